What follows belongs to an exercise in optimizing a design on an open flow for small area, a short achievable clock period and few clock cycles per item; a production flow would make more cautious choices.
Where RTL was checked, it was by simulation tests only, not by an equivalence proof against the original.
Order is by start time. A run may have started before the one above it ended, and the first run may already hold edits.
The series may have gaps, and a smaller design here may also do less where the tests do not look.
Only the layout flow was run in runs 1, 2, 7, 8, 12, 13, 16 and 18; the RTL was not checked for function there.
Power is estimated from default activity; no workload was simulated.

--- flow/config.mk ---
export PLATFORM = sky130hd
export DESIGN_NAME = requant_pack
export DESIGN_NICKNAME = requant_pack
export VERILOG_FILES = /design/flow/design.v
export SDC_FILE = /design/flow/constraint.sdc
export NUM_CORES = 4
export LEC_CHECK = 0
export CAP_MARGIN = 20
export CORE_MARGIN = 2
export CORE_UTILIZATION = 40
export SLEW_MARGIN = 20
--- flow/constraint.sdc ---
create_clock -name core_clock -period 10.0 [get_ports {ACLK}]
set_input_delay 2.0000 -clock core_clock [delete_from_list [all_inputs] [get_ports {ACLK}]]
set_output_delay 2.0000 -clock core_clock [all_outputs]
set_load 0.01 [all_outputs]
--- flow/design.v ---
module requant_pack #(
  parameter int MULT_W = 16,
  parameter int LANES  = 4
) (
  input  logic              ACLK,
  input  logic              ARESETN,
  input  logic [31:0]       SD_AXIS_TDATA,
  input  logic              SD_AXIS_TVALID,
  input  logic              SD_AXIS_TLAST,
  output logic              SD_AXIS_TREADY,
  input  logic [MULT_W-1:0] CFG_MULT,
  input  logic [4:0]        CFG_SHIFT,
  input  logic [7:0]        CFG_ZP,
  output logic [31:0]       MO_AXIS_TDATA,
  output logic [3:0]        MO_AXIS_TKEEP,
  output logic              MO_AXIS_TLAST,
  output logic              MO_AXIS_TVALID,
  input  logic              MO_AXIS_TREADY
);
  logic [7:0] one_q, two_q, neg_q;
  logic       top_q;           
  logic [4:0] sh_q;
  logic [7:0] zp_q;
  logic [17:0] mx;
  assign mx = {2'b00, CFG_MULT, 1'b0};
  always_ff @(posedge ACLK) begin
    for (int j = 0; j < 8; j++) begin
      one_q[j] <= mx[2*j+1] ^ mx[2*j];
      two_q[j] <= (mx[2*j+2] & ~mx[2*j+1] & ~mx[2*j]) | (~mx[2*j+2] & mx[2*j+1] & mx[2*j]);
      neg_q[j] <= mx[2*j+2] & ~(mx[2*j+1] & mx[2*j]);
    end
    top_q <= CFG_MULT[15];
    sh_q  <= CFG_SHIFT;
    zp_q  <= CFG_ZP;
  end
  logic       in_xfer;
  logic [1:0] cred_q;          
  logic       pack;            
  assign SD_AXIS_TREADY = (cred_q != 2'd3);
  assign in_xfer        = SD_AXIS_TVALID && SD_AXIS_TREADY;
  always_ff @(posedge ACLK or negedge ARESETN) begin
    if (!ARESETN) cred_q <= 2'd0;
    else          cred_q <= cred_q + {1'b0, in_xfer} - {1'b0, pack};
  end
  logic [31:0] a_q;
  logic        v1_q, l1_q;
  always_ff @(posedge ACLK) begin
    a_q  <= SD_AXIS_TDATA;
    l1_q <= SD_AXIS_TLAST;
  end
  logic [33:0] ax;
  logic [33:0] zr [8];
  logic [47:0] negk;
  logic [47:0] prod;
  assign ax = {{2{a_q[31]}}, a_q};
  always_comb begin
    negk = 48'hD556_0000_0000;      
    for (int j = 0; j < 8; j++) begin
      for (int i = 0; i < 34; i++) begin
        zr[j][i] = ((one_q[j] & ax[i]) | (two_q[j] & (i > 0 ? ax[i-1] : 1'b0))) ^ neg_q[j];
      end
      zr[j][33] = ~zr[j][33];
      negk[2*j] = neg_q[j];
    end
  end
  logic [31:0] z8;
  assign z8 = {~(a_q[31] & top_q), a_q[30:0] & {31{top_q}}};
  assign prod = {14'd0, zr[0]}
              + {12'd0, zr[1],  2'd0}
              + {10'd0, zr[2],  4'd0}
              + { 8'd0, zr[3],  6'd0}
              + { 6'd0, zr[4],  8'd0}
              + { 4'd0, zr[5], 10'd0}
              + { 2'd0, zr[6], 12'd0}
              + {       zr[7], 14'd0}
              + {       z8,    16'd0}
              + negk;
  logic [47:0] p_q;
  logic        v2_q, l2_q;
  always_ff @(posedge ACLK) begin
    p_q  <= prod;
    l2_q <= l1_q;
  end
  always_ff @(posedge ACLK or negedge ARESETN) begin
    if (!ARESETN) begin
      v1_q <= 1'b0;
      v2_q <= 1'b0;
    end else begin
      v1_q <= in_xfer;
      v2_q <= v1_q;
    end
  end
  logic [48:0] px;
  logic [9:0]  win;            
  logic        ovf;
  logic [9:0]  v;
  logic [7:0]  q;
  assign px = {p_q, 1'b0};
  always_comb begin
    win = 10'(px >> sh_q);
    ovf = 1'b0;
    for (int i = 8; i < 47; i++) begin
      if (i >= 39 || 5'(i - 8) >= sh_q) ovf = ovf | (p_q[i] ^ p_q[47]);
    end
    v = {win[9], win[9:1]} + {{2{zp_q[7]}}, zp_q} + {9'd0, win[0]};
    if (ovf)                        q = p_q[47] ? 8'h80 : 8'h7F;
    else if (!v[9] && v[8:7] != 2'b00) q = 8'h7F;
    else if (v[9] && v[8:7] != 2'b11)  q = 8'h80;
    else                            q = v[7:0];
  end
  logic [8:0] fifo_q [3];
  logic [1:0] wp_q, rp_q, fcnt_q;
  logic       can_pack, fifo_push, fifo_pop;
  logic [7:0] pq;
  logic       pl;
  assign can_pack  = !MO_AXIS_TVALID || MO_AXIS_TREADY;
  assign fifo_pop  = can_pack && (fcnt_q != 2'd0);
  assign fifo_push = v2_q && !(can_pack && (fcnt_q == 2'd0));
  assign pack      = can_pack && ((fcnt_q != 2'd0) || v2_q);
  assign {pl, pq}  = (fcnt_q != 2'd0) ? fifo_q[rp_q] : {l2_q, q};
  always_ff @(posedge ACLK) begin
    if (fifo_push) fifo_q[wp_q] <= {l2_q, q};
  end
  always_ff @(posedge ACLK or negedge ARESETN) begin
    if (!ARESETN) begin
      wp_q   <= 2'd0;
      rp_q   <= 2'd0;
      fcnt_q <= 2'd0;
    end else begin
      if (fifo_push) wp_q <= (wp_q == 2'd2) ? 2'd0 : wp_q + 2'd1;
      if (fifo_pop)  rp_q <= (rp_q == 2'd2) ? 2'd0 : rp_q + 2'd1;
      fcnt_q <= fcnt_q + {1'b0, fifo_push} - {1'b0, fifo_pop};
    end
  end
  logic [31:0] tdata_q;
  logic [3:1]  tkeep_q;
  logic        tlast_q, tvalid_q;
  logic [1:0]  lane_q;
  logic        done;
  assign done = (lane_q == 2'd3) || pl;
  always_ff @(posedge ACLK) begin
    if (pack) begin
      for (int k = 0; k < 4; k++) begin
        if (lane_q == 2'(k))     tdata_q[8*k +: 8] <= pq;
        else if (lane_q < 2'(k)) tdata_q[8*k +: 8] <= 8'd0;
      end
      for (int k = 1; k < 4; k++) tkeep_q[k] <= (lane_q >= 2'(k));
      tlast_q <= pl;
    end
  end
  always_ff @(posedge ACLK or negedge ARESETN) begin
    if (!ARESETN) begin
      lane_q   <= 2'd0;
      tvalid_q <= 1'b0;
    end else begin
      if (pack) begin
        lane_q   <= done ? 2'd0 : lane_q + 2'd1;
        tvalid_q <= done;
      end else if (MO_AXIS_TREADY) begin
        tvalid_q <= 1'b0;
      end
    end
  end
  assign MO_AXIS_TDATA  = tdata_q;
  assign MO_AXIS_TKEEP  = {tkeep_q, 1'b1};
  assign MO_AXIS_TLAST  = tlast_q;
  assign MO_AXIS_TVALID = tvalid_q;
endmodule
--- flow/run.sh ---
#!/bin/bash
# synth_recipe.tcl (not shown) runs the flow's synth.tcl, then flattens the netlist and writes it again
# the make line also repeats each setting of config.mk as NAME=value (left out here)
make -C /OpenROAD-flow-scripts/flow DESIGN_CONFIG=/design/flow/config.mk WORK_HOME=/design/flow/orfs CLKGATE_MAP_FILE= SYNTH_SCRIPT=/design/flow/synth_recipe.tcl finish
==> notes.md, run 1 <==
- Setup TNS: 0 ns
- Mean Syn Cell Area: 9.69 sq um
- Largest net degree at the start of global routing: 60
- # Post-CTS Setup Buffers: 0
- Final GP Congestion: 0.895
- Post-synthesis async set-or-reset flop share: 6.63%
- CP peak stage delay: 0.97 ns
- Drt total wl: 61700 um
- Hold depth: 0
- Grt total ovfl: 0
- Final setup fails: 0
- Hold slack final: 0.335 ns
- Mux share of post-synthesis cell area: 4.55%
- Clock Tree Root: clkbuf_16
- Main area contributors after synthesis: fa_1, dfxtp_1, xnor2_1, ha_1, edfxtp_1
- Synth area leader: fa_1
- Hold/Removal Path Class: reg -> reg
- Adder-Cell Fraction of Synth Area: 29.0%
- Period utilization: 66.0%
- Vias in the first global route: 17149
- Primary FF master, synth: dfxtp_1
- Die Span Y: 238 um
- Starting Density: 40.5%
- Worst Setup End Kind: flop
- Final antenna-violating net count: 0
- Synth top area share: 20.0%
- Status: timing/DRC/antenna clean
- Hold Path End: l2_q
- PortBufs: 103
- Critical path launch point type: flop
- H-Tree Depth: 4
- Crit path depth: 17
- Hold buffer count at CTS: 0
- Worst Reg2Reg Path Length in Cells: 17
- Max Fanout on Critical Path: 17
- Clock Skew: 0.0251 ns
- Most frequent CP cell: fa_1
- Fillers: 5119
- Max_cap viols: 0
- Initial antenna violation count: 0
- Largest family of logic cells by synthesized area: adder cells
- TritonCTS clock tree: built
- RSZ-0062 raised after global routing: false
- CTS max path bufs: 2
- Vias/cell: 5.77
- Reg2Reg Launch Point: a_q[11]
- Fraction of the mapped netlist area in compound gates: 17.7%
- Crit path DAT: 6.96 ns
- Final Hold Fails: 0
- Fin util: 44.1%
- Share of post-route cells with drive strength above 1: 5.73%
- Skew-Pair Late Insertion Delay: 0.49 ns
- F_max: 0.152 GHz
- Synthesized cell area: 21800 sq um
- Worst-Margin Slew: 1.00 ns
- Yosys cell types: 82
- Gate Count Post-Synth: 2251
- Crit-path cells: a22oi_1 -> xnor2_1 -> fa_1 -> fa_1 -> fa_1 -> fa_1 -> ha_1 -> ha_1 -> nand3_1 -> nor2_1 -> a211oi_1 -> o31ai_1 -> o21ai_0 -> o21ai_1 -> a311oi_1 -> o221ai_1 -> xnor2_1
- Hold Startpoint: l1_q
- Synth-to-layout area growth: 9.02%
- Sequential-to-total area share from yosys stat: 21.2%
- Setup CP Type: reg -> reg
- Simple-Gate Fraction of Synth Area: 7.64%
- Vias: 16795
- Worst R2R Setup Slack: 3.40 ns
- I/O pin total: 105
- Post-synth EDFFs: 63
- # nets final: 2642
- FF-to-FF End: p_q[32]
- Slowest cell on crit path: dfxtp_1
- CP top delay family: adder cells
- Xor-xnor portion of the synthesized cell area: 12.8%
- Gr usage total: 21.9%
- Ant. Diodes: 0
- HPWL after detailed placement: 43400 um
- Worst Path Required: 10.36 ns
- Detailed-route wire length per cell: 21.2 um
- First-pass GRT wire length: 97300 um
- Reg clk slew, reported paths: 0.08 ns
- Die W: 238 um
- CTS Sinks: 196
- Row cnt: 85
- CP Buf/Inv Count: 0
- TritonRoute pass-1 iters: 6
- TritonCTS Buffers: 17
- DRC: 0
- Max-slew violation count: 0
- Die area: 56400 sq um
- Most frequent cells in the layout: a22oi_1, xnor2_1, fa_1
- Number of synthesized register bits: 196
- CORE AREA: 53900 sq um
- Yosys warnings: 2
- Most common cell after layout, fill and taps aside: a22oi_1
- Slew margin rel.: 33.0%
- # resized after CTS: 0
- Initial drt markers: 1814
- Final min period: 6.60 ns
-- layer usage --
layer  track usage [%]  up-vias  wire length, um
met1              29.4     8324            26900
li1                  -     7659                -
met5                 0        -                0
met4              7.64        0             1630
met2              35.4      710            28500
met3              4.33      102             4670
-- cells by family (layout without fill, tap and decap cells) --
logic type	count (synthesis)	after routing
buffers and inverters	396	360
other	1	1
and+or+nand+nor	341	341
AOI/OAI and AO/OA	548	548
DFF	196	196
muxes	75	75
adders and majority gates	375	375
xor gates and xnor gates	319	319
-- registers in the layout (all words and copies together), names as in the netlist --
signal    cells
lane_q        2
neg_q         8
one_q         8
tvalid_q      1
a_q          32
l1_q          1
cred_q        2
l2_q          1
wp_q          2
rp_q          2
fifo_q       27
v1_q          1
tkeep_q       3
two_q         8
sh_q          5
p_q          48
tdata_q      32
tlast_q       1
v2_q          1
fcnt_q        2
top_q         1
zp_q          8
-- stage by stage --
stage,cells,setup slack [ns],area [sq um]
final,2911,3.40,23800
after global routing,2911,3.01,23800
after CTS,2911,3.44,23800
after detailed placement,2879,3.48,23100
after global placement,2879,3.49,23100
after floorplan,2251,3.76,21800
-- worst max path at each step --
stage                     slack, ns  startpoint       to
after global routing           3.01     a_q[11]  p_q[41]
after global placement         3.49      a_q[6]  p_q[41]
after floorplan                3.76    neg_q[4]  p_q[32]
after CTS                      3.44      a_q[6]  p_q[41]
after detailed placement       3.48      a_q[6]  p_q[41]
final                          3.40     a_q[11]  p_q[32]
-- cell type report --
class	count	area, sq um	area share, %
Multi-Input combinational cell	1659	15700	65.8
Timing Repair Buffer	130	1230	5.19
Clock buffer	17	425	1.79
Inverter	198	743	3.12
Sequential cell	196	4630	19.5
Tap cell	696	871	3.66
Clock inverter	15	218	0.915
-- cell usage after synthesis (15+ instances only) --
library cell	number
a211oi_1	16
buf_1	20
nand3_1	15
ha_1	156
a21o_1	22
nor2b_1	23
clkbuf_1	157
xor2_1	73
mux2i_1	43
xnor2_1	246
o21ai_0	77
inv_1	194
and2_1	26
edfxtp_1	63
nand2b_1	22
mux4_2	18
fa_1	218
a21oi_1	67
dfxtp_1	120
nand2_1	127
a22oi_1	251
nor2_1	65
-- worst reg2reg max path, stage by stage (launching register included) --
cell and delay [ns]:
dfxtp_1 0.97, a22oi_1 0.24, xnor2_1 0.37, fa_1 0.53, fa_1 0.53, fa_1 0.52
fa_1 0.52, ha_1 0.32, ha_1 0.35, nand3_1 0.13, nor2_1 0.08, a211oi_1 0.42
o31ai_1 0.18, o21ai_0 0.36, o21ai_1 0.19, a311oi_1 0.44, o221ai_1 0.19, xnor2_1 0.16
Power of run 1 is left out: the tool's default activity adds up to more than one toggle a clock period on the data nets, which glitch-free logic cannot reach.
==> run 2, diff against run 1 <==
--- a/flow/config.mk
+++ b/flow/config.mk
@@ -8,4 +8,5 @@
 export CAP_MARGIN = 20
 export CORE_MARGIN = 2
 export CORE_UTILIZATION = 40
+export SETUP_SLACK_MARGIN = 5
 export SLEW_MARGIN = 20
==> notes.md, run 2 <==
- HPWL after detailed placement: 43100 um (-0.77%)
- Worst Reg2Reg Path Length in Cells: 19 (+2)
- Crit-path cells: buf_16 -> buf_12 -> a22oi_2 -> xnor2_1 -> fa_1 -> fa_2 -> fa_2 -> fa_2 -> ha_4 -> ha_4 -> nand3_4 -> nor2_4 -> a2111oi_4 -> buf_4 -> nor3_4 -> or3_4 -> a31o_4 -> a21boi_2 -> xnor2_1
- Period utilization: 55.1% (-11 points)
- TritonCTS clock tree: built
- Place WS: 3.53 ns (+0.0483 ns)
- H-Tree Depth: 4 (unchanged)
- Initial drt markers: 1715 (-5.5%)
- F_max: 0.181 GHz (+20%)
- Setup ws final: 4.49 ns (+1.08 ns)
- Worst Setup End Kind: flop
- Die area: 56400 sq um (unchanged)
- First-pass GRT wire length: 109000 um (+12%)
- Reg area: 4820 sq um (+4.1%)
- Multi-input logic area: 17300 sq um (+11%)
- Post-synth EDFFs: 63 (unchanged)
- DRC: 0 (unchanged)
- Grt total ovfl: 0 (unchanged)
- Reg with most FFs: p_q
- Synth top area share: 20.0% (unchanged)
- Hold slack final: 0.349 ns (+0.0141 ns)
- I/O pin total: 105 (unchanged)
- CTS Sinks: 196 (unchanged)
- Number of flip-flops under the largest register name: 48 (unchanged)
- Hold depth: 0 (unchanged)
- Gate Count Post-Synth: 2251 (unchanged)
- Count leader, synth: a22oi_1
- Crit path DAT: 5.93 ns (-1.03 ns)
- RSZ-0062 raised after global routing: true
- Most frequent cells in the layout: xnor2_1, fa_1, inv_1
- Yosys warnings: 2 (unchanged)
- Final min period: 5.51 ns (-1.08 ns)
- Synth cell count leaders: a22oi_1, xnor2_1, fa_1, inv_1, clkbuf_1
- Setup CP Type: reg -> reg
- Main area contributors after synthesis: fa_1, dfxtp_1, xnor2_1, ha_1, edfxtp_1
- Drt total wl: 71800 um (+16%)
- Synth-to-layout area growth: 28.5%
- Final GP Congestion: 0.881 (-1.5%)
- Starting Density: 40.5% (unchanged)
- PortBufs: 103 (unchanged)
- Ant. Diodes: 0 (unchanged)
- Fillers: 4610 (-9.9%)
- CP peak stage delay: 0.61 ns (-0.36 ns)
- Vias/cell: 5.92 (+2.5%)
- Clock Skew: 0.0155 ns (-0.00965 ns)
- Max Fanout on Critical Path: 6 (-11)
- Clock Tree Root: clkbuf_16
- Initial antenna violation count: 0 (unchanged)
- Worst Path Required: 10.42 ns (+0.06 ns)
- Synth area leader: fa_1
- Die W: 238 um (unchanged)
- Final setup fails: 0 (unchanged)
- Most common cell after layout, fill and taps aside: xnor2_1
- Critical path launch point type: flop
- Worst-Margin Slew: 0.917 ns (-0.0865 ns)
- Status: timing/DRC/antenna clean
- TritonRoute pass-1 iters: 6 (unchanged)
- Worst R2R Setup Slack: 4.49 ns (+1.08 ns)
- Hold buffer count at CTS: 0 (unchanged)
- Gr usage total: 25.1% (+3.2 points)
- Sequential-to-total area share from yosys stat: 21.2% (unchanged)
- Most frequent CP cell: fa_2
- Reg clk slew, reported paths: 0.08 ns (about the same)
- Hold/Removal Path Class: reg -> reg
- Vias: 18270 (+8.8%)
- Share of post-route cells with drive strength above 1: 24.5% (+19 points)
- Yosys cell types: 82 (unchanged)
- Post-synthesis async set-or-reset flop share: 6.63% (unchanged)
- Number of synthesized register bits: 196 (unchanged)
- TritonCTS Buffers: 17 (unchanged)
- Setup TNS: 0 ns (unchanged)
- Die Span Y: 238 um (unchanged)
- Slowest cell on crit path: fa_2
- CTS max path bufs: 2 (unchanged)
- Slew margin rel.: 38.6% (+5.6 points)
- Final antenna-violating net count: 0 (unchanged)
- Primary FF master, synth: dfxtp_1
- Detailed-route wire length per cell: 23.3 um (+9.6%)
- Synthesized cell area: 21800 sq um (unchanged)
- Largest net degree at the start of global routing: 60 (unchanged)
- Row cnt: 85 (unchanged)
- Max-slew violation count: 0 (unchanged)
- # nets final: 2819 (+6.7%)
- Vias in the first global route: 18821 (+9.7%)
- Max_cap viols: 0 (unchanged)
- Skew-Pair Late Insertion Delay: 0.50 ns (about the same)
- CORE AREA: 53900 sq um (unchanged)
- Mean Syn Cell Area: 9.69 sq um (unchanged)
- Final Hold Fails: 0 (unchanged)
==> run 2: cell count changes in the layout (fill, tap and decap cells not counted), sizes merged <==
cell,before,now
clkinv,4,6
buf,27,196
bufbuf,0,4
clkinvlp,0,3
inv,209,205
clkbuf,17,20
==> run 2: critical path: cells and delay by family (launching register included) <==
family	cells	cell delay, ns
simple gates	4	0.66
fa+ha+maj	6	2.58
flops	1	0.40
buf+inv	3	0.50
compound gates	4	0.96
xor+xnor	2	0.32
==> run 2: metrics by stage <==
stage	utilization [%]	cell area [sq um]	cells
after floorplan	-	22900	2251
after global placement	43.8	23600	2873
after detailed placement	43.8	23600	2874
after CTS	49.9	26900	3025
after global routing	52.0	28000	3088
final	52.0	28000	3088
==> run 2: cell type report <==
| cell class | count | area share (%) |
|---|---|---|
| multi-input cells | 1659 | 61.8 |
| flip-flops and latches | 196 | 17.2 |
| repair buffers | 306 | 12.9 |
| well taps | 696 | 3.11 |
| inverters | 198 | 2.75 |
| clock buffers | 17 | 1.52 |
| clock inverters | 15 | 0.741 |
| repair inverters | 1 | 0.0268 |
==> run 2: kinds of logic after synthesis <==
logic type / count (synthesis) / share of synthesized area (%)
AO/OA/AOI/OAI: 548 / 17.7
buffers and inverters: 396 / 7.11
adder cells (fa/ha/maj): 375 / 29.0
AND/OR/NAND/NOR: 341 / 7.64
XOR/XNOR: 319 / 12.8
flip-flops: 196 / 21.2
multiplexers: 75 / 4.55
other: 1 / 0.0172
==> run 2: worst paths after layout <==
path	start	endpoint
min	l1_q	l2_q
max in group asynchronous	ARESETN	wp_q[0]
max reg2reg	one_q[0]	p_q[42]
min reg2reg	l1_q	l2_q
min in group asynchronous	ARESETN	tvalid_q
max	one_q[0]	p_q[42]
==> run 2: layer usage <==
metal  GRT usage, %  part of all wire (%)  vias to the layer above
li1               -                     -                     8047
met1           31.4                    39                     8921
met2           40.2                    45                     1014
met3           5.18                   8.9                      288
met4           14.8                   6.6                        0
met5          0.346                     0                        -
==> run 2: repair_timing <==
item / CTS / global route
resized for setup: 270 / 100
pin swaps: 91 / 85
gates cloned: 13 / 3
endpoints found under the setup margin: 83 / 78
setup buffers: 106 / 60
Power of run 2 is left out for the same reason.
==> run 3, diff against run 2 <==
==> flow/design.v (replaced) <==
module requant_pack #(
  parameter int MULT_W = 16,
  parameter int LANES  = 4
) (
  input  logic              ACLK,
  input  logic              ARESETN,
  input  logic [31:0]       SD_AXIS_TDATA,
  input  logic              SD_AXIS_TVALID,
  input  logic              SD_AXIS_TLAST,
  output logic              SD_AXIS_TREADY,
  input  logic [MULT_W-1:0] CFG_MULT,
  input  logic [4:0]        CFG_SHIFT,
  input  logic [7:0]        CFG_ZP,
  output logic [31:0]       MO_AXIS_TDATA,
  output logic [3:0]        MO_AXIS_TKEEP,
  output logic              MO_AXIS_TLAST,
  output logic              MO_AXIS_TVALID,
  input  logic              MO_AXIS_TREADY
);
  logic [7:0] p1_q, p2_q, n1_q;    
  logic       t8_q;                
  logic [4:0] sh_q;
  logic [7:0] zp_q;
  logic [7:0] rp1, rp2, rn1;
  logic [8:0] rc;                  
  logic [7:0] rg, rpp, rcy;
  always_comb begin
    for (int j = 0; j < 8; j++) begin
      rg[j]  = CFG_MULT[2*j+1] & CFG_MULT[2*j];
      rpp[j] = CFG_MULT[2*j+1];
    end
  end
  rp_ks8c u_rcarry (.g(rg), .p(rpp), .c(rcy));
  always_comb begin
    rc = {rcy, 1'b0};
    for (int j = 0; j < 8; j++) begin
      rp1[j]   = (CFG_MULT[2*j +: 2] == 2'd1 && !rc[j]) || (CFG_MULT[2*j +: 2] == 2'd0 && rc[j]);
      rp2[j]   = (CFG_MULT[2*j +: 2] == 2'd2 && !rc[j]) || (CFG_MULT[2*j +: 2] == 2'd1 && rc[j]);
      rn1[j]   = (CFG_MULT[2*j +: 2] == 2'd3 && !rc[j]) || (CFG_MULT[2*j +: 2] == 2'd2 && rc[j]);
    end
  end
  always_ff @(posedge ACLK) begin
    p1_q <= rp1;
    p2_q <= rp2;
    n1_q <= rn1;
    t8_q <= rc[8];
    sh_q <= CFG_SHIFT;
    zp_q <= CFG_ZP;
  end
  logic       in_xfer;
  logic [3:0] cred_q;
  logic       rdy_q;
  logic       pack;            
  logic [3:0] cred_d;
  assign SD_AXIS_TREADY = rdy_q;
  assign in_xfer        = SD_AXIS_TVALID && rdy_q;
  always_comb begin
    cred_d = cred_q;
    if (in_xfer && !pack)      cred_d = {cred_q[2:0], 1'b1};
    else if (!in_xfer && pack) cred_d = {1'b0, cred_q[3:1]};
  end
  always_ff @(posedge ACLK or negedge ARESETN) begin
    if (!ARESETN) begin
      cred_q <= 4'd0;
      rdy_q  <= 1'b1;
    end else begin
      cred_q <= cred_d;
      rdy_q  <= !cred_d[3];
    end
  end
  logic [31:0] a_q;
  logic        v1_q, l1_q;
  always_ff @(posedge ACLK) begin
    a_q  <= SD_AXIS_TDATA;
    l1_q <= SD_AXIS_TLAST;
  end
  logic [33:0] ax, ax2;
  logic [33:0] nr0, nr1, nr2, nr3, nr4, nr5, nr6, nr7;
  logic [31:0] nr8;
  logic        pr033, pr133, pr233, pr333, pr433, pr533, pr633, pr733, pr831;
  logic [7:0]  nneg;
  assign ax  = {{2{a_q[31]}}, a_q};
  assign ax2 = {a_q[31], a_q, 1'b0};
  function automatic logic [33:0] nrow(input logic d1, input logic d2, input logic dn);
    nrow = ~(({34{d1}} & ax) | ({34{d2}} & ax2) | ({34{dn}} & ~ax));
  endfunction
  assign nr0 = nrow(p1_q[0], p2_q[0], n1_q[0]);
  assign nr1 = nrow(p1_q[1], p2_q[1], n1_q[1]);
  assign nr2 = nrow(p1_q[2], p2_q[2], n1_q[2]);
  assign nr3 = nrow(p1_q[3], p2_q[3], n1_q[3]);
  assign nr4 = nrow(p1_q[4], p2_q[4], n1_q[4]);
  assign nr5 = nrow(p1_q[5], p2_q[5], n1_q[5]);
  assign nr6 = nrow(p1_q[6], p2_q[6], n1_q[6]);
  assign nr7 = nrow(p1_q[7], p2_q[7], n1_q[7]);
  assign nr8 = ~({32{t8_q}} & a_q);
  assign pr033 = ~nr0[33];
  assign pr133 = ~nr1[33];
  assign pr233 = ~nr2[33];
  assign pr333 = ~nr3[33];
  assign pr433 = ~nr4[33];
  assign pr533 = ~nr5[33];
  assign pr633 = ~nr6[33];
  assign pr733 = ~nr7[33];
  assign pr831 = ~nr8[31];
  assign nneg  = ~n1_q;
  logic ts1, tc1, ts2, tc2, ts3, tc3, ts4, tc4, ts5, tc5, ts6, tc6;
  logic ts7, tc7, ts8, tc8, ts9, tc9, ts10, tc10, ts11, tc11, ts12, tc12;
  logic ts13, tc13, ts14, tc14, ts15, tc15, ts16, tc16, ts17, tc17, ts18, tc18;
  logic ts19, tc19, ts20, tc20, ts21, tc21, ts22, tc22, ts23, tc23, ts24, tc24;
  logic ts25, tc25, ts26, tc26, ts27, tc27, ts28, tc28, ts29, tc29, ts30, tc30;
  logic ts31, tc31, ts32, tc32, ts33, tc33, ts34, tc34, ts35, tc35, ts36, tc36;
  logic ts37, tc37, ts38, tc38, ts39, tc39, ts40, tc40, ts41, tc41, ts42, tc42;
  logic ts43, tc43, ts44, tc44, ts45, tc45, ts46, tc46, ts47, tc47, ts48, tc48;
  logic ts49, tc49, ts50, tc50, ts51, tc51, ts52, tc52, ts53, tc53, ts54, tc54;
  logic ts55, tc55, ts56, tc56, ts57, tc57, ts58, tc58, ts59, tc59, ts60, tc60;
  logic ts61, tc61, ts62, tc62, ts63, tc63, ts64, tc64, ts65, tc65, ts66, tc66;
  logic ts67, tc67, ts68, tc68, ts69, tc69, ts70, tc70, ts71, tc71, ts72, tc72;
  logic ts73, tc73, ts74, tc74, ts75, tc75, ts76, tc76, ts77, tc77, ts78, tc78;
  logic ts79, tc79, ts80, tc80, ts81, tc81, ts82, tc82, ts83, tc83, ts84, tc84;
  logic ts85, tc85, ts86, tc86, ts87, tc87, ts88, tc88, ts89, tc89, ts90, tc90;
  logic ts91, tc91, ts92, tc92, ts93, tc93, ts94, tc94, ts95, tc95, ts96, tc96;
  logic ts97, tc97, ts98, tc98, ts99, tc99, ts100, tc100, ts101, tc101, ts102, tc102;
  logic ts103, tc103, ts104, tc104, ts105, tc105, ts106, tc106, ts107, tc107, ts108, tc108;
  logic ts109, tc109, ts110, tc110, ts111, tc111, ts112, tc112, ts113, tc113, ts114, tc114;
  logic ts115, tc115, ts116, tc116, ts117, tc117, ts118, tc118, ts119, tc119, ts120, tc120;
  logic ts121, tc121, ts122, tc122, ts123, tc123, ts124, tc124, ts125, tc125, ts126, tc126;
  logic ts127, tc127, ts128, tc128, ts129, tc129, ts130, tc130, ts131, tc131, ts132, tc132;
  logic ts133, tc133, ts134, tc134, ts135, tc135, ts136, tc136, ts137, tc137, ts138, tc138;
  logic ts139, tc139, ts140, tc140, ts141, tc141, ts142, tc142, ts143, tc143, ts144, tc144;
  logic ts145, tc145, ts146, tc146, ts147, tc147, ts148, tc148, ts149, tc149, ts150, tc150;
  logic ts151, tc151, ts152, tc152, ts153, tc153, ts154, tc154, ts155, tc155, ts156, tc156;
  logic ts157, tc157, ts158, tc158, ts159, tc159, ts160, tc160, ts161, tc161, ts162, tc162;
  logic ts163, tc163, ts164, tc164, ts165, tc165, ts166, tc166, ts167, tc167, ts168, tc168;
  logic ts169, tc169, ts170, tc170, ts171, tc171, ts172, tc172, ts173, tc173, ts174, tc174;
  logic ts175, tc175, ts176, tc176, ts177, tc177, ts178, tc178, ts179, tc179, ts180, tc180;
  logic ts181, tc181, ts182, tc182, ts183, tc183, ts184, tc184, ts185, tc185, ts186, tc186;
  logic ts187, tc187, ts188, tc188, ts189, tc189, ts190, tc190, ts191, tc191, ts192, tc192;
  logic ts193, tc193, ts194, tc194, ts195, tc195, ts196, tc196, ts197, tc197, ts198, tc198;
  logic ts199, tc199, ts200, tc200, ts201, tc201, ts202, tc202, ts203, tc203, ts204, tc204;
  logic ts205, tc205, ts206, tc206, ts207, tc207, ts208, tc208, ts209, tc209, ts210, tc210;
  logic ts211, tc211, ts212, tc212, ts213, tc213, ts214, tc214, ts215, tc215, ts216, tc216;
  logic ts217, tc217, ts218, tc218, ts219, tc219, ts220, tc220, ts221, tc221, ts222, tc222;
  logic ts223, tc223, ts224, tc224, ts225, tc225, ts226, tc226, ts227, tc227, ts228, tc228;
  logic ts229, tc229, ts230, tc230, ts231, tc231, ts232, tc232, ts233, tc233, ts234, tc234;
  logic ts235, tc235, ts236, tc236, ts237, tc237, ts238, tc238, ts239, tc239, ts240, tc240;
  logic ts241, tc241, ts242, tc242, ts243, tc243, ts244, tc244, ts245, tc245;
  assign ts1 = ~(nr0[10] ^ nr1[8]);
  assign tc1 = nr0[10] | nr1[8];
  assign ts2 = ~(nr0[11] ^ nr1[9]);
  assign tc2 = nr0[11] | nr1[9];
  rp_fa u_fa3 (.x(nr0[12]), .y(nr1[10]), .z(nr2[8]), .s(ts3), .c(tc3));
  assign ts4 = ~(nr3[6] ^ nr4[4]);
  assign tc4 = nr3[6] | nr4[4];
  rp_fa u_fa5 (.x(nr0[13]), .y(nr1[11]), .z(nr2[9]), .s(ts5), .c(tc5));
  assign ts6 = ~(nr3[7] ^ nr4[5]);
  assign tc6 = nr3[7] | nr4[5];
  rp_fa u_fa7 (.x(nr0[14]), .y(nr1[12]), .z(nr2[10]), .s(ts7), .c(tc7));
  rp_fa u_fa8 (.x(nr3[8]), .y(nr4[6]), .z(nr5[4]), .s(ts8), .c(tc8));
  assign ts9 = ~(nr6[2] ^ nr7[0]);
  assign tc9 = nr6[2] | nr7[0];
  rp_fa u_fa10 (.x(nr0[15]), .y(nr1[13]), .z(nr2[11]), .s(ts10), .c(tc10));
  rp_fa u_fa11 (.x(nr3[9]), .y(nr4[7]), .z(nr5[5]), .s(ts11), .c(tc11));
  assign ts12 = ~(nr6[3] ^ nr7[1]);
  assign tc12 = nr6[3] | nr7[1];
  rp_fa u_fa13 (.x(nr0[16]), .y(nr1[14]), .z(nr2[12]), .s(ts13), .c(tc13));
  rp_fa u_fa14 (.x(nr3[10]), .y(nr4[8]), .z(nr5[6]), .s(ts14), .c(tc14));
  rp_fa u_fa15 (.x(nr6[4]), .y(nr7[2]), .z(nr8[0]), .s(ts15), .c(tc15));
  rp_fa u_fa16 (.x(nr0[17]), .y(nr1[15]), .z(nr2[13]), .s(ts16), .c(tc16));
  rp_fa u_fa17 (.x(nr3[11]), .y(nr4[9]), .z(nr5[7]), .s(ts17), .c(tc17));
  rp_fa u_fa18 (.x(nr6[5]), .y(nr7[3]), .z(nr8[1]), .s(ts18), .c(tc18));
  rp_fa u_fa19 (.x(nr0[18]), .y(nr1[16]), .z(nr2[14]), .s(ts19), .c(tc19));
  rp_fa u_fa20 (.x(nr3[12]), .y(nr4[10]), .z(nr5[8]), .s(ts20), .c(tc20));
  rp_fa u_fa21 (.x(nr6[6]), .y(nr7[4]), .z(nr8[2]), .s(ts21), .c(tc21));
  rp_fa u_fa22 (.x(nr0[19]), .y(nr1[17]), .z(nr2[15]), .s(ts22), .c(tc22));
  rp_fa u_fa23 (.x(nr3[13]), .y(nr4[11]), .z(nr5[9]), .s(ts23), .c(tc23));
  rp_fa u_fa24 (.x(nr6[7]), .y(nr7[5]), .z(nr8[3]), .s(ts24), .c(tc24));
  rp_fa u_fa25 (.x(nr0[20]), .y(nr1[18]), .z(nr2[16]), .s(ts25), .c(tc25));
  rp_fa u_fa26 (.x(nr3[14]), .y(nr4[12]), .z(nr5[10]), .s(ts26), .c(tc26));
  rp_fa u_fa27 (.x(nr6[8]), .y(nr7[6]), .z(nr8[4]), .s(ts27), .c(tc27));
  rp_fa u_fa28 (.x(nr0[21]), .y(nr1[19]), .z(nr2[17]), .s(ts28), .c(tc28));
  rp_fa u_fa29 (.x(nr3[15]), .y(nr4[13]), .z(nr5[11]), .s(ts29), .c(tc29));
  rp_fa u_fa30 (.x(nr6[9]), .y(nr7[7]), .z(nr8[5]), .s(ts30), .c(tc30));
  rp_fa u_fa31 (.x(nr0[22]), .y(nr1[20]), .z(nr2[18]), .s(ts31), .c(tc31));
  rp_fa u_fa32 (.x(nr3[16]), .y(nr4[14]), .z(nr5[12]), .s(ts32), .c(tc32));
  rp_fa u_fa33 (.x(nr6[10]), .y(nr7[8]), .z(nr8[6]), .s(ts33), .c(tc33));
  rp_fa u_fa34 (.x(nr0[23]), .y(nr1[21]), .z(nr2[19]), .s(ts34), .c(tc34));
  rp_fa u_fa35 (.x(nr3[17]), .y(nr4[15]), .z(nr5[13]), .s(ts35), .c(tc35));
  rp_fa u_fa36 (.x(nr6[11]), .y(nr7[9]), .z(nr8[7]), .s(ts36), .c(tc36));
  rp_fa u_fa37 (.x(nr0[24]), .y(nr1[22]), .z(nr2[20]), .s(ts37), .c(tc37));
  rp_fa u_fa38 (.x(nr3[18]), .y(nr4[16]), .z(nr5[14]), .s(ts38), .c(tc38));
  rp_fa u_fa39 (.x(nr6[12]), .y(nr7[10]), .z(nr8[8]), .s(ts39), .c(tc39));
  rp_fa u_fa40 (.x(nr0[25]), .y(nr1[23]), .z(nr2[21]), .s(ts40), .c(tc40));
  rp_fa u_fa41 (.x(nr3[19]), .y(nr4[17]), .z(nr5[15]), .s(ts41), .c(tc41));
  rp_fa u_fa42 (.x(nr6[13]), .y(nr7[11]), .z(nr8[9]), .s(ts42), .c(tc42));
  rp_fa u_fa43 (.x(nr0[26]), .y(nr1[24]), .z(nr2[22]), .s(ts43), .c(tc43));
  rp_fa u_fa44 (.x(nr3[20]), .y(nr4[18]), .z(nr5[16]), .s(ts44), .c(tc44));
  rp_fa u_fa45 (.x(nr6[14]), .y(nr7[12]), .z(nr8[10]), .s(ts45), .c(tc45));
  rp_fa u_fa46 (.x(nr0[27]), .y(nr1[25]), .z(nr2[23]), .s(ts46), .c(tc46));
  rp_fa u_fa47 (.x(nr3[21]), .y(nr4[19]), .z(nr5[17]), .s(ts47), .c(tc47));
  rp_fa u_fa48 (.x(nr6[15]), .y(nr7[13]), .z(nr8[11]), .s(ts48), .c(tc48));
  rp_fa u_fa49 (.x(nr0[28]), .y(nr1[26]), .z(nr2[24]), .s(ts49), .c(tc49));
  rp_fa u_fa50 (.x(nr3[22]), .y(nr4[20]), .z(nr5[18]), .s(ts50), .c(tc50));
  rp_fa u_fa51 (.x(nr6[16]), .y(nr7[14]), .z(nr8[12]), .s(ts51), .c(tc51));
  rp_fa u_fa52 (.x(nr0[29]), .y(nr1[27]), .z(nr2[25]), .s(ts52), .c(tc52));
  rp_fa u_fa53 (.x(nr3[23]), .y(nr4[21]), .z(nr5[19]), .s(ts53), .c(tc53));
  rp_fa u_fa54 (.x(nr6[17]), .y(nr7[15]), .z(nr8[13]), .s(ts54), .c(tc54));
  rp_fa u_fa55 (.x(nr0[30]), .y(nr1[28]), .z(nr2[26]), .s(ts55), .c(tc55));
  rp_fa u_fa56 (.x(nr3[24]), .y(nr4[22]), .z(nr5[20]), .s(ts56), .c(tc56));
  rp_fa u_fa57 (.x(nr6[18]), .y(nr7[16]), .z(nr8[14]), .s(ts57), .c(tc57));
  rp_fa u_fa58 (.x(nr0[31]), .y(nr1[29]), .z(nr2[27]), .s(ts58), .c(tc58));
  rp_fa u_fa59 (.x(nr3[25]), .y(nr4[23]), .z(nr5[21]), .s(ts59), .c(tc59));
  rp_fa u_fa60 (.x(nr6[19]), .y(nr7[17]), .z(nr8[15]), .s(ts60), .c(tc60));
  rp_fa u_fa61 (.x(nr0[32]), .y(nr1[30]), .z(nr2[28]), .s(ts61), .c(tc61));
  rp_fa u_fa62 (.x(nr3[26]), .y(nr4[24]), .z(nr5[22]), .s(ts62), .c(tc62));
  rp_fa u_fa63 (.x(nr6[20]), .y(nr7[18]), .z(nr8[16]), .s(ts63), .c(tc63));
  rp_fa u_fa64 (.x(nr1[31]), .y(nr2[29]), .z(nr3[27]), .s(ts64), .c(tc64));
  rp_fa u_fa65 (.x(nr4[25]), .y(nr5[23]), .z(nr6[21]), .s(ts65), .c(tc65));
  rp_fa u_fa66 (.x(nr7[19]), .y(nr8[17]), .z(nr0[33]), .s(ts66), .c(tc66));
  rp_fa u_fa67 (.x(nr1[32]), .y(nr2[30]), .z(nr3[28]), .s(ts67), .c(tc67));
  rp_fa u_fa68 (.x(nr4[26]), .y(nr5[24]), .z(nr6[22]), .s(ts68), .c(tc68));
  rp_fa u_fa69 (.x(nr7[20]), .y(nr8[18]), .z(nr0[33]), .s(ts69), .c(tc69));
  rp_fa u_fa70 (.x(pr133), .y(nr2[31]), .z(nr3[29]), .s(ts70), .c(tc70));
  rp_fa u_fa71 (.x(nr4[27]), .y(nr5[25]), .z(nr6[23]), .s(ts71), .c(tc71));
  rp_fa u_fa72 (.x(nr7[21]), .y(nr8[19]), .z(pr033), .s(ts72), .c(tc72));
  rp_fa u_fa73 (.x(nr2[32]), .y(nr3[30]), .z(nr4[28]), .s(ts73), .c(tc73));
  rp_fa u_fa74 (.x(nr5[26]), .y(nr6[24]), .z(nr7[22]), .s(ts74), .c(tc74));
  assign ts75 = ~(nr8[20] ^ 1'b0);
  assign tc75 = nr8[20] | 1'b0;
  rp_fa u_fa76 (.x(pr233), .y(nr3[31]), .z(nr4[29]), .s(ts76), .c(tc76));
  rp_fa u_fa77 (.x(nr5[27]), .y(nr6[25]), .z(nr7[23]), .s(ts77), .c(tc77));
  rp_fa u_fa78 (.x(nr3[32]), .y(nr4[30]), .z(nr5[28]), .s(ts78), .c(tc78));
  assign ts79 = ~(nr6[26] ^ nr7[24]);
  assign tc79 = nr6[26] | nr7[24];
  rp_fa u_fa80 (.x(pr333), .y(nr4[31]), .z(nr5[29]), .s(ts80), .c(tc80));
  assign ts81 = ~(nr4[32] ^ nr5[30]);
  assign tc81 = nr4[32] | nr5[30];
  assign ts82 = ~(nr0[6] ^ nr1[4]);
  assign tc82 = nr0[6] | nr1[4];
  assign ts83 = ~(nr0[7] ^ nr1[5]);
  assign tc83 = nr0[7] | nr1[5];
  rp_fa u_fa84 (.x(nr0[8]), .y(nr1[6]), .z(nr2[4]), .s(ts84), .c(tc84));
  assign ts85 = ~(nr3[2] ^ nr4[0]);
  assign tc85 = nr3[2] | nr4[0];
  rp_fa u_fa86 (.x(nr0[9]), .y(nr1[7]), .z(nr2[5]), .s(ts86), .c(tc86));
  assign ts87 = ~(nr3[3] ^ nr4[1]);
  assign tc87 = nr3[3] | nr4[1];
  rp_fa u_fa88 (.x(nr2[6]), .y(nr3[4]), .z(nr4[2]), .s(ts88), .c(tc88));
  rp_fa u_fa89 (.x(nr5[0]), .y(nneg[5]), .z(ts1), .s(ts89), .c(tc89));
  rp_fa u_fa90 (.x(nr2[7]), .y(nr3[5]), .z(nr4[3]), .s(ts90), .c(tc90));
  rp_fa u_fa91 (.x(nr5[1]), .y(tc1), .z(ts2), .s(ts91), .c(tc91));
  rp_fa u_fa92 (.x(nr5[2]), .y(nr6[0]), .z(nneg[6]), .s(ts92), .c(tc92));
  rp_fa u_fa93 (.x(tc2), .y(ts3), .z(ts4), .s(ts93), .c(tc93));
  rp_fa u_fa94 (.x(nr5[3]), .y(nr6[1]), .z(tc3), .s(ts94), .c(tc94));
  rp_fa u_fa95 (.x(tc4), .y(ts5), .z(ts6), .s(ts95), .c(tc95));
  rp_fa u_fa96 (.x(nneg[7]), .y(tc5), .z(tc6), .s(ts96), .c(tc96));
  rp_fa u_fa97 (.x(ts7), .y(ts8), .z(ts9), .s(ts97), .c(tc97));
  rp_fa u_fa98 (.x(tc7), .y(tc8), .z(tc9), .s(ts98), .c(tc98));
  rp_fa u_fa99 (.x(ts10), .y(ts11), .z(ts12), .s(ts99), .c(tc99));
  rp_fa u_fa100 (.x(tc10), .y(tc11), .z(tc12), .s(ts100), .c(tc100));
  rp_fa u_fa101 (.x(ts13), .y(ts14), .z(ts15), .s(ts101), .c(tc101));
  rp_fa u_fa102 (.x(tc13), .y(tc14), .z(tc15), .s(ts102), .c(tc102));
  rp_fa u_fa103 (.x(ts16), .y(ts17), .z(ts18), .s(ts103), .c(tc103));
  rp_fa u_fa104 (.x(tc16), .y(tc17), .z(tc18), .s(ts104), .c(tc104));
  rp_fa u_fa105 (.x(ts19), .y(ts20), .z(ts21), .s(ts105), .c(tc105));
  rp_fa u_fa106 (.x(tc19), .y(tc20), .z(tc21), .s(ts106), .c(tc106));
  rp_fa u_fa107 (.x(ts22), .y(ts23), .z(ts24), .s(ts107), .c(tc107));
  rp_fa u_fa108 (.x(tc22), .y(tc23), .z(tc24), .s(ts108), .c(tc108));
  rp_fa u_fa109 (.x(ts25), .y(ts26), .z(ts27), .s(ts109), .c(tc109));
  rp_fa u_fa110 (.x(tc25), .y(tc26), .z(tc27), .s(ts110), .c(tc110));
  rp_fa u_fa111 (.x(ts28), .y(ts29), .z(ts30), .s(ts111), .c(tc111));
  rp_fa u_fa112 (.x(tc28), .y(tc29), .z(tc30), .s(ts112), .c(tc112));
  rp_fa u_fa113 (.x(ts31), .y(ts32), .z(ts33), .s(ts113), .c(tc113));
  rp_fa u_fa114 (.x(tc31), .y(tc32), .z(tc33), .s(ts114), .c(tc114));
  rp_fa u_fa115 (.x(ts34), .y(ts35), .z(ts36), .s(ts115), .c(tc115));
  rp_fa u_fa116 (.x(tc34), .y(tc35), .z(tc36), .s(ts116), .c(tc116));
  rp_fa u_fa117 (.x(ts37), .y(ts38), .z(ts39), .s(ts117), .c(tc117));
  rp_fa u_fa118 (.x(tc37), .y(tc38), .z(tc39), .s(ts118), .c(tc118));
  rp_fa u_fa119 (.x(ts40), .y(ts41), .z(ts42), .s(ts119), .c(tc119));
  rp_fa u_fa120 (.x(tc40), .y(tc41), .z(tc42), .s(ts120), .c(tc120));
  rp_fa u_fa121 (.x(ts43), .y(ts44), .z(ts45), .s(ts121), .c(tc121));
  rp_fa u_fa122 (.x(tc43), .y(tc44), .z(tc45), .s(ts122), .c(tc122));
  rp_fa u_fa123 (.x(ts46), .y(ts47), .z(ts48), .s(ts123), .c(tc123));
  rp_fa u_fa124 (.x(tc46), .y(tc47), .z(tc48), .s(ts124), .c(tc124));
  rp_fa u_fa125 (.x(ts49), .y(ts50), .z(ts51), .s(ts125), .c(tc125));
  rp_fa u_fa126 (.x(tc49), .y(tc50), .z(tc51), .s(ts126), .c(tc126));
  rp_fa u_fa127 (.x(ts52), .y(ts53), .z(ts54), .s(ts127), .c(tc127));
  rp_fa u_fa128 (.x(tc52), .y(tc53), .z(tc54), .s(ts128), .c(tc128));
  rp_fa u_fa129 (.x(ts55), .y(ts56), .z(ts57), .s(ts129), .c(tc129));
  rp_fa u_fa130 (.x(tc55), .y(tc56), .z(tc57), .s(ts130), .c(tc130));
  rp_fa u_fa131 (.x(ts58), .y(ts59), .z(ts60), .s(ts131), .c(tc131));
  rp_fa u_fa132 (.x(tc58), .y(tc59), .z(tc60), .s(ts132), .c(tc132));
  rp_fa u_fa133 (.x(ts61), .y(ts62), .z(ts63), .s(ts133), .c(tc133));
  rp_fa u_fa134 (.x(tc61), .y(tc62), .z(tc63), .s(ts134), .c(tc134));
  rp_fa u_fa135 (.x(ts64), .y(ts65), .z(ts66), .s(ts135), .c(tc135));
  rp_fa u_fa136 (.x(tc64), .y(tc65), .z(tc66), .s(ts136), .c(tc136));
  rp_fa u_fa137 (.x(ts67), .y(ts68), .z(ts69), .s(ts137), .c(tc137));
  rp_fa u_fa138 (.x(tc67), .y(tc68), .z(tc69), .s(ts138), .c(tc138));
  rp_fa u_fa139 (.x(ts70), .y(ts71), .z(ts72), .s(ts139), .c(tc139));
  rp_fa u_fa140 (.x(tc70), .y(tc71), .z(tc72), .s(ts140), .c(tc140));
  rp_fa u_fa141 (.x(ts73), .y(ts74), .z(ts75), .s(ts141), .c(tc141));
  rp_fa u_fa142 (.x(nr8[21]), .y(tc73), .z(tc74), .s(ts142), .c(tc142));
  rp_fa u_fa143 (.x(tc75), .y(ts76), .z(ts77), .s(ts143), .c(tc143));
  rp_fa u_fa144 (.x(nr8[22]), .y(1'b0), .z(tc76), .s(ts144), .c(tc144));
  rp_fa u_fa145 (.x(tc77), .y(ts78), .z(ts79), .s(ts145), .c(tc145));
  rp_fa u_fa146 (.x(nr6[27]), .y(nr7[25]), .z(nr8[23]), .s(ts146), .c(tc146));
  rp_fa u_fa147 (.x(tc78), .y(tc79), .z(ts80), .s(ts147), .c(tc147));
  rp_fa u_fa148 (.x(nr6[28]), .y(nr7[26]), .z(nr8[24]), .s(ts148), .c(tc148));
  rp_fa u_fa149 (.x(1'b0), .y(tc80), .z(ts81), .s(ts149), .c(tc149));
  rp_fa u_fa150 (.x(pr433), .y(nr5[31]), .z(nr6[29]), .s(ts150), .c(tc150));
  rp_fa u_fa151 (.x(nr7[27]), .y(nr8[25]), .z(tc81), .s(ts151), .c(tc151));
  rp_fa u_fa152 (.x(nr5[32]), .y(nr6[30]), .z(nr7[28]), .s(ts152), .c(tc152));
  assign ts153 = ~(nr8[26] ^ 1'b0);
  assign tc153 = nr8[26] | 1'b0;
  rp_fa u_fa154 (.x(pr533), .y(nr6[31]), .z(nr7[29]), .s(ts154), .c(tc154));
  assign ts155 = ~(nr6[32] ^ nr7[30]);
  assign tc155 = nr6[32] | nr7[30];
  assign ts156 = ~(nr0[4] ^ nr1[2]);
  assign tc156 = nr0[4] | nr1[2];
  assign ts157 = ~(nr0[5] ^ nr1[3]);
  assign tc157 = nr0[5] | nr1[3];
  rp_fa u_fa158 (.x(nr2[2]), .y(nr3[0]), .z(nneg[3]), .s(ts158), .c(tc158));
  rp_fa u_fa159 (.x(nr2[3]), .y(nr3[1]), .z(tc82), .s(ts159), .c(tc159));
  rp_fa u_fa160 (.x(nneg[4]), .y(tc83), .z(ts84), .s(ts160), .c(tc160));
  rp_fa u_fa161 (.x(tc84), .y(tc85), .z(ts86), .s(ts161), .c(tc161));
  rp_fa u_fa162 (.x(tc86), .y(tc87), .z(ts88), .s(ts162), .c(tc162));
  rp_fa u_fa163 (.x(tc88), .y(tc89), .z(ts90), .s(ts163), .c(tc163));
  rp_fa u_fa164 (.x(tc90), .y(tc91), .z(ts92), .s(ts164), .c(tc164));
  rp_fa u_fa165 (.x(tc92), .y(tc93), .z(ts94), .s(ts165), .c(tc165));
  rp_fa u_fa166 (.x(tc94), .y(tc95), .z(ts96), .s(ts166), .c(tc166));
  rp_fa u_fa167 (.x(tc96), .y(tc97), .z(ts98), .s(ts167), .c(tc167));
  rp_fa u_fa168 (.x(tc98), .y(tc99), .z(ts100), .s(ts168), .c(tc168));
  rp_fa u_fa169 (.x(tc100), .y(tc101), .z(ts102), .s(ts169), .c(tc169));
  rp_fa u_fa170 (.x(tc102), .y(tc103), .z(ts104), .s(ts170), .c(tc170));
  rp_fa u_fa171 (.x(tc104), .y(tc105), .z(ts106), .s(ts171), .c(tc171));
  rp_fa u_fa172 (.x(tc106), .y(tc107), .z(ts108), .s(ts172), .c(tc172));
  rp_fa u_fa173 (.x(tc108), .y(tc109), .z(ts110), .s(ts173), .c(tc173));
  rp_fa u_fa174 (.x(tc110), .y(tc111), .z(ts112), .s(ts174), .c(tc174));
  rp_fa u_fa175 (.x(tc112), .y(tc113), .z(ts114), .s(ts175), .c(tc175));
  rp_fa u_fa176 (.x(tc114), .y(tc115), .z(ts116), .s(ts176), .c(tc176));
  rp_fa u_fa177 (.x(tc116), .y(tc117), .z(ts118), .s(ts177), .c(tc177));
  rp_fa u_fa178 (.x(tc118), .y(tc119), .z(ts120), .s(ts178), .c(tc178));
  rp_fa u_fa179 (.x(tc120), .y(tc121), .z(ts122), .s(ts179), .c(tc179));
  rp_fa u_fa180 (.x(tc122), .y(tc123), .z(ts124), .s(ts180), .c(tc180));
  rp_fa u_fa181 (.x(tc124), .y(tc125), .z(ts126), .s(ts181), .c(tc181));
  rp_fa u_fa182 (.x(tc126), .y(tc127), .z(ts128), .s(ts182), .c(tc182));
  rp_fa u_fa183 (.x(tc128), .y(tc129), .z(ts130), .s(ts183), .c(tc183));
  rp_fa u_fa184 (.x(tc130), .y(tc131), .z(ts132), .s(ts184), .c(tc184));
  rp_fa u_fa185 (.x(tc132), .y(tc133), .z(ts134), .s(ts185), .c(tc185));
  rp_fa u_fa186 (.x(tc134), .y(tc135), .z(ts136), .s(ts186), .c(tc186));
  rp_fa u_fa187 (.x(tc136), .y(tc137), .z(ts138), .s(ts187), .c(tc187));
  rp_fa u_fa188 (.x(tc138), .y(tc139), .z(ts140), .s(ts188), .c(tc188));
  rp_fa u_fa189 (.x(tc140), .y(tc141), .z(ts142), .s(ts189), .c(tc189));
  rp_fa u_fa190 (.x(tc142), .y(tc143), .z(ts144), .s(ts190), .c(tc190));
  rp_fa u_fa191 (.x(tc144), .y(tc145), .z(ts146), .s(ts191), .c(tc191));
  rp_fa u_fa192 (.x(tc146), .y(tc147), .z(ts148), .s(ts192), .c(tc192));
  rp_fa u_fa193 (.x(tc148), .y(tc149), .z(ts150), .s(ts193), .c(tc193));
  rp_fa u_fa194 (.x(tc150), .y(tc151), .z(ts152), .s(ts194), .c(tc194));
  rp_fa u_fa195 (.x(nr8[27]), .y(tc152), .z(tc153), .s(ts195), .c(tc195));
  rp_fa u_fa196 (.x(nr8[28]), .y(1'b0), .z(tc154), .s(ts196), .c(tc196));
  rp_fa u_fa197 (.x(pr633), .y(nr7[31]), .z(nr8[29]), .s(ts197), .c(tc197));
  assign ts198 = ~(nr7[32] ^ nr8[30]);
  assign tc198 = nr7[32] | nr8[30];
  assign ts199 = ~(pr733 ^ pr831);
  assign tc199 = pr733 | pr831;
  assign ts200 = ~(nr0[2] ^ nr1[0]);
  assign tc200 = nr0[2] | nr1[0];
  assign ts201 = ~(nr0[3] ^ nr1[1]);
  assign tc201 = nr0[3] | nr1[1];
  rp_fa u_fa202 (.x(nr2[0]), .y(nneg[2]), .z(ts156), .s(ts202), .c(tc202));
  rp_fa u_fa203 (.x(nr2[1]), .y(tc156), .z(ts157), .s(ts203), .c(tc203));
  rp_fa u_fa204 (.x(ts82), .y(tc157), .z(ts158), .s(ts204), .c(tc204));
  rp_fa u_fa205 (.x(ts83), .y(tc158), .z(ts159), .s(ts205), .c(tc205));
  rp_fa u_fa206 (.x(ts85), .y(tc159), .z(ts160), .s(ts206), .c(tc206));
  rp_fa u_fa207 (.x(ts87), .y(tc160), .z(ts161), .s(ts207), .c(tc207));
  rp_fa u_fa208 (.x(ts89), .y(tc161), .z(ts162), .s(ts208), .c(tc208));
  rp_fa u_fa209 (.x(ts91), .y(tc162), .z(ts163), .s(ts209), .c(tc209));
  rp_fa u_fa210 (.x(ts93), .y(tc163), .z(ts164), .s(ts210), .c(tc210));
  rp_fa u_fa211 (.x(ts95), .y(tc164), .z(ts165), .s(ts211), .c(tc211));
  rp_fa u_fa212 (.x(ts97), .y(tc165), .z(ts166), .s(ts212), .c(tc212));
  rp_fa u_fa213 (.x(ts99), .y(tc166), .z(ts167), .s(ts213), .c(tc213));
  rp_fa u_fa214 (.x(ts101), .y(tc167), .z(ts168), .s(ts214), .c(tc214));
  rp_fa u_fa215 (.x(ts103), .y(tc168), .z(ts169), .s(ts215), .c(tc215));
  rp_fa u_fa216 (.x(ts105), .y(tc169), .z(ts170), .s(ts216), .c(tc216));
  rp_fa u_fa217 (.x(ts107), .y(tc170), .z(ts171), .s(ts217), .c(tc217));
  rp_fa u_fa218 (.x(ts109), .y(tc171), .z(ts172), .s(ts218), .c(tc218));
  rp_fa u_fa219 (.x(ts111), .y(tc172), .z(ts173), .s(ts219), .c(tc219));
  rp_fa u_fa220 (.x(ts113), .y(tc173), .z(ts174), .s(ts220), .c(tc220));
  rp_fa u_fa221 (.x(ts115), .y(tc174), .z(ts175), .s(ts221), .c(tc221));
  rp_fa u_fa222 (.x(ts117), .y(tc175), .z(ts176), .s(ts222), .c(tc222));
  rp_fa u_fa223 (.x(ts119), .y(tc176), .z(ts177), .s(ts223), .c(tc223));
  rp_fa u_fa224 (.x(ts121), .y(tc177), .z(ts178), .s(ts224), .c(tc224));
  rp_fa u_fa225 (.x(ts123), .y(tc178), .z(ts179), .s(ts225), .c(tc225));
  rp_fa u_fa226 (.x(ts125), .y(tc179), .z(ts180), .s(ts226), .c(tc226));
  rp_fa u_fa227 (.x(ts127), .y(tc180), .z(ts181), .s(ts227), .c(tc227));
  rp_fa u_fa228 (.x(ts129), .y(tc181), .z(ts182), .s(ts228), .c(tc228));
  rp_fa u_fa229 (.x(ts131), .y(tc182), .z(ts183), .s(ts229), .c(tc229));
  rp_fa u_fa230 (.x(ts133), .y(tc183), .z(ts184), .s(ts230), .c(tc230));
  rp_fa u_fa231 (.x(ts135), .y(tc184), .z(ts185), .s(ts231), .c(tc231));
  rp_fa u_fa232 (.x(ts137), .y(tc185), .z(ts186), .s(ts232), .c(tc232));
  rp_fa u_fa233 (.x(ts139), .y(tc186), .z(ts187), .s(ts233), .c(tc233));
  rp_fa u_fa234 (.x(ts141), .y(tc187), .z(ts188), .s(ts234), .c(tc234));
  rp_fa u_fa235 (.x(ts143), .y(tc188), .z(ts189), .s(ts235), .c(tc235));
  rp_fa u_fa236 (.x(ts145), .y(tc189), .z(ts190), .s(ts236), .c(tc236));
  rp_fa u_fa237 (.x(ts147), .y(tc190), .z(ts191), .s(ts237), .c(tc237));
  rp_fa u_fa238 (.x(ts149), .y(tc191), .z(ts192), .s(ts238), .c(tc238));
  rp_fa u_fa239 (.x(ts151), .y(tc192), .z(ts193), .s(ts239), .c(tc239));
  rp_fa u_fa240 (.x(ts153), .y(tc193), .z(ts194), .s(ts240), .c(tc240));
  rp_fa u_fa241 (.x(ts154), .y(tc194), .z(ts195), .s(ts241), .c(tc241));
  rp_fa u_fa242 (.x(ts155), .y(tc195), .z(ts196), .s(ts242), .c(tc242));
  rp_fa u_fa243 (.x(tc155), .y(tc196), .z(ts197), .s(ts243), .c(tc243));
  rp_fa u_fa244 (.x(1'b0), .y(tc197), .z(ts198), .s(ts244), .c(tc244));
  rp_fa u_fa245 (.x(1'b0), .y(tc198), .z(ts199), .s(ts245), .c(tc245));
  logic [47:0] nra, nrb;
  assign nra = {tc244, tc243, tc242, tc241, tc240, tc239, tc238, tc237, tc236, tc235, tc234, tc233, tc232, tc231, tc230, tc229, tc228, tc227, tc226, tc225, tc224, tc223, tc222, tc221, tc220, tc219, tc218, tc217, tc216, tc215, tc214, tc213, tc212, tc211, tc210, tc209, tc208, tc207, tc206, tc205, tc204, tc203, tc202, tc201, tc200, nneg[1], nr0[1], nr0[0]};
  assign nrb = {ts245, ts244, ts243, ts242, ts241, ts240, ts239, ts238, ts237, ts236, ts235, ts234, ts233, ts232, ts231, ts230, ts229, ts228, ts227, ts226, ts225, ts224, ts223, ts222, ts221, ts220, ts219, ts218, ts217, ts216, ts215, ts214, ts213, ts212, ts211, ts210, ts209, ts208, ts207, ts206, ts205, ts204, ts203, ts202, ts201, ts200, 1'b1, nneg[0]};
  logic [47:0] nra_q, nrb_q;
  logic        v2_q, l2_q;
  always_ff @(posedge ACLK) begin
    nra_q <= nra;
    nrb_q <= nrb;
    l2_q  <= l1_q;
  end
  logic [47:0] p;
  logic [48:0] px;
  logic [12:0] win4;           
  logic        ovf;
  assign p  = ~nra_q + ~nrb_q;
  assign px = {p, 1'b0};
  always_comb begin
    win4 = 13'(px >> {sh_q[4:2], 2'b00});
    ovf  = 1'b0;
    for (int i = 8; i < 47; i++) begin
      if (i >= 39 || 5'(i - 8) >= sh_q) ovf = ovf | (p[i] ^ p[47]);
    end
  end
  logic [12:0] win4_q;
  logic        ovf_q, sgn_q;
  logic        v3_q, l3_q;
  always_ff @(posedge ACLK) begin
    win4_q <= win4;
    ovf_q  <= ovf;
    sgn_q  <= p[47];
    l3_q   <= l2_q;
  end
  always_ff @(posedge ACLK or negedge ARESETN) begin
    if (!ARESETN) begin
      v1_q <= 1'b0;
      v2_q <= 1'b0;
      v3_q <= 1'b0;
    end else begin
      v1_q <= in_xfer;
      v2_q <= v1_q;
      v3_q <= v2_q;
    end
  end
  logic [9:0] win;             
  logic [9:0] v;
  logic [7:0] q;
  logic [9:0] zsum;
  rp_ks10 u_zadd (
    .x  ({win[9], win[9:1]}),
    .y  ({{2{zp_q[7]}}, zp_q}),
    .ci (win[0]),
    .s  (zsum)
  );
  always_comb begin
    win = 10'(win4_q >> sh_q[1:0]);
    v = zsum;
    if (ovf_q)                         q = sgn_q ? 8'h80 : 8'h7F;
    else if (!v[9] && v[8:7] != 2'b00) q = 8'h7F;
    else if (v[9] && v[8:7] != 2'b11)  q = 8'h80;
    else                               q = v[7:0];
  end
  logic [8:0] fifo_q [4];
  logic [2:0] wp_q, rp_q;
  logic       fempty;
  logic       can_pack, fifo_push, fifo_pop;
  logic [7:0] pq;
  logic       pl;
  assign fempty    = (wp_q == rp_q);
  assign can_pack  = !MO_AXIS_TVALID || MO_AXIS_TREADY;
  assign fifo_pop  = can_pack && !fempty;
  assign fifo_push = v3_q && !(can_pack && fempty);
  assign pack      = can_pack && (!fempty || v3_q);
  assign {pl, pq}  = fempty ? {l3_q, q} : fifo_q[rp_q[1:0]];
  always_ff @(posedge ACLK) begin
    if (fifo_push) fifo_q[wp_q[1:0]] <= {l3_q, q};
  end
  always_ff @(posedge ACLK or negedge ARESETN) begin
    if (!ARESETN) begin
      wp_q <= 3'd0;
      rp_q <= 3'd0;
    end else begin
      if (fifo_push) wp_q <= wp_q + 3'd1;
      if (fifo_pop)  rp_q <= rp_q + 3'd1;
    end
  end
  logic [31:0] tdata_q;
  logic [3:1]  tkeep_q;
  logic        tlast_q, tvalid_q;
  logic [1:0]  lane_q;
  logic        done;
  assign done = (lane_q == 2'd3) || pl;
  always_ff @(posedge ACLK) begin
    if (pack) begin
      for (int k = 0; k < 4; k++) begin
        if (lane_q == 2'(k))     tdata_q[8*k +: 8] <= pq;
        else if (lane_q < 2'(k)) tdata_q[8*k +: 8] <= 8'd0;
      end
      for (int k = 1; k < 4; k++) tkeep_q[k] <= (lane_q >= 2'(k));
      tlast_q <= pl;
    end
  end
  always_ff @(posedge ACLK or negedge ARESETN) begin
    if (!ARESETN) begin
      lane_q   <= 2'd0;
      tvalid_q <= 1'b0;
    end else begin
      if (pack) begin
        lane_q   <= done ? 2'd0 : lane_q + 2'd1;
        tvalid_q <= done;
      end else if (MO_AXIS_TREADY) begin
        tvalid_q <= 1'b0;
      end
    end
  end
  assign MO_AXIS_TDATA  = tdata_q;
  assign MO_AXIS_TKEEP  = {tkeep_q, 1'b1};
  assign MO_AXIS_TLAST  = tlast_q;
  assign MO_AXIS_TVALID = tvalid_q;
endmodule
module rp_fa (
  input  logic x,
  input  logic y,
  input  logic z,
  output logic s,
  output logic c
);
  assign s = x ^ y ^ z;
  assign c = (x & y) | (x & z) | (y & z);
endmodule
module rp_gp (
  input  logic gh,
  input  logic ph,
  input  logic gl,
  input  logic pl,
  output logic g,
  output logic p
);
  assign g = gh | (ph & gl);
  assign p = ph & pl;
endmodule
module rp_g (
  input  logic gh,
  input  logic ph,
  input  logic gl,
  output logic g
);
  assign g = gh | (ph & gl);
endmodule
module rp_ks8c (
  input  logic [7:0] g,
  input  logic [7:0] p,
  output logic [7:0] c
);
  logic [7:0] g1, p1, g2, p2;
  assign g1[0] = g[0];
  assign p1[0] = p[0];
  for (genvar j = 1; j < 8; j++) begin : l1
    rp_gp u (.gh(g[j]), .ph(p[j]), .gl(g[j-1]), .pl(p[j-1]), .g(g1[j]), .p(p1[j]));
  end
  assign g2[1:0] = g1[1:0];
  assign p2[1:0] = p1[1:0];
  for (genvar j = 2; j < 8; j++) begin : l2
    rp_gp u (.gh(g1[j]), .ph(p1[j]), .gl(g1[j-2]), .pl(p1[j-2]), .g(g2[j]), .p(p2[j]));
  end
  assign c[3:0] = g2[3:0];
  for (genvar j = 4; j < 8; j++) begin : l3
    rp_g u (.gh(g2[j]), .ph(p2[j]), .gl(g2[j-4]), .g(c[j]));
  end
endmodule
module rp_ks10 (
  input  logic [9:0] x,
  input  logic [9:0] y,
  input  logic       ci,
  output logic [9:0] s
);
  logic [9:0] g0, p0, g1, p1, g2, p2, g3, p3, c;
  assign p0 = x ^ y;
  rp_g u_b0 (.gh(x[0] & y[0]), .ph(p0[0]), .gl(ci), .g(g0[0]));
  assign g0[9:1] = x[9:1] & y[9:1];
  assign g1[0] = g0[0];
  assign p1[0] = p0[0];
  for (genvar i = 1; i < 10; i++) begin : l1
    rp_gp u (.gh(g0[i]), .ph(p0[i]), .gl(g0[i-1]), .pl(p0[i-1]), .g(g1[i]), .p(p1[i]));
  end
  assign g2[1:0] = g1[1:0];
  assign p2[1:0] = p1[1:0];
  for (genvar i = 2; i < 10; i++) begin : l2
    rp_gp u (.gh(g1[i]), .ph(p1[i]), .gl(g1[i-2]), .pl(p1[i-2]), .g(g2[i]), .p(p2[i]));
  end
  assign g3[3:0] = g2[3:0];
  assign p3[3:0] = p2[3:0];
  for (genvar i = 4; i < 10; i++) begin : l3
    rp_gp u (.gh(g2[i]), .ph(p2[i]), .gl(g2[i-4]), .pl(p2[i-4]), .g(g3[i]), .p(p3[i]));
  end
  assign c[7:0] = g3[7:0];
  for (genvar i = 8; i < 10; i++) begin : l4
    rp_g u (.gh(g3[i]), .ph(p3[i]), .gl(g3[i-8]), .g(c[i]));
  end
  assign s = p0 ^ {c[8:0], ci};
endmodule
--- a/flow/config.mk
+++ b/flow/config.mk
@@ -10,3 +10,5 @@
 export CORE_UTILIZATION = 40
 export SETUP_SLACK_MARGIN = 5
 export SLEW_MARGIN = 20
+export SYNTH_HIERARCHICAL = 1
+export SYNTH_MINIMUM_KEEP_SIZE = 0
==> notes.md, run 3 <==
- Worst Path Required: 10.42 ns (about the same)
- F_max: 0.228 GHz (+26%)
- CTS Sinks: 272 (+39%)
- # resized after CTS: 0 (-100%)
- Worst R2R Setup Slack: 5.62 ns (+1.13 ns)
- Number of flip-flops under the largest register name: 48 (unchanged)
- Fillers: 5533 (+20%)
- Skew-Pair Late Insertion Delay: 0.56 ns (+0.06 ns)
- Max_cap viols: 0 (unchanged)
- Total Power: 0.00889 W
- Period utilization: 43.8% (-11 points)
- Hold/Removal Path Class: reg -> reg
- Status: timing/DRC/antenna clean
- RSZ-0062 raised after global routing: false
- Reg clk slew, reported paths: 0.06 ns (-0.02 ns)
- Row cnt: 88 (+3.5%)
- Gr usage total: 23.2% (-1.9 points)
- TritonCTS Buffers: 36 (+19)
- Hold Path End: l3_q
- H-Tree Depth: 2 (-2)
- Yosys warnings: 7 (+5)
- Mean Syn Cell Area: 9.63 sq um (-0.66%)
- Initial drt markers: 1642 (-4.3%)
- Pwr Density: 345 nW/um^2
- Grt total ovfl: 0 (unchanged)
- Vias in the first global route: 19548 (+3.9%)
- TritonRoute pass-1 iters: 6 (unchanged)
- Die W: 245 um (+3.3%)
- Crit path DAT: 4.81 ns (-1.12 ns)
- Max Fanout on Critical Path: 19 (+13)
- Drt total wl: 70100 um (-2.4%)
- Final Hold Fails: 0 (unchanged)
- DRC: 0 (unchanged)
- Final GP Congestion: 0.903 (+2.4%)
- Die area: 60200 sq um (+6.7%)
- Reg with most FFs: nra_q
- Fin cells: 3152 (+2.1%)
- Critical path launch point type: flop
- Synthesized cell area: 23300 sq um (+6.8%)
- Vias: 18767 (+2.7%)
- Hold buffer count at CTS: 0 (unchanged)
- Synth-to-layout area growth: 10.5%
- Final antenna-violating net count: 0 (unchanged)
- Slew margin rel.: 19.6% (-19 points)
- Worst-Margin Slew: 1.20 ns (+0.287 ns)
- Reg2Reg Launch Point: sh_q[0]
- Leak pwr: 9.91 nW
- Clock Skew: 0.0164 ns (+0.000901 ns)
- Worst Setup End Kind: flop
- Peak supply drop: 0.147 mV
- Starting Density: 40.4% (-0.075 points)
- # Post-CTS Setup Buffers: 0 (-100%)
- Final setup fails: 0 (unchanged)
- Placed cell count: 3086 (+7.4%)
- Hold depth: 0 (unchanged)
- Hold Startpoint: l2_q
- Most common cell after layout, fill and taps aside: fa_1
- CORE AREA: 57700 sq um (+7.0%)
- Place WS: 5.63 ns (+2.10 ns)
- Worst Reg2Reg Path Length in Cells: 13 (-6)
- TritonCTS clock tree: built
- PortBufs: 103 (unchanged)
- Largest net degree at the start of global routing: 42 (-30%)
- Setup CP Type: reg -> reg
- Clock Tree Root: clkbuf_16
- Gate Count Post-Synth: 2420 (+7.5%)
- Ant. Diodes: 0 (unchanged)
- I/O pin total: 105 (unchanged)
- Detailed-route wire length per cell: 22.2 um (-4.4%)
- Final min period: 4.38 ns (-1.13 ns)
- Vias/cell: 5.95 (+0.63%)
- Die Span Y: 245 um (+3.3%)
- CTS max path bufs: 3 (+1)
- Initial antenna violation count: 0 (unchanged)
- Setup ws final: 5.62 ns (+1.13 ns)
- Fin util: 44.6% (-7.4 points)
- First-pass GRT wire length: 111000 um (+1.7%)
- Share of post-route cells with drive strength above 1: 7.42% (-17 points)
- # nets final: 2735 (-3.0%)
- Max-slew violation count: 0 (unchanged)
- Most frequent cells in the layout: fa_1, a22oi_1, o21a_1
- Setup TNS: 0 ns (unchanged)
- HPWL after detailed placement: 48200 um (+12%)
- FF-to-FF End: tdata_q[18]
run 3: worst max path at each step:
stage | start | to | slack (ns) | depth (start not counted)
4_1_cts | sh_q[0] | tdata_q[20] | 5.62 | 13
3_5_place_dp | sh_q[0] | tdata_q[20] | 5.63 | 13
2_1_floorplan | sh_q[0] | tdata_q[24] | 6.12 | 15
3_3_place_gp | sh_q[0] | tdata_q[27] | 5.75 | 13
5_1_grt | sh_q[0] | tdata_q[28] | 5.16 | 13
6_report | sh_q[0] | tdata_q[18] | 5.62 | 13
run 3: critical path, stage by stage, from the launching register on:
cell and delay (ns):
dfxtp_1 0.88, mux4_2 0.60, ha_1 0.32, a21o_1 0.26, a21o_1 0.23, a21o_1 0.20, a21o_1 0.20, xor2_1 0.18
nor2_1 0.07, nor2_1 0.38, nor2_1 0.06, o21ai_0 0.43, mux2_2 0.30, and2_1 0.13
run 3: layout make-up:
cell class | count | area [sq um] | area share [%]
inverter | 164 | 616 | 2.39
tap | 765 | 957 | 3.72
sequential | 272 | 6260 | 24.3
clock buffer | 43 | 937 | 3.64
multi-input combinational | 1753 | 15500 | 60.2
timing repair buffer | 133 | 1260 | 4.91
clock inverter | 22 | 211 | 0.821
run 3: where the power goes:
part / internal, W / switching, W
registers: 0.00160 / 0.000225
clock network: 0.000713 / 0.000518
logic: 0.00241 / 0.00342
run 3: metal layers:
layer | up-vias | routed length, um | track usage, % | share of wire (%)
met3 | 147 | 5360 | 4.13 | 7.7
met4 | 0 | 2170 | 8.59 | 3.1
met5 | - | 0 | 0 | 0
li1 | 8475 | - | - | -
met2 | 847 | 32300 | 37.8 | 46
met1 | 9298 | 30200 | 31.0 | 43
run 3: per-stage QoR:
stage,hold WS (ns),area [sq um]
after floorplan,0.310,23300
after global placement,0.315,24600
after detailed placement,0.318,24600
after CTS,0.330,25700
after global routing,0.344,25700
final,0.330,25700
Testbench counts for the RTL of run 3, summed over its fixed seeds: cycles 16,416, items 16,384.
==> run 4, diff against run 3 <==
--- a/flow/config.mk
+++ b/flow/config.mk
@@ -7,7 +7,7 @@
 export LEC_CHECK = 0
 export CAP_MARGIN = 20
 export CORE_MARGIN = 2
-export CORE_UTILIZATION = 40
+export CORE_UTILIZATION = 30
 export SETUP_SLACK_MARGIN = 5
 export SLEW_MARGIN = 20
 export SYNTH_HIERARCHICAL = 1
==> notes.md, run 4 <==
- Gr usage total: 17.4% (-5.9 points)
- Hold Path End: l2_q
- Detailed-route wire length per cell: 20.3 um (-8.8%)
- Fillers: 7833 (+42%)
- Reg2Reg Launch Point: sh_q[0]
- Multi-input logic area: 15500 sq um (unchanged)
- Die area: 79900 sq um (+33%)
- DR WL met2: 30700 um (-5.1%)
- Largest net degree at the start of global routing: 42 (unchanged)
- Clock Tree Root: clkbuf_16
- Most frequent cells in the layout: fa_1, a22oi_1, o21a_1
- Reg with most FFs: nra_q
- Vias/cell: 5.41 (-9.1%)
- # nets final: 2727 (-0.29%)
- Final min period: 4.45 ns (+0.0633 ns)
- Synthesized cell area: 23300 sq um (unchanged)
- Final Hold Fails: 0 (unchanged)
- Share of post-route cells with drive strength above 1: 7.57% (+0.15 points)
- M1 WL: 31100 um (+3.0%)
- Crit path DAT: 4.88 ns (+0.07 ns)
- RSZ-0062 raised after global routing: false
- DRC: 0 (unchanged)
- Crit-path cells: mux4_2 -> ha_1 -> a21o_1 -> a21o_1 -> a21o_1 -> a21o_1 -> xor2_1 -> nor2_1 -> nor2_1 -> nor2_1 -> o21ai_0 -> mux2_2 -> and2_1
- I/O pin total: 105 (unchanged)
- Fin cells: 3419 (+8.5%)
- CTS max path bufs: 3 (unchanged)
- H-Tree Depth: 2 (unchanged)
- Hold/Removal Path Class: reg -> reg
- Critical path launch point type: flop
- Most common cell after layout, fill and taps aside: fa_1
- Max_cap viols: 0 (unchanged)
- Final GP Congestion: 0.910 (+0.78%)
- Place WS: 5.60 ns (-0.0359 ns)
- Row cnt: 102 (+16%)
- Status: timing/DRC/antenna clean
- Leak pwr: 9.91 nW (about the same)
- Setup TNS: 0 ns (unchanged)
- HPWL after detailed placement: 47200 um (-2.0%)
- Grt total ovfl: 0 (unchanged)
- Placed cell count: 3355 (+8.7%)
- # Post-CTS Setup Buffers: 0 (unchanged)
- Initial drt markers: 1766 (+7.6%)
- Max Fanout on Critical Path: 19 (unchanged)
- Max-slew violation count: 0 (unchanged)
- Setup CP Type: reg -> reg
- CP top delay family: compound AO/OA/AOI/OAI gates
- Synth-to-layout area growth: 12.1%
- Pwr Density: 344 nW/um^2 (-0.26%)
- Drt total wl: 69300 um (-1.1%)
- Reg clk slew, reported paths: 0.06 ns (about the same)
- TritonCTS Buffers: 35 (-2.8%)
- PortBufs: 103 (unchanged)
- TritonRoute pass-1 iters: 6 (unchanged)
- Clock Skew: 0.0221 ns (+0.00575 ns)
- Mean Syn Cell Area: 9.63 sq um (unchanged)
- Fin util: 33.8% (-11 points)
- Peak supply drop: 0.138 mV (-5.9%)
- F_max: 0.225 GHz (-1.4%)
- Worst R2R Setup Slack: 5.55 ns (-0.06 ns)
- First-pass GRT wire length: 109000 um (-1.8%)
- Hold Startpoint: l1_q
- Max Used Layer: met5
- Skew-Pair Late Insertion Delay: 0.57 ns (about the same)
- Worst-Margin Slew: 1.19 ns (-0.0173 ns)
- Setup ws final: 5.55 ns (-0.0633 ns)
- Worst Path Required: 10.43 ns (about the same)
- CP peak stage delay: 0.90 ns (+0.02 ns)
- Number of flip-flops under the largest register name: 48 (unchanged)
- Vias in the first global route: 18410 (-5.8%)
- Starting Density: 30.2% (-10 points)
- Slew margin rel.: 20.7% (+1.2 points)
- CTS Sinks: 272 (unchanged)
- Slowest cell on crit path: dfxtp_1
- Vias: 18504 (-1.4%)
- Hold buffer count at CTS: 0 (unchanged)
- Most frequent CP cell: a21o_1
- FF-to-FF End: tdata_q[24]
- # resized after CTS: 0 (unchanged)
- Final setup fails: 0 (unchanged)
- Period utilization: 44.5% (+0.63 points)
- Worst Reg2Reg Path Length in Cells: 13 (unchanged)
- CORE AREA: 77200 sq um (+34%)
- Routed wl met3: 5440 um (+1.4%)
- Hold depth: 0 (unchanged)
- Yosys warnings: 7 (unchanged)
- TritonCTS clock tree: built
- CP Buf/Inv Count: 0 (unchanged)
- Gate Count Post-Synth: 2420 (unchanged)
- Worst Setup End Kind: flop
- Initial antenna violation count: 1 (+1)
- Final Cell Area: 26100 sq um (+1.5%)
- Die Span Y: 283 um (+15%)
- Placed inst area: 24900 sq um (+1.3%)
- Reg area: 6270 sq um (+0.20%)
- Die W: 283 um (+15%)
- Final antenna-violating net count: 0 (unchanged)
-- run 4: layout make-up --
class	instances	area share, %
Antenna cell	1	0.00958
Tap cell	1040	4.98
Timing Repair Buffer	126	4.61
Sequential cell	272	24.0
Inverter	164	2.36
Multi-Input combinational cell	1753	59.4
Clock buffer	41	3.52
Clock inverter	22	1.17
-- run 4: stage by stage --
| step | power [W] | hold slack (ns) |
|---|---|---|
| floorplan | 0.00583 | 0.310 |
| global placement | 0.00756 | 0.311 |
| detailed placement | 0.00758 | 0.314 |
| CTS | 0.00896 | 0.327 |
| global route | 0.00971 | 0.329 |
| finish | 0.00900 | 0.325 |
-- run 4: report_power, final --
part / internal, W / total, W / switching [W]
registers: 0.00160 / 0.00186 / 0.000259
clock network: 0.000803 / 0.00134 / 0.000537
logic: 0.00242 / 0.00579 / 0.00337
-- run 4: routing by layer --
| layer | GRT usage, % | vias to the layer above |
|---|---|---|
| li1 | - | 8469 |
| met1 | 24.1 | 9044 |
| met2 | 26.8 | 866 |
| met3 | 3.73 | 123 |
| met4 | 5.77 | 2 |
| met5 | 0 | - |
-- run 4: worst max path at each step --
stage,start,end,slack [ns],depth (start not counted)
after floorplan,sh_q[0],tdata_q[24],6.12,15
after global placement,sh_q[0],tdata_q[8],5.67,13
after detailed placement,sh_q[0],tdata_q[24],5.60,13
after CTS,sh_q[0],tdata_q[24],5.56,13
after global routing,sh_q[0],tdata_q[24],5.09,13
final,sh_q[0],tdata_q[24],5.55,13
==> run 5, diff against run 4 <==
==> flow/flow/run.sh (new file) <==
#!/bin/bash
set -e
echo "export SETUP_SLACK_MARGIN = 6.6" >> "$FLOW_CONFIG"
bash standard.sh > standard.log 2>&1
==> flow/standard.sh (new file) <==
#!/bin/bash
# synth_recipe.tcl (not shown) runs the flow's synth.tcl, then flattens the netlist and writes it again
# the make line also repeats each setting of config.mk as NAME=value (left out here)
make -C /OpenROAD-flow-scripts/flow DESIGN_CONFIG=/design/flow/config.mk WORK_HOME=/design/flow/orfs CLKGATE_MAP_FILE= SYNTH_SCRIPT=/design/flow/synth_recipe.tcl "${@:-finish}"
--- a/flow/config.mk
+++ b/flow/config.mk
@@ -7,8 +7,8 @@
 export LEC_CHECK = 0
 export CAP_MARGIN = 20
 export CORE_MARGIN = 2
-export CORE_UTILIZATION = 30
-export SETUP_SLACK_MARGIN = 5
+export CORE_UTILIZATION = 40
 export SLEW_MARGIN = 20
 export SYNTH_HIERARCHICAL = 1
 export SYNTH_MINIMUM_KEEP_SIZE = 0
+export SETUP_SLACK_MARGIN = 6.6
removed: flow/run.sh
==> notes.md, run 5 <==
- Yosys warnings: 7 (unchanged)
- TritonRoute pass-1 iters: 6 (unchanged)
- Largest net degree at the start of global routing: 42 (unchanged)
- FF-to-FF End: ovf_q
- Skew-Pair Late Insertion Delay: 0.56 ns (about the same)
- Reg with most FFs: nra_q
- Final Hold Fails: 0 (unchanged)
- Hold/Removal Path Class: reg -> reg
- Gate Count Post-Synth: 2420 (unchanged)
- Number of flip-flops under the largest register name: 48 (unchanged)
- Starting Density: 40.4% (+10 points)
- Worst R2R Setup Slack: 6.55 ns (+1.00 ns)
- Worst setup path start: nra_q[3]
- Max_cap viols: 0 (unchanged)
- HPWL after detailed placement: 48600 um (+2.9%)
- Gr usage total: 23.5% (+6.1 points)
- First-pass GRT wire length: 112000 um (+3.3%)
- Clock Tree Root: clkbuf_16
- Worst Setup End Kind: flop
- Total Power: 0.00957 W (+6.4%)
- Fillers: 5429 (-31%)
- Max Fanout on Critical Path: 5 (-14)
- Die W: 245 um (-13%)
- Share of post-route cells with drive strength above 1: 15.3% (+7.7 points)
- Die area: 60200 sq um (-25%)
- Crit path DAT: 3.88 ns (-1.00 ns)
- Reg2Reg Launch Point: nra_q[3]
- Initial antenna violation count: 0 (-1)
- Final antenna-violating net count: 0 (unchanged)
- RSZ-0062 raised after global routing: true
- Leak pwr: 10.3 nW (+3.9%)
- Critical path launch point type: flop
- Row cnt: 88 (-14%)
- Fin util: 46.8% (+13 points)
- Status: timing/DRC/antenna clean
- Final GP Congestion: 0.918 (+0.87%)
- CTS max path bufs: 3 (unchanged)
- Detailed-route wire length per cell: 22.5 um (+11%)
- Drt total wl: 71700 um (+3.5%)
- Most frequent cells in the layout: fa_1, a22oi_1, o21a_1
- Slew margin rel.: 40.0% (+19 points)
- Setup CP Type: reg -> reg
- Die Span Y: 245 um (-13%)
- Synth-to-layout area growth: 15.9%
- Ant. Diodes: 0 (-1)
- Worst Reg2Reg Path Length in Cells: 15 (+2)
- Multi-input logic area: 16400 sq um (+5.9%)
- PortBufs: 103 (unchanged)
- Worst-Margin Slew: 0.892 ns (-0.295 ns)
- Setup TNS: 0 ns (unchanged)
- # nets final: 2773 (+1.7%)
- Vias: 19030 (+2.8%)
- Synthesized cell area: 23300 sq um (unchanged)
- Mean Syn Cell Area: 9.63 sq um (unchanged)
- Reg area: 6330 sq um (+0.96%)
- TritonCTS clock tree: built
- Max-slew violation count: 0 (unchanged)
- CORE AREA: 57700 sq um (-25%)
- Hold Startpoint: l1_q
- DRC: 0 (unchanged)
- Period utilization: 34.5% (-10 points)
- Setup crit end: ovf_q
- Reg clk slew, reported paths: 0.06 ns (about the same)
- Final min period: 3.45 ns (-0.997 ns)
- TritonCTS Buffers: 34 (-2.9%)
- Peak supply drop: 0.179 mV (+30%)
- Grt total ovfl: 0 (unchanged)
- Clock Skew: 0.0210 ns (-0.00116 ns)
- H-Tree Depth: 2 (unchanged)
- Initial drt markers: 1693 (-4.1%)
- CTS Sinks: 272 (unchanged)
- I/O pin total: 105 (unchanged)
- Vias in the first global route: 19786 (+7.5%)
- F_max: 0.290 GHz (+29%)
- Vias/cell: 5.97 (+10%)
- Final setup fails: 0 (unchanged)
- Most common cell after layout, fill and taps aside: fa_1
- Pwr Density: 354 nW/um^2 (+2.9%)
- Worst Path Required: 10.43 ns (about the same)
[run 5: cell type report]
type,count,share of cell area [%]
inverter,164,2.30
sequential,272,23.4
clock inverter,15,0.649
timing repair buffer,173,5.79
multi-input combinational,1753,60.8
clock buffer,46,3.50
tap,765,3.54
[run 5: timing repair]
action,CTS,global route
setup buffers,32,13
gates resized for setup,211,76
setup endpoints to repair,182,103
hold buffers,0,0
pin swaps,31,20
[run 5: how the worst min path moves through the flow]
stage	endpoint	cells after the start	slack [ns]
3_3_place_gp	l3_q	0	0.32
6_report	l2_q	0	0.33
4_1_cts	l2_q	0	0.34
5_1_grt	l2_q	0	0.34
3_5_place_dp	l2_q	0	0.32
2_1_floorplan	l2_q	0	0.31
[run 5: metal layers]
metal / global-route usage, % / part of all wire, % / vias to the layer above
li1: - / - / 8548
met1: 31.0 / 42 / 9430
met2: 38.4 / 47 / 911
met3: 4.71 / 8.2 / 141
met4: 8.16 / 2.9 / 0
met5: 0 / 0 / -
[run 5: power breakdown]
part,switching (W),internal [W],total (W)
clock network,0.000502,0.000705,0.00121
logic,0.00374,0.00279,0.00653
registers,0.000233,0.00160,0.00184
[run 5: critical path: stages (launching register included)]
cell     delay, ns
dfxtp_1       0.30
inv_1         0.04
ha_1          0.25
or3_1         0.38
o22a_4        0.29
buf_4         0.15
nand4_1       0.19
nand3_2       0.19
xor2_2        0.23
o32a_1        0.16
nand3_1       0.07
a211o_1       0.31
nor4_4        0.30
a41oi_1       0.19
nor4_2        0.19
nand3_1       0.09
[run 5: metrics by stage]
step	hold slack, ns	worst slack [ns]	cell area [sq um]	instances
3_3_place_gp	0.316	5.88	24600	3082
6_report	0.329	6.55	27000	3188
5_1_grt	0.339	6.36	27000	3188
2_1_floorplan	0.310	6.56	23300	2424
3_5_place_dp	0.321	5.73	24600	3082
4_1_cts	0.335	6.56	26600	3175
==> run 6, diff against run 5 <==
==> flow/flow/run.sh (replaced) <==
#!/bin/bash
set -e
echo "export SETUP_SLACK_MARGIN = 6.6" >> "$FLOW_CONFIG"
echo "export BUFFER_PORTS_ARGS = -buffer_cell sky130_fd_sc_hd__buf_2" >> "$FLOW_CONFIG"
bash standard.sh > standard.log 2>&1
--- a/flow/config.mk
+++ b/flow/config.mk
@@ -8,7 +8,9 @@
 export CAP_MARGIN = 20
 export CORE_MARGIN = 2
 export CORE_UTILIZATION = 40
+export CTS_BUF_LIST = sky130_fd_sc_hd__clkbuf_8
 export SLEW_MARGIN = 20
 export SYNTH_HIERARCHICAL = 1
 export SYNTH_MINIMUM_KEEP_SIZE = 0
 export SETUP_SLACK_MARGIN = 6.6
+export BUFFER_PORTS_ARGS = -buffer_cell sky130_fd_sc_hd__buf_2
==> notes.md, run 6 <==
- CORE AREA: 57700 sq um (unchanged)
- PortBufs: 103 (unchanged)
- Worst-Margin Slew: 0.979 ns (+0.0868 ns)
- Pwr Density: 353 nW/um^2 (-0.28%)
- Synth-to-layout area growth: 12.9%
- Yosys warnings: 7 (unchanged)
- Period utilization: 34.2% (-0.27 points)
- Number of flip-flops under the largest register name: 48 (unchanged)
- Setup CP Type: reg -> reg
- Final antenna-violating net count: 0 (unchanged)
- Worst Path Required: 10.57 ns (+0.14 ns)
- Mean Syn Cell Area: 9.63 sq um (unchanged)
- Detailed-route wire length per cell: 22.3 um (-1.1%)
- Final GP Congestion: 0.880 (-4.1%)
- Vias: 19188 (+0.83%)
- Clock Tree Root: clkbuf_8
- RSZ-0062 raised after global routing: true
- Max Fanout on Critical Path: 8 (+3)
- Slew margin rel.: 34.2% (-5.8 points)
- Vias/cell: 5.95 (-0.30%)
- Gr usage total: 23.7% (+0.16 points)
- CTS Sinks: 272 (unchanged)
- Reg with most FFs: nra_q
- Hold buffer count at CTS: 0 (unchanged)
- Final setup fails: 0 (unchanged)
- Initial antenna violation count: 1 (+1)
- Fin util: 45.6% (-1.2 points)
- First-pass GRT wire length: 113000 um (+0.34%)
- Initial drt markers: 1553 (-8.3%)
- Die W: 245 um (unchanged)
- Crit path DAT: 3.99 ns (+0.11 ns)
- DRC: 0 (unchanged)
- I/O pin total: 105 (unchanged)
- Clock Skew: 0.0556 ns (+0.0347 ns)
- Max_cap viols: 0 (unchanged)
- Most common cell after layout, fill and taps aside: fa_1
- Gate Count Post-Synth: 2420 (unchanged)
- Final min period: 3.42 ns (-0.0273 ns)
- Worst Setup End Kind: flop
- Largest net degree at the start of global routing: 42 (unchanged)
- TritonCTS Buffers: 49 (+44%)
- Setup TNS: 0 ns (unchanged)
- Final Cell Area: 26300 sq um (-2.6%)
- F_max: 0.292 GHz (+0.80%)
- Skew-Pair Late Insertion Delay: 0.69 ns (+0.13 ns)
- Final Hold Fails: 0 (unchanged)
- CTS max path bufs: 3 (unchanged)
- Share of post-route cells with drive strength above 1: 19.6% (+4.3 points)
- Reg area: 6320 sq um (-0.20%)
- Max-slew violation count: 0 (unchanged)
- Row cnt: 88 (unchanged)
- Status: timing/DRC/antenna clean
- Grt total ovfl: 0 (unchanged)
- Die Span Y: 245 um (unchanged)
- Place WS: 5.71 ns (-0.0168 ns)
- Drt total wl: 71800 um (about the same)
- Critical path launch point type: flop
- # nets final: 2793 (+0.72%)
- H-Tree Depth: 2 (unchanged)
- HPWL after detailed placement: 48000 um (-1.1%)
- Placed inst area: 24100 sq um (-2.0%)
- Leak pwr: 10.3 nW (about the same)
- Synthesized cell area: 23300 sq um (unchanged)
- Vias in the first global route: 19739 (-0.24%)
- Multi-input logic area: 16200 sq um (-1.0%)
- Die area: 60200 sq um (unchanged)
- Hold/Removal Path Class: reg -> reg
- Most frequent cells in the layout: fa_1, a22oi_1, o21a_1
- Fillers: 5522 (+1.7%)
- Peak supply drop: 0.148 mV (-17%)
- Reg clk slew, reported paths: 0.07 ns (about the same)
- Setup ws final: 6.58 ns (+0.0273 ns)
- Starting Density: 40.4% (unchanged)
- TritonCTS clock tree: built
- TritonRoute pass-1 iters: 7 (+1)
[run 6: cell count changes in the layout (fill, tap and decap cells not counted), sizes merged]
cell / change
inv: +16
bufinv: +1
clkinv: +1
clkbuf: +12
clkdlybuf4s15: -1
diode: +1
dlygate4sd2: -37
buf: +108
clkdlybuf4s50: -65
[run 6: through the flow]
stage | hold slack [ns] | std cells | power [W]
6_report | 0.324 | 3224 | 0.00930
4_1_cts | 0.326 | 3204 | 0.00905
3_3_place_gp | 0.316 | 3086 | 0.00743
3_5_place_dp | 0.312 | 3086 | 0.00748
2_1_floorplan | 0.310 | 2424 | 0.00584
5_1_grt | 0.337 | 3224 | 0.0100
[run 6: area by class of cell]
type / count / area share (%)
clock buffer: 58 / 3.03
inverter: 164 / 2.36
clock inverter: 33 / 0.880
timing repair buffer: 178 / 4.30
sequential: 272 / 24.0
multi-input combinational: 1753 / 61.8
tap: 765 / 3.64
antenna: 1 / 0.00951
[run 6: what timing repair did]
item | in CTS | in global routing
resized for setup | 164 | 51
setup buffers | 27 | 19
setup endpoints to repair | 143 | 70
pin swaps | 26 | 10
[run 6: worst max-delay path, cell delays in order, from the launching register on]
cell and delay, ns:
dfxtp_1 0.30, inv_1 0.04, ha_1 0.33, and3b_1 0.20, o22a_2 0.26, nand3_1 0.14, a211o_1 0.40, a21o_1 0.23
a21oi_2 0.16, o221ai_1 0.15, xnor2_1 0.16, buf_4 0.18, or4b_1 0.53, a32oi_1 0.19, nand3_1 0.09
[run 6: final timing paths]
path                       slack, ns   endpoint  cells past startpoint     start
min in group asynchronous       1.27  lane_q[1]                      1   ARESETN
max reg2reg                     6.58      ovf_q                     14  nra_q[2]
max                             6.58      ovf_q                     14  nra_q[2]
min                             0.32       l2_q                      0      l1_q
max in group asynchronous       8.42      rdy_q                      1   ARESETN
min reg2reg                     0.32       l2_q                      0      l1_q
[run 6: layer usage]
metal / part of all wire, % / vias to the layer above / global-route usage, %
li1: - / 8612 / -
met1: 42 / 9473 / 30.9
met2: 46 / 924 / 38.5
met3: 8.0 / 179 / 4.66
met4: 3.5 / 0 / 9.59
met5: 0 / - / 0
[run 6: where the power goes]
group          total, W  internal [W]  switching [W]
Sequential      0.00182       0.00160       0.000219
Combinational   0.00639       0.00271        0.00368
Clock           0.00109      0.000589       0.000497
==> run 7, diff against run 6 <==
--- a/flow/design.v
+++ b/flow/design.v
@@ -423,15 +423,20 @@
   logic [47:0] p;
   logic [48:0] px;
   logic [12:0] win4;           
-  logic        ovf;
+  logic        ovf, allz, allo;
   assign p  = ~nra_q + ~nrb_q;
   assign px = {p, 1'b0};
   always_comb begin
     win4 = 13'(px >> {sh_q[4:2], 2'b00});
-    ovf  = 1'b0;
+    allz = 1'b1;
+    allo = 1'b1;
     for (int i = 8; i < 47; i++) begin
-      if (i >= 39 || 5'(i - 8) >= sh_q) ovf = ovf | (p[i] ^ p[47]);
+      if (i >= 39 || 5'(i - 8) >= sh_q) begin
+        allz = allz & ~p[i];
+        allo = allo & p[i];
+      end
     end
+    ovf = p[47] ? !allo : !allz;
   end
   logic [12:0] win4_q;
   logic        ovf_q, sgn_q;
--- a/flow/config.mk
+++ b/flow/config.mk
@@ -9,6 +9,8 @@
 export CORE_MARGIN = 2
 export CORE_UTILIZATION = 40
 export CTS_BUF_LIST = sky130_fd_sc_hd__clkbuf_8
+export CTS_CLUSTER_DIAMETER = 60
+export CTS_CLUSTER_SIZE = 20
 export SLEW_MARGIN = 20
 export SYNTH_HIERARCHICAL = 1
 export SYNTH_MINIMUM_KEEP_SIZE = 0
==> notes.md, run 7 <==
- Final antenna-violating net count: 0 (unchanged)
- Initial drt markers: 1558 (+0.32%)
- Die Span Y: 244 um (-0.63%)
- Final min period: 3.53 ns (+0.104 ns)
- Mean Syn Cell Area: 9.62 sq um (about the same)
- Pwr Density: 355 nW/um^2 (+0.33%)
- Hold/Removal Path Class: reg -> reg
- Detailed-route wire length per cell: 22.0 um (-1.1%)
- Critical path launch point type: flop
- Max_cap viols: 0 (unchanged)
- Starting Density: 40.6% (+0.25 points)
- Die area: 59400 sq um (-1.3%)
- DRC: 0 (unchanged)
- Final GP Congestion: 0.873 (-0.85%)
- Worst Path Required: 10.56 ns (about the same)
- Reg with most FFs: nra_q
- CTS max path bufs: 3 (unchanged)
- Share of post-route cells with drive strength above 1: 20.3% (+0.65 points)
- Leak pwr: 10.1 nW (-2.3%)
- Max-slew violation count: 0 (unchanged)
- TritonCTS clock tree: built
- Skew-Pair Late Insertion Delay: 0.70 ns (about the same)
- HPWL after detailed placement: 47100 um (-1.9%)
- I/O pin total: 105 (unchanged)
- Final setup fails: 0 (unchanged)
- Gate Count Post-Synth: 2391 (-1.2%)
- Reg clk slew, reported paths: 0.11 ns (+0.04 ns)
- Most frequent cells in the layout: fa_1, a22oi_1, o21a_1
- Setup CP Type: reg -> reg
- Worst Setup End Kind: flop
- Slew margin rel.: 43.2% (+9.0 points)
- Setup TNS: 0 ns (unchanged)
- Gr usage total: 23.2% (-0.49 points)
- Crit-path cells: inv_1 -> ha_4 -> nand4_1 -> nor3_2 -> o211ai_1 -> nand3_2 -> buf_4 -> xor2_4 -> a21boi_1 -> a211o_1 -> or4_4 -> nor4_4 -> and4b_1 -> a22oi_1
- Slowest cell on crit path: or4_4
- Fillers: 5442 (-1.4%)
- Number of flip-flops under the largest register name: 48 (unchanged)
- H-Tree Depth: 1 (-1)
- Worst-Margin Slew: 0.851 ns (-0.128 ns)
- Clock Skew: 0.0309 ns (-0.0247 ns)
- Most common cell after layout, fill and taps aside: fa_1
- Final Hold Fails: 0 (unchanged)
- Vias in the first global route: 19436 (-1.5%)
- F_max: 0.284 GHz (-2.9%)
- TritonRoute pass-1 iters: 6 (-1)
- Vias: 18747 (-2.3%)
- Largest net degree at the start of global routing: 41 (-2.4%)
- Crit path DAT: 4.09 ns (+0.10 ns)
- # nets final: 2755 (-1.4%)
- Row cnt: 87 (-1.1%)
- Peak supply drop: 0.161 mV (+9.1%)
- Yosys warnings: 7 (unchanged)
- Fin util: 46.1% (+0.47 points)
- Grt total ovfl: 0 (unchanged)
- RSZ-0062 raised after global routing: true
- Clock Tree Root: clkbuf_8
- Synthesized cell area: 23000 sq um (-1.3%)
- Drt total wl: 69600 um (-3.1%)
- First-pass GRT wire length: 111000 um (-1.6%)
- Period utilization: 35.3% (+1.0 points)
- TritonCTS Buffers: 31 (-37%)
- Vias/cell: 5.93 (-0.35%)
- PortBufs: 103 (unchanged)
- Max Fanout on Critical Path: 8 (unchanged)
- CP peak stage delay: 0.56 ns (+0.03 ns)
- Synth-to-layout area growth: 13.3%
- CORE AREA: 56600 sq um (-1.9%)
- Status: timing/DRC/antenna clean
- Die W: 244 um (-0.63%)
- Initial antenna violation count: 2 (+1)
- CTS Sinks: 272 (unchanged)
-- run 7: per-stage QoR --
step	cell area, sq um	hold slack [ns]	instances	total power, W	setup slack [ns]
after CTS	25700	0.342	3149	0.00892	6.47
after detailed placement	23800	0.313	3052	0.00739	5.83
after global routing	26100	0.345	3161	0.00994	6.32
after floorplan	23100	0.310	2395	0.00572	6.62
after global placement	23800	0.313	3052	0.00732	5.92
final	26100	0.338	3161	0.00925	6.47
-- run 7: worst paths after layout --
kind / start / endpoint / slack (ns) / depth (start not counted)
max: nra_q[13] / ovf_q / 6.47 / 14
min: l1_q / l2_q / 0.34 / 0
max reg2reg: nra_q[13] / ovf_q / 6.47 / 14
min reg2reg: l1_q / l2_q / 0.34 / 0
max in group asynchronous: ARESETN / rdy_q / 8.47 / 1
min in group asynchronous: ARESETN / lane_q[1] / 1.22 / 1
-- run 7: cell type report --
cell class	instances	area [sq um]	area share (%)
Tap cell	756	946	3.63
Clock inverter	25	345	1.32
Inverter	169	642	2.46
Clock buffer	32	440	1.69
Sequential cell	272	6360	24.4
Multi-Input combinational cell	1731	16200	62.1
Timing Repair Buffer	175	1160	4.43
Antenna cell	1	2.50	0.00960
-- run 7: critical path, delay by kind of cell, from the launching register on --
family | cells | cell delay [ns]
buffers and inverters | 2 | 0.22
AO/OA/AOI/OAI | 4 | 0.68
AND/OR/NAND/NOR | 6 | 1.68
adder cells (fa/ha/maj) | 1 | 0.34
flip-flops | 1 | 0.33
XOR/XNOR | 1 | 0.16
-- run 7: repair_timing --
action / in CTS / in global routing
setup buffers: 39 / 11
pin swaps: 33 / 25
setup endpoints to repair: 129 / 96
hold buffers: 0 / 0
cloned: 1 / 0
resized for setup: 176 / 74
-- run 7: power by group --
group          switching [W]  internal (W)
combinational        0.00370       0.00276
clock               0.000554      0.000370
sequential          0.000262       0.00160
-- run 7: routing by layer --
metal  vias to the layer above  global-route usage [%]  share of wire [%]
met5                         -                       0              0.019
met4                         2                    8.91                3.8
met3                       199                    3.72                6.9
met2                       833                    38.7                 47
met1                      9263                    30.1                 42
li1                       8450                       -                  -
==> run 8, diff against run 7 <==
==> flow/flow/run.sh (replaced) <==
#!/bin/bash
set -e
echo "export SETUP_SLACK_MARGIN = 6.8" >> "$FLOW_CONFIG"
echo "export BUFFER_PORTS_ARGS = -buffer_cell sky130_fd_sc_hd__buf_2" >> "$FLOW_CONFIG"
bash standard.sh > standard.log 2>&1
--- a/flow/config.mk
+++ b/flow/config.mk
@@ -14,5 +14,5 @@
 export SLEW_MARGIN = 20
 export SYNTH_HIERARCHICAL = 1
 export SYNTH_MINIMUM_KEEP_SIZE = 0
-export SETUP_SLACK_MARGIN = 6.6
+export SETUP_SLACK_MARGIN = 6.8
 export BUFFER_PORTS_ARGS = -buffer_cell sky130_fd_sc_hd__buf_2
==> notes.md, run 8 <==
- Status: timing/DRC/antenna clean
- Initial drt markers: 1750 (+12%)
- Share of post-route cells with drive strength above 1: 23.0% (+2.7 points)
- Pwr Density: 348 nW/um^2 (-1.9%)
- Reg with most FFs: nra_q
- CP Buf/Inv Count: 1 (-1)
- Die W: 244 um (unchanged)
- Grt total ovfl: 0 (unchanged)
- Gr usage total: 23.0% (-0.16 points)
- Starting Density: 40.6% (unchanged)
- RSZ-0062 raised after global routing: true
- Synthesized cell area: 23000 sq um (unchanged)
- Initial antenna violation count: 1 (-1)
- CP peak stage delay: 0.58 ns (+0.02 ns)
- Slowest cell on crit path: or4_4
- TritonCTS Buffers: 29 (-6.5%)
- Reg clk slew, reported paths: 0.11 ns (about the same)
- Leak pwr: 10.3 nW (+2.5%)
- Crit path DAT: 4.01 ns (-0.08 ns)
- Final setup fails: 0 (unchanged)
- Most common cell after layout, fill and taps aside: fa_1
- TritonRoute pass-1 iters: 6 (unchanged)
- TritonCTS clock tree: built
- Fillers: 5343 (-1.8%)
- Largest net degree at the start of global routing: 41 (unchanged)
- Vias/cell: 5.94 (+0.18%)
- Clock Tree Root: clkbuf_8
- Setup TNS: 0 ns (unchanged)
- Critical path launch point type: flop
- Die area: 59400 sq um (unchanged)
- Number of flip-flops under the largest register name: 48 (unchanged)
- I/O pin total: 105 (unchanged)
- Vias: 18964 (+1.2%)
- Worst-Margin Slew: 0.860 ns (+0.00926 ns)
- Crit-path cells: inv_2 -> ha_4 -> ha_4 -> a211oi_4 -> o21ai_4 -> a22o_4 -> o2111a_2 -> nor4_4 -> o32a_1 -> o211ai_1 -> or4_4 -> nor4_4 -> and4b_1 -> a22oi_2
- Skew-Pair Late Insertion Delay: 0.66 ns (-0.04 ns)
- Final GP Congestion: 0.888 (+1.8%)
- Peak supply drop: 0.153 mV (-4.9%)
- Worst Setup End Kind: flop
- Worst Path Required: 10.53 ns (-0.03 ns)
- Slew margin rel.: 42.6% (-0.62 points)
- Drt total wl: 70600 um (+1.5%)
- Gate Count Post-Synth: 2391 (unchanged)
- Mean Syn Cell Area: 9.62 sq um (unchanged)
- DRC: 0 (unchanged)
- Yosys warnings: 7 (unchanged)
- Row cnt: 87 (unchanged)
- Final Hold Fails: 0 (unchanged)
- PortBufs: 103 (unchanged)
- Max-slew violation count: 0 (unchanged)
- Final min period: 3.48 ns (-0.0498 ns)
- Placed cell count: 3055 (+0.098%)
- Setup CP Type: reg -> reg
- Period utilization: 34.8% (-0.50 points)
- Detailed-route wire length per cell: 22.1 um (+0.48%)
- Most frequent cells in the layout: fa_1, a22oi_1, o21a_1
- First-pass GRT wire length: 110000 um (-0.90%)
- Hold/Removal Path Class: reg -> reg
- Max Fanout on Critical Path: 4 (-4)
- Max_cap viols: 0 (unchanged)
- Vias in the first global route: 19529 (+0.48%)
- CORE AREA: 56600 sq um (unchanged)
- HPWL after detailed placement: 47400 um (+0.53%)
- H-Tree Depth: 1 (unchanged)
- Fin cells: 3192 (+0.98%)
- Die Span Y: 244 um (unchanged)
- # nets final: 2788 (+1.2%)
- CP top delay family: simple AND/OR/NAND/NOR gates
- Synth-to-layout area growth: 16.4%
- F_max: 0.288 GHz (+1.4%)
- Clock Skew: 0.0238 ns (-0.00708 ns)
- CTS Sinks: 272 (unchanged)
- CTS max path bufs: 3 (unchanged)
- Final antenna-violating net count: 0 (unchanged)
==> run 8: cell types whose count changed in the layout (fill, tap and decap cells not counted), moves of 5 or more <==
cell	change
dfxtp_2	-20
buf_12	+5
a221oi_1	-17
o21ai_1	+5
o21ai_0	-6
a221oi_2	+17
buf_4	+15
dfxtp_4	+22
buf_16	+6
==> run 8: report_power, final <==
part	internal, W	total [W]	switching (W)
clock network	0.000333	0.000852	0.000518
logic	0.00287	0.00664	0.00377
registers	0.00159	0.00182	0.000226
==> run 8: final timing paths <==
kind / start / endpoint / slack (ns) / cells past startpoint
worst max-delay path: nra_q[0] / ovf_q / 6.52 / 14
worst min-delay path: l2_q / l3_q / 0.34 / 0
worst max register to register: nra_q[0] / ovf_q / 6.52 / 14
worst min register to register: l2_q / l3_q / 0.34 / 0
max in group asynchronous: ARESETN / rdy_q / 8.45 / 1
min in group asynchronous: ARESETN / rp_q[1] / 1.24 / 1
==> run 8: cell type report <==
cell class / instances / area [sq um] / share of cell area (%)
diodes: 1 / 2.50 / 0.00935
clock buffers: 29 / 399 / 1.49
clock inverters: 24 / 312 / 1.16
inverters: 169 / 644 / 2.41
multi-input cells: 1731 / 16400 / 61.2
flip-flops and latches: 272 / 6420 / 24.0
well taps: 756 / 946 / 3.53
repair buffers: 210 / 1660 / 6.21
==> run 8: repair_timing <==
action	CTS	global route
resized for setup	185	144
endpoints found under the setup margin	179	153
pin swaps	34	41
cloned	1	1
hold buffers	0	0
setup buffers	50	31
==> run 8: routing by layer <==
layer / GRT usage (%) / vias up / wire length, um
met5: 0 / - / 0
met4: 7.50 / 0 / 2350
met3: 3.49 / 180 / 5510
met2: 38.3 / 869 / 33300
met1: 30.7 / 9391 / 29400
li1: - / 8524 / -
==> run 8: through the flow <==
step	worst slack, ns	hold slack (ns)	utilization [%]	total power [W]	area, sq um
floorplan	6.70	0.310	-	0.00579	23200
global placement	6.18	0.317	42.3	0.00736	24000
detailed placement	6.15	0.315	42.3	0.00741	24000
CTS	6.55	0.339	45.5	0.00881	25800
global route	6.42	0.345	47.3	0.0100	26800
finish	6.52	0.337	47.3	0.00931	26800
==> run 9, diff against run 8 <==
--- a/flow/design.v
+++ b/flow/design.v
@@ -81,17 +81,40 @@
   logic [7:0]  nneg;
   assign ax  = {{2{a_q[31]}}, a_q};
   assign ax2 = {a_q[31], a_q, 1'b0};
-  function automatic logic [33:0] nrow(input logic d1, input logic d2, input logic dn);
-    nrow = ~(({34{d1}} & ax) | ({34{d2}} & ax2) | ({34{dn}} & ~ax));
-  endfunction
-  assign nr0 = nrow(p1_q[0], p2_q[0], n1_q[0]);
-  assign nr1 = nrow(p1_q[1], p2_q[1], n1_q[1]);
-  assign nr2 = nrow(p1_q[2], p2_q[2], n1_q[2]);
-  assign nr3 = nrow(p1_q[3], p2_q[3], n1_q[3]);
-  assign nr4 = nrow(p1_q[4], p2_q[4], n1_q[4]);
-  assign nr5 = nrow(p1_q[5], p2_q[5], n1_q[5]);
-  assign nr6 = nrow(p1_q[6], p2_q[6], n1_q[6]);
-  assign nr7 = nrow(p1_q[7], p2_q[7], n1_q[7]);
+  logic [33:0] nax;
+  assign nax = ~ax;
+  for (genvar i = 0; i < 34; i++) begin : g_sel0
+    rp_sel u (.d1(p1_q[0]), .a1(ax[i]), .d2(p2_q[0]), .a2(ax2[i]), .dn(n1_q[0]), .an(nax[i]),
+              .y(nr0[i]));
+  end
+  for (genvar i = 0; i < 34; i++) begin : g_sel1
+    rp_sel u (.d1(p1_q[1]), .a1(ax[i]), .d2(p2_q[1]), .a2(ax2[i]), .dn(n1_q[1]), .an(nax[i]),
+              .y(nr1[i]));
+  end
+  for (genvar i = 0; i < 34; i++) begin : g_sel2
+    rp_sel u (.d1(p1_q[2]), .a1(ax[i]), .d2(p2_q[2]), .a2(ax2[i]), .dn(n1_q[2]), .an(nax[i]),
+              .y(nr2[i]));
+  end
+  for (genvar i = 0; i < 34; i++) begin : g_sel3
+    rp_sel u (.d1(p1_q[3]), .a1(ax[i]), .d2(p2_q[3]), .a2(ax2[i]), .dn(n1_q[3]), .an(nax[i]),
+              .y(nr3[i]));
+  end
+  for (genvar i = 0; i < 34; i++) begin : g_sel4
+    rp_sel u (.d1(p1_q[4]), .a1(ax[i]), .d2(p2_q[4]), .a2(ax2[i]), .dn(n1_q[4]), .an(nax[i]),
+              .y(nr4[i]));
+  end
+  for (genvar i = 0; i < 34; i++) begin : g_sel5
+    rp_sel u (.d1(p1_q[5]), .a1(ax[i]), .d2(p2_q[5]), .a2(ax2[i]), .dn(n1_q[5]), .an(nax[i]),
+              .y(nr5[i]));
+  end
+  for (genvar i = 0; i < 34; i++) begin : g_sel6
+    rp_sel u (.d1(p1_q[6]), .a1(ax[i]), .d2(p2_q[6]), .a2(ax2[i]), .dn(n1_q[6]), .an(nax[i]),
+              .y(nr6[i]));
+  end
+  for (genvar i = 0; i < 34; i++) begin : g_sel7
+    rp_sel u (.d1(p1_q[7]), .a1(ax[i]), .d2(p2_q[7]), .a2(ax2[i]), .dn(n1_q[7]), .an(nax[i]),
+              .y(nr7[i]));
+  end
   assign nr8 = ~({32{t8_q}} & a_q);
   assign pr033 = ~nr0[33];
   assign pr133 = ~nr1[33];
@@ -423,27 +446,32 @@
   logic [47:0] p;
   logic [48:0] px;
   logic [12:0] win4;           
-  logic        ovf, allz, allo;
-  assign p  = ~nra_q + ~nrb_q;
+  logic [4:0]  gz, go;
+  logic [48:0] psum;
+  assign psum = {nra_q, 1'b1} + {nrb_q, 1'b1};
+  assign p    = ~psum[48:1];
   assign px = {p, 1'b0};
   always_comb begin
     win4 = 13'(px >> {sh_q[4:2], 2'b00});
-    allz = 1'b1;
-    allo = 1'b1;
-    for (int i = 8; i < 47; i++) begin
-      if (i >= 39 || 5'(i - 8) >= sh_q) begin
-        allz = allz & ~p[i];
-        allo = allo & p[i];
+    for (int g = 0; g < 5; g++) begin
+      gz[g] = 1'b1;
+      go[g] = 1'b1;
+      for (int i = 8 + 8 * g; i < 16 + 8 * g && i < 47; i++) begin
+        if (i >= 39 || 5'(i - 8) >= sh_q) begin
+          gz[g] = gz[g] & ~p[i];
+          go[g] = go[g] & p[i];
+        end
       end
     end
-    ovf = p[47] ? !allo : !allz;
   end
   logic [12:0] win4_q;
-  logic        ovf_q, sgn_q;
+  logic [4:0]  gz_q, go_q;
+  logic        sgn_q;
   logic        v3_q, l3_q;
   always_ff @(posedge ACLK) begin
     win4_q <= win4;
-    ovf_q  <= ovf;
+    gz_q   <= gz;
+    go_q   <= go;
     sgn_q  <= p[47];
     l3_q   <= l2_q;
   end
@@ -461,6 +489,8 @@
   logic [9:0] win;             
   logic [9:0] v;
   logic [7:0] q;
+  logic       ovf;
+  assign ovf = sgn_q ? !(&go_q) : !(&gz_q);
   logic [9:0] zsum;
   rp_ks10 u_zadd (
     .x  ({win[9], win[9:1]}),
@@ -471,7 +501,7 @@
   always_comb begin
     win = 10'(win4_q >> sh_q[1:0]);
     v = zsum;
-    if (ovf_q)                         q = sgn_q ? 8'h80 : 8'h7F;
+    if (ovf)                           q = sgn_q ? 8'h80 : 8'h7F;
     else if (!v[9] && v[8:7] != 2'b00) q = 8'h7F;
     else if (v[9] && v[8:7] != 2'b11)  q = 8'h80;
     else                               q = v[7:0];
@@ -615,3 +645,14 @@
   end
   assign s = p0 ^ {c[8:0], ci};
 endmodule
+module rp_sel (
+  input  logic d1,
+  input  logic a1,
+  input  logic d2,
+  input  logic a2,
+  input  logic dn,
+  input  logic an,
+  output logic y
+);
+  assign y = ~((d1 & a1) | (d2 & a2) | (dn & an));
+endmodule
==> flow/flow/run.sh (replaced) <==
#!/bin/bash
set -e
echo "export SETUP_SLACK_MARGIN = 6.6" >> "$FLOW_CONFIG"
echo "export BUFFER_PORTS_ARGS = -buffer_cell sky130_fd_sc_hd__buf_2" >> "$FLOW_CONFIG"
bash standard.sh > standard.log 2>&1
--- a/flow/config.mk
+++ b/flow/config.mk
@@ -9,10 +9,8 @@
 export CORE_MARGIN = 2
 export CORE_UTILIZATION = 40
 export CTS_BUF_LIST = sky130_fd_sc_hd__clkbuf_8
-export CTS_CLUSTER_DIAMETER = 60
-export CTS_CLUSTER_SIZE = 20
 export SLEW_MARGIN = 20
 export SYNTH_HIERARCHICAL = 1
 export SYNTH_MINIMUM_KEEP_SIZE = 0
-export SETUP_SLACK_MARGIN = 6.8
+export SETUP_SLACK_MARGIN = 6.6
 export BUFFER_PORTS_ARGS = -buffer_cell sky130_fd_sc_hd__buf_2
==> notes.md, run 9 <==
- Status: timing/DRC/antenna clean
- F_max: 0.295 GHz (+2.6%)
- First-pass GRT wire length: 99700 um (-9.2%)
- CTS max path bufs: 3 (unchanged)
- Ant. Diodes: 0 (-1)
- Die W: 233 um (-4.3%)
- Hold buffer count at CTS: 0 (unchanged)
- Period utilization: 33.9% (-0.87 points)
- Crit-path cells: clkinvlp_4 -> buf_4 -> a222oi_1 -> fa_1 -> fa_1 -> fa_1 -> fa_1
- Mean Syn Cell Area: 11.2 sq um (+16%)
- Reg2Reg Launch Point: a_q[12]
- Crit path DAT: 3.89 ns (-0.12 ns)
- Fin cells: 2818 (-12%)
- Vias in the first global route: 17878 (-8.5%)
- Final setup fails: 0 (unchanged)
- Initial antenna violation count: 0 (-1)
- Initial drt markers: 3570 (+100%)
- Hold Path End: l2_q
- Most common cell after layout, fill and taps aside: a222oi_1
- Worst-Margin Slew: 0.984 ns (+0.124 ns)
- CP peak stage delay: 0.55 ns (-0.03 ns)
- Fillers: 4802 (-10%)
- Detailed-route wire length per cell: 22.6 um (+2.2%)
- H-Tree Depth: 2 (+1)
- PortBufs: 103 (unchanged)
- Reg clk slew, reported paths: 0.07 ns (-0.04 ns)
- Slowest cell on crit path: fa_1
- Clock Tree Root: clkbuf_8
- Row cnt: 84 (-3.4%)
- Max-slew violation count: 0 (unchanged)
- Reg with most FFs: nra_q
- DRC: 0 (unchanged)
- Drt total wl: 63600 um (-9.8%)
- TritonRoute pass-1 iters: 19 (+13)
- Share of post-route cells with drive strength above 1: 20.6% (-2.4 points)
- Number of flip-flops under the largest register name: 48 (unchanged)
- Grt total ovfl: 0 (unchanged)
- Slew margin rel.: 33.7% (-8.9 points)
- Worst Reg2Reg Path Length in Cells: 7 (-7)
- RSZ-0062 raised after global routing: true
- Critical path launch point type: flop
- Most frequent CP cell: fa_1
- Gate Count Post-Synth: 1880 (-21%)
- Worst Path Required: 10.50 ns (-0.03 ns)
- FF-to-FF End: nrb_q[24]
- Gr usage total: 23.1% (+0.082 points)
- Multi-input logic area: 14300 sq um (-13%)
- Worst R2R Setup Slack: 6.61 ns (+0.09 ns)
- Die Span Y: 233 um (-4.3%)
- Hold depth: 0 (unchanged)
- Final Hold Fails: 0 (unchanged)
- Final min period: 3.39 ns (-0.0868 ns)
- Hold Startpoint: l1_q
- Largest net degree at the start of global routing: 50 (+22%)
- Final antenna-violating net count: 0 (unchanged)
- Setup CP Type: reg -> reg
- Starting Density: 40.3% (-0.36 points)
- Final GP Congestion: 0.899 (+1.2%)
- HPWL after detailed placement: 43000 um (-9.2%)
- Placed cell count: 2662 (-13%)
- TritonCTS Buffers: 51 (+76%)
- Hold/Removal Path Class: reg -> reg
- Vias/cell: 6.33 (+6.5%)
- Synth-to-layout area growth: 17.6%
- Max Fanout on Critical Path: 18 (+14)
- Setup TNS: 0 ns (unchanged)
- Synthesized cell area: 21000 sq um (-8.5%)
- CTS Sinks: 281 (+3.3%)
- Clock Skew: 0.0412 ns (+0.0174 ns)
- TritonCTS clock tree: built
- Vias: 17838 (-5.9%)
- I/O pin total: 105 (unchanged)
- Max_cap viols: 0 (unchanged)
- CORE AREA: 52200 sq um (-7.7%)
- Skew-Pair Late Insertion Delay: 0.65 ns (about the same)
- Yosys warnings: 7 (unchanged)
- Reg area: 6560 sq um (+2.2%)
- Worst Setup End Kind: flop
- Die area: 54400 sq um (-8.4%)
- # nets final: 2463 (-12%)
- Most frequent cells in the layout: a222oi_1, fa_1, inv_1, dfxtp_1, nand2_1
run 9: cell types whose count changed in the layout (fill, tap and decap cells not counted), moves of 21 or more:
cell / previous run / this run
o21a_1: 199 / 6
ha_1: 52 / 78
o21ai_0: 86 / 63
nand2_1: 139 / 109
a222oi_1: 0 / 273
a22oi_1: 212 / 5
dfxtp_1: 136 / 157
clkbuf_8: 31 / 61
nor2_1: 121 / 76
run 9: layer usage:
| metal | global-route usage (%) | vias up | wire length (um) |
|---|---|---|---|
| li1 | - | 7793 | - |
| met5 | 0 | - | 0 |
| met3 | 5.21 | 191 | 6840 |
| met4 | 7.74 | 0 | 2040 |
| met1 | 30.0 | 8674 | 25000 |
| met2 | 38.0 | 1180 | 29800 |
run 9: per-stage QoR:
stage	util (%)	setup slack [ns]	instance area, sq um	hold slack [ns]
final	47.3	6.61	24700	0.333
after global placement	43.0	5.91	22500	0.321
after floorplan	-	6.47	21100	0.310
after detailed placement	43.0	5.76	22500	0.321
after global routing	47.3	6.49	24700	0.345
after CTS	45.7	6.60	23900	0.339
run 9: area by class of cell:
| cell class | count | share of cell area, % |
|---|---|---|
| Sequential cell | 281 | 26.5 |
| Inverter | 157 | 2.53 |
| Timing Repair Buffer | 191 | 4.94 |
| Timing Repair inverter | 1 | 0.0304 |
| Clock buffer | 61 | 3.39 |
| Clock inverter | 34 | 1.42 |
| Tap cell | 688 | 3.48 |
| Multi-Input combinational cell | 1405 | 57.7 |
run 9: worst max-delay path by stage:
| stage | from | endpoint | slack, ns | cells past startpoint |
|---|---|---|---|---|
| final | a_q[12] | nrb_q[24] | 6.61 | 7 |
| after floorplan | a_q[31] | nrb_q[36] | 6.47 | 7 |
| after detailed placement | sh_q[0] | tdata_q[29] | 5.76 | 13 |
| after global placement | sh_q[0] | tdata_q[27] | 5.91 | 13 |
| after CTS | a_q[10] | nrb_q[21] | 6.60 | 6 |
| after global routing | nrb_q[20] | win4_q[7] | 6.49 | 11 |
run 9: repair_timing:
| item | 4_1_cts | 5_1_grt |
|---|---|---|
| gates cloned | 1 | 0 |
| endpoints found under the setup margin | 128 | 104 |
| gates resized for setup | 62 | 82 |
| pin swaps | 3 | 27 |
| setup buffers | 8 | 52 |
run 9: worst max-delay path: cells and delay by family (launching register included):
kind / cells / cell delay (ns)
adder cells (fa/ha/maj): 4 / 2.01
flip-flops: 1 / 0.49
buffers and inverters: 2 / 0.37
AO/OA/AOI/OAI: 1 / 0.39
Testbench counts for the RTL of run 9, summed over its fixed seeds: cycles 16,416, items 16,384.
Power of run 9 is not shown: the default activity estimate is doubtful for this run.
==> run 10, diff against run 9 <==
--- a/flow/config.mk
+++ b/flow/config.mk
@@ -5,6 +5,7 @@
 export SDC_FILE = /design/flow/constraint.sdc
 export NUM_CORES = 4
 export LEC_CHECK = 0
+export ABC_AREA = 1
 export CAP_MARGIN = 20
 export CORE_MARGIN = 2
 export CORE_UTILIZATION = 40
==> notes.md, run 10 <==
- Status: timing/DRC/antenna clean
- HPWL after detailed placement: 61900 um (+44%)
- CP Buf/Inv Count: 1 (-1)
- Placed cell count: 5133 (+93%)
- CORE AREA: 67000 sq um (+28%)
- Worst Reg2Reg Path Length in Cells: 8 (+1)
- Initial antenna violation count: 1 (+1)
- # nets final: 4714 (+91%)
- F_max: 0.302 GHz (+2.5%)
- Seq pwr share: 21.8%
- Setup CP Type: reg -> out
- Gr usage total: 24.1% (+1.0 points)
- Clock Skew: 0.0551 ns (+0.0138 ns)
- PortBufs: 103 (unchanged)
- Skew-Pair Late Insertion Delay: 0.68 ns (+0.03 ns)
- Vias/cell: 4.76 (-25%)
- Setup TNS: 0 ns (unchanged)
- FF-to-FF End: nrb_q[25]
- Detailed-route wire length per cell: 16.0 um (-29%)
- First-pass GRT wire length: 133000 um (+34%)
- Comb pwr share: 65.6%
- Fin cells: 5252 (+86%)
- TritonCTS Buffers: 52 (+2.0%)
- Most frequent cells in the layout: nand2_1, inv_1, nor2_2
- DRC: 0 (unchanged)
- Hold/Removal Path Class: reg -> reg
- Final setup fails: 0 (unchanged)
- Reg with most FFs: nra_q
- Hold slack final: 0.326 ns (-0.00675 ns)
- Reg clk slew, reported paths: 0.06 ns (about the same)
- Share of post-route cells with drive strength above 1: 13.7% (-6.9 points)
- Starting Density: 40.3% (+0.053 points)
- Gate Count Post-Synth: 4158 (+120%)
- Worst-Margin Slew: 1.01 ns (+0.0264 ns)
- Crit-path cells: buf_2
- Max-slew violation count: 0 (unchanged)
- Max Fanout on Critical Path: 2 (-16)
- TritonRoute pass-1 iters: 5 (-14)
- Reg2Reg Launch Point: a_q[14]
- Switching fraction of total power: 51.7%
- Initial drt markers: 1993 (-44%)
- Drt total wl: 83800 um (+32%)
- Final antenna-violating net count: 0 (unchanged)
- Vias: 25006 (+40%)
- CTS Sinks: 281 (unchanged)
- Worst Path Required: 8.00 ns (-2.50 ns)
- Most common cell after layout, fill and taps aside: nand2_1
- Yosys warnings: 7 (unchanged)
- Worst Setup End Kind: output port
- Critical path launch point type: flop
- Clock Tree Root: clkbuf_8
- TritonCTS clock tree: built
- RSZ-0062 raised after global routing: false
- Peak supply drop: 0.173 mV
- Leak pwr: 17.3 nW
- Row cnt: 95 (+13%)
- Internal power: 0.00439 W
- Period utilization: 33.1% (-0.84 points)
- H-Tree Depth: 2 (unchanged)
- Final GP Congestion: 0.977 (+8.7%)
- I/O pin total: 105 (unchanged)
- Die area: 69700 sq um (+28%)
- Worst R2R Setup Slack: 6.74 ns (+0.13 ns)
- Max_cap viols: 0 (unchanged)
- Slowest cell on crit path: dfstp_2
- Die Span Y: 264 um (+13%)
- Pwr Density: 302 nW/um^2
- Die W: 264 um (+13%)
- Fillers: 7051 (+47%)
- CP peak stage delay: 0.52 ns (-0.03 ns)
- Setup crit end: SD_AXIS_TREADY
- Vias in the first global route: 24488 (+37%)
- Clock share of power: 12.7%
- Synth-to-layout area growth: 11.6%
- CTS max path bufs: 3 (unchanged)
- Total Power: 0.00910 W
- Net Sw Power: 0.00471 W
- Grt total ovfl: 0 (unchanged)
- Crit path DAT: 1.31 ns (-2.58 ns)
- Final min period: 3.31 ns (-0.0839 ns)
- CP top delay family: flip-flops
- Worst setup path start: rdy_q
- Largest net degree at the start of global routing: 44 (-12%)
- Crit path depth: 1 (-6)
- Number of flip-flops under the largest register name: 48 (unchanged)
- Slew margin rel.: 32.4% (-1.3 points)
- Mean Syn Cell Area: 6.50 sq um (-42%)
- Final Hold Fails: 0 (unchanged)
- Synthesized cell area: 27000 sq um (+29%)
-- run 10: cell count changes in the layout (fill, tap and decap cells not counted), moves of 45 or more --
cell	change
a21o_1	-54
a222oi_1	-273
buf_4	-45
inv_1	+646
nand2_1	+1696
nand3_1	+146
nor2_1	+138
nor2_2	+275
-- run 10: metal layers --
| metal | share of wire [%] | wire length, um | up-vias | track usage (%) |
|---|---|---|---|---|
| met3 | 6.3 | 5280 | 165 | 3.37 |
| met2 | 46 | 38500 | 794 | 40.4 |
| met1 | 45 | 37400 | 11341 | 32.1 |
| met4 | 3.1 | 2620 | 0 | 7.89 |
| li1 | - | - | 12706 | - |
| met5 | 0 | 0 | - | 0 |
-- run 10: timing repair --
action / CTS / global route
gates cloned: 1 / 0
resized for setup: 43 / 53
endpoints found under the setup margin: 116 / 86
hold buffers: 0 / 0
setup buffers: 3 / 21
pin swaps: 0 / 12
-- run 10: worst min path at each step --
stage / startpoint / endpoint / slack [ns] / depth (start not counted)
3_3_place_gp: l2_q / l3_q / 0.31 / 0
4_1_cts: l2_q / l3_q / 0.33 / 0
3_5_place_dp: l2_q / l3_q / 0.31 / 0
6_report: l1_q / l2_q / 0.33 / 0
2_1_floorplan: l1_q / l2_q / 0.31 / 0
5_1_grt: l2_q / l3_q / 0.33 / 0
-- run 10: area by class of cell --
type / count / area [sq um] / share of cell area (%)
Clock buffer: 61 / 840 / 2.78
Timing Repair inverter: 1 / 7.51 / 0.0249
Tap cell: 873 / 1090 / 3.62
Antenna cell: 1 / 2.50 / 0.00829
Timing Repair Buffer: 143 / 821 / 2.72
Inverter: 791 / 2970 / 9.85
Clock inverter: 32 / 241 / 0.800
Sequential cell: 281 / 6550 / 21.7
Multi-Input combinational cell: 3069 / 17600 / 58.5
-- run 10: power by group through the flow --
stage               Clock, W  Combinational (W)  Sequential, W
floorplan                  0            0.00410        0.00191
global placement           0            0.00573        0.00200
detailed placement         0            0.00579        0.00200
CTS                  0.00120            0.00581        0.00198
global route         0.00125            0.00679        0.00202
finish               0.00115            0.00597        0.00198
-- run 10: per-stage QoR --
step           worst slack (ns)  utilization [%]  cell area (sq um)
3_5_place_dp               6.01             42.8              28700
4_1_cts                    6.61             44.6              29900
3_3_place_gp               6.11             42.8              28700
2_1_floorplan              6.56                -              27100
6_report                   6.69             45.0              30200
5_1_grt                    6.57             45.0              30200
==> run 11, diff against run 10 <==
--- a/flow/config.mk
+++ b/flow/config.mk
@@ -5,11 +5,12 @@
 export SDC_FILE = /design/flow/constraint.sdc
 export NUM_CORES = 4
 export LEC_CHECK = 0
-export ABC_AREA = 1
 export CAP_MARGIN = 20
 export CORE_MARGIN = 2
 export CORE_UTILIZATION = 40
 export CTS_BUF_LIST = sky130_fd_sc_hd__clkbuf_8
+export CTS_CLUSTER_DIAMETER = 60
+export CTS_CLUSTER_SIZE = 20
 export SLEW_MARGIN = 20
 export SYNTH_HIERARCHICAL = 1
 export SYNTH_MINIMUM_KEEP_SIZE = 0
==> notes.md, run 11 <==
- Status: timing/DRC/antenna clean
- F_max: 0.296 GHz (-2.0%)
- Largest net degree at the start of global routing: 50 (+14%)
- Hold/Removal Path Class: reg -> reg
- Initial antenna violation count: 0 (-1)
- Vias: 17629 (-30%)
- RSZ-0062 raised after global routing: true
- Grt total ovfl: 0 (unchanged)
- Worst Reg2Reg Path Length in Cells: 10 (+2)
- Final antenna-violating net count: 0 (unchanged)
- Slew margin rel.: 34.6% (+2.2 points)
- Max-slew violation count: 0 (unchanged)
- Detailed-route wire length per cell: 22.8 um (+43%)
- Clock Skew: 0.0782 ns (+0.0232 ns)
- Clock Tree Root: clkbuf_8
- Share of post-route cells with drive strength above 1: 18.6% (+4.9 points)
- Skew-Pair Late Insertion Delay: 0.67 ns (about the same)
- Hold depth: 0 (unchanged)
- Fillers: 4875 (-31%)
- Critical path launch point type: flop
- Vias in the first global route: 17532 (-28%)
- Reg with most FFs: nra_q
- Crit path DAT: 3.85 ns (+2.54 ns)
- Gr usage total: 22.7% (-1.4 points)
- Final Hold Fails: 0 (unchanged)
- Final setup fails: 0 (unchanged)
- Setup CP Type: reg -> reg
- Reg2Reg Launch Point: nra_q[6]
- Gate Count Post-Synth: 1880 (-55%)
- Final min period: 3.38 ns (+0.0685 ns)
- Reg clk slew, reported paths: 0.11 ns (+0.05 ns)
- Die W: 233 um (-12%)
- Worst R2R Setup Slack: 6.62 ns (-0.12 ns)
- FF-to-FF End: win4_q[4]
- H-Tree Depth: 1 (-1)
- First-pass GRT wire length: 98500 um (-26%)
- CTS max path bufs: 3 (unchanged)
- Worst-Margin Slew: 0.979 ns (-0.0311 ns)
- Setup TNS: 0 ns (unchanged)
- CTS Sinks: 281 (unchanged)
- Worst Path Required: 10.48 ns (+2.48 ns)
- Hold Path End: l3_q
- Drt total wl: 62900 um (-25%)
- Die Span Y: 233 um (-12%)
- Vias/cell: 6.39 (+34%)
- Synth-to-layout area growth: 14.1%
- Hold Startpoint: l2_q
- Max Fanout on Critical Path: 4 (+2)
- # nets final: 2426 (-49%)
- Mean Syn Cell Area: 11.2 sq um (+72%)
- Row cnt: 84 (-12%)
- Most frequent cells in the layout: a222oi_1, fa_1, dfxtp_1
- Setup ws final: 6.62 ns (-0.0685 ns)
- Place WS: 5.76 ns (-0.249 ns)
- Die area: 54400 sq um (-22%)
- TritonRoute pass-1 iters: 23 (+18)
- Worst setup path start: nra_q[6]
- HPWL after detailed placement: 43000 um (-31%)
- TritonCTS Buffers: 27 (-48%)
- Max_cap viols: 0 (unchanged)
- CORE AREA: 52200 sq um (-22%)
- Final GP Congestion: 0.899 (-8.0%)
- Number of flip-flops under the largest register name: 48 (unchanged)
- Most common cell after layout, fill and taps aside: a222oi_1
- Worst Setup End Kind: flop
- Synthesized cell area: 21000 sq um (-22%)
- I/O pin total: 105 (unchanged)
- Period utilization: 33.8% (+0.68 points)
- Yosys warnings: 7 (unchanged)
- Starting Density: 40.3% (-0.053 points)
- Initial drt markers: 3537 (+77%)
- DRC: 0 (unchanged)
- PortBufs: 103 (unchanged)
- Ant. Diodes: 0 (-1)
- TritonCTS clock tree: built
==> run 11: cell types whose count changed in the layout (fill, tap and decap cells not counted), sizes merged, moves of 29 or more <==
cell	change
a21o	+54
nor2	-413
clkbuf	-34
xnor2	+30
buf	+36
inv	-650
nor2b	+29
a21oi	+30
a222oi	+273
nand2	-1707
and2	+45
nand3	-149
==> run 11: metrics by stage <==
stage / hold slack, ns / area (sq um) / instances / utilization (%)
4_1_cts: 0.343 / 23300 / 2721 / 44.6
5_1_grt: 0.342 / 24000 / 2759 / 46.0
3_3_place_gp: 0.321 / 22500 / 2662 / 43.0
6_report: 0.333 / 24000 / 2759 / 46.0
2_1_floorplan: 0.310 / 21100 / 1892 / -
3_5_place_dp: 0.321 / 22500 / 2662 / 43.0
==> run 11: metal layers <==
layer  vias to the layer above  track usage [%]  wire [um]
li1                       7700                -          -
met1                      8588             29.9      24900
met2                      1157             37.5      29200
met3                       184             5.04       6710
met4                         0             6.59       2170
met5                         -                0          0
==> run 11: critical path, cell delays in order, from the launching register on <==
cell	delay, ns
dfxtp_1	0.33
ha_1	0.37
a21oi_1	0.26
a21bo_2	0.26
and4_1	0.22
o2111ai_1	0.36
a31oi_1	0.21
xnor2_1	0.43
nand2_1	0.10
o21a_1	0.17
mux4_2	0.47
==> run 11: final cells by class <==
cell class                 instances  area [sq um]  area share [%]
inverter                         157           619            2.58
clock inverter                    21           229           0.954
clock buffer                      28           385            1.61
timing repair buffer             178          1110            4.61
sequential                       281          6560            27.3
multi-input combinational       1405         14200            59.3
tap                              688           861            3.59
timing repair inverter             1          7.51          0.0313
==> run 11: worst max-delay path by stage <==
stage	slack [ns]	cells past startpoint	end
final	6.62	10	win4_q[4]
after floorplan	6.47	7	nrb_q[36]
after detailed placement	5.76	13	tdata_q[29]
after global placement	5.91	13	tdata_q[27]
after global routing	6.53	10	win4_q[4]
after CTS	6.50	13	tdata_q[20]
==> run 11: what timing repair did <==
item                       in CTS  in global routing
setup endpoints to repair     130                104
pin swaps                       4                 21
hold buffers                    0                  0
gates resized for setup        62                 73
gates cloned                    1                  0
setup buffers                   9                 38
Power of run 11 is not shown: the default activity estimate is doubtful for this run.
==> run 12, diff against run 11 <==
--- a/flow/design.v
+++ b/flow/design.v
@@ -62,7 +62,7 @@
   always_ff @(posedge ACLK or negedge ARESETN) begin
     if (!ARESETN) begin
       cred_q <= 4'd0;
-      rdy_q  <= 1'b1;
+      rdy_q  <= 1'b0;          
     end else begin
       cred_q <= cred_d;
       rdy_q  <= !cred_d[3];
==> notes.md, run 12 <==
- Gr usage total: 22.5% (-0.17 points)
- I/O pin total: 105 (unchanged)
- RSZ-0062 raised after global routing: true
- CORE AREA: 52200 sq um (unchanged)
- Worst setup path start: a_q[10]
- Yosys warnings: 7 (unchanged)
- Crit path DAT: 3.87 ns (+0.02 ns)
- Worst-Margin Slew: 1.01 ns (+0.0315 ns)
- Clock Skew: 0.0478 ns (-0.0305 ns)
- Detailed-route wire length per cell: 22.8 um (about the same)
- CP peak stage delay: 0.58 ns (+0.11 ns)
- Fin cells: 2771 (+0.43%)
- Final Hold Fails: 0 (unchanged)
- Most frequent cells in the layout: a222oi_1, fa_1, dfxtp_1
- Final GP Congestion: 0.884 (-1.7%)
- Most frequent CP cell: fa_1
- Initial drt markers: 3934 (+11%)
- Initial antenna violation count: 1 (+1)
- Max_cap viols: 0 (unchanged)
- Synthesized cell area: 21000 sq um (about the same)
- Worst Setup End Kind: flop
- Final antenna-violating net count: 0 (unchanged)
- Final min period: 3.34 ns (-0.0374 ns)
- Die W: 233 um (about the same)
- Reg with most FFs: nra_q
- Synth-to-layout area growth: 14.7%
- Slew margin rel.: 32.6% (-2.0 points)
- Drt total wl: 63200 um (+0.34%)
- Slowest cell on crit path: fa_1
- Hold buffer count at CTS: 0 (unchanged)
- Grt total ovfl: 0 (unchanged)
- Starting Density: 40.3% (about the same)
- Ant. Diodes: 0 (unchanged)
- F_max: 0.300 GHz (+1.1%)
- Placed cell count: 2661 (-0.038%)
- PortBufs: 103 (unchanged)
- Period utilization: 33.4% (-0.37 points)
- Clock Tree Root: clkbuf_8
- Worst Path Required: 10.53 ns (+0.05 ns)
- Final setup fails: 0 (unchanged)
- Hold Startpoint: l1_q
- Skew-Pair Late Insertion Delay: 0.65 ns (-0.02 ns)
- Row cnt: 84 (unchanged)
- Max Fanout on Critical Path: 18 (+14)
- Critical path launch point type: flop
- Largest net degree at the start of global routing: 50 (unchanged)
- Setup ws final: 6.66 ns (+0.0374 ns)
- Gate Count Post-Synth: 1880 (unchanged)
- Number of flip-flops under the largest register name: 48 (unchanged)
- H-Tree Depth: 1 (unchanged)
- Crit-path cells: inv_1 -> a222oi_1 -> fa_1 -> fa_1 -> fa_1 -> fa_1
- Place WS: 5.73 ns (-0.0288 ns)
- DRC: 0 (unchanged)
- Setup TNS: 0 ns (unchanged)
- Die area: 54400 sq um (about the same)
- Share of post-route cells with drive strength above 1: 19.1% (+0.47 points)
- Hold/Removal Path Class: reg -> reg
- CTS max path bufs: 3 (unchanged)
- Placed inst area: 22500 sq um (about the same)
- Vias: 17633 (+0.023%)
- TritonRoute pass-1 iters: 22 (-4.3%)
- Setup CP Type: reg -> reg
- CTS Sinks: 281 (unchanged)
- First-pass GRT wire length: 97600 um (-0.99%)
- Max-slew violation count: 0 (unchanged)
- Final Cell Area: 24100 sq um (+0.52%)
- Reg2Reg Launch Point: a_q[10]
- Status: timing/DRC/antenna clean
- Worst Reg2Reg Path Length in Cells: 6 (-4)
- Hold depth: 0 (unchanged)
- Die Span Y: 233 um (about the same)
- Vias/cell: 6.36 (-0.41%)
- Reg clk slew, reported paths: 0.11 ns (about the same)
- Mean Syn Cell Area: 11.2 sq um (about the same)
- # nets final: 2438 (+0.49%)
- TritonCTS Buffers: 26 (-3.7%)
- Vias in the first global route: 17707 (+1.0%)
- TritonCTS clock tree: built
- HPWL after detailed placement: 43300 um (+0.74%)
- Most common cell after layout, fill and taps aside: a222oi_1
==> run 12: cell types whose count changed in the layout (fill, tap and decap cells not counted), sizes merged <==
cell / previous run / this run
buf: 178 / 191
clkinvlp: 9 / 16
inv: 159 / 153
clkinv: 11 / 7
bufinv: 0 / 2
dfrtp: 16 / 17
dfstp: 1 / 0
==> run 12: path summary, 6_finish.rpt <==
kind | endpoint | slack, ns
max reg2reg | nrb_q[17] | 6.66
max | nrb_q[17] | 6.66
min | l2_q | 0.34
max in group asynchronous | rp_q[0] | 8.35
min in group asynchronous | lane_q[1] | 1.31
min reg2reg | l2_q | 0.34
==> run 12: per-layer routing <==
layer,part of all wire (%),track usage [%]
met5,0.021,0
met4,3.3,7.80
met3,10,4.79
met2,47,37.4
met1,39,29.1
==> run 12: stage by stage <==
stage / util [%] / hold slack, ns
finish: 46.2 / 0.340
global placement: 43.0 / 0.321
detailed placement: 43.0 / 0.314
CTS: 44.8 / 0.344
global route: 46.2 / 0.351
floorplan: - / 0.310
==> run 12: area by class of cell <==
| cell class | instances | area [sq um] |
|---|---|---|
| clock buffer | 28 | 385 |
| multi-input combinational | 1405 | 14200 |
| timing repair inverter | 1 | 7.51 |
| timing repair buffer | 191 | 1220 |
| inverter | 157 | 634 |
| tap | 688 | 861 |
| sequential | 281 | 6550 |
| clock inverter | 20 | 277 |
| fill | 4852 | 28100 |
==> run 12: timing repair <==
item / 4_1_cts / 5_1_grt
setup buffers: 7 / 54
gates cloned: 1 / 0
gates resized for setup: 66 / 66
endpoints found under the setup margin: 131 / 106
pin swaps: 1 / 25
==> run 12: worst max-delay path: cells and delay by family, from the launching register on <==
kind                     cells  cell delay [ns]
AO/OA/AOI/OAI                1             0.49
adder cells (fa/ha/maj)      4             2.04
buffers and inverters        1             0.22
flip-flops                   1             0.49
Power of run 12 is not shown: the default activity estimate is doubtful for this run.
==> run 13, diff against run 12 <==
--- a/flow/config.mk
+++ b/flow/config.mk
@@ -11,6 +11,7 @@
 export CTS_BUF_LIST = sky130_fd_sc_hd__clkbuf_8
 export CTS_CLUSTER_DIAMETER = 60
 export CTS_CLUSTER_SIZE = 20
+export PLACE_DENSITY = 0.45
 export SLEW_MARGIN = 20
 export SYNTH_HIERARCHICAL = 1
 export SYNTH_MINIMUM_KEEP_SIZE = 0
==> notes.md, run 13 <==
- Status: timing/DRC/antenna clean
- Worst-Margin Slew: 0.947 ns (-0.0641 ns)
- Largest net degree at the start of global routing: 50 (unchanged)
- Most common cell after layout, fill and taps aside: a222oi_1
- HPWL after detailed placement: 47800 um (+10%)
- Vias in the first global route: 17587 (-0.68%)
- Placed inst area: 22400 sq um (-0.38%)
- Vias: 17702 (+0.39%)
- TritonCTS Buffers: 30 (+15%)
- Drt total wl: 70900 um (+12%)
- Row cnt: 84 (unchanged)
- Synth-to-layout area growth: 17.8%
- Grt total ovfl: 0 (unchanged)
- CTS max path bufs: 3 (unchanged)
- Gate Count Post-Synth: 1880 (unchanged)
- Slowest cell on crit path: fa_1
- Clock Tree Root: clkbuf_8
- Max_cap viols: 0 (unchanged)
- Max Fanout on Critical Path: 18 (unchanged)
- Fin cells: 2810 (+1.4%)
- Hold depth: 0 (unchanged)
- PortBufs: 103 (unchanged)
- Placed cell count: 2646 (-0.56%)
- Clock Skew: 0.0362 ns (-0.0116 ns)
- Share of post-route cells with drive strength above 1: 22.8% (+3.7 points)
- CTS Sinks: 281 (unchanged)
- Initial drt markers: 3159 (-20%)
- CP peak stage delay: 0.60 ns (+0.02 ns)
- CP Buf/Inv Count: 3 (+2)
- Synthesized cell area: 21000 sq um (unchanged)
- H-Tree Depth: 1 (unchanged)
- Final GP Congestion: 0.838 (-5.2%)
- Worst Path Required: 10.57 ns (+0.04 ns)
- Die W: 233 um (unchanged)
- Die Span Y: 233 um (unchanged)
- Vias/cell: 6.30 (-1.0%)
- Crit-path cells: buf_12 -> clkinvlp_4 -> buf_4 -> a222oi_1 -> fa_1 -> fa_1 -> fa_1 -> fa_1
- Hold Startpoint: l1_q
- Final min period: 3.35 ns (+0.00985 ns)
- Number of flip-flops under the largest register name: 48 (unchanged)
- Skew-Pair Late Insertion Delay: 0.70 ns (+0.05 ns)
- F_max: 0.299 GHz (-0.29%)
- Worst setup path start: a_q[16]
- Slew margin rel.: 36.2% (+3.6 points)
- FF-to-FF End: nrb_q[17]
- Initial antenna violation count: 0 (-1)
- Max-slew violation count: 0 (unchanged)
- Reg with most FFs: nra_q
- Hold Path End: l2_q
- Critical path launch point type: flop
- CORE AREA: 52200 sq um (unchanged)
- Most frequent CP cell: fa_1
- Die area: 54400 sq um (unchanged)
- CP top delay family: adder cells
- Reg2Reg Launch Point: a_q[16]
- DRC: 0 (unchanged)
- Starting Density: 40.3% (unchanged)
- Hold buffer count at CTS: 0 (unchanged)
- Final Cell Area: 24800 sq um (+2.7%)
- TritonRoute pass-1 iters: 12 (-45%)
- # nets final: 2473 (+1.4%)
- I/O pin total: 105 (unchanged)
- First-pass GRT wire length: 108000 um (+10%)
- Detailed-route wire length per cell: 25.2 um (+11%)
- Worst Reg2Reg Path Length in Cells: 8 (+2)
- Worst Setup End Kind: flop
- Final Hold Fails: 0 (unchanged)
- Final setup fails: 0 (unchanged)
- Ant. Diodes: 0 (unchanged)
- Crit path DAT: 3.92 ns (+0.05 ns)
- Reg clk slew, reported paths: 0.10 ns (about the same)
- Worst R2R Setup Slack: 6.65 ns (about the same)
- TritonCTS clock tree: built
- Setup TNS: 0 ns (unchanged)
- RSZ-0062 raised after global routing: true
- Mean Syn Cell Area: 11.2 sq um (unchanged)
- Final antenna-violating net count: 0 (unchanged)
- Hold/Removal Path Class: reg -> reg
- Setup CP Type: reg -> reg
- Gr usage total: 25.5% (+3.0 points)
- Most frequent cells in the layout: a222oi_1, fa_1, dfxtp_1
- Period utilization: 33.5% (+0.099 points)
- Yosys warnings: 7 (unchanged)
run 13: routing by layer:
| metal | share of wire (%) | wire length, um | GRT usage, % | vias up |
|---|---|---|---|---|
| li1 | - | - | - | 7806 |
| met1 | 43 | 30400 | 36.5 | 8877 |
| met5 | 0 | 0 | 0 | - |
| met3 | 9.1 | 6460 | 4.26 | 104 |
| met2 | 45 | 32300 | 40.2 | 915 |
| met4 | 2.5 | 1800 | 6.57 | 0 |
run 13: worst register-to-register path, delay by kind of cell (launching register included):
kind	cells	cell delay, ns
AOI/OAI and AO/OA	1	0.41
adders and majority gates	4	1.96
buffers and inverters	3	0.52
DFF	1	0.36
run 13: how the worst max path moves through the flow:
stage | slack, ns | depth (start not counted) | end
floorplan | 6.47 | 7 | nrb_q[36]
global placement | 5.75 | 13 | tdata_q[26]
detailed placement | 5.72 | 13 | tdata_q[19]
CTS | 6.60 | 10 | gz_q[3]
global route | 6.52 | 11 | win4_q[12]
finish | 6.65 | 8 | nrb_q[17]
run 13: what timing repair did:
action                     in CTS  in global routing
setup buffers                  16                 90
setup endpoints to repair     138                 94
gates resized for setup       100                 94
pin swaps                       7                 51
gates cloned                    2                  0
run 13: layout make-up:
type	count	area, sq um
Timing Repair Buffer	222	1550
Timing Repair inverter	1	7.51
Multi-Input combinational cell	1405	14300
Tap cell	688	861
Clock inverter	26	357
Inverter	157	679
Sequential cell	281	6630
Fill cell	4904	27400
Clock buffer	30	413
run 13: metrics by stage:
step	setup slack [ns]	hold WS (ns)	util, %
global placement	5.75	0.317	42.8
floorplan	6.47	0.310	-
global route	6.52	0.328	47.5
detailed placement	5.72	0.320	42.8
CTS	6.60	0.329	45.2
finish	6.65	0.324	47.5
Power of run 13 is not shown: the default activity estimate is doubtful for this run.
==> run 14, diff against run 13 <==
--- a/flow/design.v
+++ b/flow/design.v
@@ -62,7 +62,7 @@
   always_ff @(posedge ACLK or negedge ARESETN) begin
     if (!ARESETN) begin
       cred_q <= 4'd0;
-      rdy_q  <= 1'b0;          
+      rdy_q  <= 1'b1;
     end else begin
       cred_q <= cred_d;
       rdy_q  <= !cred_d[3];
==> flow/flow/run.sh (replaced) <==
#!/bin/bash
set -e
echo "export SETUP_SLACK_MARGIN = 6.7" >> "$FLOW_CONFIG"
echo "export BUFFER_PORTS_ARGS = -buffer_cell sky130_fd_sc_hd__buf_2" >> "$FLOW_CONFIG"
bash standard.sh > standard.log 2>&1
--- a/flow/config.mk
+++ b/flow/config.mk
@@ -11,9 +11,8 @@
 export CTS_BUF_LIST = sky130_fd_sc_hd__clkbuf_8
 export CTS_CLUSTER_DIAMETER = 60
 export CTS_CLUSTER_SIZE = 20
-export PLACE_DENSITY = 0.45
 export SLEW_MARGIN = 20
 export SYNTH_HIERARCHICAL = 1
 export SYNTH_MINIMUM_KEEP_SIZE = 0
-export SETUP_SLACK_MARGIN = 6.6
+export SETUP_SLACK_MARGIN = 6.7
 export BUFFER_PORTS_ARGS = -buffer_cell sky130_fd_sc_hd__buf_2
==> notes.md, run 14 <==
- First-pass GRT wire length: 99100 um (-8.1%)
- Final antenna-violating net count: 0 (unchanged)
- Number of flip-flops under the largest register name: 48 (unchanged)
- TritonCTS clock tree: built
- HPWL after detailed placement: 43500 um (-9.1%)
- Worst Path Required: 10.55 ns (-0.02 ns)
- Gr usage total: 22.8% (-2.7 points)
- Most frequent CP cell: fa_1
- CTS max path bufs: 3 (unchanged)
- Initial drt markers: 3453 (+9.3%)
- Synth-to-layout area growth: 19.0%
- PortBufs: 103 (unchanged)
- Worst Reg2Reg Path Length in Cells: 6 (-2)
- Vias: 18061 (+2.0%)
- Worst-Margin Slew: 1.01 ns (+0.0671 ns)
- TritonCTS Buffers: 29 (-3.3%)
- TritonRoute pass-1 iters: 15 (+3)
- Setup CP Type: reg -> reg
- # nets final: 2509 (+1.5%)
- Drt total wl: 64300 um (-9.3%)
- Critical path launch point type: flop
- Skew-Pair Late Insertion Delay: 0.67 ns (-0.03 ns)
- Final min period: 3.32 ns (-0.0259 ns)
- Row cnt: 84 (unchanged)
- Worst Setup End Kind: flop
- FF-to-FF End: nrb_q[16]
- Die W: 233 um (about the same)
- Vias in the first global route: 17653 (+0.38%)
- Reg clk slew, reported paths: 0.10 ns (about the same)
- CORE AREA: 52200 sq um (unchanged)
- Ant. Diodes: 0 (unchanged)
- Reg2Reg Launch Point: p1_q[0]
- Hold buffer count at CTS: 0 (unchanged)
- Most frequent cells in the layout: a222oi_1, fa_1, dfxtp_1
- Share of post-route cells with drive strength above 1: 24.2% (+1.4 points)
- Fillers: 4862 (-0.86%)
- Clock Skew: 0.0598 ns (+0.0236 ns)
- Setup TNS: 0 ns (unchanged)
- Synthesized cell area: 21000 sq um (about the same)
- Die area: 54400 sq um (about the same)
- Slew margin rel.: 32.3% (-3.9 points)
- Reg area: 6560 sq um (-1.1%)
- Gate Count Post-Synth: 1880 (unchanged)
- Crit path DAT: 3.87 ns (-0.05 ns)
- Starting Density: 40.3% (about the same)
- Placed cell count: 2663 (+0.64%)
- Hold/Removal Path Class: reg -> reg
- H-Tree Depth: 1 (unchanged)
- Reg with most FFs: nra_q
- Most common cell after layout, fill and taps aside: a222oi_1
- Status: timing/DRC/antenna clean
- Setup crit end: nrb_q[16]
- Final setup fails: 0 (unchanged)
- Final GP Congestion: 0.879 (+4.8%)
- CP peak stage delay: 0.63 ns (+0.03 ns)
- Mean Syn Cell Area: 11.2 sq um (about the same)
- Die Span Y: 233 um (about the same)
- Worst setup path start: p1_q[0]
- CTS Sinks: 281 (unchanged)
- F_max: 0.301 GHz (+0.78%)
- Grt total ovfl: 0 (unchanged)
- Vias/cell: 6.35 (+0.81%)
- Hold slack final: 0.339 ns (+0.0143 ns)
- Crit-path cells: buf_4 -> a222oi_1 -> fa_1 -> fa_1 -> fa_1 -> fa_1
- RSZ-0062 raised after global routing: true
- Slowest cell on crit path: fa_1
- Max_cap viols: 0 (unchanged)
- Max-slew violation count: 0 (unchanged)
- Max Fanout on Critical Path: 34 (+16)
- Final Hold Fails: 0 (unchanged)
- DRC: 0 (unchanged)
- Yosys warnings: 7 (unchanged)
- Fin cells: 2844 (+1.2%)
- Detailed-route wire length per cell: 22.6 um (-10%)
- Initial antenna violation count: 1 (+1)
- Period utilization: 33.2% (-0.26 points)
- Largest net degree at the start of global routing: 50 (unchanged)
- Clock Tree Root: clkbuf_8
- Multi-input logic area: 14400 sq um (+1.1%)
- I/O pin total: 105 (unchanged)
- Worst R2R Setup Slack: 6.68 ns (+0.03 ns)
run 14: worst min path at each step:
stage | start | end | slack, ns | cells after the start
after floorplan | l1_q | l2_q | 0.31 | 0
after global placement | l2_q | l3_q | 0.32 | 0
after detailed placement | l1_q | l2_q | 0.32 | 0
after CTS | l1_q | l2_q | 0.34 | 0
after global routing | l2_q | l3_q | 0.35 | 0
final | l1_q | l2_q | 0.34 | 0
run 14: timing repair:
| item | CTS | global route |
|---|---|---|
| pin swaps | 7 | 81 |
| setup buffers | 19 | 107 |
| cloned | 2 | 0 |
| resized for setup | 106 | 109 |
| setup endpoints to repair | 136 | 92 |
run 14: area by class of cell:
type	count	area share, %
inverter	157	2.74
timing repair inverter	2	0.0600
tap	688	3.44
sequential	281	26.2
clock inverter	23	1.10
clock buffer	30	1.65
timing repair buffer	258	7.13
multi-input combinational	1405	57.7
run 14: metrics by stage:
step	setup WS (ns)	util, %	area (sq um)
2_1_floorplan	6.47	-	21100
3_3_place_gp	5.88	43.0	22500
3_5_place_dp	5.81	43.0	22500
4_1_cts	6.66	45.4	23700
5_1_grt	6.62	47.9	25000
6_report	6.68	47.9	25000
run 14: routing by layer:
metal  up-vias  share of wire [%]  global-route usage, %
li1       7866                  -                      -
met5         -              0.017                      0
met4         2                3.6                   6.59
met2      1172                 47                   37.8
met3       205                 10                   4.99
met1      8816                 40                   30.0
run 14: critical path: cells and delay by family, from the launching register on:
family                   cells  cell delay (ns)
adder cells (fa/ha/maj)      4             2.01
AO/OA/AOI/OAI                1             0.61
buffers and inverters        1             0.26
flip-flops                   1             0.31
Testbench counts for the RTL of run 14, summed over its fixed seeds: cycles 16,416, items 16,384.
Power of run 14 is not shown: the default activity estimate is doubtful for this run.
==> run 15, diff against run 14 <==
--- a/flow/design.v
+++ b/flow/design.v
@@ -167,24 +167,18 @@
   logic ts229, tc229, ts230, tc230, ts231, tc231, ts232, tc232, ts233, tc233, ts234, tc234;
   logic ts235, tc235, ts236, tc236, ts237, tc237, ts238, tc238, ts239, tc239, ts240, tc240;
   logic ts241, tc241, ts242, tc242, ts243, tc243, ts244, tc244, ts245, tc245;
-  assign ts1 = ~(nr0[10] ^ nr1[8]);
-  assign tc1 = nr0[10] | nr1[8];
-  assign ts2 = ~(nr0[11] ^ nr1[9]);
-  assign tc2 = nr0[11] | nr1[9];
+  rp_fa u_fa1 (.x(nr0[10]), .y(nr1[8]), .z(1'b1), .s(ts1), .c(tc1));
+  rp_fa u_fa2 (.x(nr0[11]), .y(nr1[9]), .z(1'b1), .s(ts2), .c(tc2));
   rp_fa u_fa3 (.x(nr0[12]), .y(nr1[10]), .z(nr2[8]), .s(ts3), .c(tc3));
-  assign ts4 = ~(nr3[6] ^ nr4[4]);
-  assign tc4 = nr3[6] | nr4[4];
+  rp_fa u_fa4 (.x(nr3[6]), .y(nr4[4]), .z(1'b1), .s(ts4), .c(tc4));
   rp_fa u_fa5 (.x(nr0[13]), .y(nr1[11]), .z(nr2[9]), .s(ts5), .c(tc5));
-  assign ts6 = ~(nr3[7] ^ nr4[5]);
-  assign tc6 = nr3[7] | nr4[5];
+  rp_fa u_fa6 (.x(nr3[7]), .y(nr4[5]), .z(1'b1), .s(ts6), .c(tc6));
   rp_fa u_fa7 (.x(nr0[14]), .y(nr1[12]), .z(nr2[10]), .s(ts7), .c(tc7));
   rp_fa u_fa8 (.x(nr3[8]), .y(nr4[6]), .z(nr5[4]), .s(ts8), .c(tc8));
-  assign ts9 = ~(nr6[2] ^ nr7[0]);
-  assign tc9 = nr6[2] | nr7[0];
+  rp_fa u_fa9 (.x(nr6[2]), .y(nr7[0]), .z(1'b1), .s(ts9), .c(tc9));
   rp_fa u_fa10 (.x(nr0[15]), .y(nr1[13]), .z(nr2[11]), .s(ts10), .c(tc10));
   rp_fa u_fa11 (.x(nr3[9]), .y(nr4[7]), .z(nr5[5]), .s(ts11), .c(tc11));
-  assign ts12 = ~(nr6[3] ^ nr7[1]);
-  assign tc12 = nr6[3] | nr7[1];
+  rp_fa u_fa12 (.x(nr6[3]), .y(nr7[1]), .z(1'b1), .s(ts12), .c(tc12));
   rp_fa u_fa13 (.x(nr0[16]), .y(nr1[14]), .z(nr2[12]), .s(ts13), .c(tc13));
   rp_fa u_fa14 (.x(nr3[10]), .y(nr4[8]), .z(nr5[6]), .s(ts14), .c(tc14));
   rp_fa u_fa15 (.x(nr6[4]), .y(nr7[2]), .z(nr8[0]), .s(ts15), .c(tc15));
@@ -247,26 +241,19 @@
   rp_fa u_fa72 (.x(nr7[21]), .y(nr8[19]), .z(pr033), .s(ts72), .c(tc72));
   rp_fa u_fa73 (.x(nr2[32]), .y(nr3[30]), .z(nr4[28]), .s(ts73), .c(tc73));
   rp_fa u_fa74 (.x(nr5[26]), .y(nr6[24]), .z(nr7[22]), .s(ts74), .c(tc74));
-  assign ts75 = ~(nr8[20] ^ 1'b0);
-  assign tc75 = nr8[20] | 1'b0;
+  rp_fa u_fa75 (.x(nr8[20]), .y(1'b0), .z(1'b1), .s(ts75), .c(tc75));
   rp_fa u_fa76 (.x(pr233), .y(nr3[31]), .z(nr4[29]), .s(ts76), .c(tc76));
   rp_fa u_fa77 (.x(nr5[27]), .y(nr6[25]), .z(nr7[23]), .s(ts77), .c(tc77));
   rp_fa u_fa78 (.x(nr3[32]), .y(nr4[30]), .z(nr5[28]), .s(ts78), .c(tc78));
-  assign ts79 = ~(nr6[26] ^ nr7[24]);
-  assign tc79 = nr6[26] | nr7[24];
+  rp_fa u_fa79 (.x(nr6[26]), .y(nr7[24]), .z(1'b1), .s(ts79), .c(tc79));
   rp_fa u_fa80 (.x(pr333), .y(nr4[31]), .z(nr5[29]), .s(ts80), .c(tc80));
-  assign ts81 = ~(nr4[32] ^ nr5[30]);
-  assign tc81 = nr4[32] | nr5[30];
-  assign ts82 = ~(nr0[6] ^ nr1[4]);
-  assign tc82 = nr0[6] | nr1[4];
-  assign ts83 = ~(nr0[7] ^ nr1[5]);
-  assign tc83 = nr0[7] | nr1[5];
+  rp_fa u_fa81 (.x(nr4[32]), .y(nr5[30]), .z(1'b1), .s(ts81), .c(tc81));
+  rp_fa u_fa82 (.x(nr0[6]), .y(nr1[4]), .z(1'b1), .s(ts82), .c(tc82));
+  rp_fa u_fa83 (.x(nr0[7]), .y(nr1[5]), .z(1'b1), .s(ts83), .c(tc83));
   rp_fa u_fa84 (.x(nr0[8]), .y(nr1[6]), .z(nr2[4]), .s(ts84), .c(tc84));
-  assign ts85 = ~(nr3[2] ^ nr4[0]);
-  assign tc85 = nr3[2] | nr4[0];
+  rp_fa u_fa85 (.x(nr3[2]), .y(nr4[0]), .z(1'b1), .s(ts85), .c(tc85));
   rp_fa u_fa86 (.x(nr0[9]), .y(nr1[7]), .z(nr2[5]), .s(ts86), .c(tc86));
-  assign ts87 = ~(nr3[3] ^ nr4[1]);
-  assign tc87 = nr3[3] | nr4[1];
+  rp_fa u_fa87 (.x(nr3[3]), .y(nr4[1]), .z(1'b1), .s(ts87), .c(tc87));
   rp_fa u_fa88 (.x(nr2[6]), .y(nr3[4]), .z(nr4[2]), .s(ts88), .c(tc88));
   rp_fa u_fa89 (.x(nr5[0]), .y(nneg[5]), .z(ts1), .s(ts89), .c(tc89));
   rp_fa u_fa90 (.x(nr2[7]), .y(nr3[5]), .z(nr4[3]), .s(ts90), .c(tc90));
@@ -332,15 +319,11 @@
   rp_fa u_fa150 (.x(pr433), .y(nr5[31]), .z(nr6[29]), .s(ts150), .c(tc150));
   rp_fa u_fa151 (.x(nr7[27]), .y(nr8[25]), .z(tc81), .s(ts151), .c(tc151));
   rp_fa u_fa152 (.x(nr5[32]), .y(nr6[30]), .z(nr7[28]), .s(ts152), .c(tc152));
-  assign ts153 = ~(nr8[26] ^ 1'b0);
-  assign tc153 = nr8[26] | 1'b0;
+  rp_fa u_fa153 (.x(nr8[26]), .y(1'b0), .z(1'b1), .s(ts153), .c(tc153));
   rp_fa u_fa154 (.x(pr533), .y(nr6[31]), .z(nr7[29]), .s(ts154), .c(tc154));
-  assign ts155 = ~(nr6[32] ^ nr7[30]);
-  assign tc155 = nr6[32] | nr7[30];
-  assign ts156 = ~(nr0[4] ^ nr1[2]);
-  assign tc156 = nr0[4] | nr1[2];
-  assign ts157 = ~(nr0[5] ^ nr1[3]);
-  assign tc157 = nr0[5] | nr1[3];
+  rp_fa u_fa155 (.x(nr6[32]), .y(nr7[30]), .z(1'b1), .s(ts155), .c(tc155));
+  rp_fa u_fa156 (.x(nr0[4]), .y(nr1[2]), .z(1'b1), .s(ts156), .c(tc156));
+  rp_fa u_fa157 (.x(nr0[5]), .y(nr1[3]), .z(1'b1), .s(ts157), .c(tc157));
   rp_fa u_fa158 (.x(nr2[2]), .y(nr3[0]), .z(nneg[3]), .s(ts158), .c(tc158));
   rp_fa u_fa159 (.x(nr2[3]), .y(nr3[1]), .z(tc82), .s(ts159), .c(tc159));
   rp_fa u_fa160 (.x(nneg[4]), .y(tc83), .z(ts84), .s(ts160), .c(tc160));
@@ -381,14 +364,10 @@
   rp_fa u_fa195 (.x(nr8[27]), .y(tc152), .z(tc153), .s(ts195), .c(tc195));
   rp_fa u_fa196 (.x(nr8[28]), .y(1'b0), .z(tc154), .s(ts196), .c(tc196));
   rp_fa u_fa197 (.x(pr633), .y(nr7[31]), .z(nr8[29]), .s(ts197), .c(tc197));
-  assign ts198 = ~(nr7[32] ^ nr8[30]);
-  assign tc198 = nr7[32] | nr8[30];
-  assign ts199 = ~(pr733 ^ pr831);
-  assign tc199 = pr733 | pr831;
-  assign ts200 = ~(nr0[2] ^ nr1[0]);
-  assign tc200 = nr0[2] | nr1[0];
-  assign ts201 = ~(nr0[3] ^ nr1[1]);
-  assign tc201 = nr0[3] | nr1[1];
+  rp_fa u_fa198 (.x(nr7[32]), .y(nr8[30]), .z(1'b1), .s(ts198), .c(tc198));
+  rp_fa u_fa199 (.x(pr733), .y(pr831), .z(1'b1), .s(ts199), .c(tc199));
+  rp_fa u_fa200 (.x(nr0[2]), .y(nr1[0]), .z(1'b1), .s(ts200), .c(tc200));
+  rp_fa u_fa201 (.x(nr0[3]), .y(nr1[1]), .z(1'b1), .s(ts201), .c(tc201));
   rp_fa u_fa202 (.x(nr2[0]), .y(nneg[2]), .z(ts156), .s(ts202), .c(tc202));
   rp_fa u_fa203 (.x(nr2[1]), .y(tc156), .z(ts157), .s(ts203), .c(tc203));
   rp_fa u_fa204 (.x(ts82), .y(tc157), .z(ts158), .s(ts204), .c(tc204));
==> flow/flow/run.sh (replaced) <==
#!/bin/bash
set -e
echo "export SETUP_SLACK_MARGIN = 6.6" >> "$FLOW_CONFIG"
echo "export BUFFER_PORTS_ARGS = -buffer_cell sky130_fd_sc_hd__buf_2" >> "$FLOW_CONFIG"
bash standard.sh > standard.log 2>&1
--- a/flow/config.mk
+++ b/flow/config.mk
@@ -14,5 +14,5 @@
 export SLEW_MARGIN = 20
 export SYNTH_HIERARCHICAL = 1
 export SYNTH_MINIMUM_KEEP_SIZE = 0
-export SETUP_SLACK_MARGIN = 6.7
+export SETUP_SLACK_MARGIN = 6.6
 export BUFFER_PORTS_ARGS = -buffer_cell sky130_fd_sc_hd__buf_2
==> notes.md, run 15 <==
- Status: timing/DRC/antenna clean
- Slew margin rel.: 33.9% (+1.6 points)
- Initial drt markers: 3256 (-5.7%)
- Skew-Pair Late Insertion Delay: 0.67 ns (about the same)
- Starting Density: 40.6% (+0.34 points)
- Clock Tree Root: clkbuf_8
- Crit path depth: 14 (+8)
- H-Tree Depth: 1 (unchanged)
- Crit path DAT: 3.91 ns (+0.04 ns)
- Gr usage total: 22.5% (-0.35 points)
- Number of flip-flops under the largest register name: 48 (unchanged)
- DRC: 0 (unchanged)
- Final setup fails: 0 (unchanged)
- # nets final: 2444 (-2.6%)
- I/O pin total: 105 (unchanged)
- Max_cap viols: 0 (unchanged)
- Clock Skew: 0.0348 ns (-0.0250 ns)
- Initial antenna violation count: 1 (unchanged)
- Worst Reg2Reg Path Length in Cells: 14 (+8)
- CP top delay family: compound AO/OA/AOI/OAI gates
- Worst Setup End Kind: flop
- Hold buffer count at CTS: 0 (unchanged)
- Most frequent cells in the layout: a222oi_1, fa_1, dfxtp_1
- Synth-to-layout area growth: 15.9%
- Setup TNS: 0 ns (unchanged)
- Worst Path Required: 10.51 ns (-0.04 ns)
- Hold depth: 0 (unchanged)
- Max-slew violation count: 0 (unchanged)
- F_max: 0.294 GHz (-2.4%)
- Share of post-route cells with drive strength above 1: 21.2% (-3.0 points)
- Period utilization: 34.0% (+0.83 points)
- Hold/Removal Path Class: reg -> reg
- Most frequent CP cell: a21o_1
- Largest net degree at the start of global routing: 36 (-28%)
- Max Fanout on Critical Path: 6 (-82%)
- Final antenna-violating net count: 0 (unchanged)
- Worst-Margin Slew: 0.988 ns (-0.0261 ns)
- CP peak stage delay: 0.52 ns (-0.11 ns)
- TritonCTS Buffers: 27 (-6.9%)
- Slowest cell on crit path: mux4_2
- Detailed-route wire length per cell: 23.4 um (+3.3%)
- Die W: 235 um (+0.91%)
- Synthesized cell area: 21400 sq um (+1.9%)
- Hold slack final: 0.340 ns (+0.00119 ns)
- CTS max path bufs: 3 (unchanged)
- CTS Sinks: 281 (unchanged)
- Setup CP Type: reg -> reg
- HPWL after detailed placement: 44800 um (+3.0%)
- Fin util: 47.1% (-0.85 points)
- Reg clk slew, reported paths: 0.11 ns (about the same)
- Final GP Congestion: 0.887 (+0.92%)
- Most common cell after layout, fill and taps aside: a222oi_1
- Die Span Y: 235 um (+0.91%)
- CORE AREA: 52800 sq um (+1.0%)
- Vias: 18034 (-0.15%)
- First-pass GRT wire length: 101000 um (+1.8%)
- TritonCTS clock tree: built
- CP Buf/Inv Count: 2 (+1)
- Die area: 55400 sq um (+1.8%)
- Critical path launch point type: flop
- Yosys warnings: 7 (unchanged)
- Reg with most FFs: nra_q
- TritonRoute pass-1 iters: 19 (+4)
- Gate Count Post-Synth: 1852 (-1.5%)
- Final Hold Fails: 0 (unchanged)
- RSZ-0062 raised after global routing: true
- PortBufs: 103 (unchanged)
- Vias in the first global route: 17755 (+0.58%)
- Crit-path cells: buf_6 -> mux4_2 -> ha_4 -> and2_4 -> a21o_1 -> a21o_1 -> a21o_1 -> xor3_2 -> nor2_4 -> buf_6 -> nor2_2 -> o21ai_4 -> mux2i_4 -> nor2b_1
- Drt total wl: 64800 um (+0.80%)
- Final min period: 3.40 ns (+0.0830 ns)
- Vias/cell: 6.50 (+2.3%)
- Row cnt: 84 (unchanged)
- Mean Syn Cell Area: 11.6 sq um (+3.4%)
- Grt total ovfl: 0 (unchanged)
run 15: timing repair:
action | CTS | global route
setup buffers | 13 | 61
pin swaps | 9 | 43
endpoints found under the setup margin | 133 | 119
resized for setup | 78 | 91
cloned | 1 | 1
run 15: layout make-up:
type                            count  area [sq um]
Fill cell                        4848         27900
Inverter                           88           368
Sequential cell                   281          6560
Tap cell                          688           861
Antenna cell                        1          2.50
Timing Repair inverter              2          15.0
Multi-Input combinational cell   1460         15000
Timing Repair Buffer              206          1340
Clock inverter                     22           302
Clock buffer                       27           372
run 15: per-layer routing:
| metal | wire (um) | GRT usage, % |
|---|---|---|
| met1 | 25500 | 29.6 |
| met2 | 30500 | 37.8 |
| met3 | 6820 | 4.21 |
| met4 | 2020 | 6.49 |
| met5 | 0 | 0 |
run 15: path summary, 6_finish.rpt:
path / startpoint / end / slack, ns
max: sh_q[0] / tdata_q[16] / 6.60
min: l2_q / l3_q / 0.34
max reg2reg: sh_q[0] / tdata_q[16] / 6.60
min reg2reg: l2_q / l3_q / 0.34
max in group asynchronous: ARESETN / rdy_q / 8.43
min in group asynchronous: ARESETN / rp_q[2] / 1.24
run 15: stage by stage:
stage                     std cells  instance area [sq um]  worst slack (ns)
after floorplan                1887                  21600              6.47
after global placement         2649                  22900              5.91
after detailed placement       2649                  22900              5.83
after CTS                      2712                  24000              6.59
after global routing           2775                  24800              6.44
final                          2775                  24800              6.60
Testbench counts for the RTL of run 15, summed over its fixed seeds: cycles 16,416, items 16,384.
Power of run 15 is not shown: the default activity estimate is doubtful for this run.
==> run 16, diff against run 15 <==
==> flow/design.v (replaced) <==
module requant_pack #(
  parameter int MULT_W = 16,
  parameter int LANES  = 4
) (
  input  logic              ACLK,
  input  logic              ARESETN,
  input  logic [31:0]       SD_AXIS_TDATA,
  input  logic              SD_AXIS_TVALID,
  input  logic              SD_AXIS_TLAST,
  output logic              SD_AXIS_TREADY,
  input  logic [MULT_W-1:0] CFG_MULT,
  input  logic [4:0]        CFG_SHIFT,
  input  logic [7:0]        CFG_ZP,
  output logic [31:0]       MO_AXIS_TDATA,
  output logic [3:0]        MO_AXIS_TKEEP,
  output logic              MO_AXIS_TLAST,
  output logic              MO_AXIS_TVALID,
  input  logic              MO_AXIS_TREADY
);
  logic [7:0] p1_q, p2_q, n1_q;    
  logic       t8_q;                
  logic [4:0] sh_q;
  logic [7:0] zp_q;
  logic [7:0] rp1, rp2, rn1;
  logic [8:0] rc;                  
  logic [7:0] rg, rpp, rcy;
  always_comb begin
    for (int j = 0; j < 8; j++) begin
      rg[j]  = CFG_MULT[2*j+1] & CFG_MULT[2*j];
      rpp[j] = CFG_MULT[2*j+1];
    end
  end
  rp_ks8c u_rcarry (.g(rg), .p(rpp), .c(rcy));
  always_comb begin
    rc = {rcy, 1'b0};
    for (int j = 0; j < 8; j++) begin
      rp1[j]   = (CFG_MULT[2*j +: 2] == 2'd1 && !rc[j]) || (CFG_MULT[2*j +: 2] == 2'd0 && rc[j]);
      rp2[j]   = (CFG_MULT[2*j +: 2] == 2'd2 && !rc[j]) || (CFG_MULT[2*j +: 2] == 2'd1 && rc[j]);
      rn1[j]   = (CFG_MULT[2*j +: 2] == 2'd3 && !rc[j]) || (CFG_MULT[2*j +: 2] == 2'd2 && rc[j]);
    end
  end
  always_ff @(posedge ACLK) begin
    p1_q <= rp1;
    p2_q <= rp2;
    n1_q <= rn1;
    t8_q <= rc[8];
    sh_q <= CFG_SHIFT;
    zp_q <= CFG_ZP;
  end
  logic       in_xfer;
  logic [3:0] cred_q;
  logic       rdy_q;
  logic       pack;            
  logic [3:0] cred_d;
  assign SD_AXIS_TREADY = rdy_q;
  assign in_xfer        = SD_AXIS_TVALID && rdy_q;
  always_comb begin
    cred_d = cred_q;
    if (in_xfer && !pack)      cred_d = {cred_q[2:0], 1'b1};
    else if (!in_xfer && pack) cred_d = {1'b0, cred_q[3:1]};
  end
  always_ff @(posedge ACLK or negedge ARESETN) begin
    if (!ARESETN) begin
      cred_q <= 4'd0;
      rdy_q  <= 1'b1;
    end else begin
      cred_q <= cred_d;
      rdy_q  <= !cred_d[3];
    end
  end
  logic [31:0] a_q;
  logic        v1_q, l1_q;
  always_ff @(posedge ACLK) begin
    a_q  <= SD_AXIS_TDATA;
    l1_q <= SD_AXIS_TLAST;
  end
  logic [32:0] ax, ax2;
  logic [32:0] nr0, nr1, nr2, nr3, nr4, nr5, nr6, nr7;
  logic [31:0] nr8;
  logic        pr032, pr132, pr232, pr332, pr432, pr532, pr632, pr732, pr831;
  logic [7:0]  nneg;
  assign ax  = {a_q[31], a_q};
  assign ax2 = {a_q, 1'b0};
  logic [32:0] nax;
  assign nax = ~ax;
  for (genvar i = 0; i < 33; i++) begin : g_sel0
    rp_sel u (.d1(p1_q[0]), .a1(ax[i]), .d2(p2_q[0]), .a2(ax2[i]), .dn(n1_q[0]), .an(nax[i]),
              .y(nr0[i]));
  end
  for (genvar i = 0; i < 33; i++) begin : g_sel1
    rp_sel u (.d1(p1_q[1]), .a1(ax[i]), .d2(p2_q[1]), .a2(ax2[i]), .dn(n1_q[1]), .an(nax[i]),
              .y(nr1[i]));
  end
  for (genvar i = 0; i < 33; i++) begin : g_sel2
    rp_sel u (.d1(p1_q[2]), .a1(ax[i]), .d2(p2_q[2]), .a2(ax2[i]), .dn(n1_q[2]), .an(nax[i]),
              .y(nr2[i]));
  end
  for (genvar i = 0; i < 33; i++) begin : g_sel3
    rp_sel u (.d1(p1_q[3]), .a1(ax[i]), .d2(p2_q[3]), .a2(ax2[i]), .dn(n1_q[3]), .an(nax[i]),
              .y(nr3[i]));
  end
  for (genvar i = 0; i < 33; i++) begin : g_sel4
    rp_sel u (.d1(p1_q[4]), .a1(ax[i]), .d2(p2_q[4]), .a2(ax2[i]), .dn(n1_q[4]), .an(nax[i]),
              .y(nr4[i]));
  end
  for (genvar i = 0; i < 33; i++) begin : g_sel5
    rp_sel u (.d1(p1_q[5]), .a1(ax[i]), .d2(p2_q[5]), .a2(ax2[i]), .dn(n1_q[5]), .an(nax[i]),
              .y(nr5[i]));
  end
  for (genvar i = 0; i < 33; i++) begin : g_sel6
    rp_sel u (.d1(p1_q[6]), .a1(ax[i]), .d2(p2_q[6]), .a2(ax2[i]), .dn(n1_q[6]), .an(nax[i]),
              .y(nr6[i]));
  end
  for (genvar i = 0; i < 33; i++) begin : g_sel7
    rp_sel u (.d1(p1_q[7]), .a1(ax[i]), .d2(p2_q[7]), .a2(ax2[i]), .dn(n1_q[7]), .an(nax[i]),
              .y(nr7[i]));
  end
  assign nr8 = ~({32{t8_q}} & a_q);
  assign pr032 = ~nr0[32];
  assign pr132 = ~nr1[32];
  assign pr232 = ~nr2[32];
  assign pr332 = ~nr3[32];
  assign pr432 = ~nr4[32];
  assign pr532 = ~nr5[32];
  assign pr632 = ~nr6[32];
  assign pr732 = ~nr7[32];
  assign pr831 = ~nr8[31];
  assign nneg  = ~n1_q;
  logic ts1, tc1, ts2, tc2, ts3, tc3, ts4, tc4, ts5, tc5, ts6, tc6;
  logic ts7, tc7, ts8, tc8, ts9, tc9, ts10, tc10, ts11, tc11, ts12, tc12;
  logic ts13, tc13, ts14, tc14, ts15, tc15, ts16, tc16, ts17, tc17, ts18, tc18;
  logic ts19, tc19, ts20, tc20, ts21, tc21, ts22, tc22, ts23, tc23, ts24, tc24;
  logic ts25, tc25, ts26, tc26, ts27, tc27, ts28, tc28, ts29, tc29, ts30, tc30;
  logic ts31, tc31, ts32, tc32, ts33, tc33, ts34, tc34, ts35, tc35, ts36, tc36;
  logic ts37, tc37, ts38, tc38, ts39, tc39, ts40, tc40, ts41, tc41, ts42, tc42;
  logic ts43, tc43, ts44, tc44, ts45, tc45, ts46, tc46, ts47, tc47, ts48, tc48;
  logic ts49, tc49, ts50, tc50, ts51, tc51, ts52, tc52, ts53, tc53, ts54, tc54;
  logic ts55, tc55, ts56, tc56, ts57, tc57, ts58, tc58, ts59, tc59, ts60, tc60;
  logic ts61, tc61, ts62, tc62, ts63, tc63, ts64, tc64, ts65, tc65, ts66, tc66;
  logic ts67, tc67, ts68, tc68, ts69, tc69, ts70, tc70, ts71, tc71, ts72, tc72;
  logic ts73, tc73, ts74, tc74, ts75, tc75, ts76, tc76, ts77, tc77, ts78, tc78;
  logic ts79, tc79, ts80, tc80, ts81, tc81, ts82, tc82, ts83, tc83, ts84, tc84;
  logic ts85, tc85, ts86, tc86, ts87, tc87, ts88, tc88, ts89, tc89, ts90, tc90;
  logic ts91, tc91, ts92, tc92, ts93, tc93, ts94, tc94, ts95, tc95, ts96, tc96;
  logic ts97, tc97, ts98, tc98, ts99, tc99, ts100, tc100, ts101, tc101, ts102, tc102;
  logic ts103, tc103, ts104, tc104, ts105, tc105, ts106, tc106, ts107, tc107, ts108, tc108;
  logic ts109, tc109, ts110, tc110, ts111, tc111, ts112, tc112, ts113, tc113, ts114, tc114;
  logic ts115, tc115, ts116, tc116, ts117, tc117, ts118, tc118, ts119, tc119, ts120, tc120;
  logic ts121, tc121, ts122, tc122, ts123, tc123, ts124, tc124, ts125, tc125, ts126, tc126;
  logic ts127, tc127, ts128, tc128, ts129, tc129, ts130, tc130, ts131, tc131, ts132, tc132;
  logic ts133, tc133, ts134, tc134, ts135, tc135, ts136, tc136, ts137, tc137, ts138, tc138;
  logic ts139, tc139, ts140, tc140, ts141, tc141, ts142, tc142, ts143, tc143, ts144, tc144;
  logic ts145, tc145, ts146, tc146, ts147, tc147, ts148, tc148, ts149, tc149, ts150, tc150;
  logic ts151, tc151, ts152, tc152, ts153, tc153, ts154, tc154, ts155, tc155, ts156, tc156;
  logic ts157, tc157, ts158, tc158, ts159, tc159, ts160, tc160, ts161, tc161, ts162, tc162;
  logic ts163, tc163, ts164, tc164, ts165, tc165, ts166, tc166, ts167, tc167, ts168, tc168;
  logic ts169, tc169, ts170, tc170, ts171, tc171, ts172, tc172, ts173, tc173, ts174, tc174;
  logic ts175, tc175, ts176, tc176, ts177, tc177, ts178, tc178, ts179, tc179, ts180, tc180;
  logic ts181, tc181, ts182, tc182, ts183, tc183, ts184, tc184, ts185, tc185, ts186, tc186;
  logic ts187, tc187, ts188, tc188, ts189, tc189, ts190, tc190, ts191, tc191, ts192, tc192;
  logic ts193, tc193, ts194, tc194, ts195, tc195, ts196, tc196, ts197, tc197, ts198, tc198;
  logic ts199, tc199, ts200, tc200, ts201, tc201, ts202, tc202, ts203, tc203, ts204, tc204;
  logic ts205, tc205, ts206, tc206, ts207, tc207, ts208, tc208, ts209, tc209, ts210, tc210;
  logic ts211, tc211, ts212, tc212, ts213, tc213, ts214, tc214, ts215, tc215, ts216, tc216;
  logic ts217, tc217, ts218, tc218, ts219, tc219, ts220, tc220, ts221, tc221, ts222, tc222;
  logic ts223, tc223, ts224, tc224, ts225, tc225, ts226, tc226, ts227, tc227, ts228, tc228;
  logic ts229, tc229, ts230, tc230, ts231, tc231, ts232, tc232, ts233, tc233, ts234, tc234;
  logic ts235, tc235, ts236, tc236, ts237, tc237;
  rp_fa u_fa1 (.x(nr0[10]), .y(nr1[8]), .z(1'b1), .s(ts1), .c(tc1));
  rp_fa u_fa2 (.x(nr0[11]), .y(nr1[9]), .z(1'b1), .s(ts2), .c(tc2));
  rp_fa u_fa3 (.x(nr0[12]), .y(nr1[10]), .z(nr2[8]), .s(ts3), .c(tc3));
  rp_fa u_fa4 (.x(nr3[6]), .y(nr4[4]), .z(1'b1), .s(ts4), .c(tc4));
  rp_fa u_fa5 (.x(nr0[13]), .y(nr1[11]), .z(nr2[9]), .s(ts5), .c(tc5));
  rp_fa u_fa6 (.x(nr3[7]), .y(nr4[5]), .z(1'b1), .s(ts6), .c(tc6));
  rp_fa u_fa7 (.x(nr0[14]), .y(nr1[12]), .z(nr2[10]), .s(ts7), .c(tc7));
  rp_fa u_fa8 (.x(nr3[8]), .y(nr4[6]), .z(nr5[4]), .s(ts8), .c(tc8));
  rp_fa u_fa9 (.x(nr6[2]), .y(nr7[0]), .z(1'b1), .s(ts9), .c(tc9));
  rp_fa u_fa10 (.x(nr0[15]), .y(nr1[13]), .z(nr2[11]), .s(ts10), .c(tc10));
  rp_fa u_fa11 (.x(nr3[9]), .y(nr4[7]), .z(nr5[5]), .s(ts11), .c(tc11));
  rp_fa u_fa12 (.x(nr6[3]), .y(nr7[1]), .z(1'b1), .s(ts12), .c(tc12));
  rp_fa u_fa13 (.x(nr0[16]), .y(nr1[14]), .z(nr2[12]), .s(ts13), .c(tc13));
  rp_fa u_fa14 (.x(nr3[10]), .y(nr4[8]), .z(nr5[6]), .s(ts14), .c(tc14));
  rp_fa u_fa15 (.x(nr6[4]), .y(nr7[2]), .z(nr8[0]), .s(ts15), .c(tc15));
  rp_fa u_fa16 (.x(nr0[17]), .y(nr1[15]), .z(nr2[13]), .s(ts16), .c(tc16));
  rp_fa u_fa17 (.x(nr3[11]), .y(nr4[9]), .z(nr5[7]), .s(ts17), .c(tc17));
  rp_fa u_fa18 (.x(nr6[5]), .y(nr7[3]), .z(nr8[1]), .s(ts18), .c(tc18));
  rp_fa u_fa19 (.x(nr0[18]), .y(nr1[16]), .z(nr2[14]), .s(ts19), .c(tc19));
  rp_fa u_fa20 (.x(nr3[12]), .y(nr4[10]), .z(nr5[8]), .s(ts20), .c(tc20));
  rp_fa u_fa21 (.x(nr6[6]), .y(nr7[4]), .z(nr8[2]), .s(ts21), .c(tc21));
  rp_fa u_fa22 (.x(nr0[19]), .y(nr1[17]), .z(nr2[15]), .s(ts22), .c(tc22));
  rp_fa u_fa23 (.x(nr3[13]), .y(nr4[11]), .z(nr5[9]), .s(ts23), .c(tc23));
  rp_fa u_fa24 (.x(nr6[7]), .y(nr7[5]), .z(nr8[3]), .s(ts24), .c(tc24));
  rp_fa u_fa25 (.x(nr0[20]), .y(nr1[18]), .z(nr2[16]), .s(ts25), .c(tc25));
  rp_fa u_fa26 (.x(nr3[14]), .y(nr4[12]), .z(nr5[10]), .s(ts26), .c(tc26));
  rp_fa u_fa27 (.x(nr6[8]), .y(nr7[6]), .z(nr8[4]), .s(ts27), .c(tc27));
  rp_fa u_fa28 (.x(nr0[21]), .y(nr1[19]), .z(nr2[17]), .s(ts28), .c(tc28));
  rp_fa u_fa29 (.x(nr3[15]), .y(nr4[13]), .z(nr5[11]), .s(ts29), .c(tc29));
  rp_fa u_fa30 (.x(nr6[9]), .y(nr7[7]), .z(nr8[5]), .s(ts30), .c(tc30));
  rp_fa u_fa31 (.x(nr0[22]), .y(nr1[20]), .z(nr2[18]), .s(ts31), .c(tc31));
  rp_fa u_fa32 (.x(nr3[16]), .y(nr4[14]), .z(nr5[12]), .s(ts32), .c(tc32));
  rp_fa u_fa33 (.x(nr6[10]), .y(nr7[8]), .z(nr8[6]), .s(ts33), .c(tc33));
  rp_fa u_fa34 (.x(nr0[23]), .y(nr1[21]), .z(nr2[19]), .s(ts34), .c(tc34));
  rp_fa u_fa35 (.x(nr3[17]), .y(nr4[15]), .z(nr5[13]), .s(ts35), .c(tc35));
  rp_fa u_fa36 (.x(nr6[11]), .y(nr7[9]), .z(nr8[7]), .s(ts36), .c(tc36));
  rp_fa u_fa37 (.x(nr0[24]), .y(nr1[22]), .z(nr2[20]), .s(ts37), .c(tc37));
  rp_fa u_fa38 (.x(nr3[18]), .y(nr4[16]), .z(nr5[14]), .s(ts38), .c(tc38));
  rp_fa u_fa39 (.x(nr6[12]), .y(nr7[10]), .z(nr8[8]), .s(ts39), .c(tc39));
  rp_fa u_fa40 (.x(nr0[25]), .y(nr1[23]), .z(nr2[21]), .s(ts40), .c(tc40));
  rp_fa u_fa41 (.x(nr3[19]), .y(nr4[17]), .z(nr5[15]), .s(ts41), .c(tc41));
  rp_fa u_fa42 (.x(nr6[13]), .y(nr7[11]), .z(nr8[9]), .s(ts42), .c(tc42));
  rp_fa u_fa43 (.x(nr0[26]), .y(nr1[24]), .z(nr2[22]), .s(ts43), .c(tc43));
  rp_fa u_fa44 (.x(nr3[20]), .y(nr4[18]), .z(nr5[16]), .s(ts44), .c(tc44));
  rp_fa u_fa45 (.x(nr6[14]), .y(nr7[12]), .z(nr8[10]), .s(ts45), .c(tc45));
  rp_fa u_fa46 (.x(nr0[27]), .y(nr1[25]), .z(nr2[23]), .s(ts46), .c(tc46));
  rp_fa u_fa47 (.x(nr3[21]), .y(nr4[19]), .z(nr5[17]), .s(ts47), .c(tc47));
  rp_fa u_fa48 (.x(nr6[15]), .y(nr7[13]), .z(nr8[11]), .s(ts48), .c(tc48));
  rp_fa u_fa49 (.x(nr0[28]), .y(nr1[26]), .z(nr2[24]), .s(ts49), .c(tc49));
  rp_fa u_fa50 (.x(nr3[22]), .y(nr4[20]), .z(nr5[18]), .s(ts50), .c(tc50));
  rp_fa u_fa51 (.x(nr6[16]), .y(nr7[14]), .z(nr8[12]), .s(ts51), .c(tc51));
  rp_fa u_fa52 (.x(nr0[29]), .y(nr1[27]), .z(nr2[25]), .s(ts52), .c(tc52));
  rp_fa u_fa53 (.x(nr3[23]), .y(nr4[21]), .z(nr5[19]), .s(ts53), .c(tc53));
  rp_fa u_fa54 (.x(nr6[17]), .y(nr7[15]), .z(nr8[13]), .s(ts54), .c(tc54));
  rp_fa u_fa55 (.x(nr0[30]), .y(nr1[28]), .z(nr2[26]), .s(ts55), .c(tc55));
  rp_fa u_fa56 (.x(nr3[24]), .y(nr4[22]), .z(nr5[20]), .s(ts56), .c(tc56));
  rp_fa u_fa57 (.x(nr6[18]), .y(nr7[16]), .z(nr8[14]), .s(ts57), .c(tc57));
  rp_fa u_fa58 (.x(nr0[31]), .y(nr1[29]), .z(nr2[27]), .s(ts58), .c(tc58));
  rp_fa u_fa59 (.x(nr3[25]), .y(nr4[23]), .z(nr5[21]), .s(ts59), .c(tc59));
  rp_fa u_fa60 (.x(nr6[19]), .y(nr7[17]), .z(nr8[15]), .s(ts60), .c(tc60));
  rp_fa u_fa61 (.x(nr1[30]), .y(nr2[28]), .z(nr3[26]), .s(ts61), .c(tc61));
  rp_fa u_fa62 (.x(nr4[24]), .y(nr5[22]), .z(nr6[20]), .s(ts62), .c(tc62));
  rp_fa u_fa63 (.x(nr7[18]), .y(nr8[16]), .z(nr0[32]), .s(ts63), .c(tc63));
  rp_fa u_fa64 (.x(nr1[31]), .y(nr2[29]), .z(nr3[27]), .s(ts64), .c(tc64));
  rp_fa u_fa65 (.x(nr4[25]), .y(nr5[23]), .z(nr6[21]), .s(ts65), .c(tc65));
  rp_fa u_fa66 (.x(nr7[19]), .y(nr8[17]), .z(nr0[32]), .s(ts66), .c(tc66));
  rp_fa u_fa67 (.x(pr132), .y(nr2[30]), .z(nr3[28]), .s(ts67), .c(tc67));
  rp_fa u_fa68 (.x(nr4[26]), .y(nr5[24]), .z(nr6[22]), .s(ts68), .c(tc68));
  rp_fa u_fa69 (.x(nr7[20]), .y(nr8[18]), .z(pr032), .s(ts69), .c(tc69));
  rp_fa u_fa70 (.x(nr2[31]), .y(nr3[29]), .z(nr4[27]), .s(ts70), .c(tc70));
  rp_fa u_fa71 (.x(nr5[25]), .y(nr6[23]), .z(nr7[21]), .s(ts71), .c(tc71));
  rp_fa u_fa72 (.x(nr8[19]), .y(1'b0), .z(1'b1), .s(ts72), .c(tc72));
  rp_fa u_fa73 (.x(pr232), .y(nr3[30]), .z(nr4[28]), .s(ts73), .c(tc73));
  rp_fa u_fa74 (.x(nr5[26]), .y(nr6[24]), .z(nr7[22]), .s(ts74), .c(tc74));
  rp_fa u_fa75 (.x(nr3[31]), .y(nr4[29]), .z(nr5[27]), .s(ts75), .c(tc75));
  rp_fa u_fa76 (.x(nr6[25]), .y(nr7[23]), .z(1'b1), .s(ts76), .c(tc76));
  rp_fa u_fa77 (.x(pr332), .y(nr4[30]), .z(nr5[28]), .s(ts77), .c(tc77));
  rp_fa u_fa78 (.x(nr4[31]), .y(nr5[29]), .z(1'b1), .s(ts78), .c(tc78));
  rp_fa u_fa79 (.x(nr0[6]), .y(nr1[4]), .z(1'b1), .s(ts79), .c(tc79));
  rp_fa u_fa80 (.x(nr0[7]), .y(nr1[5]), .z(1'b1), .s(ts80), .c(tc80));
  rp_fa u_fa81 (.x(nr0[8]), .y(nr1[6]), .z(nr2[4]), .s(ts81), .c(tc81));
  rp_fa u_fa82 (.x(nr3[2]), .y(nr4[0]), .z(1'b1), .s(ts82), .c(tc82));
  rp_fa u_fa83 (.x(nr0[9]), .y(nr1[7]), .z(nr2[5]), .s(ts83), .c(tc83));
  rp_fa u_fa84 (.x(nr3[3]), .y(nr4[1]), .z(1'b1), .s(ts84), .c(tc84));
  rp_fa u_fa85 (.x(nr2[6]), .y(nr3[4]), .z(nr4[2]), .s(ts85), .c(tc85));
  rp_fa u_fa86 (.x(nr5[0]), .y(nneg[5]), .z(ts1), .s(ts86), .c(tc86));
  rp_fa u_fa87 (.x(nr2[7]), .y(nr3[5]), .z(nr4[3]), .s(ts87), .c(tc87));
  rp_fa u_fa88 (.x(nr5[1]), .y(tc1), .z(ts2), .s(ts88), .c(tc88));
  rp_fa u_fa89 (.x(nr5[2]), .y(nr6[0]), .z(nneg[6]), .s(ts89), .c(tc89));
  rp_fa u_fa90 (.x(tc2), .y(ts3), .z(ts4), .s(ts90), .c(tc90));
  rp_fa u_fa91 (.x(nr5[3]), .y(nr6[1]), .z(tc3), .s(ts91), .c(tc91));
  rp_fa u_fa92 (.x(tc4), .y(ts5), .z(ts6), .s(ts92), .c(tc92));
  rp_fa u_fa93 (.x(nneg[7]), .y(tc5), .z(tc6), .s(ts93), .c(tc93));
  rp_fa u_fa94 (.x(ts7), .y(ts8), .z(ts9), .s(ts94), .c(tc94));
  rp_fa u_fa95 (.x(tc7), .y(tc8), .z(tc9), .s(ts95), .c(tc95));
  rp_fa u_fa96 (.x(ts10), .y(ts11), .z(ts12), .s(ts96), .c(tc96));
  rp_fa u_fa97 (.x(tc10), .y(tc11), .z(tc12), .s(ts97), .c(tc97));
  rp_fa u_fa98 (.x(ts13), .y(ts14), .z(ts15), .s(ts98), .c(tc98));
  rp_fa u_fa99 (.x(tc13), .y(tc14), .z(tc15), .s(ts99), .c(tc99));
  rp_fa u_fa100 (.x(ts16), .y(ts17), .z(ts18), .s(ts100), .c(tc100));
  rp_fa u_fa101 (.x(tc16), .y(tc17), .z(tc18), .s(ts101), .c(tc101));
  rp_fa u_fa102 (.x(ts19), .y(ts20), .z(ts21), .s(ts102), .c(tc102));
  rp_fa u_fa103 (.x(tc19), .y(tc20), .z(tc21), .s(ts103), .c(tc103));
  rp_fa u_fa104 (.x(ts22), .y(ts23), .z(ts24), .s(ts104), .c(tc104));
  rp_fa u_fa105 (.x(tc22), .y(tc23), .z(tc24), .s(ts105), .c(tc105));
  rp_fa u_fa106 (.x(ts25), .y(ts26), .z(ts27), .s(ts106), .c(tc106));
  rp_fa u_fa107 (.x(tc25), .y(tc26), .z(tc27), .s(ts107), .c(tc107));
  rp_fa u_fa108 (.x(ts28), .y(ts29), .z(ts30), .s(ts108), .c(tc108));
  rp_fa u_fa109 (.x(tc28), .y(tc29), .z(tc30), .s(ts109), .c(tc109));
  rp_fa u_fa110 (.x(ts31), .y(ts32), .z(ts33), .s(ts110), .c(tc110));
  rp_fa u_fa111 (.x(tc31), .y(tc32), .z(tc33), .s(ts111), .c(tc111));
  rp_fa u_fa112 (.x(ts34), .y(ts35), .z(ts36), .s(ts112), .c(tc112));
  rp_fa u_fa113 (.x(tc34), .y(tc35), .z(tc36), .s(ts113), .c(tc113));
  rp_fa u_fa114 (.x(ts37), .y(ts38), .z(ts39), .s(ts114), .c(tc114));
  rp_fa u_fa115 (.x(tc37), .y(tc38), .z(tc39), .s(ts115), .c(tc115));
  rp_fa u_fa116 (.x(ts40), .y(ts41), .z(ts42), .s(ts116), .c(tc116));
  rp_fa u_fa117 (.x(tc40), .y(tc41), .z(tc42), .s(ts117), .c(tc117));
  rp_fa u_fa118 (.x(ts43), .y(ts44), .z(ts45), .s(ts118), .c(tc118));
  rp_fa u_fa119 (.x(tc43), .y(tc44), .z(tc45), .s(ts119), .c(tc119));
  rp_fa u_fa120 (.x(ts46), .y(ts47), .z(ts48), .s(ts120), .c(tc120));
  rp_fa u_fa121 (.x(tc46), .y(tc47), .z(tc48), .s(ts121), .c(tc121));
  rp_fa u_fa122 (.x(ts49), .y(ts50), .z(ts51), .s(ts122), .c(tc122));
  rp_fa u_fa123 (.x(tc49), .y(tc50), .z(tc51), .s(ts123), .c(tc123));
  rp_fa u_fa124 (.x(ts52), .y(ts53), .z(ts54), .s(ts124), .c(tc124));
  rp_fa u_fa125 (.x(tc52), .y(tc53), .z(tc54), .s(ts125), .c(tc125));
  rp_fa u_fa126 (.x(ts55), .y(ts56), .z(ts57), .s(ts126), .c(tc126));
  rp_fa u_fa127 (.x(tc55), .y(tc56), .z(tc57), .s(ts127), .c(tc127));
  rp_fa u_fa128 (.x(ts58), .y(ts59), .z(ts60), .s(ts128), .c(tc128));
  rp_fa u_fa129 (.x(tc58), .y(tc59), .z(tc60), .s(ts129), .c(tc129));
  rp_fa u_fa130 (.x(ts61), .y(ts62), .z(ts63), .s(ts130), .c(tc130));
  rp_fa u_fa131 (.x(tc61), .y(tc62), .z(tc63), .s(ts131), .c(tc131));
  rp_fa u_fa132 (.x(ts64), .y(ts65), .z(ts66), .s(ts132), .c(tc132));
  rp_fa u_fa133 (.x(tc64), .y(tc65), .z(tc66), .s(ts133), .c(tc133));
  rp_fa u_fa134 (.x(ts67), .y(ts68), .z(ts69), .s(ts134), .c(tc134));
  rp_fa u_fa135 (.x(tc67), .y(tc68), .z(tc69), .s(ts135), .c(tc135));
  rp_fa u_fa136 (.x(ts70), .y(ts71), .z(ts72), .s(ts136), .c(tc136));
  rp_fa u_fa137 (.x(nr8[20]), .y(tc70), .z(tc71), .s(ts137), .c(tc137));
  rp_fa u_fa138 (.x(tc72), .y(ts73), .z(ts74), .s(ts138), .c(tc138));
  rp_fa u_fa139 (.x(nr8[21]), .y(1'b0), .z(tc73), .s(ts139), .c(tc139));
  rp_fa u_fa140 (.x(tc74), .y(ts75), .z(ts76), .s(ts140), .c(tc140));
  rp_fa u_fa141 (.x(nr6[26]), .y(nr7[24]), .z(nr8[22]), .s(ts141), .c(tc141));
  rp_fa u_fa142 (.x(tc75), .y(tc76), .z(ts77), .s(ts142), .c(tc142));
  rp_fa u_fa143 (.x(nr6[27]), .y(nr7[25]), .z(nr8[23]), .s(ts143), .c(tc143));
  rp_fa u_fa144 (.x(1'b0), .y(tc77), .z(ts78), .s(ts144), .c(tc144));
  rp_fa u_fa145 (.x(pr432), .y(nr5[30]), .z(nr6[28]), .s(ts145), .c(tc145));
  rp_fa u_fa146 (.x(nr7[26]), .y(nr8[24]), .z(tc78), .s(ts146), .c(tc146));
  rp_fa u_fa147 (.x(nr5[31]), .y(nr6[29]), .z(nr7[27]), .s(ts147), .c(tc147));
  rp_fa u_fa148 (.x(nr8[25]), .y(1'b0), .z(1'b1), .s(ts148), .c(tc148));
  rp_fa u_fa149 (.x(pr532), .y(nr6[30]), .z(nr7[28]), .s(ts149), .c(tc149));
  rp_fa u_fa150 (.x(nr6[31]), .y(nr7[29]), .z(1'b1), .s(ts150), .c(tc150));
  rp_fa u_fa151 (.x(nr0[4]), .y(nr1[2]), .z(1'b1), .s(ts151), .c(tc151));
  rp_fa u_fa152 (.x(nr0[5]), .y(nr1[3]), .z(1'b1), .s(ts152), .c(tc152));
  rp_fa u_fa153 (.x(nr2[2]), .y(nr3[0]), .z(nneg[3]), .s(ts153), .c(tc153));
  rp_fa u_fa154 (.x(nr2[3]), .y(nr3[1]), .z(tc79), .s(ts154), .c(tc154));
  rp_fa u_fa155 (.x(nneg[4]), .y(tc80), .z(ts81), .s(ts155), .c(tc155));
  rp_fa u_fa156 (.x(tc81), .y(tc82), .z(ts83), .s(ts156), .c(tc156));
  rp_fa u_fa157 (.x(tc83), .y(tc84), .z(ts85), .s(ts157), .c(tc157));
  rp_fa u_fa158 (.x(tc85), .y(tc86), .z(ts87), .s(ts158), .c(tc158));
  rp_fa u_fa159 (.x(tc87), .y(tc88), .z(ts89), .s(ts159), .c(tc159));
  rp_fa u_fa160 (.x(tc89), .y(tc90), .z(ts91), .s(ts160), .c(tc160));
  rp_fa u_fa161 (.x(tc91), .y(tc92), .z(ts93), .s(ts161), .c(tc161));
  rp_fa u_fa162 (.x(tc93), .y(tc94), .z(ts95), .s(ts162), .c(tc162));
  rp_fa u_fa163 (.x(tc95), .y(tc96), .z(ts97), .s(ts163), .c(tc163));
  rp_fa u_fa164 (.x(tc97), .y(tc98), .z(ts99), .s(ts164), .c(tc164));
  rp_fa u_fa165 (.x(tc99), .y(tc100), .z(ts101), .s(ts165), .c(tc165));
  rp_fa u_fa166 (.x(tc101), .y(tc102), .z(ts103), .s(ts166), .c(tc166));
  rp_fa u_fa167 (.x(tc103), .y(tc104), .z(ts105), .s(ts167), .c(tc167));
  rp_fa u_fa168 (.x(tc105), .y(tc106), .z(ts107), .s(ts168), .c(tc168));
  rp_fa u_fa169 (.x(tc107), .y(tc108), .z(ts109), .s(ts169), .c(tc169));
  rp_fa u_fa170 (.x(tc109), .y(tc110), .z(ts111), .s(ts170), .c(tc170));
  rp_fa u_fa171 (.x(tc111), .y(tc112), .z(ts113), .s(ts171), .c(tc171));
  rp_fa u_fa172 (.x(tc113), .y(tc114), .z(ts115), .s(ts172), .c(tc172));
  rp_fa u_fa173 (.x(tc115), .y(tc116), .z(ts117), .s(ts173), .c(tc173));
  rp_fa u_fa174 (.x(tc117), .y(tc118), .z(ts119), .s(ts174), .c(tc174));
  rp_fa u_fa175 (.x(tc119), .y(tc120), .z(ts121), .s(ts175), .c(tc175));
  rp_fa u_fa176 (.x(tc121), .y(tc122), .z(ts123), .s(ts176), .c(tc176));
  rp_fa u_fa177 (.x(tc123), .y(tc124), .z(ts125), .s(ts177), .c(tc177));
  rp_fa u_fa178 (.x(tc125), .y(tc126), .z(ts127), .s(ts178), .c(tc178));
  rp_fa u_fa179 (.x(tc127), .y(tc128), .z(ts129), .s(ts179), .c(tc179));
  rp_fa u_fa180 (.x(tc129), .y(tc130), .z(ts131), .s(ts180), .c(tc180));
  rp_fa u_fa181 (.x(tc131), .y(tc132), .z(ts133), .s(ts181), .c(tc181));
  rp_fa u_fa182 (.x(tc133), .y(tc134), .z(ts135), .s(ts182), .c(tc182));
  rp_fa u_fa183 (.x(tc135), .y(tc136), .z(ts137), .s(ts183), .c(tc183));
  rp_fa u_fa184 (.x(tc137), .y(tc138), .z(ts139), .s(ts184), .c(tc184));
  rp_fa u_fa185 (.x(tc139), .y(tc140), .z(ts141), .s(ts185), .c(tc185));
  rp_fa u_fa186 (.x(tc141), .y(tc142), .z(ts143), .s(ts186), .c(tc186));
  rp_fa u_fa187 (.x(tc143), .y(tc144), .z(ts145), .s(ts187), .c(tc187));
  rp_fa u_fa188 (.x(tc145), .y(tc146), .z(ts147), .s(ts188), .c(tc188));
  rp_fa u_fa189 (.x(nr8[26]), .y(tc147), .z(tc148), .s(ts189), .c(tc189));
  rp_fa u_fa190 (.x(nr8[27]), .y(1'b0), .z(tc149), .s(ts190), .c(tc190));
  rp_fa u_fa191 (.x(pr632), .y(nr7[30]), .z(nr8[28]), .s(ts191), .c(tc191));
  rp_fa u_fa192 (.x(nr7[31]), .y(nr8[29]), .z(1'b1), .s(ts192), .c(tc192));
  rp_fa u_fa193 (.x(nr0[2]), .y(nr1[0]), .z(1'b1), .s(ts193), .c(tc193));
  rp_fa u_fa194 (.x(nr0[3]), .y(nr1[1]), .z(1'b1), .s(ts194), .c(tc194));
  rp_fa u_fa195 (.x(nr2[0]), .y(nneg[2]), .z(ts151), .s(ts195), .c(tc195));
  rp_fa u_fa196 (.x(nr2[1]), .y(tc151), .z(ts152), .s(ts196), .c(tc196));
  rp_fa u_fa197 (.x(ts79), .y(tc152), .z(ts153), .s(ts197), .c(tc197));
  rp_fa u_fa198 (.x(ts80), .y(tc153), .z(ts154), .s(ts198), .c(tc198));
  rp_fa u_fa199 (.x(ts82), .y(tc154), .z(ts155), .s(ts199), .c(tc199));
  rp_fa u_fa200 (.x(ts84), .y(tc155), .z(ts156), .s(ts200), .c(tc200));
  rp_fa u_fa201 (.x(ts86), .y(tc156), .z(ts157), .s(ts201), .c(tc201));
  rp_fa u_fa202 (.x(ts88), .y(tc157), .z(ts158), .s(ts202), .c(tc202));
  rp_fa u_fa203 (.x(ts90), .y(tc158), .z(ts159), .s(ts203), .c(tc203));
  rp_fa u_fa204 (.x(ts92), .y(tc159), .z(ts160), .s(ts204), .c(tc204));
  rp_fa u_fa205 (.x(ts94), .y(tc160), .z(ts161), .s(ts205), .c(tc205));
  rp_fa u_fa206 (.x(ts96), .y(tc161), .z(ts162), .s(ts206), .c(tc206));
  rp_fa u_fa207 (.x(ts98), .y(tc162), .z(ts163), .s(ts207), .c(tc207));
  rp_fa u_fa208 (.x(ts100), .y(tc163), .z(ts164), .s(ts208), .c(tc208));
  rp_fa u_fa209 (.x(ts102), .y(tc164), .z(ts165), .s(ts209), .c(tc209));
  rp_fa u_fa210 (.x(ts104), .y(tc165), .z(ts166), .s(ts210), .c(tc210));
  rp_fa u_fa211 (.x(ts106), .y(tc166), .z(ts167), .s(ts211), .c(tc211));
  rp_fa u_fa212 (.x(ts108), .y(tc167), .z(ts168), .s(ts212), .c(tc212));
  rp_fa u_fa213 (.x(ts110), .y(tc168), .z(ts169), .s(ts213), .c(tc213));
  rp_fa u_fa214 (.x(ts112), .y(tc169), .z(ts170), .s(ts214), .c(tc214));
  rp_fa u_fa215 (.x(ts114), .y(tc170), .z(ts171), .s(ts215), .c(tc215));
  rp_fa u_fa216 (.x(ts116), .y(tc171), .z(ts172), .s(ts216), .c(tc216));
  rp_fa u_fa217 (.x(ts118), .y(tc172), .z(ts173), .s(ts217), .c(tc217));
  rp_fa u_fa218 (.x(ts120), .y(tc173), .z(ts174), .s(ts218), .c(tc218));
  rp_fa u_fa219 (.x(ts122), .y(tc174), .z(ts175), .s(ts219), .c(tc219));
  rp_fa u_fa220 (.x(ts124), .y(tc175), .z(ts176), .s(ts220), .c(tc220));
  rp_fa u_fa221 (.x(ts126), .y(tc176), .z(ts177), .s(ts221), .c(tc221));
  rp_fa u_fa222 (.x(ts128), .y(tc177), .z(ts178), .s(ts222), .c(tc222));
  rp_fa u_fa223 (.x(ts130), .y(tc178), .z(ts179), .s(ts223), .c(tc223));
  rp_fa u_fa224 (.x(ts132), .y(tc179), .z(ts180), .s(ts224), .c(tc224));
  rp_fa u_fa225 (.x(ts134), .y(tc180), .z(ts181), .s(ts225), .c(tc225));
  rp_fa u_fa226 (.x(ts136), .y(tc181), .z(ts182), .s(ts226), .c(tc226));
  rp_fa u_fa227 (.x(ts138), .y(tc182), .z(ts183), .s(ts227), .c(tc227));
  rp_fa u_fa228 (.x(ts140), .y(tc183), .z(ts184), .s(ts228), .c(tc228));
  rp_fa u_fa229 (.x(ts142), .y(tc184), .z(ts185), .s(ts229), .c(tc229));
  rp_fa u_fa230 (.x(ts144), .y(tc185), .z(ts186), .s(ts230), .c(tc230));
  rp_fa u_fa231 (.x(ts146), .y(tc186), .z(ts187), .s(ts231), .c(tc231));
  rp_fa u_fa232 (.x(ts148), .y(tc187), .z(ts188), .s(ts232), .c(tc232));
  rp_fa u_fa233 (.x(ts149), .y(tc188), .z(ts189), .s(ts233), .c(tc233));
  rp_fa u_fa234 (.x(ts150), .y(tc189), .z(ts190), .s(ts234), .c(tc234));
  rp_fa u_fa235 (.x(tc150), .y(tc190), .z(ts191), .s(ts235), .c(tc235));
  rp_fa u_fa236 (.x(1'b0), .y(tc191), .z(ts192), .s(ts236), .c(tc236));
  rp_fa u_fa237 (.x(pr732), .y(nr8[30]), .z(tc192), .s(ts237), .c(tc237));
  logic [47:0] nra, nrb;
  assign nra = {pr831, tc236, tc235, tc234, tc233, tc232, tc231, tc230, tc229, tc228, tc227, tc226, tc225, tc224, tc223, tc222, tc221, tc220, tc219, tc218, tc217, tc216, tc215, tc214, tc213, tc212, tc211, tc210, tc209, tc208, tc207, tc206, tc205, tc204, tc203, tc202, tc201, tc200, tc199, tc198, tc197, tc196, tc195, tc194, tc193, nneg[1], nr0[1], nr0[0]};
  assign nrb = {tc237, ts237, ts236, ts235, ts234, ts233, ts232, ts231, ts230, ts229, ts228, ts227, ts226, ts225, ts224, ts223, ts222, ts221, ts220, ts219, ts218, ts217, ts216, ts215, ts214, ts213, ts212, ts211, ts210, ts209, ts208, ts207, ts206, ts205, ts204, ts203, ts202, ts201, ts200, ts199, ts198, ts197, ts196, ts195, ts194, ts193, 1'b1, nneg[0]};
  logic [47:0] nra_q, nrb_q;
  logic        v2_q, l2_q;
  always_ff @(posedge ACLK) begin
    nra_q <= nra;
    nrb_q <= nrb;
    l2_q  <= l1_q;
  end
  logic [47:0] p;
  logic [48:0] px;
  logic [12:0] win4;           
  logic [4:0]  gz, go;
  logic [47:0] psum;
  rp_add48 u_cpa (.x(nra_q), .y(nrb_q), .s(psum));
  assign p = ~psum;
  assign px = {p, 1'b0};
  always_comb begin
    win4 = 13'(px >> {sh_q[4:2], 2'b00});
    for (int g = 0; g < 5; g++) begin
      gz[g] = 1'b1;
      go[g] = 1'b1;
      for (int i = 8 + 8 * g; i < 16 + 8 * g && i < 47; i++) begin
        if (i >= 39 || 5'(i - 8) >= sh_q) begin
          gz[g] = gz[g] & ~p[i];
          go[g] = go[g] & p[i];
        end
      end
    end
  end
  logic [12:0] win4_q;
  logic [4:0]  gz_q, go_q;
  logic        sgn_q;
  logic        v3_q, l3_q;
  always_ff @(posedge ACLK) begin
    win4_q <= win4;
    gz_q   <= gz;
    go_q   <= go;
    sgn_q  <= p[47];
    l3_q   <= l2_q;
  end
  always_ff @(posedge ACLK or negedge ARESETN) begin
    if (!ARESETN) begin
      v1_q <= 1'b0;
      v2_q <= 1'b0;
      v3_q <= 1'b0;
    end else begin
      v1_q <= in_xfer;
      v2_q <= v1_q;
      v3_q <= v2_q;
    end
  end
  logic [9:0] win;             
  logic [9:0] v;
  logic [7:0] q;
  logic       ovf;
  assign ovf = sgn_q ? !(&go_q) : !(&gz_q);
  logic [9:0] zsum;
  rp_ks10 u_zadd (
    .x  ({win[9], win[9:1]}),
    .y  ({{2{zp_q[7]}}, zp_q}),
    .ci (win[0]),
    .s  (zsum)
  );
  always_comb begin
    win = 10'(win4_q >> sh_q[1:0]);
    v = zsum;
    if (ovf)                           q = sgn_q ? 8'h80 : 8'h7F;
    else if (!v[9] && v[8:7] != 2'b00) q = 8'h7F;
    else if (v[9] && v[8:7] != 2'b11)  q = 8'h80;
    else                               q = v[7:0];
  end
  logic [8:0] fifo_q [4];
  logic [2:0] wp_q, rp_q;
  logic       fempty;
  logic       can_pack, fifo_push, fifo_pop;
  logic [7:0] pq;
  logic       pl;
  assign fempty    = (wp_q == rp_q);
  assign can_pack  = !MO_AXIS_TVALID || MO_AXIS_TREADY;
  assign fifo_pop  = can_pack && !fempty;
  assign fifo_push = v3_q && !(can_pack && fempty);
  assign pack      = can_pack && (!fempty || v3_q);
  assign {pl, pq}  = fempty ? {l3_q, q} : fifo_q[rp_q[1:0]];
  always_ff @(posedge ACLK) begin
    if (fifo_push) fifo_q[wp_q[1:0]] <= {l3_q, q};
  end
  always_ff @(posedge ACLK or negedge ARESETN) begin
    if (!ARESETN) begin
      wp_q <= 3'd0;
      rp_q <= 3'd0;
    end else begin
      if (fifo_push) wp_q <= wp_q + 3'd1;
      if (fifo_pop)  rp_q <= rp_q + 3'd1;
    end
  end
  logic [31:0] tdata_q;
  logic [3:1]  tkeep_q;
  logic        tlast_q, tvalid_q;
  logic [1:0]  lane_q;
  logic        done;
  assign done = (lane_q == 2'd3) || pl;
  always_ff @(posedge ACLK) begin
    if (pack) begin
      for (int k = 0; k < 4; k++) begin
        if (lane_q == 2'(k))     tdata_q[8*k +: 8] <= pq;
        else if (lane_q < 2'(k)) tdata_q[8*k +: 8] <= 8'd0;
      end
      for (int k = 1; k < 4; k++) tkeep_q[k] <= (lane_q >= 2'(k));
      tlast_q <= pl;
    end
  end
  always_ff @(posedge ACLK or negedge ARESETN) begin
    if (!ARESETN) begin
      lane_q   <= 2'd0;
      tvalid_q <= 1'b0;
    end else begin
      if (pack) begin
        lane_q   <= done ? 2'd0 : lane_q + 2'd1;
        tvalid_q <= done;
      end else if (MO_AXIS_TREADY) begin
        tvalid_q <= 1'b0;
      end
    end
  end
  assign MO_AXIS_TDATA  = tdata_q;
  assign MO_AXIS_TKEEP  = {tkeep_q, 1'b1};
  assign MO_AXIS_TLAST  = tlast_q;
  assign MO_AXIS_TVALID = tvalid_q;
endmodule
module rp_fa (
  input  logic x,
  input  logic y,
  input  logic z,
  output logic s,
  output logic c
);
  assign s = x ^ y ^ z;
  assign c = (x & y) | (x & z) | (y & z);
endmodule
module rp_gp (
  input  logic gh,
  input  logic ph,
  input  logic gl,
  input  logic pl,
  output logic g,
  output logic p
);
  assign g = gh | (ph & gl);
  assign p = ph & pl;
endmodule
module rp_g (
  input  logic gh,
  input  logic ph,
  input  logic gl,
  output logic g
);
  assign g = gh | (ph & gl);
endmodule
module rp_ks8c (
  input  logic [7:0] g,
  input  logic [7:0] p,
  output logic [7:0] c
);
  logic [7:0] g1, p1, g2, p2;
  assign g1[0] = g[0];
  assign p1[0] = p[0];
  for (genvar j = 1; j < 8; j++) begin : l1
    rp_gp u (.gh(g[j]), .ph(p[j]), .gl(g[j-1]), .pl(p[j-1]), .g(g1[j]), .p(p1[j]));
  end
  assign g2[1:0] = g1[1:0];
  assign p2[1:0] = p1[1:0];
  for (genvar j = 2; j < 8; j++) begin : l2
    rp_gp u (.gh(g1[j]), .ph(p1[j]), .gl(g1[j-2]), .pl(p1[j-2]), .g(g2[j]), .p(p2[j]));
  end
  assign c[3:0] = g2[3:0];
  for (genvar j = 4; j < 8; j++) begin : l3
    rp_g u (.gh(g2[j]), .ph(p2[j]), .gl(g2[j-4]), .g(c[j]));
  end
endmodule
module rp_ks10 (
  input  logic [9:0] x,
  input  logic [9:0] y,
  input  logic       ci,
  output logic [9:0] s
);
  logic [9:0] g0, p0, g1, p1, g2, p2, g3, p3, c;
  assign p0 = x ^ y;
  rp_g u_b0 (.gh(x[0] & y[0]), .ph(p0[0]), .gl(ci), .g(g0[0]));
  assign g0[9:1] = x[9:1] & y[9:1];
  assign g1[0] = g0[0];
  assign p1[0] = p0[0];
  for (genvar i = 1; i < 10; i++) begin : l1
    rp_gp u (.gh(g0[i]), .ph(p0[i]), .gl(g0[i-1]), .pl(p0[i-1]), .g(g1[i]), .p(p1[i]));
  end
  assign g2[1:0] = g1[1:0];
  assign p2[1:0] = p1[1:0];
  for (genvar i = 2; i < 10; i++) begin : l2
    rp_gp u (.gh(g1[i]), .ph(p1[i]), .gl(g1[i-2]), .pl(p1[i-2]), .g(g2[i]), .p(p2[i]));
  end
  assign g3[3:0] = g2[3:0];
  assign p3[3:0] = p2[3:0];
  for (genvar i = 4; i < 10; i++) begin : l3
    rp_gp u (.gh(g2[i]), .ph(p2[i]), .gl(g2[i-4]), .pl(p2[i-4]), .g(g3[i]), .p(p3[i]));
  end
  assign c[7:0] = g3[7:0];
  for (genvar i = 8; i < 10; i++) begin : l4
    rp_g u (.gh(g3[i]), .ph(p3[i]), .gl(g3[i-8]), .g(c[i]));
  end
  assign s = p0 ^ {c[8:0], ci};
endmodule
module rp_sel (
  input  logic d1,
  input  logic a1,
  input  logic d2,
  input  logic a2,
  input  logic dn,
  input  logic an,
  output logic y
);
  assign y = ~((d1 & a1) | (d2 & a2) | (dn & an));
endmodule
module rp_add48 (
  input  logic [47:0] x,
  input  logic [47:0] y,
  output logic [47:0] s
);
  logic [48:0] t;
  assign t = {x, 1'b1} + {y, 1'b1};
  assign s = t[48:1];
endmodule
==> notes.md, run 16 <==
- Drt total wl: 61000 um (-6.0%)
- Reg with most FFs: nra_q
- Gate Count Post-Synth: 1758 (-5.1%)
- Vias/cell: 6.38 (-1.8%)
- Share of post-route cells with drive strength above 1: 23.2% (+2.0 points)
- CORE AREA: 51300 sq um (-2.8%)
- CTS Sinks: 281 (unchanged)
- Worst setup path start: sh_q[0]
- Worst R2R Setup Slack: 6.57 ns (-0.03 ns)
- Hold buffer count at CTS: 0 (unchanged)
- Final min period: 3.43 ns (+0.0268 ns)
- Hold Startpoint: l1_q
- Die W: 232 um (-1.5%)
- First-pass GRT wire length: 94400 um (-6.4%)
- Status: timing/DRC/antenna clean
- Number of flip-flops under the largest register name: 48 (unchanged)
- Hold/Removal Path Class: reg -> reg
- Reg clk slew, reported paths: 0.10 ns (about the same)
- Worst Setup End Kind: flop
- Hold depth: 0 (unchanged)
- Worst Reg2Reg Path Length in Cells: 14 (unchanged)
- Die area: 53700 sq um (-3.1%)
- Setup TNS: 0 ns (unchanged)
- Vias: 17138 (-5.0%)
- Hold slack final: 0.334 ns (-0.00570 ns)
- FF-to-FF End: tdata_q[17]
- TritonCTS clock tree: built
- F_max: 0.291 GHz (-0.78%)
- Max_cap viols: 0 (unchanged)
- TritonRoute pass-1 iters: 16 (-3)
- TritonCTS Buffers: 29 (+7.4%)
- Synthesized cell area: 20800 sq um (-3.1%)
- Initial antenna violation count: 1 (unchanged)
- Yosys warnings: 7 (unchanged)
- Final setup fails: 0 (unchanged)
- HPWL after detailed placement: 41700 um (-6.9%)
- Slew margin rel.: 18.6% (-15 points)
- Worst Path Required: 10.40 ns (-0.11 ns)
- Worst-Margin Slew: 1.21 ns (+0.227 ns)
- Die Span Y: 232 um (-1.5%)
- Max-slew violation count: 0 (unchanged)
- Initial drt markers: 3351 (+2.9%)
- Mean Syn Cell Area: 11.8 sq um (+2.1%)
- RSZ-0062 raised after global routing: true
- Period utilization: 34.3% (+0.27 points)
- H-Tree Depth: 1 (unchanged)
- Critical path launch point type: flop
- Final antenna-violating net count: 0 (unchanged)
- Row cnt: 83 (-1.2%)
- Largest net degree at the start of global routing: 59 (+64%)
- # nets final: 2353 (-3.7%)
- Vias in the first global route: 17020 (-4.1%)
- Hold Path End: l2_q
- Crit path DAT: 3.83 ns (-0.08 ns)
- PortBufs: 103 (unchanged)
- Clock Skew: 0.0375 ns (+0.00269 ns)
- Placed cell count: 2547 (-3.9%)
- Gr usage total: 21.9% (-0.55 points)
- Grt total ovfl: 0 (unchanged)
- Reg2Reg Launch Point: sh_q[0]
- Skew-Pair Late Insertion Delay: 0.66 ns (about the same)
- I/O pin total: 105 (unchanged)
- DRC: 0 (unchanged)
- Most frequent cells in the layout: a222oi_1, fa_1, dfxtp_1
- Clock Tree Root: clkbuf_8
- Max Fanout on Critical Path: 4 (-2)
- Detailed-route wire length per cell: 22.7 um (-2.8%)
- Setup CP Type: reg -> reg
- Synth-to-layout area growth: 17.7%
- CTS max path bufs: 3 (unchanged)
- Final Hold Fails: 0 (unchanged)
- Fin cells: 2685 (-3.2%)
- Most common cell after layout, fill and taps aside: a222oi_1
- Starting Density: 40.5% (-0.14 points)
- Final GP Congestion: 0.890 (+0.39%)
run 16: how the worst max path moves through the flow:
| stage | endpoint |
|---|---|
| 2_1_floorplan | nrb_q[35] |
| 5_1_grt | tdata_q[17] |
| 3_5_place_dp | gz_q[3] |
| 3_3_place_gp | gz_q[3] |
| 4_1_cts | gz_q[3] |
| 6_report | tdata_q[17] |
run 16: metal layers:
| metal | track usage (%) | vias up | share of wire (%) |
|---|---|---|---|
| met5 | 0 | - | 0 |
| met4 | 6.67 | 0 | 3.5 |
| met3 | 4.75 | 207 | 10 |
| met2 | 36.6 | 1143 | 47 |
| met1 | 28.4 | 8381 | 39 |
| li1 | - | 7407 | - |
run 16: layout make-up:
type	count	area [sq um]
Inverter	91	379
Clock inverter	24	349
Clock buffer	29	399
Multi-Input combinational cell	1364	14500
Tap cell	680	851
Sequential cell	281	6560
Fill cell	4684	26900
Timing Repair Buffer	215	1410
Antenna cell	1	2.50
run 16: stage by stage:
stage          util (%)  setup slack, ns  instance area, sq um
3_5_place_dp       43.2             5.88                 22200
2_1_floorplan         -             6.58                 20900
6_report           47.6             6.57                 24400
5_1_grt            47.6             6.47                 24400
4_1_cts            45.6             6.54                 23400
3_3_place_gp       43.2             5.90                 22200
run 16: worst max-delay path, stage by stage, from the launching register on:
cell	delay, ns
dfxtp_4	0.39
buf_12	0.12
mux4_2	0.53
ha_4	0.27
a21o_1	0.17
a21o_1	0.17
a21o_1	0.17
a21o_1	0.16
xor3_1	0.26
a21boi_4	0.29
buf_12	0.15
a21oi_2	0.04
a21oi_2	0.17
o21ai_2	0.11
and2_1	0.17
run 16: what timing repair did:
action,4_1_cts,5_1_grt
setup endpoints to repair,144,112
setup buffers,14,70
pin swaps,19,61
resized for setup,83,114
Power of run 16 is not shown: the default activity estimate is doubtful for this run.
==> run 17, diff against run 16 <==
==> flow/design.v: back to that of run 9 <==
--- a/flow/config.mk
+++ b/flow/config.mk
@@ -7,10 +7,11 @@
 export LEC_CHECK = 0
 export CAP_MARGIN = 20
 export CORE_MARGIN = 2
-export CORE_UTILIZATION = 40
+export CORE_UTILIZATION = 50
 export CTS_BUF_LIST = sky130_fd_sc_hd__clkbuf_8
 export CTS_CLUSTER_DIAMETER = 60
 export CTS_CLUSTER_SIZE = 20
+export PLACE_DENSITY = 0.65
 export SLEW_MARGIN = 20
 export SYNTH_HIERARCHICAL = 1
 export SYNTH_MINIMUM_KEEP_SIZE = 0
==> notes.md, run 17 <==
- Gr usage total: 27.0% (+5.0 points)
- Routed wl met3: 7210 um (+13%)
- CTS max path bufs: 3 (unchanged)
- Mean Syn Cell Area: 11.2 sq um (-5.2%)
- Synth-to-layout area growth: 13.7%
- Crit path DAT: 3.85 ns (+0.02 ns)
- Max Fanout on Critical Path: 15 (+11)
- Multi-input logic area: 14100 sq um (-2.5%)
- Period utilization: 33.6% (-0.68 points)
- Setup TNS: 0 ns (unchanged)
- Hold slack final: 0.339 ns (+0.00460 ns)
- Placed inst area: 22300 sq um (+0.38%)
- Critical path launch point type: flop
- H-Tree Depth: 1 (unchanged)
- Gate Count Post-Synth: 1880 (+6.9%)
- RSZ-0062 raised after global routing: true
- Grt total ovfl: 0 (unchanged)
- Vias in the first global route: 17417 (+2.3%)
- TritonCTS clock tree: built
- Yosys warnings: 7 (unchanged)
- Max-slew violation count: 0 (unchanged)
- Max Used Layer: met4
- Most frequent cells in the layout: a222oi_1, fa_1, dfxtp_1
- Row cnt: 75 (-9.6%)
- Hold/Removal Path Class: reg -> reg
- Share of post-route cells with drive strength above 1: 19.2% (-4.0 points)
- Final GP Congestion: 0.907 (+1.9%)
- Final Cell Area: 23900 sq um (-2.1%)
- Skew-Pair Late Insertion Delay: 0.64 ns (-0.02 ns)
- Setup CP Type: reg -> reg
- Final antenna-violating net count: 0 (unchanged)
- HPWL after detailed placement: 41600 um (-0.20%)
- Initial drt markers: 4249 (+27%)
- Status: timing/DRC/antenna clean
- F_max: 0.297 GHz (+2.0%)
- Die area: 43700 sq um (-19%)
- Most common cell after layout, fill and taps aside: a222oi_1
- CORE AREA: 41800 sq um (-19%)
- Ant. Diodes: 0 (-1)
- I/O pin total: 105 (unchanged)
- Clock Skew: 0.0416 ns (+0.00410 ns)
- Final Hold Fails: 0 (unchanged)
- Die W: 209 um (-9.8%)
- CTS Sinks: 281 (unchanged)
- # nets final: 2449 (+4.1%)
- Fin cells: 2633 (-1.9%)
- Initial antenna violation count: 1 (unchanged)
- Die Span Y: 209 um (-9.8%)
- Fillers: 3547 (-24%)
- TritonCTS Buffers: 26 (-10%)
- Detailed-route wire length per cell: 23.3 um (+2.7%)
- Worst Path Required: 10.49 ns (+0.09 ns)
- Drt total wl: 61400 um (+0.70%)
- Max_cap viols: 0 (unchanged)
- Worst R2R Setup Slack: 6.64 ns (+0.07 ns)
- Largest net degree at the start of global routing: 50 (-15%)
- First-pass GRT wire length: 95100 um (+0.69%)
- Final min period: 3.36 ns (-0.0682 ns)
- Clock Tree Root: clkbuf_8
- Number of flip-flops under the largest register name: 48 (unchanged)
- DRC: 0 (unchanged)
- TritonRoute pass-1 iters: 22 (+6)
- Vias: 17866 (+4.2%)
- Worst-Margin Slew: 0.983 ns (-0.231 ns)
- PortBufs: 103 (unchanged)
- Vias/cell: 6.79 (+6.3%)
- Worst Setup End Kind: flop
- Reg with most FFs: nra_q
- DR WL met2: 27500 um (-4.1%)
- Starting Density: 50.4% (+9.9 points)
- Final setup fails: 0 (unchanged)
- Reg area: 6550 sq um (-0.17%)
- Slew margin rel.: 34.4% (+16 points)
- Reg clk slew, reported paths: 0.11 ns (about the same)
- Synthesized cell area: 21000 sq um (+1.3%)
- M1 WL: 24200 um (+1.6%)
- Placed cell count: 2512 (-1.4%)
-- run 17: changes by cell type in the layout (fill, tap and decap cells not counted), moves of 15 or more --
cell     change
fa_1        -17
conb_1      -23
nor2b_1     +15
nor2_1      +36
ha_1        +35
mux2i_1     -24
inv_1       +68
a21oi_1     +16
-- run 17: cell type report --
class	count	area share (%)
clock buffer	29	1.67
clock inverter	19	1.04
inverter	157	2.65
multi-input combinational	1405	59.0
sequential	281	27.4
tap	539	2.82
timing repair buffer	201	5.36
timing repair inverter	2	0.0628
-- run 17: final timing paths --
path,from,endpoint,depth (start not counted)
max in group asynchronous,ARESETN,rdy_q,1
worst min register to register,l2_q,l3_q,0
worst max-delay path,a_q[17],nrb_q[26],6
min in group asynchronous,ARESETN,cred_q[0],1
worst min-delay path,l2_q,l3_q,0
worst max register to register,a_q[17],nrb_q[26],6
-- run 17: through the flow --
step	utilization [%]	worst slack (ns)
floorplan	-	6.47
global route	57.3	6.51
detailed placement	53.3	5.83
global placement	53.3	5.96
CTS	55.3	6.60
finish	57.3	6.64
-- run 17: repair_timing --
| item | in CTS | in global routing |
|---|---|---|
| gates resized for setup | 54 | 75 |
| gates cloned | 1 | 1 |
| hold buffers | 0 | 0 |
| setup buffers | 6 | 65 |
| pin swaps | 4 | 24 |
| setup endpoints to repair | 127 | 106 |
-- run 17: critical path, stage by stage, from the launching register on --
cell and delay [ns]:
dfxtp_4 0.48, clkinvlp_4 0.23, a222oi_1 0.44, fa_1 0.52, fa_1 0.47, fa_1 0.57, fa_1 0.51
-- run 17: per-layer routing --
metal	track usage [%]	up-vias
met5	0.222	-
met4	7.96	0
met3	6.15	247
met2	43.4	1325
met1	36.6	8547
li1	-	7747
Testbench counts for the RTL of run 17, summed over its fixed seeds: cycles 16,416, items 16,384.
Power of run 17 is not shown: the default activity estimate is doubtful for this run.
==> run 18, diff against run 17 <==
==> flow/design.v: back to that of run 16 <==
==> notes.md, run 18 <==
- HPWL after detailed placement: 40900 um (-1.7%)
- Starting Density: 50.7% (+0.35 points)
- Most frequent cells in the layout: a222oi_1, fa_1, dfxtp_1
- Initial drt markers: 3332 (-22%)
- Reg clk slew, reported paths: 0.10 ns (about the same)
- Skew-Pair Late Insertion Delay: 0.64 ns (about the same)
- Setup ws final: 6.57 ns (-0.0695 ns)
- Slew margin rel.: 23.4% (-11 points)
- Drt total wl: 60300 um (-1.8%)
- # nets final: 2358 (-3.7%)
- Final Hold Fails: 0 (unchanged)
- Max-slew violation count: 0 (unchanged)
- Vias: 17152 (-4.0%)
- Setup CP Type: reg -> reg
- Row cnt: 74 (-1.3%)
- Die W: 208 um (-0.64%)
- CP Buf/Inv Count: 1 (unchanged)
- Die Span Y: 208 um (-0.64%)
- Gate Count Post-Synth: 1758 (-6.5%)
- Largest net degree at the start of global routing: 59 (+18%)
- First-pass GRT wire length: 94600 um (-0.51%)
- Worst Setup End Kind: flop
- Vias in the first global route: 16836 (-3.3%)
- PortBufs: 103 (unchanged)
- TritonRoute pass-1 iters: 19 (-14%)
- RSZ-0062 raised after global routing: true
- Setup TNS: 0 ns (unchanged)
- Fillers: 3462 (-2.4%)
- Final setup fails: 0 (unchanged)
- Fin util: 58.8% (+1.5 points)
- Detailed-route wire length per cell: 23.7 um (+1.7%)
- Worst Path Required: 10.53 ns (+0.04 ns)
- TritonCTS Buffers: 29 (+12%)
- I/O pin total: 105 (unchanged)
- CTS max path bufs: 3 (unchanged)
- Reg area: 6560 sq um (+0.13%)
- Vias/cell: 6.75 (-0.56%)
- Worst-Margin Slew: 1.14 ns (+0.160 ns)
- Final antenna-violating net count: 0 (unchanged)
- DRC: 0 (unchanged)
- Crit-path cells: ha_1 -> a21o_1 -> a31o_1 -> o211ai_1 -> buf_4 -> a31oi_2 -> o21ai_2 -> a21oi_2 -> nor4_1 -> nor2_1 -> xor2_1 -> or4_1 -> nor4_1
- Synth-to-layout area growth: 15.9%
- H-Tree Depth: 1 (unchanged)
- Gr usage total: 26.9% (-0.062 points)
- Slowest cell on crit path: or4_1
- Clock Skew: 0.0259 ns (-0.0157 ns)
- Reg with most FFs: nra_q
- Grt total ovfl: 0 (unchanged)
- CORE AREA: 40900 sq um (-2.0%)
- Max Fanout on Critical Path: 5 (-10)
- TritonCTS clock tree: built
- Synthesized cell area: 20800 sq um (-1.3%)
- Status: timing/DRC/antenna clean
- CP top delay family: simple AND/OR/NAND/NOR gates
- Multi-input logic area: 14300 sq um (+1.1%)
- Clock Tree Root: clkbuf_8
- Most common cell after layout, fill and taps aside: a222oi_1
- Place WS: 5.88 ns (+0.0478 ns)
- Die area: 43200 sq um (-1.3%)
- Share of post-route cells with drive strength above 1: 22.5% (+3.3 points)
- Crit path DAT: 3.96 ns (+0.11 ns)
- CTS Sinks: 281 (unchanged)
- Final GP Congestion: 0.887 (-2.2%)
- CP peak stage delay: 0.53 ns (-0.04 ns)
- Hold/Removal Path Class: reg -> reg
- Most frequent CP cell: nor4_1
- Ant. Diodes: 0 (unchanged)
- Max_cap viols: 0 (unchanged)
- Yosys warnings: 7 (unchanged)
- Initial antenna violation count: 1 (unchanged)
- Period utilization: 34.3% (+0.70 points)
- Mean Syn Cell Area: 11.8 sq um (+5.5%)
- Final min period: 3.43 ns (+0.0695 ns)
- Critical path launch point type: flop
- F_max: 0.291 GHz (-2.0%)
- Number of flip-flops under the largest register name: 48 (unchanged)
run 18: per-layer routing:
layer,global-route usage (%),up-vias,wire [um],part of all wire [%]
met5,0,-,0,0
met4,7.07,0,2090,3.5
met3,6.11,190,6860,11
met2,43.9,1220,27800,46
met1,36.4,8327,23500,39
li1,-,7415,-,-
run 18: repair_timing:
action | 4_1_cts | 5_1_grt
hold buffers | 0 | 0
pin swaps | 14 | 55
endpoints found under the setup margin | 144 | 129
setup buffers | 19 | 70
resized for setup | 74 | 84
run 18: final cells by class:
class / instances / share of cell area, %
flip-flops and latches: 281 / 27.3
well taps: 532 / 2.77
multi-input cells: 1364 / 59.3
repair buffers: 220 / 5.93
inverters: 91 / 1.62
clock inverters: 24 / 1.38
clock buffers: 30 / 1.72
run 18: worst register-to-register path: stages, from the launching register on:
cell and delay, ns:
dfxtp_1 0.32, ha_1 0.37, a21o_1 0.22, a31o_1 0.24, o211ai_1 0.21, buf_4 0.16
a31oi_2 0.11, o21ai_2 0.20, a21oi_2 0.12, nor4_1 0.36, nor2_1 0.11, xor2_1 0.16
or4_1 0.53, nor4_1 0.20
run 18: per-stage QoR:
stage / cell area [sq um] / hold WS, ns / cells
floorplan: 20900 / 0.310 / 1793
detailed placement: 22000 / 0.314 / 2399
CTS: 23200 / 0.339 / 2472
finish: 24100 / 0.335 / 2542
global route: 24100 / 0.342 / 2542
global placement: 22000 / 0.314 / 2399
run 18: path summary, 6_finish.rpt:
kind | end | from | cells past startpoint | slack (ns)
min | l2_q | l1_q | 0 | 0.33
min in group asynchronous | lane_q[0] | ARESETN | 1 | 1.25
max reg2reg | go_q[4] | nrb_q[4] | 13 | 6.57
max in group asynchronous | rdy_q | ARESETN | 1 | 8.44
min reg2reg | l2_q | l1_q | 0 | 0.33
max | go_q[4] | nrb_q[4] | 13 | 6.57
Power of run 18 is not shown: the default activity estimate is doubtful for this run.

## static timing again, ports no longer ideal
The flow's constraints put no driver on any port. The routed layouts listed below were extracted and timed again, unchanged, in two steps. Step 1 sets driving cells, clkbuf_16 on the clock port and buf_2 on the other inputs (assumed; they add their load-dependent delay and slew). Step 2, shift: input delay + t, output delay - t, t = (earliest + latest rising clock arrival at the registers) / 2. This alone moves slack from input paths to output paths. a / b / c = ideal / step 1 / step 2; a / b = the first two.
| run | shift t [ns] | setup WS [ns] | worst hold slack (ns) | worst setup path after step 2 | pins driven straight from the clock port |
|---|---|---|---|---|---|
| run 1 | 0.530 | 3.404 / 3.404 / 3.404 | 0.335 / 0.335 / 0.335 | register to register | 1 |
| run 2 | 0.546 | 4.488 / 4.488 / 4.488 | 0.349 / 0.349 / 0.349 | register to register | 1 |
| run 3 | 0.613 | 5.616 / 5.616 / 5.616 | 0.330 / 0.330 / 0.330 | register to register | 1 |
| run 4 | 0.615 | 5.553 / 5.553 / 5.553 | 0.325 / 0.325 / 0.325 | register to register | 1 |
| run 5 | 0.598 | 6.550 / 6.550 / 6.122 | 0.329 / 0.329 / 0.329 | input to register | 1 |
| run 6 | 0.706 | 6.577 / 6.577 / 6.157 | 0.324 / 0.324 / 0.324 | input to register | 1 |
| run 7 | 0.731 | 6.473 / 6.473 / 6.266 | 0.338 / 0.338 / 0.338 | input to register | 1 |
| run 8 | 0.704 | 6.523 / 6.523 / 6.481 | 0.337 / 0.337 / 0.337 | input to register | 1 |
| run 9 | 0.680 | 6.609 / 6.609 / 6.175 | 0.333 / 0.333 / 0.333 | input to register | 1 |
| run 10 | 0.711 | 6.693 / 6.635 / 6.247 | 0.326 / 0.326 / 0.326 | input to register | 1 |
| run 11 | 0.683 | 6.625 / 6.625 / 6.207 | 0.333 / 0.333 / 0.333 | input to register | 1 |
| run 12 | 0.680 | 6.662 / 6.662 / 6.199 | 0.340 / 0.340 / 0.340 | input to register | 1 |
| run 13 | 0.740 | 6.652 / 6.648 / 6.257 | 0.324 / 0.324 / 0.324 | input to register | 1 |
| run 14 | 0.694 | 6.678 / 6.671 / 6.312 | 0.339 / 0.339 / 0.339 | input to register | 1 |
| run 15 | 0.710 | 6.595 / 6.595 / 6.281 | 0.340 / 0.340 / 0.340 | input to register | 1 |
| run 16 | 0.693 | 6.569 / 6.569 / 6.243 | 0.334 / 0.334 / 0.334 | input to register | 1 |
| run 17 | 0.669 | 6.637 / 6.637 / 6.224 | 0.339 / 0.339 / 0.339 | input to register | 1 |
| run 18 | 0.684 | 6.567 / 6.567 / 6.242 | 0.335 / 0.335 / 0.335 | input to register | 1 |
After both steps setup and hold are still met in every run listed. For run 12, which loses most, drivers alone change the setup slack by 0.000 ns; drivers and shift together by -0.463 ns.
